This design comes from an exercise in tuning for small area, a short achievable clock period and few clock cycles per item on the open sky130 flow, not from production work.
At most, simulation tests tie the RTL to the original design; equivalence was not proved.
Runs are listed by start time; runs that overlapped did not see each other's results, and the first one shown may already differ from the original design.
Some runs may be left out. An edit can pass the tests and still lose a function that they never use.
The RTL of runs 3 and 4 was laid out without a check of its function.
No activity file was given, so power comes from the tool's default toggle rates.

File: design/flow/design.v
package bcacs_pkg;
  localparam int REG_NUM_DEF  = 8;
  localparam int REG_BITS_DEF = 32;
  localparam int PC_BITS_DEF  = 8;
  localparam logic [7:0] OP_SBN_R = 8'd15;
  localparam logic [7:0] OP_HALT  = 8'd255;
  localparam logic [1:0] STAT_OK       = 2'd0;
  localparam logic [1:0] STAT_BAD_OP   = 2'd1;
  localparam logic [1:0] STAT_DIV_ZERO = 2'd2;
  localparam logic [1:0] STAT_BAD_REG  = 2'd3;
  localparam int LEN_HALT  = 1;
  localparam int LEN_SHORT = 3;
  localparam int LEN_LONG  = 4;
  typedef enum logic [2:0] {
    CL_MOV = 3'd0,
    CL_ADD = 3'd1,
    CL_SUB = 3'd2,
    CL_MUL = 3'd3,
    CL_DIV = 3'd4,
    CL_MOD = 3'd5,
    CL_CMP = 3'd6,
    CL_SBN = 3'd7
  } alu_cls_t;
  typedef enum logic [3:0] {
    ST_IDLE,
    ST_READ,
    ST_EXEC,
    ST_MUL,
    ST_DABS_L,
    ST_DABS_R,
    ST_DIV,
    ST_DFIX,
    ST_DONE
  } seq_state_t;
  typedef struct packed {
    logic       cmd;
    logic [7:0] opcode;
    logic [7:0] op_a;
    logic [7:0] op_b;
    logic [7:0] op_c;
  } in_req_t;
  typedef struct packed {
    logic [7:0]         next_pc;
    logic signed [31:0] written_value;
    logic               flag_equal;
    logic               flag_greater;
    logic               halted;
    logic [1:0]         status;
  } out_rsp_t;
endpackage
module byte_coded_alu_cpu_step #(
  parameter int REG_NUM  = bcacs_pkg::REG_NUM_DEF,
  parameter int REG_BITS = bcacs_pkg::REG_BITS_DEF,
  parameter int PC_BITS  = bcacs_pkg::PC_BITS_DEF
) (
  input  logic                clk,
  input  logic                rst_n,
  input  logic                in_valid,
  output logic                in_ready,
  input  logic [32:0]         in_data,
  output logic                out_valid,
  input  logic                out_ready,
  output logic [44:0]         out_data
);
  localparam int W     = REG_BITS;
  localparam int IDX_W = (REG_NUM > 1) ? $clog2(REG_NUM) : 1;
  localparam int CNT_W = $clog2(REG_BITS);
  localparam logic [8:0]       REG_LIM  = 9'(REG_NUM);
  localparam logic [CNT_W-1:0] CNT_LAST = CNT_W'(REG_BITS - 1);
  bcacs_pkg::seq_state_t state_r;
  bcacs_pkg::seq_state_t state_nxt;
  bcacs_pkg::in_req_t    req_r;
  logic [W-1:0]       mem [REG_NUM];
  logic [REG_NUM-1:0] vld_r, vld_nxt;
  logic [W-1:0]       l_r, l_nxt, r_r, r_nxt, q_r, q_nxt, acc_r, acc_nxt, res_r, res_nxt;
  logic [CNT_W-1:0]   cnt_r, cnt_nxt;
  logic               sl_r, sl_nxt, sr_r, sr_nxt;
  logic [1:0]         stat_r, stat_nxt;
  logic [PC_BITS-1:0] pc_r, pc_nxt;
  logic               feq_r, feq_nxt, fgt_r, fgt_nxt, halt_r, halt_nxt;
  logic               out_valid_r, out_valid_nxt;
  bcacs_pkg::out_rsp_t           out_data_r;
  bcacs_pkg::out_rsp_t           out_data_nxt;
  bcacs_pkg::alu_cls_t   cls;
  logic       known, breg, creg, bad_reg, use1, use2;
  logic [7:0] addr1, addr2;
  logic [W-1:0] imm1, imm2;
  logic [IDX_W-1:0] idx1, idx2, idx_a;
  logic [W:0]   alu_a, alu_b;
  logic         alu_sub;
  logic [W+1:0] alu_sum;
  logic         no_borrow;
  logic               mem_we;
  logic [PC_BITS-1:0] pc_adv;
  logic [W-1:0]       wv;
  always_comb begin
    cls   = bcacs_pkg::alu_cls_t'(req_r.opcode[3:1]);
    known = (req_r.opcode <= bcacs_pkg::OP_SBN_R);
    unique case (cls)
      bcacs_pkg::CL_MOV: begin
        breg = !req_r.opcode[0];
        creg = 1'b0;
      end
      bcacs_pkg::CL_CMP, bcacs_pkg::CL_SBN: begin
        breg = req_r.opcode[0];
        creg = 1'b0;
      end
      default: begin
        breg = 1'b1;
        creg = req_r.opcode[0];
      end
    endcase
    bad_reg = ({1'b0, req_r.op_a} >= REG_LIM) ||
              (breg && ({1'b0, req_r.op_b} >= REG_LIM)) ||
              (creg && ({1'b0, req_r.op_c} >= REG_LIM));
    if (cls == bcacs_pkg::CL_CMP || cls == bcacs_pkg::CL_SBN) begin
      use1  = 1'b1;
      addr1 = req_r.op_a;
      use2  = breg;
      addr2 = req_r.op_b;
    end else begin
      use1  = breg;
      addr1 = req_r.op_b;
      use2  = creg;
      addr2 = req_r.op_c;
    end
    imm1  = W'(req_r.op_b);
    imm2  = W'(addr2);
    idx1  = addr1[IDX_W-1:0];
    idx2  = addr2[IDX_W-1:0];
    idx_a = req_r.op_a[IDX_W-1:0];
  end
  always_comb begin
    alu_a   = '0;
    alu_b   = '0;
    alu_sub = 1'b0;
    unique case (state_r)
      bcacs_pkg::ST_EXEC: begin
        alu_a   = {1'b0, l_r};
        alu_b   = (cls == bcacs_pkg::CL_MOV) ? '0 : {1'b0, r_r};
        alu_sub = (cls == bcacs_pkg::CL_SUB) || (cls == bcacs_pkg::CL_CMP) || (cls == bcacs_pkg::CL_SBN);
      end
      bcacs_pkg::ST_MUL: begin
        alu_a = {1'b0, acc_r};
        alu_b = r_r[0] ? {1'b0, l_r} : '0;
      end
      bcacs_pkg::ST_DABS_L: begin
        alu_b   = {1'b0, l_r};
        alu_sub = l_r[W-1];
      end
      bcacs_pkg::ST_DABS_R: begin
        alu_b   = {1'b0, r_r};
        alu_sub = r_r[W-1];
      end
      bcacs_pkg::ST_DIV: begin
        alu_a   = {acc_r, q_r[W-1]};
        alu_b   = {1'b0, r_r};
        alu_sub = 1'b1;
      end
      bcacs_pkg::ST_DFIX: begin
        alu_b   = {1'b0, (cls == bcacs_pkg::CL_DIV) ? q_r : acc_r};
        alu_sub = (cls == bcacs_pkg::CL_DIV) ? (sl_r ^ sr_r) : sl_r;
      end
      default: begin
        alu_sub = 1'b0;
      end
    endcase
    alu_sum   = {1'b0, alu_a} + {1'b0, alu_sub ? ~alu_b : alu_b} + (W+2)'(alu_sub);
    no_borrow = alu_sum[W+1];
  end
  always_comb begin
    state_nxt     = state_r;
    l_nxt         = l_r;
    r_nxt         = r_r;
    q_nxt         = q_r;
    acc_nxt       = acc_r;
    res_nxt       = res_r;
    cnt_nxt       = cnt_r;
    sl_nxt        = sl_r;
    sr_nxt        = sr_r;
    stat_nxt      = stat_r;
    pc_nxt        = pc_r;
    feq_nxt       = feq_r;
    fgt_nxt       = fgt_r;
    halt_nxt      = halt_r;
    vld_nxt       = vld_r;
    mem_we        = 1'b0;
    wv            = '0;
    out_data_nxt  = out_data_r;
    out_valid_nxt = out_valid_r && !out_ready;
    in_ready      = (state_r == bcacs_pkg::ST_IDLE);
    pc_adv        = pc_r + PC_BITS'(((cls == bcacs_pkg::CL_MOV) || (cls == bcacs_pkg::CL_CMP)) ? bcacs_pkg::LEN_SHORT : bcacs_pkg::LEN_LONG);
    unique case (state_r)
      bcacs_pkg::ST_IDLE: begin
        if (in_valid) state_nxt = bcacs_pkg::ST_READ;
      end
      bcacs_pkg::ST_READ: begin
        state_nxt = bcacs_pkg::ST_EXEC;
      end
      bcacs_pkg::ST_EXEC: begin
        stat_nxt  = bcacs_pkg::STAT_OK;
        state_nxt = bcacs_pkg::ST_DONE;
        if (req_r.cmd || halt_r || (req_r.opcode == bcacs_pkg::OP_HALT)) begin
          stat_nxt = bcacs_pkg::STAT_OK;
        end else if (!known) begin
          stat_nxt = bcacs_pkg::STAT_BAD_OP;
        end else if (bad_reg) begin
          stat_nxt = bcacs_pkg::STAT_BAD_REG;
        end else begin
          unique case (cls)
            bcacs_pkg::CL_MUL: begin
              acc_nxt   = '0;
              cnt_nxt   = '0;
              state_nxt = bcacs_pkg::ST_MUL;
            end
            bcacs_pkg::CL_DIV, bcacs_pkg::CL_MOD: begin
              if (r_r == '0) begin
                stat_nxt = bcacs_pkg::STAT_DIV_ZERO;
              end else begin
                sl_nxt    = l_r[W-1];
                sr_nxt    = r_r[W-1];
                state_nxt = bcacs_pkg::ST_DABS_L;
              end
            end
            default: begin
              res_nxt = alu_sum[W-1:0];
            end
          endcase
        end
      end
      bcacs_pkg::ST_MUL: begin
        acc_nxt = alu_sum[W-1:0];
        l_nxt   = l_r << 1;
        r_nxt   = r_r >> 1;
        cnt_nxt = cnt_r + 1'b1;
        if (cnt_r == CNT_LAST) begin
          res_nxt   = alu_sum[W-1:0];
          state_nxt = bcacs_pkg::ST_DONE;
        end
      end
      bcacs_pkg::ST_DABS_L: begin
        q_nxt     = alu_sum[W-1:0];
        state_nxt = bcacs_pkg::ST_DABS_R;
      end
      bcacs_pkg::ST_DABS_R: begin
        r_nxt     = alu_sum[W-1:0];
        acc_nxt   = '0;
        cnt_nxt   = '0;
        state_nxt = bcacs_pkg::ST_DIV;
      end
      bcacs_pkg::ST_DIV: begin
        acc_nxt = no_borrow ? alu_sum[W-1:0] : alu_a[W-1:0];
        q_nxt   = {q_r[W-2:0], no_borrow};
        cnt_nxt = cnt_r + 1'b1;
        if (cnt_r == CNT_LAST) state_nxt = bcacs_pkg::ST_DFIX;
      end
      bcacs_pkg::ST_DFIX: begin
        res_nxt   = alu_sum[W-1:0];
        state_nxt = bcacs_pkg::ST_DONE;
      end
      bcacs_pkg::ST_DONE: begin
        if (!out_valid_r || out_ready) begin
          if (req_r.cmd) begin
            pc_nxt   = '0;
            halt_nxt = 1'b0;
            vld_nxt  = '0;
          end else if (halt_r) begin
            pc_nxt = pc_r;
          end else if (req_r.opcode == bcacs_pkg::OP_HALT) begin
            halt_nxt = 1'b1;
            pc_nxt   = pc_r + PC_BITS'(bcacs_pkg::LEN_HALT);
          end else if (stat_r != bcacs_pkg::STAT_OK) begin
            pc_nxt = pc_r;
          end else if (cls == bcacs_pkg::CL_CMP) begin
            feq_nxt = (res_r == '0);
            fgt_nxt = (res_r != '0) && !res_r[W-1];
            pc_nxt  = pc_adv;
          end else begin
            mem_we         = 1'b1;
            vld_nxt[idx_a] = 1'b1;
            wv             = res_r;
            pc_nxt         = ((cls == bcacs_pkg::CL_SBN) && res_r[W-1]) ? PC_BITS'(req_r.op_c) : pc_adv;
          end
          out_data_nxt.next_pc       = 8'(pc_nxt);
          out_data_nxt.written_value = 32'(signed'(wv));
          out_data_nxt.flag_equal    = feq_nxt;
          out_data_nxt.flag_greater  = fgt_nxt;
          out_data_nxt.halted        = halt_nxt;
          out_data_nxt.status        = stat_r;
          out_valid_nxt              = 1'b1;
          state_nxt                  = bcacs_pkg::ST_IDLE;
        end
      end
      default: begin
        state_nxt = bcacs_pkg::ST_IDLE;
      end
    endcase
  end
  always_ff @(posedge clk) begin
    if (!rst_n) begin
      state_r     <= bcacs_pkg::ST_IDLE;
      pc_r        <= '0;
      feq_r       <= 1'b0;
      fgt_r       <= 1'b0;
      halt_r      <= 1'b0;
      vld_r       <= '0;
      out_valid_r <= 1'b0;
    end else begin
      state_r     <= state_nxt;
      pc_r        <= pc_nxt;
      feq_r       <= feq_nxt;
      fgt_r       <= fgt_nxt;
      halt_r      <= halt_nxt;
      vld_r       <= vld_nxt;
      out_valid_r <= out_valid_nxt;
    end
  end
  always_ff @(posedge clk) begin
    if (in_valid && in_ready) req_r <= in_data;
    q_r        <= q_nxt;
    acc_r      <= acc_nxt;
    res_r      <= res_nxt;
    cnt_r      <= cnt_nxt;
    sl_r       <= sl_nxt;
    sr_r       <= sr_nxt;
    stat_r     <= stat_nxt;
    out_data_r <= out_data_nxt;
  end
  always_ff @(posedge clk) begin
    if (mem_we) mem[idx_a] <= res_r;
    if (state_r == bcacs_pkg::ST_READ) begin
      l_r <= use1 ? (vld_r[idx1] ? mem[idx1] : '0) : imm1;
      r_r <= use2 ? (vld_r[idx2] ? mem[idx2] : '0) : imm2;
    end else begin
      l_r <= l_nxt;
      r_r <= r_nxt;
    end
  end
  assign out_valid = out_valid_r;
  assign out_data  = out_data_r;
endmodule
File: design/flow/run.sh
#!/bin/bash
# synth_recipe.tcl (not shown) runs the flow's synth.tcl, then flattens the netlist and writes it again
# the make line also repeats each setting of config.mk as NAME=value (left out here)
make -C /OpenROAD-flow-scripts/flow DESIGN_CONFIG=/design/flow/config.mk WORK_HOME=/design/flow/orfs CLKGATE_MAP_FILE= SYNTH_SCRIPT=/design/flow/synth_recipe.tcl finish
File: design/flow/config.mk
export PLATFORM = sky130hd
export DESIGN_NAME = byte_coded_alu_cpu_step
export DESIGN_NICKNAME = byte_coded_alu_cpu_step
export VERILOG_FILES = /design/flow/design.v
export SDC_FILE = /design/flow/constraint.sdc
export NUM_CORES = 4
export LEC_CHECK = 0
export CAP_MARGIN = 20
export CORE_MARGIN = 2
export CORE_UTILIZATION = 30
export PLACE_DENSITY = 0.5
export SLEW_MARGIN = 20
File: design/flow/constraint.sdc
create_clock -name core_clock -period 7.0 [get_ports {clk}]
set_input_delay 1.4000 -clock core_clock [delete_from_list [all_inputs] [get_ports {clk}]]
set_output_delay 1.4000 -clock core_clock [all_outputs]
set_load 0.01 [all_outputs]
==> results.txt, run 1 <==
- Fillcell total: 8610
- Reg2Reg Depth: 16
- Vias per cell: 5.49
- Fin. Hold Viols: 0
- Fin crit share: 79.5%
- Seq. cell area: 15600 µm²
- Die area: 92000 µm²
- Grt met2 use: 28.6%
- Met1 Use GR: 25.0%
- HPWL Detailed: 53.2 mm
- Max FO, Critical Path: 32
- Via count of the routed design: 18400
- Final WL: 81.5 mm
- DRC: 0
- Sum Neg Setup Slack: 0 ns
- Final ANT Viol Nets: 0
- Initial Util: 30.3%
- Syn Nets: 2160
- Die height: 303 µm
- Core footprint: 88600 µm²
- GR Layer Usage met3: 2.27%
- CTS tree: built
- Ports: 84
- Slew Limit Headroom: 32.7%
- Critical R2R Capture: r_r[24]$_DFFE_PP_
- Adder-cell share of the synthesized area: 2.01%
- H-tree depth: 2
- Gr ovfl total: 0
- WL/cell: 24.3 µm
- Slew Limit Fails: 0
- Root buf cell: clkbuf_16
- Mean post-synth cell area: 12.9 µm²
- Postcts setup bufs: 0
- Setup violators final: 0
- Area grow syn2layout: 16.2%
- Fmax: 0.180 GHz
- CTS Buffer Depth: 3
- Chip width: 303 µm
- Crit Path Class: flop to flop
- Mapped Cells: 2081
- # nets final: 2218
- First DRT Iteration DRCs: 2133
- P per Cell Area: 275 nW/µm²
- Largest net degree at the start of global routing: 101
- XOR/XNOR Fraction of Synth Area: 2.02%
- Port bufs: 83
- Maximum vdd drop: 0.206 mV
- Post-synth EDFFs: 503
- Fraction of the mapped netlist area in simple logic gates: 9.88%
- CP Capture Type: flop
- Hold EP: fgt_r$_SDFFE_PN0P_
- MaxCap Viol Count: 0
- Combinational family with the most area after synthesis: multiplexers
- R2r setup slk: 1.44 ns
- Num CTS Buffers: 56
- GRT Util Overall: 17.6%
- Hold WC Path Type: flop to flop
- Hold Path Depth: 2
- Mux contribution to synthesized area: 13.5%
- Leak pwr: 0.0109 µW
- Clk sinks: 527
- Mapped Area: 26900 µm²
- Area occupied by multi-input gates: 10700 µm²
- Post-synthesis async set-or-reset flop share: 0%
- Worst EP arrival: 5.93 ns
- Grt peak-use layer: met2
- Cts hold-fix bufs: 0
- PostCTS Resize Cnt: 0
- Vias in the first global route: 18700
- Final min period: 5.56 ns
- FF+latch count, synth: 527
- DP Area: 29300 µm²
- Clock insertion delay at the later pin of the skew report: 0.62 ns
- Yosys cell types: 71
- Hold path startpoint: fgt_r$_SDFFE_PN0P_
- Synth Warn #: 1
- Outcome: finished clean
- Fin Clk Skew: 0.0248 ns
- Worst-margin pin slew: 1.01 ns
- Site row count: 109
- Drt pass-1 iters: 9
- First-pass GRT wire length: 123 mm
- Compound-Gate Fraction of Synth Area: 11.5%
- Initial antenna violation count: 0
- Worst r2r src: state_r[3]$_SDFFE_PN0P_
- Startpoint Class: flop
- RSZ-0062 raised after global routing: false
- Top_reg_cell synth: edfxtp_1
- Sequential area share after synthesis: 58.0%
- Fin util: 35.2%
- Clk slew on worst S/H paths: 0.06 ns
- GP Congestion: 0.869
- CP required: 7.36 ns
- Finished Cell Area: 31200 µm²
- Ratio of cells with drive above 1 in the final layout: 14.3%
## per-stage QoR
step                      instances  setup slack (ns)  power (µW)  hold slack [ns]
final                          3351              1.44        8580            0.469
after global routing           3350              1.16        8920            0.509
after CTS                      3350              1.49        8660            0.473
after detailed placement       3246              1.51        5510            0.464
after global placement         3243              1.70        5480            0.457
after floorplan                2081             0.454        4900            0.442
## routing by layer
metal,up-vias,part of all wire (%)
met5,-,0
met3,108,5.6
li1,8261,-
met4,0,2.3
met2,663,47
met1,9370,45
## report_power, final
group          switching (µW)  internal (µW)
clock                    1290           1850
sequential                220           3690
combinational             913            612
total                    2430           6150
## kinds of logic after synthesis
kind of cell | count (synthesis)
and+or+nand+nor | 559
xor gates and xnor gates | 62
AOI/OAI and AO/OA | 480
adders and majority gates | 42
muxes | 198
buffers and inverters | 213
DFF | 527
## cell usage after synthesis (43+ instances only)
master | n | area (µm²)
o21ai_0 | 113 | 566
clkbuf_1 | 108 | 405
mux4_2 | 132 | 2970
inv_1 | 80 | 300
and3_1 | 43 | 269
xnor2_1 | 48 | 420
mux2i_1 | 61 | 611
nor2_1 | 93 | 349
nand2_1 | 236 | 886
a21oi_1 | 129 | 646
edfxtp_1 | 503 | 15100
## state kept, by name, summed over array words and instances (netlist names)
| name | cells |
|---|---|
| req_r | 33 |
| out_valid_r | 1 |
| q_r | 32 |
| vld_r | 8 |
| res_r | 32 |
| out_data_r | 45 |
| fgt_r | 1 |
| sl_r | 1 |
| stat_r | 2 |
| state_r | 4 |
| l_r | 32 |
| pc_r | 8 |
| halt_r | 1 |
| r_r | 32 |
| mem | 256 |
| cnt_r | 5 |
| sr_r | 1 |
| feq_r | 1 |
| acc_r | 32 |
## layout by cell type (no fill, tap or decap), types with 12 or more instances in the layout
| cell type | netlist | layout |
|---|---|---|
| clkbuf_16 | 0 | 56 |
| nand2_1 | 236 | 236 |
| a21oi_1 | 129 | 128 |
| nor2_1 | 93 | 89 |
| nand3_1 | 31 | 31 |
| a31oi_1 | 19 | 18 |
| clkdlybuf4s50_1 | 0 | 83 |
| xor2_1 | 14 | 14 |
| nor2b_1 | 17 | 17 |
| and3_1 | 43 | 43 |
| nand4_1 | 12 | 12 |
| nor3_1 | 40 | 34 |
| a21o_1 | 27 | 27 |
| ha_1 | 40 | 40 |
| a221oi_1 | 31 | 31 |
| mux2i_1 | 61 | 55 |
| o211ai_1 | 19 | 19 |
| nor4_1 | 22 | 20 |
| edfxtp_1 | 503 | 503 |
| mux4_2 | 132 | 132 |
| inv_1 | 80 | 79 |
| clkinv_2 | 0 | 13 |
| a222oi_1 | 32 | 32 |
| o21ai_0 | 113 | 112 |
| o22ai_1 | 37 | 37 |
| dfxtp_1 | 24 | 24 |
| xnor2_1 | 48 | 48 |
| buf_4 | 1 | 43 |
## worst max-delay path, stage by stage, from the launching register on
cell       delay [ns]
dfxtp_1          0.82
nand2b_1         0.32
o22ai_2          0.12
buf_4            0.28
a222oi_1         0.65
mux2_2           0.29
inv_1            0.06
fa_1             0.46
nor2b_1          0.18
o2111ai_1        0.18
a21oi_1          0.28
and4b_1          0.27
o21a_1           0.21
or4b_2           0.63
o211ai_1         0.24
o21ai_0          0.17
o2bb2ai_1        0.14
## worst max-delay path by stage
stage                       startpoint             endpoint  depth (start not counted)
6_report       state_r[3]$_SDFFE_PN0P_    r_r[24]$_DFFE_PP_                         16
5_1_grt        state_r[1]$_SDFFE_PN0P_  acc_r[16]$_DFFE_PP_                         17
4_1_cts        state_r[3]$_SDFFE_PN0P_    r_r[24]$_DFFE_PP_                         16
3_5_place_dp   state_r[3]$_SDFFE_PN0P_    r_r[24]$_DFFE_PP_                         16
3_3_place_gp   state_r[3]$_SDFFE_PN0P_    r_r[24]$_DFFE_PP_                         16
2_1_floorplan                out_ready  mem[6][0]$_DFFE_PP_                          6
## cell type report
cell class                 instances  share of cell area [%]
sequential                       527                    49.9
multi-input combinational       1341                    34.2
tap                             1165                    4.67
clock buffer                      67                    4.62
timing repair buffer             132                    4.15
clock inverter                    37                    1.50
inverter                          81                   0.974
antenna                            1                 0.00801
Testbench counts, summed over its fixed seeds: cycles 300,771, items 24,000.
==> run 2: changes to the inputs <==
==> design/flow/design.v (replaced) <==
package bcacs_pkg;
  localparam int REG_NUM_DEF  = 8;
  localparam int REG_BITS_DEF = 32;
  localparam int PC_BITS_DEF  = 8;
  localparam logic [7:0] OP_SBN_R = 8'd15;
  localparam logic [7:0] OP_HALT  = 8'd255;
  localparam logic [1:0] STAT_OK       = 2'd0;
  localparam logic [1:0] STAT_BAD_OP   = 2'd1;
  localparam logic [1:0] STAT_DIV_ZERO = 2'd2;
  localparam logic [1:0] STAT_BAD_REG  = 2'd3;
  localparam int LEN_HALT  = 1;
  localparam int LEN_SHORT = 3;
  localparam int LEN_LONG  = 4;
  typedef enum logic [2:0] {
    CL_MOV = 3'd0,
    CL_ADD = 3'd1,
    CL_SUB = 3'd2,
    CL_MUL = 3'd3,
    CL_DIV = 3'd4,
    CL_MOD = 3'd5,
    CL_CMP = 3'd6,
    CL_SBN = 3'd7
  } alu_cls_t;
  typedef enum logic [3:0] {
    ST_IDLE,
    ST_READ,
    ST_EXEC,
    ST_MUL,
    ST_DABS_L,
    ST_DABS_R,
    ST_DIV,
    ST_DFIX,
    ST_DONE
  } seq_state_t;
  typedef struct packed {
    logic       cmd;
    logic [7:0] opcode;
    logic [7:0] op_a;
    logic [7:0] op_b;
    logic [7:0] op_c;
  } in_req_t;
  typedef struct packed {
    logic [7:0]         next_pc;
    logic signed [31:0] written_value;
    logic               flag_equal;
    logic               flag_greater;
    logic               halted;
    logic [1:0]         status;
  } out_rsp_t;
endpackage
module byte_coded_alu_cpu_step (
  input  logic        clk,
  input  logic        rst_n,
  input  logic        in_valid,
  output logic        in_ready,
  input  logic [32:0] in_data,
  output logic        out_valid,
  input  logic        out_ready,
  output logic [44:0] out_data
);
  logic       req_v;
  logic       q_cmd, q_hop;
  logic [1:0] q_fst;               
  logic       q_mul, q_div, q_isdiv, q_cmp, q_sbn, q_len4;
  logic       q_sub, q_lzero, q_use2;
  logic [2:0] q_a, q_r1, q_r2;
  logic [7:0] q_imm, q_c;
  logic [7:0] d_op, d_a, d_b, d_c;
  logic [2:0] d_cls;
  logic       d_known, d_breg, d_creg, d_badreg, d_cs;
  always_comb begin
    d_op  = in_data[31:24];
    d_a   = in_data[23:16];
    d_b   = in_data[15:8];
    d_c   = in_data[7:0];
    d_cls = d_op[3:1];
    d_known = (d_op[7:4] == 4'd0);
    d_cs    = (d_cls == 3'd6) || (d_cls == 3'd7);
    case (d_cls)
      3'd0:       d_breg = !d_op[0];
      3'd6, 3'd7: d_breg = d_op[0];
      default:    d_breg = 1'b1;
    endcase
    d_creg   = d_op[0] && (d_cls != 3'd0) && !d_cs;
    d_badreg = (d_a[7:3] != 5'd0) || (d_breg && (d_b[7:3] != 5'd0)) ||
               (d_creg && (d_c[7:3] != 5'd0));
  end
  logic [31:0] rf [8];
  logic [7:0]  vld;
  logic [7:0]  pc_r;
  logic        eq_r, gt_r, halt_r;
  logic        ov_r;
  logic [44:0] od_r;
  logic        sk_v, sk_w;
  logic [2:0]  sk_a;
  logic [1:0]  sk_st;
  typedef enum logic [2:0] {U_IDLE, U_MUL, U_ALIGN, U_DIV, U_FIX} ustate_t;
  ustate_t     us;
  logic [31:0] P;        
  logic [32:0] M;        
  logic [31:0] Q;        
  logic        qm1;
  logic [4:0]  cnt;
  logic        u_sx, u_sy, u_isdiv;
  logic [2:0]  u_a;
  logic busy;
  assign busy = (us != U_IDLE);
  logic exec_fire;
  assign exec_fire = req_v && !busy && !sk_v;
  assign in_ready  = !req_v || exec_fire;
  logic [2:0]  ra1;
  logic [31:0] p1, p2;
  assign ra1 = sk_v ? sk_a : q_r1;
  assign p1  = vld[ra1]  ? rf[ra1]  : 32'd0;
  assign p2  = vld[q_r2] ? rf[q_r2] : 32'd0;
  logic [31:0] opl, opr, alu;
  assign opl = q_lzero ? 32'd0 : p1;
  assign opr = q_use2 ? p2 : {24'd0, q_imm};
  assign alu = q_sub ? (opl - opr) : (opl + opr);
  logic [7:0] pc_short, pc_long, pc_next_seq;
  assign pc_short = pc_r + 8'd3;
  assign pc_long  = pc_r + 8'd4;
  assign pc_next_seq = q_len4 ? pc_long : pc_short;
  function automatic logic [32:0] booth_mag(input logic [31:0] m, input logic [2:0] b);
    case (b)
      3'b001, 3'b010, 3'b101, 3'b110: booth_mag = {1'b0, m};
      3'b011, 3'b100:                 booth_mag = {m, 1'b0};
      default:                        booth_mag = 33'd0;
    endcase
  endfunction
  logic [33:0] ta, tb, tc, cs_s, cs_c, usum;
  logic        cin0, cin1;
  logic        n0, n1;
  logic [33:0] pp0, pp1;
  always_comb begin
    n0  = Q[1] && !(Q[0] && qm1);
    n1  = Q[3] && !(Q[2] && Q[1]);
    pp0 = {1'b0, booth_mag(M[31:0], {Q[1:0], qm1})} ^ {34{n0}};
    pp1 = {1'b0, booth_mag({M[29:0], 2'b00}, Q[3:1])} ^ {34{n1}};
    ta = {2'b00, P};
    tb = 34'd0;
    tc = 34'd0;
    cin0 = 1'b0;
    cin1 = 1'b0;
    case (us)
      U_MUL: begin
        tb = pp0; cin0 = n0;
        tc = pp1; cin1 = n1;
      end
      U_ALIGN: begin             
        cin1 = 1'b1;
      end
      U_DIV: begin               
        tb   = {M[32], M} ^ {34{!u_sy}};
        cin1 = !u_sy;
      end
      U_FIX: begin               
        ta   = 34'd0;
        tb   = ~{M[32], M};
        cin1 = 1'b1;
      end
      default: ;
    endcase
    cs_s = ta ^ tb ^ tc;
    cs_c = {((ta[32:0] & tb[32:0]) | (ta[32:0] & tc[32:0]) | (tb[32:0] & tc[32:0])), cin0};
    usum = cs_s + cs_c + {33'd0, cin1};
  end
  function automatic logic [5:0] bitlen(input logic [31:0] v);
    logic [5:0] n;
    n = 6'd0;
    for (int i = 0; i < 32; i++) if (v[i]) n = 6'(i + 1);
    bitlen = n;
  endfunction
  logic [5:0] bl_d, bl_v0, bl_v;
  logic [6:0] sh_full;
  logic       sh_neg;
  logic [4:0] sh;
  always_comb begin
    bl_d    = bitlen(P) + {5'd0, u_sx};
    bl_v0   = bitlen(M[31:0] ^ {32{u_sy}});
    bl_v    = (bl_v0 == 6'd0) ? 6'd1 : bl_v0;
    sh_full = {1'b0, bl_d} - {1'b0, bl_v};
    sh_neg  = sh_full[6];
    sh      = sh_full[4:0];
  end
  logic        ge;
  logic [31:0] r_next, q_next, dval;
  logic        dneg;
  assign ge     = !usum[33];
  assign r_next = ge ? usum[31:0] : P;
  assign q_next = {Q[30:0], ge};
  assign dval   = u_isdiv ? q_next : r_next;
  assign dneg   = u_isdiv ? (u_sx ^ u_sy) : u_sx;
  logic mul_last;
  assign mul_last = (Q[31:3] == 29'd0) || (Q[31:3] == {29{1'b1}});
  logic        c_en, c_we, c_clr;
  logic [2:0]  c_wa;
  logic [31:0] c_wv;
  logic [7:0]  c_pc;
  logic        c_eq, c_gt, c_halt;
  logic [1:0]  c_st;
  logic        u_start_mul, u_start_div;
  logic        y_zero;
  assign y_zero = (opr == 32'd0);
  always_comb begin
    c_en = 1'b0; c_we = 1'b0; c_clr = 1'b0; c_wa = q_a; c_wv = alu;
    c_pc = pc_r; c_eq = eq_r; c_gt = gt_r; c_halt = halt_r; c_st = 2'd0;
    u_start_mul = 1'b0; u_start_div = 1'b0;
    if (exec_fire) begin
      c_en = 1'b1;
      if (q_cmd) begin
        c_clr = 1'b1; c_pc = 8'd0; c_halt = 1'b0;
      end else if (halt_r) begin
      end else if (q_hop) begin
        c_halt = 1'b1; c_pc = pc_r + 8'd1;
      end else if (q_fst != 2'd0) begin
        c_st = q_fst;
      end else if (q_mul) begin
        c_en = 1'b0; u_start_mul = 1'b1;
      end else if (q_div) begin
        if (y_zero) c_st = 2'd2;
        else begin c_en = 1'b0; u_start_div = 1'b1; end
      end else if (q_cmp) begin
        c_eq = (alu == 32'd0);
        c_gt = (alu != 32'd0) && !alu[31];
        c_pc = pc_short;
      end else begin
        c_we = 1'b1;
        c_pc = (q_sbn && alu[31]) ? q_c : pc_next_seq;
      end
    end else if (!sk_v) begin
      c_wa = u_a;
      c_pc = pc_long;
      case (us)
        U_MUL: if (mul_last) begin
          c_en = 1'b1; c_we = 1'b1; c_wv = usum[31:0];
        end
        U_ALIGN: if (sh_neg) begin
          c_en = 1'b1; c_we = 1'b1; c_wv = u_isdiv ? 32'd0 : (P ^ {32{u_sx}});
        end
        U_DIV: if (cnt == 5'd0 && !dneg) begin
          c_en = 1'b1; c_we = 1'b1; c_wv = dval;
        end
        U_FIX: begin
          c_en = 1'b1; c_we = 1'b1; c_wv = usum[31:0];
        end
        default: ;
      endcase
    end
  end
  logic consumed;
  assign consumed = ov_r && out_ready;
  always_ff @(posedge clk) begin
    if (in_valid && in_ready) begin
      q_cmd   <= in_data[32];
      q_hop   <= (d_op == 8'd255);
      q_fst   <= !d_known ? 2'd1 : (d_badreg ? 2'd3 : 2'd0);
      q_mul   <= (d_cls == 3'd3);
      q_div   <= (d_cls == 3'd4) || (d_cls == 3'd5);
      q_isdiv <= (d_cls == 3'd4);
      q_cmp   <= (d_cls == 3'd6);
      q_sbn   <= (d_cls == 3'd7);
      q_len4  <= (d_cls != 3'd0) && (d_cls != 3'd6);
      q_sub   <= (d_cls == 3'd2) || d_cs;
      q_lzero <= (d_cls == 3'd0) && d_op[0];
      q_use2  <= d_cs ? d_op[0] : d_creg;
      q_a     <= d_a[2:0];
      q_r1    <= d_cs ? d_a[2:0] : d_b[2:0];
      q_r2    <= d_cs ? d_b[2:0] : d_c[2:0];
      q_imm   <= (d_cls == 3'd0) ? (d_op[0] ? d_b : 8'd0) : (d_cs ? d_b : d_c);
      q_c     <= d_c;
    end
  end
  always_ff @(posedge clk) begin
    if (c_we) rf[c_wa] <= c_wv;
  end
  always_ff @(posedge clk) begin
    if (!rst_n) begin
      req_v  <= 1'b0;
      vld    <= 8'd0;
      pc_r   <= 8'd0;
      eq_r   <= 1'b0;
      gt_r   <= 1'b0;
      halt_r <= 1'b0;
      ov_r   <= 1'b0;
      sk_v   <= 1'b0;
      us     <= U_IDLE;
    end else begin
      if (in_valid && in_ready) req_v <= 1'b1;
      else if (exec_fire)       req_v <= 1'b0;
      for (int i = 0; i < 8; i++) begin
        if (c_clr) vld[i] <= 1'b0;
        else if (c_we && (c_wa == 3'(i))) vld[i] <= 1'b1;
      end
      if (c_en) begin
        pc_r   <= c_pc;
        eq_r   <= c_eq;
        gt_r   <= c_gt;
        halt_r <= c_halt;
      end
      if (sk_v) begin
        if (consumed) sk_v <= 1'b0;
      end else if (c_en && ov_r && !out_ready) begin
        sk_v <= 1'b1;
      end
      if (consumed) ov_r <= sk_v || c_en;
      else          ov_r <= ov_r || c_en;
      case (us)
        U_IDLE:  if (u_start_mul) us <= U_MUL; else if (u_start_div) us <= U_ALIGN;
        U_MUL:   if (mul_last && !sk_v) us <= U_IDLE;
        U_ALIGN: if (sh_neg) begin if (!sk_v) us <= U_IDLE; end else us <= U_DIV;
        U_DIV:   if (cnt == 5'd0) begin
                   if (dneg) us <= U_FIX; else if (!sk_v) us <= U_IDLE;
                 end
        U_FIX:   if (!sk_v) us <= U_IDLE;
        default: us <= U_IDLE;
      endcase
    end
  end
  always_ff @(posedge clk) begin
    if (sk_v) begin
      if (consumed) od_r <= {pc_r, sk_w ? p1 : 32'd0, eq_r, gt_r, halt_r, sk_st};
    end else if (c_en) begin
      if (!ov_r || out_ready) od_r <= {c_pc, c_we ? c_wv : 32'd0, c_eq, c_gt, c_halt, c_st};
      else begin
        sk_w  <= c_we;
        sk_a  <= c_wa;
        sk_st <= c_st;
      end
    end
  end
  always_ff @(posedge clk) begin
    if (u_start_mul) begin
      P   <= 32'd0;
      M   <= {1'b0, p1};
      Q   <= opr;
      qm1 <= 1'b0;
      u_a <= q_a;
    end else if (u_start_div) begin
      u_sx    <= p1[31];
      u_sy    <= opr[31];
      u_isdiv <= q_isdiv;
      P       <= p1 ^ {32{p1[31]}};
      M       <= {opr[31], opr};
      Q       <= 32'd0;
      u_a     <= q_a;
    end else begin
      case (us)
        U_MUL: if (!mul_last) begin
          P   <= usum[31:0];
          M   <= {1'b0, M[27:0], 4'd0};
          Q   <= {{4{Q[31]}}, Q[31:4]};
          qm1 <= Q[3];
        end
        U_ALIGN: if (!sh_neg) begin
          if (u_sx) P <= usum[31:0];
          M   <= M << sh;
          cnt <= sh;
        end
        U_DIV: if (!(cnt == 5'd0 && !dneg && sk_v)) begin
          P   <= r_next;
          Q   <= q_next;
          M   <= {M[32], M[32:1]};
          cnt <= cnt - 5'd1;
          if (cnt == 5'd0 && dneg) M <= {1'b0, dval};
        end
        default: ;
      endcase
    end
  end
  assign out_valid = ov_r;
  assign out_data  = od_r;
endmodule
==> run 2 against run 1 <==
Against the previous run: still clean; clock-buffer cell count decreased by 2; worst setup slack got worse by 1.2 ns; first-iteration DRC count increased by 82%; area after synthesis increased by 34%; via count increased by 70%; flip-flop and latch count decreased by 45; wire length increased by 77%; non-clock buffer count increased by 251; utilization increased by 0.47 points; combinational power increased to 3.2 times the previous value; die area increased by 34%; sequential share of layout area decreased by 17 points; critical path type unchanged; critical endpoint is now M[28]$_DFFE_PP_; largest power group is now combinational cells.
==> results.txt, run 2 <==
- Die height: 351 µm
- Slew Limit Fails: 0
- CTS Buffer Depth: 3
- Port bufs: 83
- First-pass GRT wire length: 212 mm
- Slowest stage delay, CP: 0.58 ns
- Final WL: 144 mm
- Initial antenna violation count: 4
- GRT Util Overall: 23.1%
- Yosys top cell area share: 35.0%
- Top flop regs: rf (256), od_r (45), M (33)
- Fin. Hold Viols: 0
- Ports: 84
- Worst-margin pin slew: 1.22 ns
- Clock insertion delay at the later pin of the skew report: 0.68 ns
- Ratio of cells with drive above 1 in the final layout: 17.3%
- Root buf cell: clkbuf_16
- Slew Limit Headroom: 18.4%
- CTS tree: built
- Slowest CP cell: fa_2
- Seq pwr share: 30.0%
- Via count of the routed design: 31200
- Setup violators final: 0
- Count leader, synth: edfxtp_1
- HPWL Detailed: 107 mm
- Post-synthesis async set-or-reset flop share: 0%
- Gr ovfl total: 0
- Non-Filler Instances: 5419
- Site row count: 127
- Setup ws final: 0.227 ns
- Most frequent cells in the layout: edfxtp_1 (420), nand2_1 (333), nor2_1 (310)
- Startpoint Class: flop
- Place WS: -0.340 ns
- MaxCap Viol Count: 0
- Synth Warn #: 1
- Chip width: 351 µm
- Crit Path Class: flop to flop
- Num CTS Buffers: 57
- WL/cell: 26.6 µm
- Max reg flops: 256
- Max FO, Critical Path: 11
- Hold WC Path Type: flop to flop
- Mapped Area: 36100 µm²
- Fin Clk Skew: 0.0484 ns
- Final ANT Viol Nets: 0
- Vias per cell: 5.76
- Vias in the first global route: 30100
- Placed insts: 5307
- Synth cell count leaders: edfxtp_1 (420), nand2_1 (333), nor2_1 (325)
- Leak pwr: 0.0154 µW
- Clock network power share: 27.3%
- Die area: 123000 µm²
- # nets final: 3913
- Pint: 7200 µW
- FF+latch count, synth: 482
- RSZ-0062 raised after global routing: true
- Post-synth EDFFs: 420
- First DRT Iteration DRCs: 3882
- Drt pass-1 iters: 8
- GP Congestion: 0.956
- CP required: 7.37 ns
- Largest net degree at the start of global routing: 68
- Antenna diodes: 0
- Power share of the combinational group: 42.7%
- Yosys cell types: 98
- Top reg by flops: rf
- Sequential area share after synthesis: 38.4%
- Mean post-synth cell area: 10.0 µm²
- Clk sinks: 482
- Clk slew on worst S/H paths: 0.07 ns
- Top_reg_cell synth: edfxtp_1
- DRC: 0
- Switching pwr: 4330 µW
- Most common cell after layout, fill and taps aside: edfxtp_1
- Outcome: finished clean
- Area leader, netlist: edfxtp_1
- Final min period: 6.77 ns
- Initial Util: 30.2%
- Maximum vdd drop: 0.362 mV
- Fin crit share: 96.8%
- Fin util: 35.7%
- Switching share of total power: 37.5%
- Fmax: 0.148 GHz
- H-tree depth: 2
- Core footprint: 120000 µm²
- Syn Nets: 3761
- Synth area leaders: edfxtp_1 (35%), mux4_2 (8.2%), xnor2_1 (3.7%), nand2_1 (3.5%), dfxtp_1 (3.4%)
- Mapped Cells: 3607
- Worst EP arrival: 7.14 ns
- CP Capture Type: flop
- Area grow syn2layout: 18.4%
- P per Cell Area: 270 nW/µm²
[run 2: changes by cell type after synthesis, moves of 38 or more]
cell      change
nand2_1      +97
a21oi_1      +91
xor2_1       +83
o21ai_0      +87
dfxtp_1      +38
clkbuf_1    +117
a22oi_1     +111
ha_1         +41
mux2i_1      +52
nor3_1       +55
xnor2_1     +106
nor2_1      +232
edfxtp_1     -83
[run 2: path summary, 6_finish.rpt]
kind | start | to | slack [ns] | cells after the start
worst min register to register | q_isdiv$_DFFE_PP_ | u_isdiv$_DFFE_PP_ | 0.43 | 0
worst max-delay path | u_sy$_DFFE_PP_ | M[28]$_DFFE_PP_ | 0.23 | 25
worst max register to register | u_sy$_DFFE_PP_ | M[28]$_DFFE_PP_ | 0.23 | 25
worst min-delay path | q_isdiv$_DFFE_PP_ | u_isdiv$_DFFE_PP_ | 0.43 | 0
[run 2: cell type report]
class / instances / area [µm²]
fillers: 12100 / 76900
multi-input cells: 2759 / 21100
flip-flops and latches: 482 / 13900
repair buffers: 383 / 3480
well taps: 1612 / 2020
clock buffers: 65 / 1500
clock inverters: 42 / 469
inverters: 76 / 285
[run 2: power groups by stage]
stage               clock network [µW]  logic, µW  registers [µW]
global route                      3310       5240            3470
floorplan                            0       2900            3430
CTS                               3200       4770            3460
detailed placement                   0       4740            3520
finish                            3140       4930            3460
global placement                     0       4760            3520
[run 2: worst max-delay path: cells and delay by family (launching register included)]
family	cells	cell delay, ns
compound gates	17	3.59
xor+xnor	1	0.25
fa+ha+maj	2	0.83
buf+inv	1	0.21
flops	1	0.55
mux	1	0.36
simple gates	3	0.66
[run 2: layer usage]
metal	global-route usage, %	vias to the layer above	part of all wire, %
met5	0	-	0.0076
met4	7.02	2	3.5
met3	4.05	229	8.3
met2	35.7	1472	44
met1	32.7	15500	44
li1	-	14000	-
[run 2: kinds of logic (layout without fill, tap and decap cells)]
kind of cell	after synthesis	in the layout	synth area share (%)
and+or+nand+nor	1087	1087	14.0
DFF	482	482	38.4
AOI/OAI and AO/OA	1001	1001	18.5
adders and majority gates	117	117	4.81
buffers and inverters	366	566	4.19
muxes	303	303	14.1
xor gates and xnor gates	251	251	6.09
[run 2: through the flow]
| stage | total power [µW] | TNS, ns | hold slack, ns | area [µm²] |
|---|---|---|---|---|
| after CTS | 11400 | 0 | 0.430 | 42500 |
| final | 11500 | 0 | 0.426 | 42700 |
| after floorplan | 6330 | -0.337 | 0.400 | 36100 |
| after detailed placement | 8260 | -0.690 | 0.415 | 40500 |
| after global placement | 8270 | -0.373 | 0.411 | 40500 |
| after global routing | 12000 | -0.0127 | 0.438 | 42700 |
[run 2: what timing repair did]
action | in CTS | in global routing
setup buffers | 1 | 3
pin swaps | 1 | 4
hold buffers | 0 | 0
gates cloned | 0 | 1
resized for setup | 5 | 39
endpoints found under the setup margin | 5 | 291
Testbench counts for the RTL of run 2, summed over its fixed seeds: cycles 51,230, items 24,000.
==> run 3: changes to the inputs <==
--- a/design/flow/design.v
+++ b/design/flow/design.v
@@ -165,21 +165,40 @@
     cs_c = {((ta[32:0] & tb[32:0]) | (ta[32:0] & tc[32:0]) | (tb[32:0] & tc[32:0])), cin0};
     usum = cs_s + cs_c + {33'd0, cin1};
   end
-  function automatic logic [5:0] bitlen(input logic [31:0] v);
-    logic [5:0] n;
-    n = 6'd0;
-    for (int i = 0; i < 32; i++) if (v[i]) n = 6'(i + 1);
-    bitlen = n;
+  function automatic logic [5:0] clz32(input logic [31:0] v);
+    logic [15:0] a1; logic [15:0] c1;
+    logic [7:0]  a2; logic [1:0] c2 [8];
+    logic [3:0]  a3; logic [2:0] c3 [4];
+    logic [1:0]  a4; logic [3:0] c4 [2];
+    logic [4:0]  c5;
+    for (int i = 0; i < 16; i++) begin
+      a1[i] = v[2*i+1] | v[2*i];
+      c1[i] = !v[2*i+1];
+    end
+    for (int i = 0; i < 8; i++) begin
+      a2[i] = a1[2*i+1] | a1[2*i];
+      c2[i] = a1[2*i+1] ? {1'b0, c1[2*i+1]} : {1'b1, c1[2*i]};
+    end
+    for (int i = 0; i < 4; i++) begin
+      a3[i] = a2[2*i+1] | a2[2*i];
+      c3[i] = a2[2*i+1] ? {1'b0, c2[2*i+1]} : {1'b1, c2[2*i]};
+    end
+    for (int i = 0; i < 2; i++) begin
+      a4[i] = a3[2*i+1] | a3[2*i];
+      c4[i] = a3[2*i+1] ? {1'b0, c3[2*i+1]} : {1'b1, c3[2*i]};
+    end
+    c5 = a4[1] ? {1'b0, c4[1]} : {1'b1, c4[0]};
+    clz32 = (a4[1] | a4[0]) ? {1'b0, c5} : 6'd32;
   endfunction
-  logic [5:0] bl_d, bl_v0, bl_v;
+  logic [5:0] lz_d, lz_v0, lz_v;
   logic [6:0] sh_full;
   logic       sh_neg;
   logic [4:0] sh;
   always_comb begin
-    bl_d    = bitlen(P) + {5'd0, u_sx};
-    bl_v0   = bitlen(M[31:0] ^ {32{u_sy}});
-    bl_v    = (bl_v0 == 6'd0) ? 6'd1 : bl_v0;
-    sh_full = {1'b0, bl_d} - {1'b0, bl_v};
+    lz_d    = clz32(P);
+    lz_v0   = clz32(M[31:0] ^ {32{u_sy}});
+    lz_v    = lz_v0[5] ? 6'd31 : lz_v0;
+    sh_full = {1'b0, lz_v} - {1'b0, lz_d} + {6'd0, u_sx};
     sh_neg  = sh_full[6];
     sh      = sh_full[4:0];
   end
--- a/design/flow/config.mk
+++ b/design/flow/config.mk
@@ -9,4 +9,5 @@
 export CORE_MARGIN = 2
 export CORE_UTILIZATION = 30
 export PLACE_DENSITY = 0.5
+export SETUP_SLACK_MARGIN = 3
 export SLEW_MARGIN = 20
==> run 3 against run 2 <==
Against the previous run: still clean on timing, DRC and antenna; utilization is 7.1 points higher; total power rose by 36%; sequential share of layout area fell by 5.5 points; synthesized cell count increased by 12%; non-clock buffer count grew 314; area after synthesis grew 1.0%; clock skew grew 0.021 ns; sequential power increased by 3%; wire length grew 23%; clock power increased by 4%; final cell count increased by 13%; critical endpoint is now od_r[44]$_DFFE_PP_.
==> results.txt, run 3 <==
- CTS Buffer Depth: 3
- Fmax: 0.159 GHz
- Gr ovfl total: 0
- Drt pass-1 iters: 8
- DP Area: 40800 µm²
- Slew Limit Fails: 0
- Place WS: 0.206 ns
- P per Cell Area: 305 nW/µm²
- Power share of the combinational group: 56.5%
- Fin Hold WS: 0.442 ns
- Top_reg_cell synth: edfxtp_1
- Crit Path Class: flop to flop
- MaxCap Viol Count: 0
- Final WL: 178 mm
- WL/cell: 29.0 µm
- Max reg flops: 256
- Top reg by flops: rf
- H-tree depth: 2
- Initial antenna violation count: 5
- Outcome: finished clean
- Num CTS Buffers: 59
- Hold path startpoint: q_isdiv$_DFFE_PP_
- Switching share of total power: 41.9%
- Die area: 124000 µm²
- Critical R2R Capture: od_r[44]$_DFFE_PP_
- DRC: 0
- Vias in the first global route: 34800
- Clock network power share: 20.9%
- Cts hold-fix bufs: 0
- Fin crit share: 90.1%
- Root buf cell: clkbuf_16
- Area leader, netlist: edfxtp_1
- Final ANT Viol Nets: 0
- Ports: 84
- Clock insertion delay at the later pin of the skew report: 0.72 ns
- Yosys cell types: 96
- Reg2Reg Depth: 22
- RSZ-0062 raised after global routing: true
- Post-synthesis async set-or-reset flop share: 0%
- Vias per cell: 6.03
- Hold WC Path Type: flop to flop
- FF+latch count, synth: 482
- GP Congestion: 0.978
- Switching pwr: 6580 µW
- Site row count: 127
- Setup ws final: 0.694 ns
- Max FO, Critical Path: 28
- Synth area leaders: edfxtp_1 (35%), nand2_1 (5.8%), mux4_2 (4.4%), xnor2_1 (4.0%), nor2_1 (3.6%)
- Ratio of cells with drive above 1 in the final layout: 30.9%
- Seq. cell area: 13900 µm²
- Post-synth EDFFs: 420
- GRT Util Overall: 27.0%
- Fillcell total: 11500
- Pint: 9130 µW
- R2r setup slk: 0.69 ns
- CP required: 7.46 ns
- Initial Util: 30.3%
- Clk slew on worst S/H paths: 0.07 ns
- Non-Filler Instances: 6131
- Via count of the routed design: 37000
- Leak pwr: 0.0192 µW
- Synth cell count leaders: nand2_1 (559), edfxtp_1 (420), nor2_1 (353)
- Fin. Hold Viols: 0
- Area grow syn2layout: 41.3%
- Finished Cell Area: 51500 µm²
- Placed insts: 5611
- Mapped Area: 36400 µm²
- Worst-margin pin slew: 1.12 ns
- Port bufs: 83
- Chip width: 353 µm
- Final min period: 6.31 ns
- Most frequent cells in the layout: nand2_1 (521), edfxtp_1 (420), nor2_1 (322)
- Sum Neg Setup Slack: 0 ns
- Top flop regs: rf (256), od_r (45), M (33)
- Worst EP arrival: 6.77 ns
- Largest net degree at the start of global routing: 69
- HPWL Detailed: 113 mm
- Setup violators final: 0
- Core footprint: 120000 µm²
- Synth Warn #: 7
- Seq pwr share: 22.6%
- # nets final: 4624
- Mapped Cells: 4031
- Critical path destination: od_r[44]$_DFFE_PP_
- Clk sinks: 482
- CTS tree: built
- Fin Clk Skew: 0.0689 ns
- CP Capture Type: flop
- Most common cell after layout, fill and taps aside: nand2_1
- First-pass GRT wire length: 249 mm
- Area occupied by multi-input gates: 24800 µm²
- Count leader, synth: nand2_1
- Syn Nets: 4188
- Sequential area share after synthesis: 38.0%
- Startpoint Class: flop
- Slew Limit Headroom: 25.1%
- Mean post-synth cell area: 9.04 µm²
- First DRT Iteration DRCs: 4648
- Yosys top cell area share: 34.6%
- Maximum vdd drop: 0.523 mV
- Die height: 353 µm
run 3: cell count changes in the layout (fill, tap and decap cells not counted), sizes merged, moves of 19 or more:
cell and change:
a21oi +19, a222oi +29, a22oi -22, a311oi +29, a31oi +43, and3 +25
buf +302, inv +50, mux2i -19, mux4 -80, nand2 +227, nand3 +45
nor2 +29, o21ai +27
run 3: final cells by class:
class	instances	area share [%]
multi-input combinational	3107	48.1
tap	1612	3.92
clock inverter	42	0.940
antenna	2	0.00972
timing repair buffer	697	16.2
inverter	120	0.896
sequential	482	26.9
clock buffer	69	3.00
run 3: power by group through the flow:
stage	Sequential [µW]	Combinational [µW]	Clock, µW
floorplan	3510	3800	0
CTS	3540	7670	3320
detailed placement	3590	5700	0
finish	3550	8880	3280
global placement	3590	5730	0
global route	3560	9290	3420
run 3: critical path, stage by stage, from the launching register on:
cell       delay, ns
dfxtp_4         0.43
buf_6           0.20
bufbuf_16       0.33
o311ai_1        0.43
nor2_1          0.09
nor4_1          0.46
nand4_1         0.22
a21oi_2         0.25
o21a_1          0.24
o21a_1          0.27
xor2_1          0.13
ha_1            0.49
nand2_1         0.11
nand2_1         0.09
a221o_1         0.39
a221o_1         0.37
a31o_4          0.22
o221ai_2        0.14
xnor3_2         0.40
nand2b_4        0.26
mux2_4          0.33
o21ai_2         0.12
nand2_1         0.06
run 3: logic make-up (layout without fill, tap and decap cells):
group | after synthesis | after routing | share of synthesized area (%)
xor+xnor | 256 | 256 | 6.19
buf+inv | 449 | 928 | 4.82
simple gates | 1388 | 1388 | 17.0
flops | 482 | 482 | 38.0
fa+ha+maj | 120 | 120 | 4.86
compound gates | 1141 | 1144 | 21.1
other cells | 0 | 2 | 0
mux | 195 | 199 | 7.97
run 3: repair_timing:
item | 4_1_cts | 5_1_grt
endpoints found under the hold margin | 0 | 0
setup buffers | 259 | 81
resized for setup | 705 | 240
cloned | 59 | 8
setup endpoints to repair | 808 | 802
pin swaps | 206 | 179
run 3: per-stage QoR:
| stage | util, % | total power (µW) |
|---|---|---|
| after global routing | 42.8 | 16300 |
| final | 42.8 | 15700 |
| after CTS | 41.2 | 14500 |
| after global placement | 33.9 | 9320 |
| after detailed placement | 33.9 | 9290 |
| after floorplan | - | 7310 |
run 3: layer usage:
| layer | share of wire (%) | track usage [%] |
|---|---|---|
| met1 | 39 | 35.0 |
| met2 | 44 | 42.0 |
| met3 | 9.3 | 4.86 |
| met4 | 7.5 | 16.2 |
| met5 | 0.012 | 0 |
run 3: how the worst min path moves through the flow:
stage	cells after the start	endpoint	slack, ns
final	0	u_isdiv$_DFFE_PP_	0.44
after global routing	0	u_isdiv$_DFFE_PP_	0.47
after CTS	0	u_isdiv$_DFFE_PP_	0.45
after detailed placement	0	u_isdiv$_DFFE_PP_	0.43
after global placement	0	u_isdiv$_DFFE_PP_	0.42
after floorplan	0	u_isdiv$_DFFE_PP_	0.40
==> run 4: changes to the inputs <==
--- a/design/flow/config.mk
+++ b/design/flow/config.mk
@@ -9,5 +9,4 @@
 export CORE_MARGIN = 2
 export CORE_UTILIZATION = 30
 export PLACE_DENSITY = 0.5
-export SETUP_SLACK_MARGIN = 3
 export SLEW_MARGIN = 20
==> run 4 against run 3 <==
Against the previous run: worst setup slack worse by 0.42 ns; utilization down 7.5 points; clock-buffer cell count shrank 7; total power is 19% lower; register-to-register slack got worse by 0.42 ns; critical path depth rose by 6; first-iteration DRC count fell by 1.6%; final cell count is 6.2% lower; critical path type unchanged; largest cell class unchanged.
==> results.txt, run 4 <==
- Mapped Area: 36400 µm²
- Fmax: 0.149 GHz
- Area occupied by multi-input gates: 21100 µm²
- Gr ovfl total: 0
- Top reg by flops: rf
- Synth area leaders: edfxtp_1 (35%), nand2_1 (5.8%), mux4_2 (4.4%), xnor2_1 (4.0%), nor2_1 (3.6%)
- Syn Nets: 4188
- WL/cell: 26.5 µm
- Top flop regs: rf (256), od_r (45), M (33)
- Chip width: 353 µm
- Ports: 84
- Fin crit share: 96.1%
- Worst EP arrival: 7.23 ns
- Post-Route M1 WL: 66.4 mm
- Top_reg_cell synth: edfxtp_1
- Area leader, netlist: edfxtp_1
- First-pass GRT wire length: 223 mm
- Leak pwr: 0.0157 µW
- Max reg flops: 256
- Hold WC Path Type: flop to flop
- GRT Util Overall: 23.7%
- Core footprint: 120000 µm²
- CTS tree: built
- Final ANT Viol Nets: 0
- RSZ-0062 raised after global routing: false
- Placed insts: 5644
- Slowest CP cell: a21oi_1
- Num CTS Buffers: 57
- Die area: 124000 µm²
- Root buf cell: clkbuf_16
- MaxCap Viol Count: 0
- Fillcell total: 12300
- Site row count: 127
- P per Cell Area: 300 nW/µm²
- Initial Util: 30.3%
- Drt pass-1 iters: 9
- Postcts setup bufs: 0
- H-tree depth: 2
- Max FO, Critical Path: 14
- Crit Path Class: flop to flop
- Slew Limit Fails: 0
- Clk sinks: 482
- Yosys top cell area share: 34.6%
- Fin Clk Skew: 0.0499 ns
- Vias in the first global route: 32000
- Most frequent cells in the layout: nand2_1 (559), edfxtp_1 (420), nor2_1 (350)
- Wire length on met2: 67.9 mm
- Slowest stage delay, CP: 0.74 ns
- Outcome: finished clean
- Mapped Cells: 4031
- First DRT Iteration DRCs: 4572
- FF+latch count, synth: 482
- CP Capture Type: flop
- Synth cell count leaders: nand2_1 (559), edfxtp_1 (420), nor2_1 (353)
- CP required: 7.50 ns
- Finished Cell Area: 42500 µm²
- Slew Limit Headroom: 26.0%
- Post-synth EDFFs: 420
- Most common cell after layout, fill and taps aside: nand2_1
- Clock insertion delay at the later pin of the skew report: 0.71 ns
- CTS Buffer Depth: 3
- Maximum vdd drop: 0.793 mV
- Initial antenna violation count: 5
- Top Metal Used: met5
- Mean post-synth cell area: 9.04 µm²
- GP Congestion: 0.929
- DRC: 0
- HPWL Detailed: 112 mm
- Vias per cell: 5.85
- Final WL: 152 mm
- Non-Filler Instances: 5753
- Yosys cell types: 96
- Setup violators final: 0
- Ratio of cells with drive above 1 in the final layout: 12.4%
- DP Area: 40500 µm²
- Sum Neg Setup Slack: 0 ns
- Seq. cell area: 13900 µm²
- Largest net degree at the start of global routing: 76
- # nets final: 4248
- Via count of the routed design: 33600
- Sequential area share after synthesis: 38.0%
- Startpoint Class: flop
- Fin. Hold Viols: 0
- Post-synthesis async set-or-reset flop share: 0%
- DR WL met3: 12.4 mm
- Count leader, synth: nand2_1
- Area grow syn2layout: 16.5%
- Fin Hold WS: 0.437 ns
- Worst-margin pin slew: 1.11 ns
- Port bufs: 83
- Clk slew on worst S/H paths: 0.07 ns
- Die height: 353 µm
- Synth Warn #: 7
- Final min period: 6.73 ns
==> run 4: routing by layer <==
layer | vias to the layer above | GRT usage [%]
li1 | 15200 | -
met2 | 1601 | 37.1
met3 | 288 | 3.73
met5 | - | 0
met4 | 2 | 8.05
met1 | 16600 | 33.2
==> run 4: path summary, 6_finish.rpt <==
kind,from,endpoint,cells past startpoint,slack [ns]
worst min-delay path,q_isdiv$_DFFE_PP_,u_isdiv$_DFFE_PP_,0,0.44
worst max register to register,u_sy$_DFFE_PP_,od_r[12]$_DFFE_PP_,28,0.27
worst max-delay path,u_sy$_DFFE_PP_,od_r[12]$_DFFE_PP_,28,0.27
worst min register to register,q_isdiv$_DFFE_PP_,u_isdiv$_DFFE_PP_,0,0.44
==> run 4: critical path: cells and delay by family, from the launching register on <==
| family | cells | cell delay [ns] |
|---|---|---|
| adder cells (fa/ha/maj) | 3 | 0.78 |
| AND/OR/NAND/NOR | 8 | 1.09 |
| buffers and inverters | 3 | 0.57 |
| AO/OA/AOI/OAI | 14 | 3.61 |
| flip-flops | 1 | 0.45 |
==> run 4: layout make-up <==
class | instances | share of cell area [%]
clock inverters | 45 | 1.29
well taps | 1612 | 4.75
inverters | 120 | 1.06
multi-input cells | 3100 | 49.7
diodes | 2 | 0.0118
flip-flops and latches | 482 | 32.6
repair buffers | 330 | 7.18
clock buffers | 62 | 3.40
==> run 4: cells by family after synthesis <==
| logic type | share of synthesized area, % |
|---|---|
| and+or+nand+nor | 17.0 |
| buffers and inverters | 4.82 |
| AOI/OAI and AO/OA | 21.1 |
| xor gates and xnor gates | 6.19 |
| DFF | 38.0 |
| muxes | 7.97 |
| adders and majority gates | 4.86 |
==> run 4: what timing repair did <==
item                                    in CTS  in global routing
hold buffers                                 0                  0
endpoints found under the hold margin        0                  0
endpoints found under the setup margin       0                  7
gates resized for setup                      0                  3
==> run 4: where the power goes <==
part,switching (µW),internal (µW)
Combinational,3690,2250
Clock,1380,1880
Sequential,210,3340
Total,5280,7470
==> run 4: stage by stage <==
step | total power [µW] | util [%] | worst slack, ns
global route | 13300 | 35.3 | 0.0216
CTS | 12700 | 35.3 | 0.262
detailed placement | 9370 | 33.6 | 0.275
floorplan | 7160 | - | -1.25
global placement | 9380 | 33.6 | 0.318
finish | 12700 | 35.3 | 0.272
==> run 5: changes to the inputs <==
==> design/flow/design.v (replaced) <==
package bcacs_pkg;
  localparam int REG_NUM_DEF  = 8;
  localparam int REG_BITS_DEF = 32;
  localparam int PC_BITS_DEF  = 8;
  localparam logic [7:0] OP_SBN_R = 8'd15;
  localparam logic [7:0] OP_HALT  = 8'd255;
  localparam logic [1:0] STAT_OK       = 2'd0;
  localparam logic [1:0] STAT_BAD_OP   = 2'd1;
  localparam logic [1:0] STAT_DIV_ZERO = 2'd2;
  localparam logic [1:0] STAT_BAD_REG  = 2'd3;
  localparam int LEN_HALT  = 1;
  localparam int LEN_SHORT = 3;
  localparam int LEN_LONG  = 4;
  typedef enum logic [2:0] {
    CL_MOV = 3'd0,
    CL_ADD = 3'd1,
    CL_SUB = 3'd2,
    CL_MUL = 3'd3,
    CL_DIV = 3'd4,
    CL_MOD = 3'd5,
    CL_CMP = 3'd6,
    CL_SBN = 3'd7
  } alu_cls_t;
  typedef enum logic [3:0] {
    ST_IDLE,
    ST_READ,
    ST_EXEC,
    ST_MUL,
    ST_DABS_L,
    ST_DABS_R,
    ST_DIV,
    ST_DFIX,
    ST_DONE
  } seq_state_t;
  typedef struct packed {
    logic       cmd;
    logic [7:0] opcode;
    logic [7:0] op_a;
    logic [7:0] op_b;
    logic [7:0] op_c;
  } in_req_t;
  typedef struct packed {
    logic [7:0]         next_pc;
    logic signed [31:0] written_value;
    logic               flag_equal;
    logic               flag_greater;
    logic               halted;
    logic [1:0]         status;
  } out_rsp_t;
endpackage
module byte_coded_alu_cpu_step (
  input  logic        clk,
  input  logic        rst_n,
  input  logic        in_valid,
  output logic        in_ready,
  input  logic [32:0] in_data,
  output logic        out_valid,
  input  logic        out_ready,
  output logic [44:0] out_data
);
  logic [7:0] d_op, d_a, d_b, d_c;
  logic [2:0] d_cls;
  logic       d_known, d_breg, d_creg, d_badreg, d_cs, d_lzero, d_use2;
  logic [2:0] d_r1, d_r2;
  logic [7:0] d_imm;
  always_comb begin
    d_op  = in_data[31:24];
    d_a   = in_data[23:16];
    d_b   = in_data[15:8];
    d_c   = in_data[7:0];
    d_cls = d_op[3:1];
    d_known = (d_op[7:4] == 4'd0);
    d_cs    = (d_cls == 3'd6) || (d_cls == 3'd7);
    case (d_cls)
      3'd0:       d_breg = !d_op[0];
      3'd6, 3'd7: d_breg = d_op[0];
      default:    d_breg = 1'b1;
    endcase
    d_creg   = d_op[0] && (d_cls != 3'd0) && !d_cs;
    d_badreg = (d_a[7:3] != 5'd0) || (d_breg && (d_b[7:3] != 5'd0)) ||
               (d_creg && (d_c[7:3] != 5'd0));
    d_lzero = (d_cls == 3'd0) && d_op[0];        
    d_use2  = d_cs ? d_op[0] : d_creg;
    d_r1    = d_cs ? d_a[2:0] : d_b[2:0];
    d_r2    = d_cs ? d_b[2:0] : d_c[2:0];
    d_imm   = (d_cls == 3'd0) ? (d_op[0] ? d_b : 8'd0) : (d_cs ? d_b : d_c);
  end
  logic [31:0] rf [8];
  logic [7:0]  vld;
  logic [7:0]  pc_r;
  logic        eq_r, gt_r, halt_r;
  logic        s2_v;
  logic        q_cmd, q_hop;
  logic [1:0]  q_fst;
  logic        q_mul, q_div, q_isdiv, q_cmp, q_sbn, q_len4, q_sub;
  logic [2:0]  q_a;
  logic [7:0]  q_c;
  logic        fwd1, fwd2;
  logic [32:0] M;
  logic [31:0] Q;
  logic        ov_r;
  logic [44:0] od_r;
  logic        sk_v;
  logic [1:0]  sk_st;
  typedef enum logic [2:0] {U_IDLE, U_MUL, U_ALIGN, U_DIV, U_FIX} ustate_t;
  ustate_t     us;
  logic [31:0] P;
  logic        qm1_unused;
  logic [2:0]  bd0, bd1;       
  logic        m_last;
  logic [4:0]  cnt;
  logic        u_sx, u_sy, u_isdiv;
  logic [5:0]  lz_d_r, lz_v_r;
  function automatic logic [33:0] ks_add(input logic [33:0] a, input logic [33:0] b,
                                         input logic cin);
    logic [33:0] p, g, gp, pp, ng, np;
    p  = a ^ b;
    g  = a & b;
    gp = g;
    gp[0] = g[0] | (p[0] & cin);
    pp = p;
    for (int d = 1; d < 34; d = d * 2) begin
      for (int i = 0; i < 34; i++) begin
        if (i >= d) begin
          ng[i] = gp[i] | (pp[i] & gp[i-d]);
          np[i] = pp[i] & pp[i-d];
        end else begin
          ng[i] = gp[i];
          np[i] = pp[i];
        end
      end
      gp = ng;
      pp = np;
    end
    ks_add = p ^ {gp[32:0], cin};
  endfunction
  function automatic logic [5:0] clz32(input logic [31:0] v);
    logic [15:0] a1; logic [15:0] c1;
    logic [7:0]  a2; logic [1:0] c2 [8];
    logic [3:0]  a3; logic [2:0] c3 [4];
    logic [1:0]  a4; logic [3:0] c4 [2];
    logic [4:0]  c5;
    for (int i = 0; i < 16; i++) begin
      a1[i] = v[2*i+1] | v[2*i];
      c1[i] = !v[2*i+1];
    end
    for (int i = 0; i < 8; i++) begin
      a2[i] = a1[2*i+1] | a1[2*i];
      c2[i] = a1[2*i+1] ? {1'b0, c1[2*i+1]} : {1'b1, c1[2*i]};
    end
    for (int i = 0; i < 4; i++) begin
      a3[i] = a2[2*i+1] | a2[2*i];
      c3[i] = a2[2*i+1] ? {1'b0, c2[2*i+1]} : {1'b1, c2[2*i]};
    end
    for (int i = 0; i < 2; i++) begin
      a4[i] = a3[2*i+1] | a3[2*i];
      c4[i] = a3[2*i+1] ? {1'b0, c3[2*i+1]} : {1'b1, c3[2*i]};
    end
    c5 = a4[1] ? {1'b0, c4[1]} : {1'b1, c4[0]};
    clz32 = (a4[1] | a4[0]) ? {1'b0, c5} : 6'd32;
  endfunction
  function automatic logic [2:0] booth_dec(input logic [2:0] b);
    booth_dec[2] = b[1] ^ b[0];
    booth_dec[1] = (b == 3'b011) || (b == 3'b100);
    booth_dec[0] = b[2] && !(b[1] && b[0]);
  endfunction
  function automatic logic uniform29(input logic [28:0] v);
    uniform29 = (v == 29'd0) || (v == {29{1'b1}});
  endfunction
  logic [31:0] od_wv;
  logic [31:0] xo, yo;
  assign od_wv = od_r[36:5];
  assign xo = fwd1 ? od_wv : M[31:0];
  assign yo = fwd2 ? od_wv : Q;
  logic [33:0] alu_full;
  logic [31:0] alu;
  assign alu_full = ks_add({2'b00, xo}, {2'b00, yo ^ {32{q_sub}}}, q_sub);
  assign alu = alu_full[31:0];
  logic [7:0] pc_short, pc_long, pc_next_seq;
  assign pc_short = pc_r + 8'd3;
  assign pc_long  = pc_r + 8'd4;
  assign pc_next_seq = q_len4 ? pc_long : pc_short;
  logic [33:0] ta, tb, tc, cs_s, cs_c, usum;
  logic        cin0, cin1;
  logic [33:0] pp0, pp1;
  always_comb begin
    pp0 = {1'b0, (bd0[2] ? {1'b0, M[31:0]} : 33'd0) | (bd0[1] ? {M[31:0], 1'b0} : 33'd0)}
          ^ {34{bd0[0]}};
    pp1 = {1'b0, (bd1[2] ? {M[30:0], 2'd0} : 33'd0) | (bd1[1] ? {M[29:0], 3'd0} : 33'd0)}
          ^ {34{bd1[0]}};
    ta = {2'b00, P};
    tb = 34'd0;
    tc = 34'd0;
    cin0 = 1'b0;
    cin1 = 1'b0;
    case (us)
      U_MUL: begin
        tb = pp0; cin0 = bd0[0];
        tc = pp1; cin1 = bd1[0];
      end
      U_ALIGN: begin             
        cin1 = 1'b1;
      end
      U_DIV: begin               
        tb   = {M[32], M} ^ {34{!u_sy}};
        cin1 = !u_sy;
      end
      U_FIX: begin               
        ta   = 34'd0;
        tb   = ~{M[32], M};
        cin1 = 1'b1;
      end
      default: ;
    endcase
    cs_s = ta ^ tb ^ tc;
    cs_c = {((ta[32:0] & tb[32:0]) | (ta[32:0] & tc[32:0]) | (tb[32:0] & tc[32:0])), cin0};
    usum = ks_add(cs_s, cs_c, cin1);
  end
  logic [5:0] lz_v;
  logic [6:0] sh_full;
  logic       sh_neg;
  logic [4:0] sh;
  always_comb begin
    lz_v    = lz_v_r[5] ? 6'd31 : lz_v_r;
    sh_full = {1'b0, lz_v} - {1'b0, lz_d_r} + {6'd0, u_sx};
    sh_neg  = sh_full[6];
    sh      = sh_full[4:0];
  end
  logic        ge;
  logic [31:0] r_next, q_next, dval;
  logic        dneg;
  assign ge     = !usum[33];
  assign r_next = ge ? usum[31:0] : P;
  assign q_next = {Q[30:0], ge};
  assign dval   = u_isdiv ? q_next : r_next;
  assign dneg   = u_isdiv ? (u_sx ^ u_sy) : u_sx;
  logic        exec, real_op, y_zero;
  logic        c_en, c_we, c_clr;
  logic [2:0]  c_wa;
  logic [31:0] c_wv;
  logic [7:0]  c_pc;
  logic        c_eq, c_gt, c_halt;
  logic [1:0]  c_st;
  logic        start_mul, start_div, unit_done;
  assign exec    = s2_v && (us == U_IDLE) && !sk_v;
  assign real_op = !q_cmd && !halt_r && !q_hop && (q_fst == 2'd0);
  assign y_zero  = (yo == 32'd0);
  always_comb begin
    c_en = 1'b0; c_we = 1'b0; c_clr = 1'b0; c_wa = q_a; c_wv = alu;
    c_pc = pc_r; c_eq = eq_r; c_gt = gt_r; c_halt = halt_r; c_st = 2'd0;
    start_mul = 1'b0; start_div = 1'b0; unit_done = 1'b0;
    if (exec) begin
      c_en = 1'b1;
      if (q_cmd) begin
        c_clr = 1'b1; c_pc = 8'd0; c_halt = 1'b0;
      end else if (halt_r) begin
      end else if (q_hop) begin
        c_halt = 1'b1; c_pc = pc_r + 8'd1;
      end else if (q_fst != 2'd0) begin
        c_st = q_fst;
      end else if (q_mul) begin
        c_en = 1'b0; start_mul = 1'b1;
      end else if (q_div) begin
        if (y_zero) c_st = 2'd2;
        else begin c_en = 1'b0; start_div = 1'b1; end
      end else if (q_cmp) begin
        c_eq = (xo == yo);
        c_gt = (xo != yo) && !alu[31];
        c_pc = pc_short;
      end else begin
        c_we = 1'b1;
        c_pc = (q_sbn && alu[31]) ? q_c : pc_next_seq;
      end
    end else if (!sk_v) begin
      c_pc = pc_long;
      case (us)
        U_MUL: if (m_last) begin
          unit_done = 1'b1; c_wv = usum[31:0];
        end
        U_ALIGN: if (sh_neg) begin
          unit_done = 1'b1; c_wv = u_isdiv ? 32'd0 : (P ^ {32{u_sx}});
        end
        U_DIV: if (cnt == 5'd0 && !dneg) begin
          unit_done = 1'b1; c_wv = dval;
        end
        U_FIX: begin
          unit_done = 1'b1; c_wv = usum[31:0];
        end
        default: ;
      endcase
      c_en = unit_done;
      c_we = unit_done;
    end
  end
  logic s2_leave;
  assign s2_leave = c_en;
  assign in_ready = !s2_v || s2_leave;
  logic take;
  assign take = in_valid && in_ready;
  logic [31:0] rd1, rd2;
  assign rd1 = vld[d_r1] ? rf[d_r1] : 32'd0;
  assign rd2 = vld[d_r2] ? rf[d_r2] : 32'd0;
  logic consumed;
  assign consumed = ov_r && out_ready;
  always_ff @(posedge clk) begin
    if (take) begin
      q_cmd   <= in_data[32];
      q_hop   <= (d_op == 8'd255);
      q_fst   <= !d_known ? 2'd1 : (d_badreg ? 2'd3 : 2'd0);
      q_mul   <= (d_cls == 3'd3);
      q_div   <= (d_cls == 3'd4) || (d_cls == 3'd5);
      q_isdiv <= (d_cls == 3'd4);
      q_cmp   <= (d_cls == 3'd6);
      q_sbn   <= (d_cls == 3'd7);
      q_len4  <= (d_cls != 3'd0) && (d_cls != 3'd6);
      q_sub   <= (d_cls == 3'd2) || d_cs;
      q_a     <= d_a[2:0];
      q_c     <= d_c;
      fwd1    <= !d_lzero && (c_clr || (c_we && (c_wa == d_r1)));
      fwd2    <= d_use2   && (c_clr || (c_we && (c_wa == d_r2)));
    end
  end
  always_ff @(posedge clk) begin
    if (c_we) rf[c_wa] <= c_wv;
  end
  always_ff @(posedge clk) begin
    if (!rst_n) begin
      s2_v   <= 1'b0;
      vld    <= 8'd0;
      pc_r   <= 8'd0;
      eq_r   <= 1'b0;
      gt_r   <= 1'b0;
      halt_r <= 1'b0;
      ov_r   <= 1'b0;
      sk_v   <= 1'b0;
      us     <= U_IDLE;
    end else begin
      if (take)          s2_v <= 1'b1;
      else if (s2_leave) s2_v <= 1'b0;
      for (int i = 0; i < 8; i++) begin
        if (c_clr) vld[i] <= 1'b0;
        else if (c_we && (c_wa == 3'(i))) vld[i] <= 1'b1;
      end
      if (c_en) begin
        pc_r   <= c_pc;
        eq_r   <= c_eq;
        gt_r   <= c_gt;
        halt_r <= c_halt;
      end
      if (sk_v) begin
        if (consumed) sk_v <= 1'b0;
      end else if (c_en && ov_r && !out_ready) begin
        sk_v <= 1'b1;
      end
      if (consumed) ov_r <= sk_v || c_en;
      else          ov_r <= ov_r || c_en;
      case (us)
        U_IDLE:  if (start_mul) us <= U_MUL; else if (start_div) us <= U_ALIGN;
        U_MUL:   if (unit_done) us <= U_IDLE;
        U_ALIGN: if (unit_done) us <= U_IDLE; else if (!sh_neg) us <= U_DIV;
        U_DIV:   if (unit_done) us <= U_IDLE; else if (cnt == 5'd0 && dneg) us <= U_FIX;
        U_FIX:   if (unit_done) us <= U_IDLE;
        default: us <= U_IDLE;
      endcase
    end
  end
  always_ff @(posedge clk) begin
    if (sk_v) begin
      if (consumed) od_r <= {pc_r, P, eq_r, gt_r, halt_r, sk_st};
    end else if (c_en) begin
      if (!ov_r || out_ready) od_r <= {c_pc, c_we ? c_wv : 32'd0, c_eq, c_gt, c_halt, c_st};
      else sk_st <= c_st;
    end
  end
  always_ff @(posedge clk) begin
    if (take) begin
      M <= {1'b0, d_lzero ? 32'd0 : rd1};
      Q <= d_use2 ? rd2 : {24'd0, d_imm};
    end else if (start_mul) begin
      M   <= {1'b0, xo};
      Q   <= yo;
      bd0 <= booth_dec({yo[1:0], 1'b0});
      bd1 <= booth_dec(yo[3:1]);
      m_last <= uniform29(yo[31:3]);
    end else if (start_div) begin
      M       <= {yo[31], yo};
      Q       <= 32'd0;
    end else begin
      case (us)
        U_MUL: if (!m_last) begin
          M   <= {1'b0, M[27:0], 4'd0};
          Q   <= {{4{Q[31]}}, Q[31:4]};
          bd0 <= booth_dec(Q[5:3]);
          bd1 <= booth_dec(Q[7:5]);
          m_last <= uniform29({{4{Q[31]}}, Q[31:7]});
        end
        U_ALIGN: if (!sh_neg) begin
          M   <= M << sh;
        end
        U_DIV: if (!(cnt == 5'd0 && !dneg)) begin
          Q   <= q_next;
          M   <= {M[32], M[32:1]};
          if (cnt == 5'd0) M <= {1'b0, dval};
        end
        default: ;
      endcase
    end
  end
  always_ff @(posedge clk) begin
    if (c_en && !sk_v && ov_r && !out_ready) begin
      P <= c_we ? c_wv : 32'd0;           
    end else if (start_mul) begin
      P <= 32'd0;
    end else if (start_div) begin
      u_sx    <= xo[31];
      u_sy    <= yo[31];
      u_isdiv <= q_isdiv;
      P       <= xo ^ {32{xo[31]}};
      lz_d_r  <= clz32(xo ^ {32{xo[31]}});
      lz_v_r  <= clz32(yo ^ {32{yo[31]}});
    end else begin
      case (us)
        U_MUL: if (!m_last) P <= usum[31:0];
        U_ALIGN: if (!sh_neg) begin
          if (u_sx) P <= usum[31:0];
          cnt <= sh;
        end
        U_DIV: if (!(cnt == 5'd0 && !dneg)) begin
          P   <= r_next;
          cnt <= cnt - 5'd1;
        end
        default: ;
      endcase
    end
  end
  assign out_valid = ov_r;
  assign out_data  = od_r;
endmodule
==> run 5 against run 4 <==
Against the previous run: register-to-register slack better by 0.19 ns; first-iteration DRC count up 15%; clock skew down 0.011 ns; utilization down 0.89 points; non-clock buffer count down 54; sequential power up 3%; sequential share of layout area down 0.21 points.
==> results.txt, run 5 <==
- Outcome: finished clean
- HPWL Detailed: 131 mm
- Port bufs: 83
- Startpoint Class: flop
- Setup violators final: 0
- Final min period: 6.54 ns
- GRT Util Overall: 26.8%
- RSZ-0062 raised after global routing: false
- MaxCap Viol Count: 0
- Num CTS Buffers: 55
- P per Cell Area: 210 nW/µm²
- Site row count: 130
- Top flop regs: rf (256), od_r (45), M (33)
- Initial Util: 30.3%
- Mapped Cells: 3829
- Final WL: 180 mm
- Final ANT Viol Nets: 0
- Via count of the routed design: 34900
- Finished Cell Area: 43300 µm²
- Place WS: 0.557 ns
- Worst EP arrival: 6.91 ns
- Fin Clk Skew: 0.0391 ns
- First DRT Iteration DRCs: 5279
- Cts hold-fix bufs: 0
- Max reg flops: 256
- GP Congestion: 1.04
- Leak pwr: 0.0156 µW
- Pint: 5890 µW
- DRC: 0
- WL/cell: 32.4 µm
- Crit Path Class: flop to flop
- Yosys cell types: 106
- Fin crit share: 93.4%
- Synth area leaders: edfxtp_1 (35%), mux4_2 (8.6%), mux2i_1 (5.2%), nand2_1 (3.6%), a21oi_1 (3.2%)
- Switching pwr: 3190 µW
- Yosys top cell area share: 35.5%
- CTS Buffer Depth: 3
- Synth Warn #: 7
- Clk slew on worst S/H paths: 0.06 ns
- CTS tree: built
- Setup ws final: 0.459 ns
- Switching share of total power: 35.2%
- Ratio of cells with drive above 1 in the final layout: 14.3%
- # nets final: 4016
- Clk sinks: 476
- Clock insertion delay at the later pin of the skew report: 0.66 ns
- Sum Neg Setup Slack: 0 ns
- Post-synth EDFFs: 450
- Chip width: 360 µm
- H-tree depth: 2
- Core footprint: 126000 µm²
- Sequential area share after synthesis: 36.8%
- Gr ovfl total: 0
- Top_reg_cell synth: edfxtp_1
- Largest net degree at the start of global routing: 68
- Total Power: 9080 µW
- FF+latch count, synth: 476
- Die area: 130000 µm²
- Initial antenna violation count: 10
- Fin. Hold Viols: 0
- Seq pwr share: 40.1%
- Ports: 84
- Most common cell after layout, fill and taps aside: edfxtp_1
- Top reg by flops: rf
- Fillcell total: 12700
- Most frequent cells in the layout: edfxtp_1 (450), nand2_1 (362), nor2_1 (292)
- Syn Nets: 3987
- Root buf cell: clkbuf_16
- Power share of the combinational group: 28.4%
- Drt pass-1 iters: 10
- Area grow syn2layout: 13.6%
- DP Area: 41500 µm²
- Fmax: 0.153 GHz
- Hold WC Path Type: flop to flop
- Post-synthesis async set-or-reset flop share: 0%
- Postcts setup bufs: 0
- Mapped Area: 38100 µm²
- Mean post-synth cell area: 9.95 µm²
- CP Capture Type: flop
- Max FO, Critical Path: 39
- First-pass GRT wire length: 253 mm
- Vias in the first global route: 33100
- Area leader, netlist: edfxtp_1
- Die height: 360 µm
- Slew Limit Headroom: 17.3%
- Clock network power share: 31.5%
- PostCTS Resize Cnt: 0
- Vias per cell: 6.29
- CP required: 7.37 ns
- Maximum vdd drop: 0.150 mV
- Synth cell count leaders: edfxtp_1 (450), nand2_1 (362), nor2_1 (297)
- Count leader, synth: edfxtp_1
- Worst-margin pin slew: 1.23 ns
- Slew Limit Fails: 0
run 5: cell types whose count changed after synthesis, moves of 31 or more:
cell,before,now
nand2_1,559,362
mux2i_1,94,197
mux4_2,72,146
nand3_1,114,57
nor2_1,353,297
a31oi_1,77,41
clkbuf_1,260,224
dfxtp_1,62,26
xor2_1,88,122
or3_1,7,40
xnor2_1,167,135
nor3_1,111,80
run 5: final cells by class:
class / count / area, µm² / area share [%]
Clock inverter: 32 / 255 / 0.590
Antenna cell: 5 / 12.5 / 0.0289
Inverter: 101 / 379 / 0.876
Sequential cell: 476 / 14000 / 32.4
Tap cell: 1650 / 2060 / 4.77
Multi-Input combinational cell: 2948 / 22600 / 52.3
Clock buffer: 70 / 1480 / 3.41
Timing Repair Buffer: 276 / 2420 / 5.59
run 5: kinds of logic (layout without fill, tap and decap cells):
| family | count (synthesis) | in the layout | share of synthesized area (%) |
|---|---|---|---|
| buf+inv | 405 | 479 | 4.40 |
| xor+xnor | 259 | 259 | 6.05 |
| fa+ha+maj | 121 | 121 | 4.68 |
| other cells | 0 | 5 | 0 |
| flops | 476 | 476 | 36.8 |
| simple gates | 1111 | 1111 | 13.9 |
| mux | 386 | 386 | 15.2 |
| compound gates | 1071 | 1071 | 19.0 |
run 5: final timing paths:
check	startpoint	end	slack, ns	depth (start not counted)
worst max-delay path	us[2]$_SDFFE_PN0P_	rf[5][19]$_DFFE_PP_	0.46	15
worst min-delay path	vld[1]$_SDFFE_PP0P_	vld[1]$_SDFFE_PP0P_	0.49	2
worst max register to register	us[2]$_SDFFE_PN0P_	rf[5][19]$_DFFE_PP_	0.46	15
worst min register to register	vld[1]$_SDFFE_PP0P_	vld[1]$_SDFFE_PP0P_	0.49	2
run 5: stage by stage:
step / util [%] / hold slack, ns / instances
5_1_grt: 34.4 / 0.505 / 5553
4_1_cts: 34.4 / 0.492 / 5553
3_3_place_gp: 33.0 / 0.468 / 5451
2_1_floorplan: - / 0.400 / 3829
6_report: 34.4 / 0.487 / 5558
3_5_place_dp: 33.0 / 0.481 / 5451
run 5: per-layer routing:
metal	global-route usage [%]	routed length [µm]
met5	0	23
met4	12.4	9870
met3	7.08	20300
met2	40.2	77200
met1	35.9	72500
run 5: power groups by stage:
stage               combinational (µW)  clock, µW  sequential (µW)
floorplan                         1450          0             3560
global placement                  2480          0             3680
detailed placement                2480          0             3680
CTS                               2490       2900             3620
global route                      2700       3000             3630
finish                            2580       2860             3640
run 5: worst max-delay path, cell delays in order, from the launching register on:
cell,delay (ns)
dfxtp_1,0.62
and2b_1,0.31
nand2b_2,0.63
o221ai_1,0.25
fa_1,0.51
ha_1,0.51
and4_4,0.30
nand4_1,0.14
a211oi_2,0.33
o2111ai_2,0.17
a31o_4,0.32
xnor2_2,0.93
buf_4,0.31
mux2i_1,0.30
a21oi_1,0.15
nor2_1,0.42
Testbench counts for the RTL of run 5, summed over its fixed seeds: cycles 51,230, items 24,000.
==> run 6: changes to the inputs <==
--- a/design/flow/config.mk
+++ b/design/flow/config.mk
@@ -9,4 +9,5 @@
 export CORE_MARGIN = 2
 export CORE_UTILIZATION = 30
 export PLACE_DENSITY = 0.5
+export SETUP_SLACK_MARGIN = 1.5
 export SLEW_MARGIN = 20
==> run 6 against run 5 <==
Against the previous run: final cell count is 0.52% higher; maximum frequency increased by 20%; critical endpoint is now M[27]$_DFFE_PP_; final area is 1.9% higher; flip-flop and latch count did not move; total power is 3.6% higher; critical path depth decreased by 3.
==> results.txt, run 6 <==
- Startpoint Class: flop
- Final WL: 181 mm
- CP Capture Type: flop
- Slowest stage delay, CP: 1.17 ns
- Mean post-synth cell area: 9.95 µm²
- DRC: 0
- Critical path cell sequence: or2_2 -> ha_1 -> fa_4 -> mux2i_1 -> mux2i_1 -> mux2_2 -> a21oi_1 -> o21ai_0 -> a222oi_1 -> nor2_1 -> a2111oi_0 -> o21ai_0
- Worst EP arrival: 5.83 ns
- Clock insertion delay at the later pin of the skew report: 0.68 ns
- Cts hold-fix bufs: 0
- Fin Clk Skew: 0.0564 ns
- Num CTS Buffers: 56
- HPWL Detailed: 129 mm
- Clk sinks: 476
- Initial antenna violation count: 9
- Worst-margin pin slew: 1.17 ns
- FF+latch count, synth: 476
- Synth area leaders: edfxtp_1 (35%), mux4_2 (8.6%), mux2i_1 (5.2%), nand2_1 (3.6%), a21oi_1 (3.2%)
- Count leader, synth: edfxtp_1
- Core footprint: 126000 µm²
- Leak pwr: 0.0159 µW
- Fmax: 0.184 GHz
- Slowest CP cell: fa_4
- Most frequent cells in the layout: edfxtp_1 (450), nand2_1 (359), nor2_1 (292)
- Non-Filler Instances: 5587
- Gr ovfl total: 0
- GP Congestion: 1.02
- RSZ-0062 raised after global routing: true
- First DRT Iteration DRCs: 4950
- Largest net degree at the start of global routing: 66
- Area grow syn2layout: 15.8%
- First-pass GRT wire length: 252 mm
- Top flop regs: rf (256), od_r (45), M (33)
- Fin. Hold Viols: 0
- Most common cell after layout, fill and taps aside: edfxtp_1
- Chip width: 360 µm
- Placed insts: 5449
- Post-synth EDFFs: 450
- Slew Limit Fails: 0
- Crit Path Class: flop to flop
- MaxCap Viol Count: 0
- Area leader, netlist: edfxtp_1
- Place WS: 0.764 ns
- Clk slew on worst S/H paths: 0.07 ns
- Top reg by flops: rf
- Maximum vdd drop: 0.207 mV
- Root buf cell: clkbuf_16
- Yosys cell types: 106
- Max FO, Critical Path: 38
- Die height: 360 µm
- Post-synthesis async set-or-reset flop share: 0%
- Final ANT Viol Nets: 0
- Outcome: finished clean
- Setup ws final: 1.55 ns
- WL/cell: 32.3 µm
- Vias in the first global route: 32900
- Slew Limit Headroom: 19.6%
- Initial Util: 30.3%
- Via count of the routed design: 35100
- Final min period: 5.45 ns
- Site row count: 130
- Vias per cell: 6.29
- Top_reg_cell synth: edfxtp_1
- Ratio of cells with drive above 1 in the final layout: 16.4%
- CTS Buffer Depth: 3
- Max reg flops: 256
- Port bufs: 83
- Hold Path Depth: 0
- Setup violators final: 0
- Total Power: 9400 µW
- CTS tree: built
- Synth Warn #: 7
- Ports: 84
- Drt pass-1 iters: 7
- Synth cell count leaders: edfxtp_1 (450), nand2_1 (362), nor2_1 (297)
- Sequential area share after synthesis: 36.8%
- Yosys top cell area share: 35.5%
- P per Cell Area: 213 nW/µm²
- Mapped Cells: 3829
- Reg2Reg Depth: 12
- Die area: 130000 µm²
- CP required: 7.39 ns
- # nets final: 4043
- Fin crit share: 77.8%
- Mapped Area: 38100 µm²
- Syn Nets: 3987
- H-tree depth: 2
- Sum Neg Setup Slack: 0 ns
- GRT Util Overall: 26.7%
- Hold WC Path Type: flop to flop
run 6: cell count changes in the layout (fill, tap and decap cells not counted), moves of 4 or more:
cell / before / now
ha_1: 84 / 75
clkbuf_1: 13 / 5
buf_6: 0 / 4
buf_4: 182 / 194
a21oi_1: 242 / 235
bufinv_16: 3 / 10
a21oi_2: 7 / 14
ha_4: 0 / 4
ha_2: 1 / 6
run 6: cell type report:
type	count	area, µm²
repair buffers	300	2730
diodes	6	15.0
clock inverters	43	520
fillers	12700	81600
well taps	1650	2060
clock buffers	61	1420
multi-input cells	2950	22900
inverters	101	379
flip-flops and latches	476	14000
run 6: path summary, 6_finish.rpt:
path	startpoint	endpoint	slack [ns]
max	lz_v_r[5]$_DFFE_PP_	M[27]$_DFFE_PP_	1.55
min	q_isdiv$_DFFE_PP_	u_isdiv$_DFFE_PP_	0.43
max reg2reg	lz_v_r[5]$_DFFE_PP_	M[27]$_DFFE_PP_	1.55
min reg2reg	q_isdiv$_DFFE_PP_	u_isdiv$_DFFE_PP_	0.43
run 6: worst max-delay path: cells and delay by family (launching register included):
| kind | cells | cell delay, ns |
|---|---|---|
| AND/OR/NAND/NOR | 2 | 0.43 |
| adder cells (fa/ha/maj) | 2 | 1.49 |
| multiplexers | 3 | 0.83 |
| flip-flops | 1 | 0.43 |
| AO/OA/AOI/OAI | 5 | 1.99 |
run 6: routing by layer:
metal / GRT usage [%] / vias up / share of wire [%]
li1: - / 14800 / -
met1: 36.0 / 17500 / 40
met2: 39.5 / 2355 / 42
met3: 6.73 / 532 / 11
met4: 13.8 / 8 / 6.4
met5: 0 / - / 0.024
run 6: stage by stage:
| step | utilization [%] | hold slack, ns | area, µm² |
|---|---|---|---|
| CTS | 34.7 | 0.431 | 43600 |
| detailed placement | 33.0 | 0.416 | 41500 |
| finish | 35.1 | 0.426 | 44100 |
| global route | 35.1 | 0.456 | 44100 |
| floorplan | - | 0.400 | 38100 |
| global placement | 33.0 | 0.407 | 41500 |
run 6: cell families after synthesis:
family | count (synthesis) | share of synthesized area, %
and+or+nand+nor | 1111 | 13.9
AOI/OAI and AO/OA | 1071 | 19.0
DFF | 476 | 36.8
buffers and inverters | 405 | 4.40
muxes | 386 | 15.2
xor gates and xnor gates | 259 | 6.05
adders and majority gates | 121 | 4.68
run 6: power by group:
part	switching [µW]	total, µW	internal [µW]
Clock	1330	3170	1840
Combinational	1750	2610	857
Sequential	178	3630	3450
Total	3260	9400	6150
run 6: timing repair:
| action | in CTS | in global routing |
|---|---|---|
| hold endpoints to repair | 0 | 0 |
| cloned | 2 | 4 |
| pin swaps | 0 | 3 |
| setup buffers | 3 | 19 |
| setup endpoints to repair | 347 | 301 |
| resized for setup | 30 | 46 |
==> run 7: changes to the inputs <==
--- a/design/flow/design.v
+++ b/design/flow/design.v
@@ -102,7 +102,7 @@
   logic [44:0] od_r;
   logic        sk_v;
   logic [1:0]  sk_st;
-  typedef enum logic [2:0] {U_IDLE, U_MUL, U_ALIGN, U_DIV, U_FIX} ustate_t;
+  typedef enum logic [2:0] {U_IDLE, U_MUL, U_DIV, U_FIX} ustate_t;
   ustate_t     us;
   logic [31:0] P;
   logic        qm1_unused;
@@ -110,7 +110,7 @@
   logic        m_last;
   logic [4:0]  cnt;
   logic        u_sx, u_sy, u_isdiv;
-  logic [5:0]  lz_d_r, lz_v_r;
+  logic        pend;           
   function automatic logic [33:0] ks_add(input logic [33:0] a, input logic [33:0] b,
                                          input logic cin);
     logic [33:0] p, g, gp, pp, ng, np;
@@ -183,46 +183,33 @@
   logic [33:0] ta, tb, tc, cs_s, cs_c, usum;
   logic        cin0, cin1;
   logic [33:0] pp0, pp1;
+  logic oh_mul, oh_div, oh_fix;
+  ustate_t us_nxt;
   always_comb begin
     pp0 = {1'b0, (bd0[2] ? {1'b0, M[31:0]} : 33'd0) | (bd0[1] ? {M[31:0], 1'b0} : 33'd0)}
           ^ {34{bd0[0]}};
     pp1 = {1'b0, (bd1[2] ? {M[30:0], 2'd0} : 33'd0) | (bd1[1] ? {M[29:0], 3'd0} : 33'd0)}
           ^ {34{bd1[0]}};
-    ta = {2'b00, P};
-    tb = 34'd0;
-    tc = 34'd0;
-    cin0 = 1'b0;
-    cin1 = 1'b0;
-    case (us)
-      U_MUL: begin
-        tb = pp0; cin0 = bd0[0];
-        tc = pp1; cin1 = bd1[0];
-      end
-      U_ALIGN: begin             
-        cin1 = 1'b1;
-      end
-      U_DIV: begin               
-        tb   = {M[32], M} ^ {34{!u_sy}};
-        cin1 = !u_sy;
-      end
-      U_FIX: begin               
-        ta   = 34'd0;
-        tb   = ~{M[32], M};
-        cin1 = 1'b1;
-      end
-      default: ;
-    endcase
+    ta   = oh_fix ? 34'd0 : {2'b00, P};
+    tb   = (oh_mul ? pp0 : 34'd0) |
+           (oh_div ? ({M[32], M} ^ {34{!u_sy}}) : 34'd0) |
+           (oh_fix ? ~{M[32], M} : 34'd0);
+    tc   = oh_mul ? pp1 : 34'd0;
+    cin0 = (oh_mul & bd0[0]) | (oh_div & pend);
+    cin1 = (oh_mul & bd1[0]) | (oh_div & !u_sy) | (oh_fix & !(pend & !u_isdiv));
     cs_s = ta ^ tb ^ tc;
     cs_c = {((ta[32:0] & tb[32:0]) | (ta[32:0] & tc[32:0]) | (tb[32:0] & tc[32:0])), cin0};
     usum = ks_add(cs_s, cs_c, cin1);
   end
-  logic [5:0] lz_v;
+  logic [5:0] lz_d, lz_v0, lz_v;
   logic [6:0] sh_full;
   logic       sh_neg;
   logic [4:0] sh;
   always_comb begin
-    lz_v    = lz_v_r[5] ? 6'd31 : lz_v_r;
-    sh_full = {1'b0, lz_v} - {1'b0, lz_d_r} + {6'd0, u_sx};
+    lz_d    = clz32(xo ^ {32{xo[31]}});
+    lz_v0   = clz32(yo ^ {32{yo[31]}});
+    lz_v    = lz_v0[5] ? 6'd31 : lz_v0;
+    sh_full = {1'b0, lz_v} - {1'b0, lz_d} + {6'd0, xo[31]};
     sh_neg  = sh_full[6];
     sh      = sh_full[4:0];
   end
@@ -262,7 +249,11 @@
         c_en = 1'b0; start_mul = 1'b1;
       end else if (q_div) begin
         if (y_zero) c_st = 2'd2;
-        else begin c_en = 1'b0; start_div = 1'b1; end
+        else if (sh_neg) begin             
+          c_we = 1'b1;
+          c_wv = q_isdiv ? 32'd0 : xo;
+          c_pc = pc_long;
+        end else begin c_en = 1'b0; start_div = 1'b1; end
       end else if (q_cmp) begin
         c_eq = (xo == yo);
         c_gt = (xo != yo) && !alu[31];
@@ -277,9 +268,6 @@
         U_MUL: if (m_last) begin
           unit_done = 1'b1; c_wv = usum[31:0];
         end
-        U_ALIGN: if (sh_neg) begin
-          unit_done = 1'b1; c_wv = u_isdiv ? 32'd0 : (P ^ {32{u_sx}});
-        end
         U_DIV: if (cnt == 5'd0 && !dneg) begin
           unit_done = 1'b1; c_wv = dval;
         end
@@ -292,6 +280,16 @@
       c_we = unit_done;
     end
   end
+  always_comb begin
+    us_nxt = us;
+    case (us)
+      U_IDLE:  if (start_mul) us_nxt = U_MUL; else if (start_div) us_nxt = U_DIV;
+      U_MUL:   if (unit_done) us_nxt = U_IDLE;
+      U_DIV:   if (unit_done) us_nxt = U_IDLE; else if (cnt == 5'd0 && dneg) us_nxt = U_FIX;
+      U_FIX:   if (unit_done) us_nxt = U_IDLE;
+      default: us_nxt = U_IDLE;
+    endcase
+  end
   logic s2_leave;
   assign s2_leave = c_en;
   assign in_ready = !s2_v || s2_leave;
@@ -334,6 +332,9 @@
       ov_r   <= 1'b0;
       sk_v   <= 1'b0;
       us     <= U_IDLE;
+      oh_mul   <= 1'b0;
+      oh_div   <= 1'b0;
+      oh_fix   <= 1'b0;
     end else begin
       if (take)          s2_v <= 1'b1;
       else if (s2_leave) s2_v <= 1'b0;
@@ -354,14 +355,10 @@
       end
       if (consumed) ov_r <= sk_v || c_en;
       else          ov_r <= ov_r || c_en;
-      case (us)
-        U_IDLE:  if (start_mul) us <= U_MUL; else if (start_div) us <= U_ALIGN;
-        U_MUL:   if (unit_done) us <= U_IDLE;
-        U_ALIGN: if (unit_done) us <= U_IDLE; else if (!sh_neg) us <= U_DIV;
-        U_DIV:   if (unit_done) us <= U_IDLE; else if (cnt == 5'd0 && dneg) us <= U_FIX;
-        U_FIX:   if (unit_done) us <= U_IDLE;
-        default: us <= U_IDLE;
-      endcase
+      us       <= us_nxt;
+      oh_mul   <= (us_nxt == U_MUL);
+      oh_div   <= (us_nxt == U_DIV);
+      oh_fix   <= (us_nxt == U_FIX);
     end
   end
   always_ff @(posedge clk) begin
@@ -383,7 +380,7 @@
       bd1 <= booth_dec(yo[3:1]);
       m_last <= uniform29(yo[31:3]);
     end else if (start_div) begin
-      M       <= {yo[31], yo};
+      M       <= {yo[31], yo} << sh;
       Q       <= 32'd0;
     end else begin
       case (us)
@@ -394,9 +391,6 @@
           bd1 <= booth_dec(Q[7:5]);
           m_last <= uniform29({{4{Q[31]}}, Q[31:7]});
         end
-        U_ALIGN: if (!sh_neg) begin
-          M   <= M << sh;
-        end
         U_DIV: if (!(cnt == 5'd0 && !dneg)) begin
           Q   <= q_next;
           M   <= {M[32], M[32:1]};
@@ -416,17 +410,14 @@
       u_sy    <= yo[31];
       u_isdiv <= q_isdiv;
       P       <= xo ^ {32{xo[31]}};
-      lz_d_r  <= clz32(xo ^ {32{xo[31]}});
-      lz_v_r  <= clz32(yo ^ {32{yo[31]}});
+      pend    <= xo[31];
+      cnt     <= sh;
     end else begin
       case (us)
         U_MUL: if (!m_last) P <= usum[31:0];
-        U_ALIGN: if (!sh_neg) begin
-          if (u_sx) P <= usum[31:0];
-          cnt <= sh;
-        end
         U_DIV: if (!(cnt == 5'd0 && !dneg)) begin
           P   <= r_next;
+          if (ge) pend <= 1'b0;
           cnt <= cnt - 5'd1;
         end
         default: ;
--- a/design/flow/config.mk
+++ b/design/flow/config.mk
@@ -9,5 +9,5 @@
 export CORE_MARGIN = 2
 export CORE_UTILIZATION = 30
 export PLACE_DENSITY = 0.5
-export SETUP_SLACK_MARGIN = 1.5
+export SETUP_SLACK_MARGIN = 2.0
 export SLEW_MARGIN = 20
==> run 7 against run 6 <==
Against the previous run: still clean; register-to-register slack worse by 0.60 ns; final cell count up 8.9%; sequential power down 4%; synthesized cell count up 3.8%; wire length up 17%; die area down 0.52%; critical path depth up 13; final area up 14%; maximum frequency down 16%; total power up 35%; worst setup slack worse by 1.1 ns; largest power group is now combinational cells; highest routed layer unchanged.
==> results.txt, run 7 <==
- HPWL Detailed: 155 mm
- Fin Clk Skew: 0.0820 ns
- Max reg flops: 256
- Sum Neg Setup Slack: 0 ns
- Gr ovfl total: 0
- Met1 Use GR: 39.2%
- Worst-margin pin slew: 1.37 ns
- Mapped Area: 37900 µm²
- Clk sinks: 468
- Vias in the first global route: 34700
- Final ANT Viol Nets: 0
- Hold Path Depth: 1
- Post-synthesis async set-or-reset flop share: 0%
- Final min period: 6.50 ns
- H-tree depth: 2
- # nets final: 4540
- Slew Limit Fails: 0
- Largest net degree at the start of global routing: 71
- Fin crit share: 92.9%
- CP Capture Type: primary output
- Area grow syn2layout: 32.4%
- Synth Warn #: 7
- Worst r2r src: M[1]$_DFFE_PP_
- Fillcell total: 12300
- Startpoint Class: flop
- MaxCap Viol Count: 0
- Die height: 359 µm
- Maximum vdd drop: 0.232 mV
- Grt peak-use layer: met2
- First-pass GRT wire length: 281 mm
- Fin. Hold Viols: 0
- Initial antenna violation count: 18
- Hold WC Path Type: flop to flop
- Num CTS Buffers: 55
- GP Congestion: 1.10
- Top reg by flops: rf
- Slew Limit Headroom: 8.02%
- Die area: 129000 µm²
- Core footprint: 125000 µm²
- GRT Util Overall: 30.5%
- DRC: 0
- RSZ-0062 raised after global routing: true
- Root buf cell: clkbuf_16
- Mapped Cells: 3974
- Most common cell after layout, fill and taps aside: edfxtp_1
- Initial Util: 30.2%
- Area leader, netlist: edfxtp_1
- Clock insertion delay at the later pin of the skew report: 0.72 ns
- CP required: 5.60 ns
- CTS tree: built
- Synth area leaders: edfxtp_1 (35%), mux4_2 (8.0%), mux2i_1 (5.0%), nand2_1 (4.2%), xnor2_1 (4.1%)
- Setup violators final: 0
- Setup ws final: 0.499 ns
- Syn Nets: 4132
- Slowest stage delay, CP: 0.38 ns
- Yosys top cell area share: 34.8%
- Chip width: 359 µm
- Yosys cell types: 102
- Most frequent cells in the layout: edfxtp_1 (439), nand2_1 (407), buf_4 (406)
- Grt met2 use: 44.6%
- Mean post-synth cell area: 9.54 µm²
- Place WS: 0.308 ns
- Port bufs: 83
- Fmax: 0.154 GHz
- R2r setup slk: 0.95 ns
- Hold EP: vld[7]$_SDFFE_PP0P_
- Worst EP arrival: 5.10 ns
- Final WL: 211 mm
- Site row count: 130
- Critical R2R Capture: rf[7][20]$_DFFE_PP_
- Post-synth EDFFs: 439
- Count leader, synth: edfxtp_1
- Sequential area share after synthesis: 36.3%
- WL/cell: 34.7 µm
- Hold path startpoint: vld[7]$_SDFFE_PP0P_
- Crit Path Class: flop to primary output
- Reg2Reg Depth: 27
- Top_reg_cell synth: edfxtp_1
- GR Layer Usage met3: 8.73%
- Vias per cell: 6.27
- Ratio of cells with drive above 1 in the final layout: 27.9%
- CTS Buffer Depth: 3
- Outcome: finished clean
- Slowest CP cell: edfxtp_1
- Drt pass-1 iters: 6
- Ports: 84
- First DRT Iteration DRCs: 5137
- Top flop regs: rf (256), od_r (45), M (33)
- Leak pwr: 0.0183 µW
- FF+latch count, synth: 468
- Via count of the routed design: 38100
- P per Cell Area: 252 nW/µm²
- Max FO, Critical Path: 8
- Synth cell count leaders: edfxtp_1 (439), nand2_1 (421), nor2_1 (290)
- Clk slew on worst S/H paths: 0.07 ns
==> run 7: changes by cell type after synthesis, moves of 31 or more <==
| cell | delta |
|---|---|
| o31ai_1 | +33 |
| o221ai_1 | -45 |
| xor2_1 | -82 |
| o21ai_0 | +47 |
| a21oi_1 | +39 |
| nor3_1 | +45 |
| nand3_1 | +31 |
| nand2_1 | +59 |
| a221o_1 | +32 |
| xnor2_1 | +42 |
==> run 7: repair_timing <==
item,4_1_cts,5_1_grt
pin swaps,25,88
gates resized for setup,127,442
endpoints found under the setup margin,866,864
hold buffers,0,0
hold endpoints to repair,0,0
setup buffers,64,99
cloned,7,34
==> run 7: worst max path at each step <==
stage / start / end
6_report: fwd1$_DFFE_PP_ / in_ready
3_3_place_gp: fwd1$_DFFE_PP_ / rf[3][7]$_DFFE_PP_
3_5_place_dp: fwd1$_DFFE_PP_ / rf[3][7]$_DFFE_PP_
4_1_cts: fwd1$_DFFE_PP_ / in_ready
5_1_grt: fwd1$_DFFE_PP_ / in_ready
2_1_floorplan: fwd2$_DFFE_PP_ / rf[0][0]$_DFFE_PP_
==> run 7: final cells by class <==
class,count,area (µm²),area share (%)
Clock inverter,43,557,1.11
Inverter,97,405,0.808
Antenna cell,5,12.5,0.0249
Timing Repair Buffer,675,7160,14.3
Tap cell,1650,2060,4.11
Sequential cell,468,13800,27.4
Clock buffer,61,1410,2.81
Multi-Input combinational cell,3085,24800,49.4
==> run 7: logic make-up after synthesis <==
| family | after synthesis | share of synthesized area [%] |
|---|---|---|
| compound gates | 1150 | 20.0 |
| simple gates | 1222 | 15.1 |
| xor+xnor | 217 | 5.02 |
| other cells | 1 | 0.00990 |
| fa+ha+maj | 121 | 4.71 |
| buf+inv | 424 | 4.41 |
| flops | 468 | 36.3 |
| mux | 371 | 14.4 |
==> run 7: layer usage <==
layer	vias up	wire (µm)
met5	-	40
met1	18900	80900
met4	6	17600
met3	720	24100
met2	2571	88600
li1	16000	-
==> run 7: through the flow <==
stage | cell area [µm²] | power (µW) | hold WS (ns) | utilization (%) | cells
after global routing | 50200 | 12900 | 0.517 | 40.0 | 6079
after floorplan | 38400 | 5890 | 0.424 | - | 3974
after detailed placement | 43400 | 8420 | 0.476 | 34.6 | 5771
after CTS | 46700 | 11800 | 0.490 | 37.2 | 5946
final | 50200 | 12700 | 0.490 | 40.0 | 6084
after global placement | 43400 | 8460 | 0.464 | 34.6 | 5771
==> run 7: power by group <==
group	total (µW)	leakage, µW	switching [µW]	internal (µW)
logic	6010	0.0131	3760	2240
registers	3470	0.00427	130	3340
clock network	3180	0.000957	1340	1840
total	12700	0.0183	5230	7430
==> run 7: worst max-delay path: cells and delay by family (launching register included) <==
family                   cells  cell delay, ns
flip-flops                   1            0.38
buffers and inverters        7            0.82
adder cells (fa/ha/maj)      3            0.81
AND/OR/NAND/NOR              5            0.63
multiplexers                 1            0.26
AO/OA/AOI/OAI                9            1.48
Testbench counts for the RTL of run 7, summed over its fixed seeds: cycles 48,437, items 24,000.
==> run 8: changes to the inputs <==
--- a/design/flow/design.v
+++ b/design/flow/design.v
@@ -102,7 +102,7 @@
   logic [44:0] od_r;
   logic        sk_v;
   logic [1:0]  sk_st;
-  typedef enum logic [2:0] {U_IDLE, U_MUL, U_DIV, U_FIX} ustate_t;
+  typedef enum logic [2:0] {U_IDLE, U_MUL, U_DIV, U_FIX, U_ZQ} ustate_t;
   ustate_t     us;
   logic [31:0] P;
   logic        qm1_unused;
@@ -249,11 +249,7 @@
         c_en = 1'b0; start_mul = 1'b1;
       end else if (q_div) begin
         if (y_zero) c_st = 2'd2;
-        else if (sh_neg) begin             
-          c_we = 1'b1;
-          c_wv = q_isdiv ? 32'd0 : xo;
-          c_pc = pc_long;
-        end else begin c_en = 1'b0; start_div = 1'b1; end
+        else begin c_en = 1'b0; start_div = 1'b1; end
       end else if (q_cmp) begin
         c_eq = (xo == yo);
         c_gt = (xo != yo) && !alu[31];
@@ -274,6 +270,9 @@
         U_FIX: begin
           unit_done = 1'b1; c_wv = usum[31:0];
         end
+        U_ZQ: begin                        
+          unit_done = 1'b1; c_wv = u_isdiv ? 32'd0 : (P ^ {32{u_sx}});
+        end
         default: ;
       endcase
       c_en = unit_done;
@@ -283,10 +282,11 @@
   always_comb begin
     us_nxt = us;
     case (us)
-      U_IDLE:  if (start_mul) us_nxt = U_MUL; else if (start_div) us_nxt = U_DIV;
+      U_IDLE:  if (start_mul) us_nxt = U_MUL; else if (start_div) us_nxt = sh_neg ? U_ZQ : U_DIV;
       U_MUL:   if (unit_done) us_nxt = U_IDLE;
       U_DIV:   if (unit_done) us_nxt = U_IDLE; else if (cnt == 5'd0 && dneg) us_nxt = U_FIX;
       U_FIX:   if (unit_done) us_nxt = U_IDLE;
+      U_ZQ:    if (unit_done) us_nxt = U_IDLE;
       default: us_nxt = U_IDLE;
     endcase
   end
==> run 8 against run 7 <==
Against the previous run: wire length shrank 11%; combinational power increased by 29%; synthesized cell count shrank 2.9%; register-to-register slack improved by 0.14 ns; non-clock buffer count shrank 41; maximum frequency grew 10%; critical endpoint is now M[14]$_DFFE_PP_; largest cell class unchanged.
==> results.txt, run 8 <==
- Setup violators final: 0
- Chip width: 360 µm
- WL/cell: 31.6 µm
- Largest net degree at the start of global routing: 83
- First-pass GRT wire length: 261 mm
- Top flop regs: rf (256), od_r (45), M (33)
- Sum Neg Setup Slack: 0 ns
- Maximum vdd drop: 0.255 mV
- CTS Buffer Depth: 3
- Max FO, Critical Path: 15
- Setup ws final: 1.09 ns
- Clk sinks: 468
- Most frequent cells in the layout: edfxtp_1 (439), buf_4 (394), nand2_1 (367)
- Place WS: 0.589 ns
- Worst-margin pin slew: 1.24 ns
- Final min period: 5.91 ns
- Area leader, netlist: edfxtp_1
- Fmax: 0.169 GHz
- Core footprint: 126000 µm²
- Synth Warn #: 7
- Top_reg_cell synth: edfxtp_1
- Non-Filler Instances: 5930
- DRC: 0
- Syn Nets: 4017
- Crit Path Class: flop to flop
- Site row count: 130
- RSZ-0062 raised after global routing: true
- H-tree depth: 2
- Fin util: 39.7%
- P per Cell Area: 288 nW/µm²
- Slew Limit Fails: 0
- Top reg by flops: rf
- Most common cell after layout, fill and taps aside: edfxtp_1
- Count leader, synth: edfxtp_1
- Final WL: 187 mm
- First DRT Iteration DRCs: 4358
- Gr ovfl total: 0
- Clk slew on worst S/H paths: 0.07 ns
- GRT Util Overall: 27.6%
- Area grow syn2layout: 31.3%
- Die height: 360 µm
- Leak pwr: 0.0180 µW
- CP required: 7.39 ns
- Ratio of cells with drive above 1 in the final layout: 31.4%
- CTS tree: built
- Clock insertion delay at the later pin of the skew report: 0.69 ns
- Fin Clk Skew: 0.0605 ns
- Total Power: 14400 µW
- Initial antenna violation count: 12
- GP Congestion: 1.03
- Vias in the first global route: 34800
- Root buf cell: clkbuf_16
- Startpoint Class: flop
- Outcome: finished clean
- Placed insts: 5543
- Sequential area share after synthesis: 36.2%
- Max reg flops: 256
- Cts hold-fix bufs: 0
- Ports: 84
- Hold WC Path Type: flop to flop
- Initial Util: 30.3%
- Post-synth EDFFs: 439
- Post-synthesis async set-or-reset flop share: 0%
- Num CTS Buffers: 54
- Yosys top cell area share: 34.7%
- Mean post-synth cell area: 9.86 µm²
- Mapped Cells: 3859
- Synth cell count leaders: edfxtp_1 (439), nand2_1 (384), nor2_1 (275)
- Final ANT Viol Nets: 0
- Fin. Hold Viols: 0
- Worst EP arrival: 6.30 ns
- Vias per cell: 6.17
- MaxCap Viol Count: 0
- FF+latch count, synth: 468
- Fin crit share: 84.5%
- CP Capture Type: flop
- HPWL Detailed: 132 mm
- Mapped Area: 38000 µm²
- Drt pass-1 iters: 8
- Slew Limit Headroom: 16.7%
- Via count of the routed design: 36600
- Die area: 130000 µm²
- Fillcell total: 12300
- Synth area leaders: edfxtp_1 (35%), mux4_2 (9.1%), xnor2_1 (4.4%), mux2i_1 (3.9%), nand2_1 (3.8%)
- Port bufs: 83
- # nets final: 4389
- Yosys cell types: 121
## run 8: area by class of cell
class                           count  area [µm²]  share of cell area [%]
Multi-Input combinational cell   2970       25600                    51.2
Sequential cell                   468       13800                    27.6
Timing Repair Buffer              634        6290                    12.6
Tap cell                         1650        2060                    4.13
Clock buffer                       61        1400                    2.80
Inverter                          103         440                   0.882
Clock inverter                     41         392                   0.784
Antenna cell                        3        7.51                  0.0150
## run 8: worst max-delay path: stages, from the launching register on
cell	delay, ns
edfxtp_1	0.52
buf_12	0.22
mux2i_2	0.58
nand2_1	0.14
o22ai_1	0.18
o21a_1	0.19
a21oi_1	0.08
o22ai_2	0.23
a21oi_1	0.10
a2111oi_1	0.30
buf_4	0.20
ha_1	0.29
fa_2	0.64
mux4_2	0.53
a22oi_2	0.25
mux2i_1	0.12
nand2_1	0.12
o21ai_2	0.09
a222oi_1	0.73
o21ai_1	0.16
## run 8: cells by family after synthesis
group	after synthesis	synth area share [%]
AND/OR/NAND/NOR	1144	14.3
AO/OA/AOI/OAI	1101	19.7
flip-flops	468	36.2
buffers and inverters	422	4.74
multiplexers	354	14.6
XOR/XNOR	249	5.77
adder cells (fa/ha/maj)	121	4.69
## run 8: path summary, 6_finish.rpt
path	from	end	slack, ns	cells after the start
setup / recovery	fwd2$_DFFE_PP_	M[14]$_DFFE_PP_	1.09	19
setup reg to reg	fwd2$_DFFE_PP_	M[14]$_DFFE_PP_	1.09	19
hold reg to reg	q_isdiv$_DFFE_PP_	u_isdiv$_DFFE_PP_	0.42	0
hold / removal	q_isdiv$_DFFE_PP_	u_isdiv$_DFFE_PP_	0.42	0
## run 8: where the power goes
group	leakage (µW)	internal (µW)	switching (µW)
logic	0.0128	3290	4440
registers	0.00430	3490	195
clock network	0.000850	1610	1350
total	0.0180	8390	5980
## run 8: per-stage QoR
step / instance area [µm²] / hold slack [ns]
6_report: 49900 / 0.424
4_1_cts: 47900 / 0.427
3_3_place_gp: 42300 / 0.418
5_1_grt: 49900 / 0.444
3_5_place_dp: 42300 / 0.412
2_1_floorplan: 38500 / 0.400
## run 8: routing by layer
metal / part of all wire (%) / track usage, % / wire length (µm) / vias up
met5: 0.036 / 0 / 67 / -
met4: 6.1 / 13.1 / 11400 / 10
met3: 10 / 6.80 / 19100 / 534
met2: 43 / 41.8 / 81100 / 2105
met1: 40 / 36.9 / 75800 / 18400
li1: - / - / - / 15500
## run 8: what timing repair did
item,4_1_cts,5_1_grt
pin swaps,142,119
gates cloned,11,6
setup buffers,178,87
endpoints found under the setup margin,382,380
gates resized for setup,483,254
Testbench counts for the RTL of run 8, summed over its fixed seeds: cycles 49,470, items 24,000.
==> run 9: changes to the inputs <==
--- a/design/flow/design.v
+++ b/design/flow/design.v
@@ -102,7 +102,7 @@
   logic [44:0] od_r;
   logic        sk_v;
   logic [1:0]  sk_st;
-  typedef enum logic [2:0] {U_IDLE, U_MUL, U_DIV, U_FIX, U_ZQ} ustate_t;
+  typedef enum logic [2:0] {U_IDLE, U_MUL, U_ALIGN, U_DIV, U_FIX} ustate_t;
   ustate_t     us;
   logic [31:0] P;
   logic        qm1_unused;
@@ -110,7 +110,7 @@
   logic        m_last;
   logic [4:0]  cnt;
   logic        u_sx, u_sy, u_isdiv;
-  logic        pend;           
+  logic [5:0]  lz_d_r, lz_v_r;
   function automatic logic [33:0] ks_add(input logic [33:0] a, input logic [33:0] b,
                                          input logic cin);
     logic [33:0] p, g, gp, pp, ng, np;
@@ -183,7 +183,7 @@
   logic [33:0] ta, tb, tc, cs_s, cs_c, usum;
   logic        cin0, cin1;
   logic [33:0] pp0, pp1;
-  logic oh_mul, oh_div, oh_fix;
+  logic oh_mul, oh_align, oh_div, oh_fix;
   ustate_t us_nxt;
   always_comb begin
     pp0 = {1'b0, (bd0[2] ? {1'b0, M[31:0]} : 33'd0) | (bd0[1] ? {M[31:0], 1'b0} : 33'd0)}
@@ -195,21 +195,19 @@
            (oh_div ? ({M[32], M} ^ {34{!u_sy}}) : 34'd0) |
            (oh_fix ? ~{M[32], M} : 34'd0);
     tc   = oh_mul ? pp1 : 34'd0;
-    cin0 = (oh_mul & bd0[0]) | (oh_div & pend);
-    cin1 = (oh_mul & bd1[0]) | (oh_div & !u_sy) | (oh_fix & !(pend & !u_isdiv));
+    cin0 = oh_mul & bd0[0];
+    cin1 = (oh_mul & bd1[0]) | oh_align | (oh_div & !u_sy) | oh_fix;
     cs_s = ta ^ tb ^ tc;
     cs_c = {((ta[32:0] & tb[32:0]) | (ta[32:0] & tc[32:0]) | (tb[32:0] & tc[32:0])), cin0};
     usum = ks_add(cs_s, cs_c, cin1);
   end
-  logic [5:0] lz_d, lz_v0, lz_v;
+  logic [5:0] lz_v;
   logic [6:0] sh_full;
   logic       sh_neg;
   logic [4:0] sh;
   always_comb begin
-    lz_d    = clz32(xo ^ {32{xo[31]}});
-    lz_v0   = clz32(yo ^ {32{yo[31]}});
-    lz_v    = lz_v0[5] ? 6'd31 : lz_v0;
-    sh_full = {1'b0, lz_v} - {1'b0, lz_d} + {6'd0, xo[31]};
+    lz_v    = lz_v_r[5] ? 6'd31 : lz_v_r;
+    sh_full = {1'b0, lz_v} - {1'b0, lz_d_r} + {6'd0, u_sx};
     sh_neg  = sh_full[6];
     sh      = sh_full[4:0];
   end
@@ -264,15 +262,15 @@
         U_MUL: if (m_last) begin
           unit_done = 1'b1; c_wv = usum[31:0];
         end
+        U_ALIGN: if (sh_neg) begin
+          unit_done = 1'b1; c_wv = u_isdiv ? 32'd0 : (P ^ {32{u_sx}});
+        end
         U_DIV: if (cnt == 5'd0 && !dneg) begin
           unit_done = 1'b1; c_wv = dval;
         end
         U_FIX: begin
           unit_done = 1'b1; c_wv = usum[31:0];
         end
-        U_ZQ: begin                        
-          unit_done = 1'b1; c_wv = u_isdiv ? 32'd0 : (P ^ {32{u_sx}});
-        end
         default: ;
       endcase
       c_en = unit_done;
@@ -282,11 +280,11 @@
   always_comb begin
     us_nxt = us;
     case (us)
-      U_IDLE:  if (start_mul) us_nxt = U_MUL; else if (start_div) us_nxt = sh_neg ? U_ZQ : U_DIV;
+      U_IDLE:  if (start_mul) us_nxt = U_MUL; else if (start_div) us_nxt = U_ALIGN;
       U_MUL:   if (unit_done) us_nxt = U_IDLE;
+      U_ALIGN: if (unit_done) us_nxt = U_IDLE; else if (!sh_neg) us_nxt = U_DIV;
       U_DIV:   if (unit_done) us_nxt = U_IDLE; else if (cnt == 5'd0 && dneg) us_nxt = U_FIX;
       U_FIX:   if (unit_done) us_nxt = U_IDLE;
-      U_ZQ:    if (unit_done) us_nxt = U_IDLE;
       default: us_nxt = U_IDLE;
     endcase
   end
@@ -333,6 +331,7 @@
       sk_v   <= 1'b0;
       us     <= U_IDLE;
       oh_mul   <= 1'b0;
+      oh_align <= 1'b0;
       oh_div   <= 1'b0;
       oh_fix   <= 1'b0;
     end else begin
@@ -357,6 +356,7 @@
       else          ov_r <= ov_r || c_en;
       us       <= us_nxt;
       oh_mul   <= (us_nxt == U_MUL);
+      oh_align <= (us_nxt == U_ALIGN);
       oh_div   <= (us_nxt == U_DIV);
       oh_fix   <= (us_nxt == U_FIX);
     end
@@ -380,7 +380,7 @@
       bd1 <= booth_dec(yo[3:1]);
       m_last <= uniform29(yo[31:3]);
     end else if (start_div) begin
-      M       <= {yo[31], yo} << sh;
+      M       <= {yo[31], yo};
       Q       <= 32'd0;
     end else begin
       case (us)
@@ -391,6 +391,9 @@
           bd1 <= booth_dec(Q[7:5]);
           m_last <= uniform29({{4{Q[31]}}, Q[31:7]});
         end
+        U_ALIGN: if (!sh_neg) begin
+          M   <= M << sh;
+        end
         U_DIV: if (!(cnt == 5'd0 && !dneg)) begin
           Q   <= q_next;
           M   <= {M[32], M[32:1]};
@@ -410,14 +413,17 @@
       u_sy    <= yo[31];
       u_isdiv <= q_isdiv;
       P       <= xo ^ {32{xo[31]}};
-      pend    <= xo[31];
-      cnt     <= sh;
+      lz_d_r  <= clz32(xo ^ {32{xo[31]}});
+      lz_v_r  <= clz32(yo ^ {32{yo[31]}});
     end else begin
       case (us)
         U_MUL: if (!m_last) P <= usum[31:0];
+        U_ALIGN: if (!sh_neg) begin
+          if (u_sx) P <= usum[31:0];
+          cnt <= sh;
+        end
         U_DIV: if (!(cnt == 5'd0 && !dneg)) begin
           P   <= r_next;
-          if (ge) pend <= 1'b0;
           cnt <= cnt - 5'd1;
         end
         default: ;
--- a/design/flow/config.mk
+++ b/design/flow/config.mk
@@ -9,5 +9,5 @@
 export CORE_MARGIN = 2
 export CORE_UTILIZATION = 30
 export PLACE_DENSITY = 0.5
-export SETUP_SLACK_MARGIN = 2.0
+export SETUP_SLACK_MARGIN = 2.5
 export SLEW_MARGIN = 20
==> run 9 against run 8 <==
Against the previous run: largest cell class unchanged; first-iteration DRC count up 4.7%; total power shrank 31%; still clean on timing, DRC and antenna; clock skew up 0.0029 ns.
==> results.txt, run 9 <==
- Yosys top cell area share: 35.7%
- Core footprint: 125000 µm²
- Final ANT Viol Nets: 0
- Hold Path Depth: 2
- Fin util: 38.1%
- Maximum vdd drop: 0.164 mV
- Vias in the first global route: 33300
- GRT Util Overall: 26.4%
- Slowest CP cell: fa_1
- Fraction of the mapped netlist area in simple logic gates: 14.0%
- Outcome: finished clean
- Setup ws final: 1.95 ns
- CP required: 7.41 ns
- DP Area: 41500 µm²
- Root buf cell: clkbuf_16
- Crit path max-delay family: compound AO/OA/AOI/OAI gates
- Slowest stage delay, CP: 0.47 ns
- Largest net degree at the start of global routing: 66
- CTS tree: built
- Hold WC Path Type: flop to flop
- Top_reg_cell synth: edfxtp_1
- Top reg by flops: rf
- Synth Warn #: 7
- Worst r2r src: bd0[0]$_DFFE_PP_
- Area occupied by multi-input gates: 24500 µm²
- Area leader, netlist: edfxtp_1
- Vias per cell: 6.08
- Worst-margin pin slew: 1.15 ns
- Fin crit share: 72.2%
- R2r setup slk: 1.95 ns
- CTS Buffer Depth: 3
- P per Cell Area: 208 nW/µm²
- Buf+Inv Stages, Crit Path: 4
- Gr ovfl total: 0
- Yosys cell types: 98
- Post-synthesis async set-or-reset flop share: 0%
- Startpoint Class: flop
- Most common cell after layout, fill and taps aside: edfxtp_1
- Leak pwr: 0.0168 µW
- Sum Neg Setup Slack: 0 ns
- Via count of the routed design: 35100
- Num CTS Buffers: 53
- Count leader, synth: edfxtp_1
- Ports: 84
- Top flop regs: rf (256), od_r (45), M (33)
- Crit path top cell by count: buf_4
- Final min period: 5.05 ns
- HPWL Detailed: 126 mm
- CP Capture Type: flop
- First DRT Iteration DRCs: 4564
- Clock insertion delay at the later pin of the skew report: 0.68 ns
- Post-synth EDFFs: 450
- Setup violators final: 0
- Finished Cell Area: 47800 µm²
- Clk slew on worst S/H paths: 0.07 ns
- H-tree depth: 2
- Syn Nets: 3992
- Drt pass-1 iters: 9
- XOR/XNOR Fraction of Synth Area: 6.14%
- Hold EP: vld[3]$_SDFFE_PP0P_
- Die height: 359 µm
- Reg2Reg Depth: 17
- Hold path startpoint: vld[3]$_SDFFE_PP0P_
- Slew Limit Fails: 0
- Fin Clk Skew: 0.0633 ns
- Max reg flops: 256
- Mapped Cells: 3834
- Die area: 129000 µm²
- Seq. cell area: 14100 µm²
- Clk sinks: 480
- # nets final: 4245
- Combinational family with the most area after synthesis: compound AO/OA/AOI/OAI gates
- Place WS: 0.959 ns
- Most frequent cells in the layout: edfxtp_1 (450), nand2_1 (403), buf_4 (299)
- Ratio of cells with drive above 1 in the final layout: 25.4%
- Crit Path Class: flop to flop
- DRC: 0
- MaxCap Viol Count: 0
- Fin. Hold Viols: 0
- Slew Limit Headroom: 22.6%
- Initial antenna violation count: 4
- Sequential area share after synthesis: 37.3%
- Area grow syn2layout: 26.3%
- WL/cell: 30.7 µm
- First-pass GRT wire length: 249 mm
- GP Congestion: 1.04
- Port bufs: 83
- Synth cell count leaders: edfxtp_1 (450), nand2_1 (418), nor2_1 (285)
- Max FO, Critical Path: 13
- Mean post-synth cell area: 9.86 µm²
- Critical path cell sequence: buf_4 -> bufbuf_16 -> xnor2_1 -> a221o_1 -> fa_1 -> ha_1 -> nand4_1 -> nor3_2 -> a41o_1 -> buf_4 -> buf_6 -> o211ai_1 -> o21ai_2 -> nor2_2 -> o2111a_1 -> a221o_2 -> a22o_1
- Worst EP arrival: 5.46 ns
- Fillcell total: 12400
- Site row count: 130
- Final WL: 178 mm
- Adder-cell share of the synthesized area: 4.72%
- Synth area leaders: edfxtp_1 (36%), mux4_2 (8.8%), xnor2_1 (4.9%), mux2i_1 (4.8%), nand2_1 (4.1%)
- Initial Util: 30.2%
- Mapped Area: 37800 µm²
- Compound-Gate Fraction of Synth Area: 18.8%
- FF+latch count, synth: 480
- RSZ-0062 raised after global routing: true
- Critical R2R Capture: P[5]$_DFFE_PP_
- Chip width: 359 µm
- Mux contribution to synthesized area: 14.7%
- Fmax: 0.198 GHz
## run 9: cell count changes after synthesis, moves of 16 or more
cell | before | now
a211oi_1 | 43 | 24
mux2i_1 | 149 | 183
nand2_1 | 384 | 418
mux2_2 | 45 | 25
a31oi_1 | 49 | 33
a21o_1 | 45 | 28
nor3_1 | 79 | 58
nand3_1 | 96 | 64
o22ai_1 | 41 | 68
buf_2 | 56 | 39
xnor2_1 | 191 | 213
## run 9: cell families (layout without fill, tap and decap cells)
kind of cell	after synthesis	count (layout)
AND/OR/NAND/NOR	1135	1136
AO/OA/AOI/OAI	1062	1062
flip-flops	480	480
buffers and inverters	407	701
multiplexers	364	364
XOR/XNOR	265	265
adder cells (fa/ha/maj)	121	121
other	0	2
## run 9: layout make-up
type,count,area share [%]
Timing Repair Buffer,498,10.3
Clock buffer,64,2.86
Clock inverter,33,0.867
Inverter,106,0.899
Multi-Input combinational cell,2948,51.2
Tap cell,1650,4.32
Antenna cell,2,0.0105
Sequential cell,480,29.6
## run 9: metrics by stage
step,power (µW),hold slack (ns),cells
global route,10200,0.512,5779
detailed placement,6310,0.482,5463
CTS,9710,0.497,5739
floorplan,5150,0.400,3834
finish,9920,0.495,5781
global placement,6310,0.472,5463
## run 9: worst max-delay path by stage
stage / start / to / cells after the start
after global routing: bd0[2]$_DFFE_PP_ / P[2]$_DFFE_PP_ / 23
after floorplan: bd0[2]$_DFFE_PP_ / P[7]$_DFFE_PP_ / 17
after detailed placement: u_sy$_DFFE_PP_ / P[3]$_DFFE_PP_ / 19
final: bd0[0]$_DFFE_PP_ / P[5]$_DFFE_PP_ / 17
after CTS: lz_v_r[5]$_DFFE_PP_ / in_ready / 13
after global placement: u_sy$_DFFE_PP_ / P[3]$_DFFE_PP_ / 18
## run 9: what timing repair did
action / 4_1_cts / 5_1_grt
setup buffers: 170 / 40
resized for setup: 399 / 147
cloned: 9 / 0
pin swaps: 141 / 59
hold buffers: 0 / 0
endpoints found under the setup margin: 824 / 560
## run 9: routing by layer
| metal | vias up | global-route usage, % | wire length [µm] |
|---|---|---|---|
| li1 | 15000 | - | - |
| met1 | 17500 | 35.1 | 70700 |
| met2 | 2107 | 40.4 | 77100 |
| met3 | 483 | 5.07 | 18000 |
| met4 | 2 | 14.9 | 11800 |
| met5 | - | 0 | 12 |
## run 9: where the power goes
| group | leakage, µW | switching, µW | internal, µW |
|---|---|---|---|
| clock network | 0.000849 | 1290 | 1670 |
| logic | 0.0116 | 2030 | 1280 |
| registers | 0.00441 | 173 | 3490 |
| total | 0.0168 | 3490 | 6440 |
## run 9: worst reg2reg max path, stage by stage, from the launching register on
cell       delay, ns
edfxtp_1        0.44
buf_4           0.20
bufbuf_16       0.29
xnor2_1         0.14
a221o_1         0.33
fa_1            0.47
ha_1            0.47
nand4_1         0.27
nor3_2          0.33
a41o_1          0.33
buf_4           0.15
buf_6           0.10
o211ai_1        0.23
o21ai_2         0.26
nor2_2          0.08
o2111a_1        0.12
a221o_2         0.36
a22o_1          0.25
Testbench counts for the RTL of run 9, summed over its fixed seeds: cycles 51,230, items 24,000.
==> run 10: changes to the inputs <==
--- a/design/flow/config.mk
+++ b/design/flow/config.mk
@@ -7,7 +7,7 @@
 export LEC_CHECK = 0
 export CAP_MARGIN = 20
 export CORE_MARGIN = 2
-export CORE_UTILIZATION = 30
-export PLACE_DENSITY = 0.5
-export SETUP_SLACK_MARGIN = 2.5
+export CORE_UTILIZATION = 50
+export PLACE_DENSITY = 0.65
+export SETUP_SLACK_MARGIN = 3.0
 export SLEW_MARGIN = 20
==> run 10 against run 9 <==
Against the previous run: still clean on timing, DRC and antenna; utilization up 27 points; clock-buffer cell count unchanged; clock skew down 0.031 ns; area after synthesis unchanged; die area down 40%; register-to-register slack worse by 0.03 ns; final area up 1.0%; largest power group unchanged; highest routed layer unchanged.
==> results.txt, run 10 <==
- Syn Nets: 3992
- Top reg by flops: rf
- CP Capture Type: flop
- Top_reg_cell synth: edfxtp_1
- Yosys top cell area share: 35.7%
- Synth cell count leaders: edfxtp_1 (450), nand2_1 (418), nor2_1 (285)
- Sequential area share after synthesis: 37.3%
- # nets final: 4292
- Largest net degree at the start of global routing: 66
- Core footprint: 74700 µm²
- Startpoint Class: flop
- Fillcell total: 5972
- Outcome: finished clean
- Max FO, Critical Path: 7
- Total Power: 9990 µW
- Gr ovfl total: 0
- Area occupied by multi-input gates: 25100 µm²
- Post-synthesis async set-or-reset flop share: 0%
- Synth Warn #: 7
- Sum Neg Setup Slack: 0 ns
- Count leader, synth: edfxtp_1
- Slew Limit Headroom: 7.19%
- RSZ-0062 raised after global routing: true
- Top flop regs: rf (256), od_r (45), M (33)
- Ratio of cells with drive above 1 in the final layout: 27.7%
- Fin crit share: 72.5%
- Worst EP arrival: 5.45 ns
- Maximum vdd drop: 0.243 mV
- Die area: 77800 µm²
- Fmax: 0.197 GHz
- Die height: 279 µm
- Final min period: 5.08 ns
- Num CTS Buffers: 53
- Finished Cell Area: 48300 µm²
- Max reg flops: 256
- P per Cell Area: 207 nW/µm²
- First-pass GRT wire length: 235 mm
- Area leader, netlist: edfxtp_1
- Fin. Hold Viols: 0
- Chip width: 279 µm
- Fin util: 64.6%
- Ports: 84
- Initial antenna violation count: 7
- Drt pass-1 iters: 10
- DP Area: 40700 µm²
- H-tree depth: 2
- Root buf cell: clkbuf_16
- Worst-margin pin slew: 1.39 ns
- Crit Path Class: flop to flop
- Mapped Cells: 3834
- MaxCap Viol Count: 0
- Mapped Area: 37800 µm²
- GRT Util Overall: 41.8%
- Most frequent cells in the layout: edfxtp_1 (450), nand2_1 (402), buf_4 (320)
- CTS Buffer Depth: 3
- Area grow syn2layout: 27.6%
- Mean post-synth cell area: 9.86 µm²
- DRC: 0
- Synth area leaders: edfxtp_1 (36%), mux4_2 (8.8%), xnor2_1 (4.9%), mux2i_1 (4.8%), nand2_1 (4.1%)
- Post-synth EDFFs: 450
- CP required: 7.37 ns
- Leak pwr: 0.0173 µW
- CTS tree: built
- Clk sinks: 480
- WL/cell: 33.4 µm
- Site row count: 100
- Setup violators final: 0
- First DRT Iteration DRCs: 5908
- Port bufs: 83
- Slew Limit Fails: 0
- Vias in the first global route: 33100
- GP Congestion: 1.03
- Final ANT Viol Nets: 0
- Seq. cell area: 14100 µm²
- Hold WC Path Type: flop to flop
- Clk slew on worst S/H paths: 0.07 ns
- Vias per cell: 7.11
- Clock insertion delay at the later pin of the skew report: 0.64 ns
- Via count of the routed design: 36600
- Fin Clk Skew: 0.0323 ns
- FF+latch count, synth: 480
- Yosys cell types: 98
- HPWL Detailed: 117 mm
- Most common cell after layout, fill and taps aside: edfxtp_1
- Initial Util: 50.6%
- Final WL: 172 mm
-- run 10: cell counts after synthesis --
Identical to the previous run, type by type.
-- run 10: routing by layer --
layer | global-route usage, % | share of wire, %
met5 | 0 | 0.14
met4 | 22.2 | 7.4
met3 | 13.1 | 15
met2 | 60.2 | 41
met1 | 56.3 | 37
-- run 10: cells by family after synthesis --
kind of cell,count (synthesis),synth area share (%)
AO/OA/AOI/OAI,1062,18.8
XOR/XNOR,265,6.14
adder cells (fa/ha/maj),121,4.72
buffers and inverters,407,4.42
flip-flops,480,37.3
multiplexers,364,14.7
AND/OR/NAND/NOR,1135,14.0
-- run 10: report_power, final --
| group | internal (µW) | switching [µW] | leakage (µW) |
|---|---|---|---|
| clock network | 1700 | 1260 | 0.000873 |
| logic | 1330 | 2030 | 0.0120 |
| registers | 3490 | 170 | 0.00440 |
-- run 10: area by class of cell --
class	instances	area share (%)
Timing Repair Buffer	546	11.6
Clock buffer	64	2.86
Multi-Input combinational cell	2947	52.0
Inverter	106	0.918
Antenna cell	1	0.00519
Clock inverter	34	0.866
Tap cell	969	2.51
Sequential cell	480	29.3
-- run 10: path summary, 6_finish.rpt --
kind                       startpoint             endpoint  slack, ns  depth (start not counted)
setup / recovery       u_sy$_DFFE_PP_       P[7]$_DFFE_PP_       1.92                         22
hold reg to reg   vld[4]$_SDFFE_PP0P_  vld[4]$_SDFFE_PP0P_       0.49                          2
hold / removal    vld[4]$_SDFFE_PP0P_  vld[4]$_SDFFE_PP0P_       0.49                          2
setup reg to reg       u_sy$_DFFE_PP_       P[7]$_DFFE_PP_       1.92                         22
-- run 10: metrics by stage --
step / worst slack (ns) / std cells / hold slack [ns]
after global routing: 1.78 / 5146 / 0.525
after detailed placement: 1.15 / 4756 / 0.475
after CTS: 1.94 / 5008 / 0.490
after floorplan: 2.53 / 3834 / 0.400
final: 1.92 / 5147 / 0.488
after global placement: 1.17 / 4756 / 0.464
-- run 10: what timing repair did --
action	in CTS	in global routing
setup buffers	148	127
setup endpoints to repair	833	699
gates cloned	6	11
resized for setup	247	410
pin swaps	51	185
hold buffers	0	0
-- run 10: worst max-delay path, cell delays in order (launching register included) --
cell and delay, ns:
edfxtp_1 0.42, inv_2 0.06, a21oi_4 0.17, buf_12 0.14, buf_4 0.14, clkbuf_16 0.14
nor2_1 0.04, a221o_1 0.27, fa_1 0.57, ha_4 0.24, and3_1 0.18, and2_4 0.18
a221oi_4 0.26, a21boi_4 0.31, or2_4 0.19, nand3_4 0.12, buf_6 0.20, a21oi_4 0.16
buf_12 0.19, buf_16 0.17, mux2i_2 0.28, nor2_1 0.08, a221o_1 0.26
==> run 11: changes to the inputs <==
--- a/design/flow/design.v
+++ b/design/flow/design.v
@@ -110,6 +110,7 @@
   logic        m_last;
   logic [4:0]  cnt;
   logic        u_sx, u_sy, u_isdiv;
+  logic        u_y1;           
   logic [5:0]  lz_d_r, lz_v_r;
   function automatic logic [33:0] ks_add(input logic [33:0] a, input logic [33:0] b,
                                          input logic cin);
@@ -262,8 +263,8 @@
         U_MUL: if (m_last) begin
           unit_done = 1'b1; c_wv = usum[31:0];
         end
-        U_ALIGN: if (sh_neg) begin
-          unit_done = 1'b1; c_wv = u_isdiv ? 32'd0 : (P ^ {32{u_sx}});
+        U_ALIGN: if (sh_neg || u_y1) begin
+          unit_done = 1'b1; c_wv = (u_isdiv == u_y1) ? (P ^ {32{u_sx}}) : 32'd0;
         end
         U_DIV: if (cnt == 5'd0 && !dneg) begin
           unit_done = 1'b1; c_wv = dval;
@@ -391,7 +392,7 @@
           bd1 <= booth_dec(Q[7:5]);
           m_last <= uniform29({{4{Q[31]}}, Q[31:7]});
         end
-        U_ALIGN: if (!sh_neg) begin
+        U_ALIGN: if (!sh_neg && !u_y1) begin
           M   <= M << sh;
         end
         U_DIV: if (!(cnt == 5'd0 && !dneg)) begin
@@ -412,13 +413,14 @@
       u_sx    <= xo[31];
       u_sy    <= yo[31];
       u_isdiv <= q_isdiv;
+      u_y1    <= (yo == 32'd1);
       P       <= xo ^ {32{xo[31]}};
       lz_d_r  <= clz32(xo ^ {32{xo[31]}});
       lz_v_r  <= clz32(yo ^ {32{yo[31]}});
     end else begin
       case (us)
         U_MUL: if (!m_last) P <= usum[31:0];
-        U_ALIGN: if (!sh_neg) begin
+        U_ALIGN: if (!sh_neg && !u_y1) begin
           if (u_sx) P <= usum[31:0];
           cnt <= sh;
         end
==> run 11 against run 10 <==
Against the previous run: worst setup slack lost 0.11 ns; via count grew 8.5%; sequential share of layout area shrank 1.2 points; flip-flop and latch count grew 1; maximum frequency shrank 2.2%; critical path type unchanged; synthesized cell count grew 0.47%; combinational power grew 18%; die area grew 0.13%; sequential power grew 2%; still clean on timing, DRC and antenna; worst hold slack lost 0.066 ns; utilization grew 3.0 points; clock skew grew 0.019 ns.
==> results.txt, run 11 <==
- Outcome: finished clean
- Synth area leaders: edfxtp_1 (36%), mux4_2 (8.4%), xnor2_1 (4.4%), mux2i_1 (3.9%), a21oi_1 (3.9%)
- Hold WC Path Type: flop to flop
- Fillcell total: 5635
- Most frequent cells in the layout: edfxtp_1 (451), buf_4 (372), nand2_1 (355)
- # nets final: 4416
- Mean post-synth cell area: 9.83 µm²
- Final min period: 5.19 ns
- Max reg flops: 256
- Worst EP arrival: 5.56 ns
- Port bufs: 83
- Initial Util: 50.7%
- Wire length on met2: 78.0 mm
- Critical path cell sequence: buf_6 -> buf_16 -> a22oi_1 -> xnor2_1 -> a221o_1 -> fa_1 -> ha_4 -> a21oi_2 -> o21a_1 -> or4_4 -> and3_4 -> nand3_4 -> buf_12 -> nand2_8 -> buf_4 -> mux2_4 -> mux2i_4 -> o221a_4 -> inv_1
- Setup violators final: 0
- Fin. Hold Viols: 0
- First-pass GRT wire length: 267 mm
- CTS tree: built
- Gr ovfl total: 0
- Crit path max-delay family: compound AO/OA/AOI/OAI gates
- Num CTS Buffers: 54
- Syn Nets: 4010
- R2r setup slk: 1.81 ns
- Fin crit share: 74.1%
- CP Capture Type: flop
- Vias per cell: 7.50
- GRT Util Overall: 48.6%
- Worst r2r src: bd0[2]$_DFFE_PP_
- P per Cell Area: 212 nW/µm²
- Buf+Inv Stages, Crit Path: 5
- Post-synth EDFFs: 451
- GP Congestion: 1.10
- Area grow syn2layout: 33.3%
- Yosys top cell area share: 35.8%
- Top flop regs: rf (256), od_r (45), M (33)
- Post-Route M1 WL: 68.3 mm
- RSZ-0062 raised after global routing: true
- Via count of the routed design: 39700
- Root buf cell: clkbuf_16
- Fmax: 0.193 GHz
- Yosys cell types: 99
- Worst-margin pin slew: 1.39 ns
- Largest net degree at the start of global routing: 65
- Area leader, netlist: edfxtp_1
- Synth Warn #: 7
- Count leader, synth: edfxtp_1
- Fin Clk Skew: 0.0510 ns
- MaxCap Viol Count: 0
- DRC: 0
- Reg2Reg Depth: 19
- Sum Neg Setup Slack: 0 ns
- Clk slew on worst S/H paths: 0.07 ns
- Hold Path Depth: 0
- Clock insertion delay at the later pin of the skew report: 0.67 ns
- Synth cell count leaders: edfxtp_1 (451), nand2_1 (378), nor2_1 (317)
- FF+latch count, synth: 481
- Maximum vdd drop: 0.274 mV
- Ports: 84
- Hold path startpoint: q_isdiv$_DFFE_PP_
- Chip width: 279 µm
- Max FO, Critical Path: 16
- Slowest stage delay, CP: 0.57 ns
- H-tree depth: 2
- Crit Path Class: flop to flop
- Clk sinks: 481
- DR WL met3: 31.9 mm
- Top reg by flops: rf
- Most common cell after layout, fill and taps aside: edfxtp_1
- Mapped Cells: 3852
- Top Metal Used: met5
- Die area: 77900 µm²
- Total Power: 10700 µW
- WL/cell: 37.5 µm
- Final ANT Viol Nets: 0
- Leak pwr: 0.0183 µW
- Mapped Area: 37900 µm²
- CP required: 7.37 ns
- Drt pass-1 iters: 10
- Slowest CP cell: fa_1
- Startpoint Class: flop
- Critical R2R Capture: rf[5][23]$_DFFE_PP_
- Slew Limit Headroom: 6.84%
- Hold EP: u_isdiv$_DFFE_PP_
- Final WL: 199 mm
- Top_reg_cell synth: edfxtp_1
- First DRT Iteration DRCs: 7550
- Slew Limit Fails: 0
- Vias in the first global route: 35200
- CTS Buffer Depth: 3
- HPWL Detailed: 127 mm
- Ratio of cells with drive above 1 in the final layout: 31.2%
- Sequential area share after synthesis: 37.4%
- Die height: 279 µm
- Initial antenna violation count: 25
- Core footprint: 74700 µm²
- Post-synthesis async set-or-reset flop share: 0%
- Site row count: 100
run 11: logic make-up after synthesis:
| group | count (synthesis) | synth area share (%) |
|---|---|---|
| and+or+nand+nor | 1133 | 14.0 |
| buffers and inverters | 393 | 4.07 |
| muxes | 333 | 13.7 |
| xor gates and xnor gates | 257 | 5.94 |
| adders and majority gates | 121 | 4.71 |
| DFF | 481 | 37.4 |
| AOI/OAI and AO/OA | 1134 | 20.3 |
run 11: layout make-up:
| cell class | instances | area, µm² | area share (%) |
|---|---|---|---|
| Multi-Input combinational cell | 2987 | 26100 | 51.7 |
| Sequential cell | 481 | 14100 | 28.0 |
| Timing Repair Buffer | 644 | 6760 | 13.4 |
| Clock buffer | 70 | 1410 | 2.80 |
| Tap cell | 969 | 1210 | 2.40 |
| Clock inverter | 30 | 400 | 0.793 |
| Inverter | 89 | 392 | 0.776 |
| Antenna cell | 21 | 52.6 | 0.104 |
| Timing Repair inverter | 1 | 11.3 | 0.0223 |
run 11: per-layer routing:
metal / track usage (%) / up-vias
met5: 2.19 / -
li1: - / 15700
met1: 60.1 / 19200
met2: 65.8 / 3693
met3: 23.6 / 1180
met4: 34.3 / 18
run 11: timing repair:
item,4_1_cts,5_1_grt
setup endpoints to repair,873,792
pin swaps,175,160
gates cloned,19,17
hold buffers,0,0
gates resized for setup,541,254
setup buffers,243,116
run 11: worst max-delay path by stage:
stage                     cells past startpoint               from                   to  slack [ns]
after floorplan                              19   bd0[2]$_DFFE_PP_      P[19]$_DFFE_PP_        2.33
after global placement                       15     u_sy$_DFFE_PP_      P[18]$_DFFE_PP_        1.17
after detailed placement                     15  oh_div$_SDFF_PN0_      P[18]$_DFFE_PP_        1.05
after CTS                                    18   bd0[2]$_DFFE_PP_  rf[4][29]$_DFFE_PP_        2.02
after global routing                         22   bd0[2]$_DFFE_PP_  rf[2][23]$_DFFE_PP_        1.74
final                                        19   bd0[2]$_DFFE_PP_  rf[5][23]$_DFFE_PP_        1.81
run 11: where the power goes:
group | switching (µW) | leakage (µW) | internal [µW]
combinational | 2490 | 0.0130 | 1490
clock | 1300 | 0.000866 | 1690
sequential | 199 | 0.00442 | 3520
total | 3990 | 0.0183 | 6700
run 11: metrics by stage:
step                instance area [µm²]  hold slack (ns)  utilization, %  worst slack (ns)  instances
floorplan                         38600            0.400               -              2.33       3852
global placement                  40800            0.410            54.6              1.17       4774
detailed placement                40800            0.411            54.6              1.05       4774
CTS                               47800            0.425            64.0              2.02       5136
global route                      50400            0.429            67.5              1.74       5276
finish                            50500            0.422            67.6              1.81       5292
Testbench counts for the RTL of run 11, summed over its fixed seeds: cycles 47,875, items 24,000.
==> run 12: changes to the inputs <==
--- a/design/flow/config.mk
+++ b/design/flow/config.mk
@@ -7,7 +7,7 @@
 export LEC_CHECK = 0
 export CAP_MARGIN = 20
 export CORE_MARGIN = 2
-export CORE_UTILIZATION = 50
-export PLACE_DENSITY = 0.65
-export SETUP_SLACK_MARGIN = 3.0
+export CORE_UTILIZATION = 30
+export PLACE_DENSITY = 0.5
+export SETUP_SLACK_MARGIN = 2.5
 export SLEW_MARGIN = 20
==> run 12 against run 11 <==
Against the previous run: total power fell by 1.3%; largest power group unchanged; largest cell class unchanged; still clean on timing, DRC and antenna; die area is 66% higher; sequential share of layout area rose by 0.94 points; critical path type unchanged; flip-flop and latch count did not move; utilization fell by 29 points.
==> results.txt, run 12 <==
- Hold WC Path Type: flop to flop
- Fin Hold WS: 0.490 ns
- Maximum vdd drop: 0.220 mV
- Crit path depth: 22
- Slowest stage delay, CP: 0.51 ns
- Power share of the combinational group: 35.9%
- Yosys cell types: 99
- Final ANT Viol Nets: 0
- Non-Filler Instances: 5841
- Seq. cell area: 14100 µm²
- Fin. Hold Viols: 0
- Cts hold-fix bufs: 0
- Top flop regs: rf (256), od_r (45), M (33)
- Die height: 359 µm
- Crit path max-delay family: compound AO/OA/AOI/OAI gates
- Most common cell after layout, fill and taps aside: edfxtp_1
- Fin crit share: 72.6%
- Core footprint: 125000 µm²
- Final WL: 185 mm
- Worst EP arrival: 5.49 ns
- Slew Limit Fails: 0
- Initial antenna violation count: 5
- Final min period: 5.08 ns
- DRC: 0
- Root buf cell: clkbuf_16
- Reg2Reg Depth: 22
- Sum Neg Setup Slack: 0 ns
- Drt pass-1 iters: 9
- Switching pwr: 3780 µW
- Leak pwr: 0.0173 µW
- Worst-margin pin slew: 1.24 ns
- Num CTS Buffers: 54
- Outcome: finished clean
- Clk slew on worst S/H paths: 0.06 ns
- Pint: 6780 µW
- # nets final: 4303
- Initial Util: 30.2%
- First DRT Iteration DRCs: 5158
- Slowest CP cell: fa_1
- GRT Util Overall: 27.4%
- Mapped Area: 37900 µm²
- Port bufs: 83
- HPWL Detailed: 128 mm
- MaxCap Viol Count: 0
- Fin util: 38.9%
- WL/cell: 31.6 µm
- Top reg by flops: rf
- Clk sinks: 481
- Worst r2r src: bd0[2]$_DFFE_PP_
- Placed insts: 5465
- Slew Limit Headroom: 17.5%
- First-pass GRT wire length: 259 mm
- Die area: 129000 µm²
- Post-synth EDFFs: 451
- Critical R2R Capture: P[12]$_DFFE_PP_
- Seq pwr share: 35.5%
- Largest net degree at the start of global routing: 70
- Clock network power share: 28.6%
- Fillcell total: 12200
- Crit Path Class: flop to flop
- Area leader, netlist: edfxtp_1
- Ratio of cells with drive above 1 in the final layout: 27.3%
- Max reg flops: 256
- Most frequent cells in the layout: edfxtp_1 (451), nand2_1 (360), buf_4 (318)
- RSZ-0062 raised after global routing: true
- R2r setup slk: 1.92 ns
- Area grow syn2layout: 28.9%
- Fin Clk Skew: 0.0543 ns
- Via count of the routed design: 36400
- CTS Buffer Depth: 3
- Fmax: 0.197 GHz
- Startpoint Class: flop
- Max FO, Critical Path: 7
- Post-synthesis async set-or-reset flop share: 0%
- Clock insertion delay at the later pin of the skew report: 0.69 ns
- Worst Setup SP: bd0[2]$_DFFE_PP_
- CTS tree: built
- Synth cell count leaders: edfxtp_1 (451), nand2_1 (378), nor2_1 (317)
- Buf+Inv Stages, Crit Path: 7
- Area occupied by multi-input gates: 25200 µm²
- Sequential area share after synthesis: 37.4%
- Total Power: 10600 µW
- Syn Nets: 4010
- Critical path cell sequence: buf_6 -> buf_12 -> buf_16 -> a22oi_2 -> xnor2_1 -> a221oi_2 -> fa_1 -> inv_2 -> ha_4 -> nor2b_4 -> o31a_1 -> o21a_4 -> o211a_4 -> o21ai_4 -> buf_6 -> nand2_8 -> buf_6 -> mux2_4 -> o211ai_1 -> a22oi_2 -> buf_4 -> a22o_1
- GP Congestion: 1.01
- Gr ovfl total: 0
- Synth Warn #: 7
- Crit path top cell by count: buf_6
- Top_reg_cell synth: edfxtp_1
- Ports: 84
- Mapped Cells: 3852
- Vias in the first global route: 34500
- P per Cell Area: 216 nW/µm²
- CP Capture Type: flop
- Switching share of total power: 35.8%
- Synth area leaders: edfxtp_1 (36%), mux4_2 (8.4%), xnor2_1 (4.4%), mux2i_1 (3.9%), a21oi_1 (3.9%)
- CP required: 7.41 ns
- Chip width: 359 µm
- Mean post-synth cell area: 9.83 µm²
- Count leader, synth: edfxtp_1
- Hold path startpoint: vld[4]$_SDFFE_PP0P_
- Vias per cell: 6.23
- Setup violators final: 0
- FF+latch count, synth: 481
- H-tree depth: 2
- Site row count: 130
- Yosys top cell area share: 35.8%
- Critical path destination: P[12]$_DFFE_PP_
-- run 12: worst min-delay path by stage --
stage | to | slack, ns | cells after the start
after global routing | u_isdiv$_DFFE_PP_ | 0.52 | 0
after floorplan | u_isdiv$_DFFE_PP_ | 0.40 | 0
final | vld[4]$_SDFFE_PP0P_ | 0.49 | 2
after CTS | vld[4]$_SDFFE_PP0P_ | 0.50 | 2
after global placement | vld[1]$_SDFFE_PP0P_ | 0.47 | 2
after detailed placement | vld[4]$_SDFFE_PP0P_ | 0.48 | 2
-- run 12: through the flow --
stage	instance area, µm²	worst slack, ns
after global routing	48800	1.79
after CTS	47300	2.00
after floorplan	38300	1.50
final	48800	1.92
after detailed placement	41500	0.690
after global placement	41400	0.821
-- run 12: routing by layer --
metal	part of all wire [%]	vias up	global-route usage, %	routed length [µm]
met1	39	18100	36.4	72800
met3	11	590	6.78	21000
met4	6.4	2	14.3	11800
met5	0.0043	-	0	8
met2	43	2334	41.2	79000
li1	-	15400	-	-
-- run 12: final cells by class --
| class | instances | share of cell area [%] |
|---|---|---|
| flip-flops and latches | 481 | 29.0 |
| well taps | 1650 | 4.23 |
| clock inverters | 25 | 0.677 |
| clock buffers | 75 | 3.08 |
| multi-input cells | 2981 | 51.6 |
| repair buffers | 538 | 10.7 |
| inverters | 89 | 0.725 |
| diodes | 2 | 0.0103 |
-- run 12: kinds of logic after synthesis --
group / synth area share [%]
AO/OA/AOI/OAI: 20.3
AND/OR/NAND/NOR: 14.0
flip-flops: 37.4
buffers and inverters: 4.07
multiplexers: 13.7
XOR/XNOR: 5.94
adder cells (fa/ha/maj): 4.71
-- run 12: worst min-delay path: stages (launching register included) --
cell and delay [ns]:
dfxtp_1 0.34, nor2_1 0.05, nor2_1 0.07
-- run 12: repair_timing --
item                                   4_1_cts  5_1_grt
gates resized for setup                    458      199
setup buffers                              193       71
endpoints found under the hold margin        0        0
pin swaps                                  148      102
setup endpoints to repair                  802      698
cloned                                       9        0
-- run 12: power by group through the flow --
stage          clock network (µW)  logic [µW]  registers, µW
2_1_floorplan                   0        1690           3640
3_3_place_gp                    0        2820           3810
3_5_place_dp                    0        2830           3810
4_1_cts                      3050        3460           3720
5_1_grt                      3160        3930           3740
6_report                     3020        3790           3750
==> run 13: changes to the inputs <==
--- a/design/flow/design.v
+++ b/design/flow/design.v
@@ -110,7 +110,8 @@
   logic        m_last;
   logic [4:0]  cnt;
   logic        u_sx, u_sy, u_isdiv;
-  logic        u_y1;           
+  logic        u_y1;
+  logic        u_x01;          
   logic [5:0]  lz_d_r, lz_v_r;
   function automatic logic [33:0] ks_add(input logic [33:0] a, input logic [33:0] b,
                                          input logic cin);
@@ -260,7 +261,9 @@
     end else if (!sk_v) begin
       c_pc = pc_long;
       case (us)
-        U_MUL: if (m_last) begin
+        U_MUL: if (u_x01) begin
+          unit_done = 1'b1; c_wv = M[0] ? Q : 32'd0;
+        end else if (m_last) begin
           unit_done = 1'b1; c_wv = usum[31:0];
         end
         U_ALIGN: if (sh_neg || u_y1) begin
@@ -380,12 +383,13 @@
       bd0 <= booth_dec({yo[1:0], 1'b0});
       bd1 <= booth_dec(yo[3:1]);
       m_last <= uniform29(yo[31:3]);
+      u_x01  <= (xo[31:1] == 31'd0);
     end else if (start_div) begin
       M       <= {yo[31], yo};
       Q       <= 32'd0;
     end else begin
       case (us)
-        U_MUL: if (!m_last) begin
+        U_MUL: if (!m_last && !u_x01) begin
           M   <= {1'b0, M[27:0], 4'd0};
           Q   <= {{4{Q[31]}}, Q[31:4]};
           bd0 <= booth_dec(Q[5:3]);
@@ -419,7 +423,7 @@
       lz_v_r  <= clz32(yo ^ {32{yo[31]}});
     end else begin
       case (us)
-        U_MUL: if (!m_last) P <= usum[31:0];
+        U_MUL: if (!m_last && !u_x01) P <= usum[31:0];
         U_ALIGN: if (!sh_neg && !u_y1) begin
           if (u_sx) P <= usum[31:0];
           cnt <= sh;
==> run 13 against run 12 <==
Against the previous run: utilization rose by 0.14 points; worst setup slack got worse by 0.12 ns; sequential power fell by 2%; sequential share of layout area fell by 0.95 points; via count rose by 5.8%; largest cell class unchanged; largest power group is now sequential cells; highest routed layer unchanged.
==> results.txt, run 13 <==
- Count leader, synth: edfxtp_1
- Fin Clk Skew: 0.0885 ns
- Startpoint Class: flop
- Site row count: 132
- Ratio of cells with drive above 1 in the final layout: 28.3%
- Power share of the combinational group: 34.6%
- Setup violators final: 0
- Ports: 84
- Num CTS Buffers: 53
- Post-synthesis async set-or-reset flop share: 0%
- Gr ovfl total: 0
- Clk sinks: 482
- Clock insertion delay at the later pin of the skew report: 0.68 ns
- CP required: 7.37 ns
- Final ANT Viol Nets: 0
- Buf+Inv Stages, Crit Path: 5
- Drt pass-1 iters: 10
- Slew Limit Fails: 0
- Core footprint: 129000 µm²
- Reg2Reg Depth: 20
- Most common cell after layout, fill and taps aside: edfxtp_1
- Slew Limit Headroom: 21.6%
- CP Capture Type: flop
- Max reg flops: 256
- Syn Nets: 4149
- Mapped Area: 39200 µm²
- Chip width: 365 µm
- Synth Warn #: 7
- Yosys top cell area share: 34.6%
- Top flop regs: rf (256), od_r (45), M (33)
- Crit Path Class: flop to flop
- GRT Util Overall: 28.9%
- Post-synth EDFFs: 452
- R2r setup slk: 1.80 ns
- H-tree depth: 2
- MaxCap Viol Count: 0
- Pint: 6830 µW
- Worst r2r src: bd0[2]$_DFFE_PP_
- Fillcell total: 12700
- Sequential area share after synthesis: 36.2%
- Slowest stage delay, CP: 0.57 ns
- Yosys cell types: 105
- Leak pwr: 0.0179 µW
- Initial Util: 30.3%
- WL/cell: 32.7 µm
- Top_reg_cell synth: edfxtp_1
- Vias in the first global route: 36000
- Final WL: 199 mm
- GP Congestion: 1.06
- Die height: 365 µm
- First-pass GRT wire length: 274 mm
- Initial antenna violation count: 15
- CTS Buffer Depth: 3
- Area grow syn2layout: 29.1%
- Place WS: 0.643 ns
- Hold Path Depth: 2
- Synth area leaders: edfxtp_1 (35%), mux4_2 (8.6%), mux2i_1 (4.8%), xnor2_1 (4.6%), nand2_1 (3.5%)
- Vias per cell: 6.33
- Worst-margin pin slew: 1.17 ns
- CTS tree: built
- Non-Filler Instances: 6080
- First DRT Iteration DRCs: 5699
- P per Cell Area: 207 nW/µm²
- Max FO, Critical Path: 6
- RSZ-0062 raised after global routing: true
- Fmax: 0.192 GHz
- Hold WC Path Type: flop to flop
- Cts hold-fix bufs: 0
- Synth cell count leaders: edfxtp_1 (452), nand2_1 (363), nor2_1 (316)
- Maximum vdd drop: 0.198 mV
- Top reg by flops: rf
- Setup ws final: 1.80 ns
- Clock network power share: 30.4%
- Hold path startpoint: vld[0]$_SDFFE_PP0P_
- Worst Setup SP: bd0[2]$_DFFE_PP_
- Via count of the routed design: 38500
- Final min period: 5.20 ns
- Slowest CP cell: fa_1
- Switching share of total power: 34.8%
- Fin. Hold Viols: 0
- # nets final: 4450
- Port bufs: 83
- DRC: 0
- Switching pwr: 3640 µW
- Critical path cell sequence: buf_6 -> buf_16 -> buf_8 -> a22oi_2 -> xnor2_1 -> a221o_1 -> fa_1 -> ha_4 -> a21oi_4 -> o211ai_1 -> a211oi_2 -> nor2_2 -> a41oi_4 -> xor2_4 -> buf_12 -> buf_8 -> mux2_4 -> o211ai_1 -> a32oi_4 -> a31o_2
- Root buf cell: clkbuf_16
- Sum Neg Setup Slack: 0 ns
- Fin crit share: 74.2%
- Mean post-synth cell area: 9.82 µm²
- Hold EP: vld[0]$_SDFFE_PP0P_
- Most frequent cells in the layout: edfxtp_1 (452), buf_4 (352), nand2_1 (344)
- Total Power: 10500 µW
- Die area: 133000 µm²
- Critical R2R Capture: P[8]$_DFFE_PP_
- Seq pwr share: 35.0%
- Placed insts: 5703
- Worst EP arrival: 5.56 ns
- Largest net degree at the start of global routing: 66
- Mapped Cells: 3991
- Clk slew on worst S/H paths: 0.07 ns
- Outcome: finished clean
- Fin Hold WS: 0.491 ns
- FF+latch count, synth: 482
- Area leader, netlist: edfxtp_1
- HPWL Detailed: 140 mm
- Crit path max-delay family: compound AO/OA/AOI/OAI gates
-- run 13: cell count changes in the layout (fill, tap and decap cells not counted), moves of 16 or more --
| cell | change |
|---|---|
| nand2_1 | -16 |
| buf_4 | +34 |
| o221ai_1 | +17 |
| a22o_1 | -17 |
| inv_1 | +27 |
| mux2i_1 | +35 |
| a221oi_1 | -17 |
| a21oi_1 | -16 |
| o21ai_0 | +45 |
-- run 13: layout make-up --
cell class | instances | area, µm² | area share, %
multi-input combinational | 3066 | 26100 | 51.7
sequential | 482 | 14200 | 28.0
timing repair buffer | 575 | 5670 | 11.2
tap | 1742 | 2180 | 4.31
clock buffer | 62 | 1420 | 2.81
clock inverter | 36 | 519 | 1.03
inverter | 114 | 465 | 0.920
antenna | 3 | 7.51 | 0.0148
-- run 13: per-stage QoR --
stage / util [%] / area [µm²]
floorplan: - / 39700
global placement: 33.5 / 43400
detailed placement: 33.5 / 43400
CTS: 37.9 / 49100
global route: 39.1 / 50600
finish: 39.1 / 50600
-- run 13: metal layers --
layer	vias up	track usage (%)	routed length, µm
met2	2813	41.8	82300
li1	15900	-	-
met4	12	15.3	13100
met1	19100	37.5	76200
met5	-	0	80
met3	680	10.3	27300
-- run 13: worst reg2reg max path: stages (launching register included) --
cell and delay, ns:
edfxtp_1 0.44, buf_6 0.17, buf_16 0.13, buf_8 0.12, a22oi_2 0.15, xnor2_1 0.10
a221o_1 0.32, fa_1 0.57, ha_4 0.23, a21oi_4 0.15, o211ai_1 0.16, a211oi_2 0.36
nor2_2 0.09, a41oi_4 0.35, xor2_4 0.27, buf_12 0.20, buf_8 0.14, mux2_4 0.30
o211ai_1 0.25, a32oi_4 0.18, a31o_2 0.24
-- run 13: logic make-up after synthesis --
logic type / after synthesis / share of synthesized area, %
AO/OA/AOI/OAI: 1159 / 20.2
AND/OR/NAND/NOR: 1132 / 13.6
flip-flops: 482 / 36.2
buffers and inverters: 444 / 4.59
multiplexers: 391 / 15.0
XOR/XNOR: 262 / 5.88
adder cells (fa/ha/maj): 121 / 4.55
-- run 13: worst max-delay path by stage --
stage                     endpoint  slack (ns)  depth (start not counted)
3_5_place_dp   rf[1][22]$_DFFE_PP_        0.64                         17
6_report            P[8]$_DFFE_PP_        1.80                         20
5_1_grt             P[8]$_DFFE_PP_        1.67                         20
4_1_cts             P[8]$_DFFE_PP_        1.87                         20
3_3_place_gp   rf[1][22]$_DFFE_PP_        0.59                         15
2_1_floorplan       P[2]$_DFFE_PP_        2.15                         19
-- run 13: power groups by stage --
| stage | Sequential (µW) | Combinational [µW] | Clock, µW |
|---|---|---|---|
| after floorplan | 3600 | 1630 | 0 |
| after global placement | 3730 | 2680 | 0 |
| after detailed placement | 3730 | 2680 | 0 |
| after CTS | 3650 | 3250 | 3220 |
| after global routing | 3660 | 3730 | 3330 |
| final | 3670 | 3620 | 3180 |
-- run 13: timing repair --
item	in CTS	in global routing
pin swaps	162	95
resized for setup	412	170
setup endpoints to repair	822	605
setup buffers	186	78
cloned	11	0
Testbench counts for the RTL of run 13, summed over its fixed seeds: cycles 46,836, items 24,000.

[port drivers added, routing unchanged]
Ports are ideal in the flow. The routed layouts listed here were re-timed in OpenROAD.
Step 1 (the two cells are an assumption about what drives the block):
set clk [get_ports {clk}]
set_driving_cell -lib_cell sky130_fd_sc_hd__clkbuf_16 $clk
set_driving_cell -lib_cell sky130_fd_sc_hd__buf_2 [delete_from_list [all_inputs] $clk]
Step 2, shift: input delay + t, output delay - t, t = (earliest + latest rising clock arrival at the registers) / 2. This alone moves slack from input paths to output paths.
Three values: ideal ports, drivers, drivers and shift; two values: the first two.
run | t (ns) | setup WS [ns] | worst hold slack (ns)
run 1 | 0.671 | 1.437 / 1.437 / 1.437 | 0.469 / 0.469 / 0.469
run 2 | 0.724 | 0.227 / 0.227 / 0.227 | 0.426 / 0.426 / 0.426
run 3 | 0.751 | 0.694 / 0.694 / 0.694 | 0.442 / 0.442 / 0.442
run 4 | 0.757 | 0.272 / 0.272 / 0.272 | 0.437 / 0.437 / 0.437
run 5 | 0.708 | 0.459 / 0.459 / 0.459 | 0.487 / 0.487 / 0.487
run 6 | 0.717 | 1.554 / 1.529 / 1.204 | 0.426 / 0.426 / 0.426
run 7 | 0.763 | 0.499 / 0.419 / 0.951 | 0.490 / 0.490 / 0.490
run 8 | 0.724 | 1.088 / 1.088 / 1.088 | 0.424 / 0.424 / 0.424
run 9 | 0.716 | 1.948 / 1.948 / 1.814 | 0.495 / 0.495 / 0.495
run 10 | 0.691 | 1.922 / 1.922 / 1.752 | 0.488 / 0.488 / 0.488
run 11 | 0.720 | 1.811 / 1.811 / 1.811 | 0.422 / 0.422 / 0.422
run 12 | 0.727 | 1.920 / 1.920 / 1.920 | 0.490 / 0.490 / 0.490
run 13 | 0.699 | 1.804 / 1.804 / 1.738 | 0.491 / 0.491 / 0.491
After both steps setup and hold are still met in every run listed. For run 6, which loses most, drivers alone change the setup slack by -0.025 ns; drivers and shift together by -0.350 ns.
